What follows belongs to an exercise in optimizing a design on an open flow for small area and a short achievable clock period; a production flow would make more cautious choices. The RTL was checked by simulation tests, not by an equivalence proof against the original design. Order is by start time. A run may have started before the one above it ended, and the first run may already hold edits. Some runs may be left out. An edit can pass the tests and still lose a function that they never use.

<file path="design/flow/run.sh">
#!/bin/bash
# synth_recipe.tcl (not shown) runs the flow's synth.tcl, then flattens the netlist and writes it again
# the make line also repeats each setting of config.mk as NAME=value (left out here)
make -C /OpenROAD-flow-scripts/flow DESIGN_CONFIG=/design/flow/config.mk WORK_HOME=/design/flow/orfs CLKGATE_MAP_FILE= SYNTH_SCRIPT=/design/flow/synth_recipe.tcl finish
</file>
<file path="design/flow/config.mk">
export PLATFORM = sky130hd
export DESIGN_NAME = axis_fir_lowpass
export DESIGN_NICKNAME = axis_fir_lowpass
export VERILOG_FILES = /design/flow/design.v
export SDC_FILE = /design/flow/constraint.sdc
export NUM_CORES = 4
export LEC_CHECK = 0
export CAP_MARGIN = 20
export CORE_MARGIN = 2
export CORE_UTILIZATION = 40
export SLEW_MARGIN = 20
</file>
<file path="design/flow/constraint.sdc">
create_clock -name core_clock -period 10.5 [get_ports {s00_axis_aclk}]
set_input_delay 2.1000 -clock core_clock [delete_from_list [all_inputs] [get_ports {s00_axis_aclk}]]
set_output_delay 2.1000 -clock core_clock [all_outputs]
set_load 0.01 [all_outputs]
</file>
<file path="design/flow/design.v">
package fir_pkg;
        typedef logic [64-1:0] bus_word_t;
        typedef logic signed [32-1:0] sample_t;
        typedef logic signed [16-1:0] coeff_t;
        typedef logic signed [64-1:0] acc_t;
        localparam logic [15*16-1:0] FIR_COEFFS = {
                16'(-16'sd12),
                16'(16'sd0),
                16'(16'sd31),
                16'(16'sd0),
                16'(-16'sd78),
                16'(16'sd0),
                16'(16'sd307),
                16'(16'sd512),
                16'(16'sd307),
                16'(16'sd0),
                16'(-16'sd78),
                16'(16'sd0),
                16'(16'sd31),
                16'(16'sd0),
                16'(-16'sd12)
        };
        function automatic logic signed [16-1:0] fir_coeff(input int k);
                fir_coeff = $signed(FIR_COEFFS[k*16 +: 16]);
        endfunction
endpackage
`timescale 1ns/1ps
module fir_tap_chain (
        input  logic             s00_axis_aclk,
        input  logic             rst_n,
        input  logic             accept,
        input  fir_pkg::sample_t sample,
        input  logic             sample_last,
        output fir_pkg::acc_t    result,
        output logic             result_last
);
        localparam int NUM_REGS = 15 - 1;
        fir_pkg::acc_t sample_ext;
        fir_pkg::acc_t prod [15];
        fir_pkg::acc_t chain [NUM_REGS];
        assign sample_ext = 64'(sample);
        always_comb begin
                for (int k = 0; k < 15; k++) begin
                        prod[k] = sample_ext * 64'(fir_pkg::fir_coeff(k));
                end
        end
        always_ff @(posedge s00_axis_aclk or negedge rst_n) begin
                if (!rst_n) begin
                        for (int i = 0; i < NUM_REGS; i++) begin
                                chain[i] <= '0;
                        end
                end else if (accept) begin
                        for (int i = 0; i < NUM_REGS; i++) begin
                                if (i == NUM_REGS - 1) begin
                                        chain[i] <= prod[i + 1];
                                end else begin
                                        chain[i] <= prod[i + 1] + chain[i + 1];
                                end
                        end
                end
        end
        assign result = prod[0] + chain[0];
        assign result_last = sample_last;
endmodule
`timescale 1ns/1ps
module fir_out_stage (
        input  logic               s00_axis_aclk,
        input  logic               rst_n,
        input  logic               in_valid,
        input  fir_pkg::acc_t      result,
        input  logic               result_last,
        input  logic               m00_axis_tready,
        output logic               in_ready,
        output logic               accept,
        output logic               m00_axis_tvalid,
        output fir_pkg::bus_word_t m00_axis_tdata,
        output logic               m00_axis_tlast
);
        logic deliver;
        assign in_ready = !m00_axis_tvalid || m00_axis_tready;
        assign accept   = in_valid && in_ready;
        assign deliver  = m00_axis_tvalid && m00_axis_tready;
        always_ff @(posedge s00_axis_aclk or negedge rst_n) begin
                if (!rst_n) begin
                        m00_axis_tvalid <= 1'b0;
                end else if (accept) begin
                        m00_axis_tvalid <= 1'b1;
                end else if (deliver) begin
                        m00_axis_tvalid <= 1'b0;
                end
        end
        always_ff @(posedge s00_axis_aclk) begin
                if (accept) begin
                        m00_axis_tdata <= 64'(result);
                        m00_axis_tlast <= result_last;
                end
        end
endmodule
`timescale 1ns/1ps
module axis_fir_lowpass (
        input  logic               s00_axis_aclk,
        input  logic               rst_n,
        input  logic               s00_axis_tvalid,
        input  fir_pkg::bus_word_t s00_axis_tdata,
        input  logic               s00_axis_tlast,
        output logic               s00_axis_tready,
        input  logic               m00_axis_tready,
        output logic               m00_axis_tvalid,
        output fir_pkg::bus_word_t m00_axis_tdata,
        output logic               m00_axis_tlast
);
        fir_pkg::sample_t sample;
        fir_pkg::acc_t    result;
        logic    result_last;
        logic    accept;
        assign sample = s00_axis_tdata[63 -: 32];
        fir_tap_chain i_fir_tap_chain (
                .s00_axis_aclk (s00_axis_aclk),
                .rst_n         (rst_n),
                .accept        (accept),
                .sample        (sample),
                .sample_last   (s00_axis_tlast),
                .result        (result),
                .result_last   (result_last)
        );
        fir_out_stage i_fir_out_stage (
                .s00_axis_aclk   (s00_axis_aclk),
                .rst_n           (rst_n),
                .in_valid        (s00_axis_tvalid),
                .result          (result),
                .result_last     (result_last),
                .m00_axis_tready (m00_axis_tready),
                .in_ready        (s00_axis_tready),
                .accept          (accept),
                .m00_axis_tvalid (m00_axis_tvalid),
                .m00_axis_tdata  (m00_axis_tdata),
                .m00_axis_tlast  (m00_axis_tlast)
        );
endmodule
</file>
==> impl_metrics.csv, run 1 <==
group,metric,value,unit
sta,clock-skew-final,0.03626,ns
detailed_routing,drtIter0Drc,4884,
detailed_routing,ant_nets,0,
logic_synthesis,synth_nets,9731,
logic_synthesis,synth_async_sr_flop_share,92.79,%
die,die_area,0.1867,mm²
sta,finalCritPeriodShare,93.93,%
sta,relSlewSlack,33.05,%
die,rows,157,
detailed_routing,m1WireLength,109100,µm
run_status,status,"timing/DRC/antenna clean",
sta,whs,0.4491,ns
setup_path,cp.required,11.09,ns
detailed_routing,vias,61470,
setup_path,cpMostUsedCell,"ha_1",
logic_synthesis,synth-edff-count,65,
logic_synthesis,synth_ff_type,"dfrtp_1",
sta,period_minus_slack,9.863,ns
worst_hold_path,hp-class,"reg2reg",
clock_tree,clock_sinks,902,
setup_path,cp_max_fo,5,
place,gp_congestion,0.9732,
setup_path,critPathLaunchType,"input port",
global_route,grt_pass1_vias,60490,
logic_synthesis,synth_seq_cells,902,
sta,max_slew.worst_pin.slew,1.004,ns
place,dp_hpwl,169300,µm
detailed_routing,via_per_inst,5.345,
clock_tree,cts_hold_buffers,0,
clock_tree,clk_pin_slew,0.06,ns
logic_synthesis,yosysSeqAreaShare,31.23,%
global_route,antenna_found_initial,10,
final_layout,drive_gt1_share,9.102,%
job,drv_cap,0,
sta,setup_viol,0,
sta,clock.fmax,101.4,MHz
setup_path,crit_arrival,10.46,ns
die,start_util,40.13,%
logic_synthesis,synthCells,8593,
logic_synthesis,syn_avg_cell_area,8.533,µm²
die,io_pins,136,
setup_path,cp_slowest_stage_delay,0.70,ns
final_layout,syn2layout_area_growth,14.25,%
clock_tree,cts_resized,0,
clock_tree,cts_tree,"done",
die,core,0.1827,mm²
clock_tree,post_cts_buffers,0,
final_layout,seqCellArea,0.02290,mm²
setup_path,crit_slowest_cell,"clkdlybuf4s50_1",
setup_path,path_class,"in2reg",
final_layout,multiInputGateArea,0.04713,mm²
global_route,grt_usage,22.78,%
setup_path,end_kind,"flip-flop",
clock_tree,htree_levels,3,
clock_tree,numCtsBuffers,102,
sta,rsz0062_at_grt,"false",
global_route,grt_pass1_wl,336700,µm
detailed_routing,remaining_drc_errors,0,
detailed_routing,wl_met2,88530,µm
final_layout,fin_nets,10160,
clock_tree,clk_latency,0.74,ns
detailed_routing,top_layer,"met5",
place,portBuffers,103,
detailed_routing,wl_met3,10710,µm
place,dp_worst_setup_slack,0.02980,ns
detailed_routing,dr.pass1.iters,7,
global_route,grt_max_degree,219,
die,die_x,432.1,µm
detailed_routing,wire_per_inst,18.58,µm
die,die_h,432.1,µm
logic_synthesis,ys_warn_count,4,
global_route,overflow,0,
sta,drv_slew,0,
clock_tree,cts-root-buf,"clkbuf_16",
sta,fin_ws,0.6369,ns
logic_synthesis,synth_area,0.07332,mm²
final_layout,fillerInstances,17920,
detailed_routing,totalWireLength,213700,µm
sta,hold_viol_final,0,
clock_tree,cts.path.max_buffers,3,
logic_synthesis,ys_types,104,
## routing by layer
metal | track usage, % | up-vias
li1 | - | 30510
met1 | 34.88 | 29340
met2 | 33.39 | 1340
met3 | 2.809 | 278
met4 | 6.340 | 4
met5 | 0 | -
## cell usage after synthesis, types with 12 or more instances
master / instances / area (µm²)
fa_1: 251 / 5025
or3_1: 20 / 125.1
a31oi_1: 61 / 381.6
or4_1: 12 / 90.09
a21oi_1: 597 / 2988
inv_1: 540 / 2027
nand3_1: 118 / 590.6
or2_2: 13 / 81.33
o21ai_0: 525 / 2628
edfxtp_1: 65 / 1952
a211o_1: 12 / 105.1
and2_1: 26 / 162.7
dfrtp_1: 837 / 20950
clkbuf_1: 309 / 1160
xor2_1: 216 / 1892
nand2b_1: 73 / 456.7
o21bai_1: 113 / 848.3
and4_1: 14 / 122.6
nor2b_1: 56 / 350.3
a221oi_1: 15 / 131.4
and3_1: 55 / 344.1
o21ai_1: 147 / 735.7
nor3_1: 64 / 320.3
nor2_1: 308 / 1156
o31ai_1: 47 / 352.8
nand2_1: 1951 / 7323
nand4_1: 134 / 838.3
o211ai_1: 32 / 240.2
xnor2_1: 342 / 2995
a21o_1: 427 / 3206
ha_1: 818 / 10230
buf_2: 18 / 90.09
a211oi_1: 46 / 345.3
o21a_1: 50 / 375.4
o22ai_1: 12 / 75.07
## placed cells by master (no fill, tap or decap), types with 12 or more instances in the layout
cell                n
nand2_1          1950
dfrtp_1           837
ha_1              818
a21oi_1           597
buf_4             554
inv_1             539
o21ai_0           525
a21o_1            427
xnor2_1           341
nor2_1            308
fa_1              251
xor2_1            216
o21ai_1           147
nand4_1           134
nand3_1           118
o21bai_1          113
clkbuf_16         102
clkdlybuf4s50_1   101
nand2b_1           73
edfxtp_1           65
nor3_1             64
a31oi_1            61
nor2b_1            56
and3_1             55
o21a_1             50
o31ai_1            47
a211oi_1           46
o211ai_1           32
and2_1             26
clkbuf_8           21
or3_1              20
clkinv_2           20
clkbuf_1           19
a221oi_1           15
and4_1             14
or2_2              13
or4_1              12
a211o_1            12
o22ai_1            12
## kinds of logic after synthesis
family	synth area share, %
buffers and inverters	4.541
muxes	0.1928
AOI/OAI and AO/OA	19.67
xor gates and xnor gates	6.804
DFF	31.23
adders and majority gates	20.81
and+or+nand+nor	16.75
## critical path, delay by kind of cell
kind / cells / cell delay [ns]
AO/OA/AOI/OAI: 10 / 1.69
XOR/XNOR: 2 / 0.25
adder cells (fa/ha/maj): 7 / 2.77
buffers and inverters: 6 / 1.29
AND/OR/NAND/NOR: 8 / 2.35
## layout make-up
cell class                      instances  area share [%]
Multi-Input combinational cell       6811           56.26
Sequential cell                       902           27.33
Timing Repair Buffer                  665           6.387
Tap cell                             2385           3.562
Clock buffer                          142           3.477
Inverter                              542           2.438
Clock inverter                         46          0.5168
Antenna cell                            8         0.02390
## flip-flops by register name, summed over array words and instances, names as in the netlist
| signal | cells |
|---|---|
| i_fir_tap_chain.chain | 836 |
| i_fir_out_stage.m00_axis_tdata | 64 |
| i_fir_out_stage.m00_axis_tvalid | 1 |
| i_fir_out_stage.m00_axis_tlast | 1 |
## through the flow
stage | cells | util [%] | TNS, ns | instance area [µm²]
floorplan | 8593 | - | 0 | 73320
global placement | 11310 | 44.01 | -0.01220 | 80400
detailed placement | 11310 | 44.01 | 0 | 80400
CTS | 11490 | 45.84 | 0 | 83750
global route | 11500 | 45.85 | 0 | 83770
finish | 11500 | 45.85 | 0 | 83770
## path summary, 6_finish.rpt
path	start	to	slack, ns	cells after the start
max	s00_axis_tdata[38]	i_fir_tap_chain.chain[5][55]$_DFFE_PN0P_	0.64	33
min	i_fir_tap_chain.chain[0][1]$_DFFE_PN0P_	i_fir_out_stage.m00_axis_tdata[1]$_DFFE_PP_	0.45	0
max reg2reg	i_fir_tap_chain.chain[0][2]$_DFFE_PN0P_	i_fir_out_stage.m00_axis_tdata[58]$_DFFE_PP_	6.21	15
min reg2reg	i_fir_tap_chain.chain[0][1]$_DFFE_PN0P_	i_fir_out_stage.m00_axis_tdata[1]$_DFFE_PP_	0.45	0
max in group asynchronous	rst_n	i_fir_tap_chain.chain[0][55]$_DFFE_PN0P_	7.15	3
min in group asynchronous	rst_n	i_fir_tap_chain.chain[8][3]$_DFFE_PN0P_	1.35	1
Power of run 1 is not shown: default switching activity piles up to over one toggle a cycle in this logic, so the estimate is an artifact.
==> inputs of run 2 (changes only) <==
--- a/design/flow/design.v
+++ b/design/flow/design.v
@@ -3,6 +3,7 @@
         typedef logic signed [32-1:0] sample_t;
         typedef logic signed [16-1:0] coeff_t;
         typedef logic signed [64-1:0] acc_t;
+        typedef logic signed [43-1:0] res_t;
         localparam logic [15*16-1:0] FIR_COEFFS = {
                 16'(-16'sd12),
                 16'(16'sd0),
@@ -31,35 +32,25 @@
         input  logic             accept,
         input  fir_pkg::sample_t sample,
         input  logic             sample_last,
-        output fir_pkg::acc_t    result,
+        output fir_pkg::res_t    result,
         output logic             result_last
 );
-        localparam int NUM_REGS = 15 - 1;
-        fir_pkg::acc_t sample_ext;
-        fir_pkg::acc_t prod [15];
-        fir_pkg::acc_t chain [NUM_REGS];
-        assign sample_ext = 64'(sample);
-        always_comb begin
-                for (int k = 0; k < 15; k++) begin
-                        prod[k] = sample_ext * 64'(fir_pkg::fir_coeff(k));
+        fir_pkg::sample_t h [1:14];
+        always_ff @(posedge s00_axis_aclk or negedge rst_n) begin
+                if (!rst_n) begin
+                        for (int k = 1; k <= 14; k++) h[k] <= '0;
+                end else if (accept) begin
+                        h[1] <= sample;
+                        for (int k = 2; k <= 14; k++) h[k] <= h[k - 1];
                 end
         end
-        always_ff @(posedge s00_axis_aclk or negedge rst_n) begin
-                if (!rst_n) begin
-                        for (int i = 0; i < NUM_REGS; i++) begin
-                                chain[i] <= '0;
-                        end
-                end else if (accept) begin
-                        for (int i = 0; i < NUM_REGS; i++) begin
-                                if (i == NUM_REGS - 1) begin
-                                        chain[i] <= prod[i + 1];
-                                end else begin
-                                        chain[i] <= prod[i + 1] + chain[i + 1];
-                                end
-                        end
-                end
-        end
-        assign result = prod[0] + chain[0];
+        fir_pkg::res_t part;
+        assign part = 43'(31)   * (43'(h[2])  + 43'(h[12]))
+                    - 43'(78)   * (43'(h[4])  + 43'(h[10]))
+                    + 43'(307)  * (43'(h[6])  + 43'(h[8]))
+                    + 43'(512)  *  43'(h[7])
+                    - 43'(12)   *  43'(h[14]);
+        assign result = part - 43'(12) * 43'(sample);
         assign result_last = sample_last;
 endmodule
 `timescale 1ns/1ps
@@ -67,7 +58,7 @@
         input  logic               s00_axis_aclk,
         input  logic               rst_n,
         input  logic               in_valid,
-        input  fir_pkg::acc_t      result,
+        input  fir_pkg::res_t      result,
         input  logic               result_last,
         input  logic               m00_axis_tready,
         output logic               in_ready,
@@ -89,12 +80,14 @@
                         m00_axis_tvalid <= 1'b0;
                 end
         end
+        fir_pkg::res_t word;
         always_ff @(posedge s00_axis_aclk) begin
                 if (accept) begin
-                        m00_axis_tdata <= 64'(result);
+                        word           <= result;
                         m00_axis_tlast <= result_last;
                 end
         end
+        assign m00_axis_tdata = 64'(word);
 endmodule
 `timescale 1ns/1ps
 module axis_fir_lowpass (
@@ -110,7 +103,7 @@
         output logic               m00_axis_tlast
 );
         fir_pkg::sample_t sample;
-        fir_pkg::acc_t    result;
+        fir_pkg::res_t    result;
         logic    result_last;
         logic    accept;
         assign sample = s00_axis_tdata[63 -: 32];
==> run 2 against run 1 <==
  * Clock skew fell by 0.0032 ns
  * Synthesized area down 38%
  * Flip-flop and latch count fell by 409
  * Routed wire length fell by 44%
  * First-iteration DRC count decreased by 59%
  * Maximum frequency decreased by 19%
  * Sequential share of layout area decreased by 4.8 points
  * Now fails the layout checks on setup timing
  * Non-clock buffer count up 49
  * Synthesized cell count decreased by 43%
  * Highest routed layer is now met4
==> impl_metrics.csv, run 2 <==
group,metric,value,unit
final_layout,fin_nets,6622,
clock_tree,htree_levels,2,
detailed_routing,drtIter0Drc,1989,
final_layout,largest_reg_flops,448,
final_layout,final_area,0.05562,mm²
detailed_routing,top_layer,"met4",
global_route,grt_pass1_vias,36410,
clock_tree,cts_tree,"done",
logic_synthesis,synthTopCellsByCount,"nand2_1, inv_1, ha_1",
setup_path,cp.required,10.89,ns
logic_synthesis,yosysTopAreaCellShare,24.85,%
sta,period_minus_slack,12.13,ns
clock_tree,clk_pin_slew,0.06,ns
logic_synthesis,synth_seq_cells,493,
clock_tree,cts-root-buf,"clkbuf_16",
die,rows,123,
clock_tree,cts_hold_buffers,0,
logic_synthesis,ys_warn_count,3,
setup_path,path_class,"reg2reg",
worst_hold_path,min_to,"i_fir_tap_chain.h[10][14]$_DFFE_PN0P_",
logic_synthesis,synth_area_leaders,"dfrtp_1, fa_1, ha_1",
detailed_routing,remaining_drc_errors,0,
die,io_pins,136,
detailed_routing,vias,34470,
logic_synthesis,synth_ff_type,"dfrtp_1",
sta,fin_ws,-1.627,ns
detailed_routing,totalWireLength,118700,µm
setup_path,r2r_cells,51,
die,die_h,340.2,µm
logic_synthesis,synthCells,4901,
final_layout,syn2layout_area_growth,23.01,%
run_status,status,"failed layout checks",
logic_synthesis,synth_async_sr_flop_share,91.08,%
setup_path,end_kind,"flip-flop",
die,die_x,340.2,µm
logic_synthesis,yosys.area.top_type,"dfrtp_1",
global_route,grt_usage,21.16,%
die,start_util,40.25,%
setup_path,cp_slowest_stage_delay,0.56,ns
setup_path,crit_slowest_cell,"fa_1",
setup_path,critPathTopFamily,"adder cells",
sta,clock.fmax,82.46,MHz
logic_synthesis,yosysSeqAreaShare,27.77,%
place,dp_worst_setup_slack,-1.795,ns
detailed_routing,m1WireLength,48740,µm
setup_path,cpMostUsedCell,"fa_1",
detailed_routing,dr.pass1.iters,7,
clock_tree,numCtsBuffers,56,
detailed_routing,ant_nets,0,
setup_path,r2r_slack,-1.63,ns
logic_synthesis,synth.most_common_cell,"nand2_1",
worst_hold_path,hp-start,"i_fir_tap_chain.h[9][14]$_DFFE_PN0P_",
final_layout,post-route-util,49.51,%
sta,hold_viol_final,0,
final_layout,mostFrequentLayoutCells,"nand2_1, inv_1, buf_4, ha_1, fa_1",
setup_path,path_buf_inv,7,
logic_synthesis,synth-edff-count,44,
final_layout,antenna_cells,0,
detailed_routing,wl_met2,61820,µm
setup_path,r2r_end,"i_fir_out_stage.word[42]$_DFFE_PP_",
sta,drv_slew,0,
global_route,grt_max_degree,210,
place,portBuffers,103,
global_route,grt_pass1_wl,193500,µm
die,core,0.1123,mm²
place,dpl_cell_area,0.05253,mm²
global_route,overflow,0,
logic_synthesis,synth_nets,5979,
clock_tree,clock_sinks,493,
logic_synthesis,synth_area,0.04521,mm²
final_layout,top_regs,"i_fir_tap_chain.h (448), i_fir_out_stage.word (43)",
die,die_area,0.1157,mm²
run_status,so.violations,"setup timing",
final_layout,drive_gt1_share,17.24,%
setup_path,critPathLaunchType,"flip-flop",
sta,max_slew.worst_pin.slew,1.096,ns
clock_tree,cts.path.max_buffers,3,
final_layout,largest-register,"i_fir_tap_chain.h",
sta,finalCritPeriodShare,115.5,%
detailed_routing,wire_per_inst,16.74,µm
detailed_routing,via_per_inst,4.861,
clock_tree,clk_latency,0.67,ns
place,dp_hpwl,94830,µm
logic_synthesis,ys_types,78,
final_layout,fillerInstances,10620,
global_route,antenna_found_initial,0,
sta,relSlewSlack,26.93,%
sta,setup_viol,25,
worst_hold_path,whs_path_depth,2,
logic_synthesis,syn_avg_cell_area,9.225,µm²
sta,clock-skew-final,0.03304,ns
worst_hold_path,hp-class,"reg2reg",
setup_path,cp_max_fo,4,
place,gp_congestion,0.8981,
setup_path,worstReg2RegStart,"i_fir_tap_chain.h[10][0]$_DFFE_PN0P_",
sta,rsz0062_at_grt,"true",
final_layout,layout_commonest_cell,"nand2_1",
detailed_routing,wl_met3,3240,µm
setup_path,crit_arrival,12.52,ns
job,drv_cap,0,
[run 2: how the worst max path moves through the flow]
stage	from	slack, ns	end	cells past startpoint
after CTS	i_fir_tap_chain.h[4][14]$_DFFE_PN0P_	-1.69	i_fir_out_stage.word[42]$_DFFE_PP_	50
final	i_fir_tap_chain.h[10][0]$_DFFE_PN0P_	-1.63	i_fir_out_stage.word[42]$_DFFE_PP_	51
after global placement	i_fir_tap_chain.h[10][0]$_DFFE_PN0P_	-1.77	i_fir_out_stage.word[42]$_DFFE_PP_	50
after detailed placement	i_fir_tap_chain.h[10][0]$_DFFE_PN0P_	-1.79	i_fir_out_stage.word[42]$_DFFE_PP_	52
after floorplan	i_fir_tap_chain.h[10][0]$_DFFE_PN0P_	-0.72	i_fir_out_stage.word[42]$_DFFE_PP_	49
after global routing	i_fir_tap_chain.h[10][0]$_DFFE_PN0P_	-2.19	i_fir_out_stage.word[42]$_DFFE_PP_	55
[run 2: through the flow]
| stage | hold WS (ns) | setup TNS [ns] | cells |
|---|---|---|---|
| after floorplan | 0.4386 | -1.710 | 4901 |
| after global placement | 0.4436 | -23.17 | 6946 |
| after detailed placement | 0.4512 | -25.23 | 6946 |
| after CTS | 0.4536 | -17.28 | 7082 |
| after global routing | 0.4661 | -31.23 | 7091 |
| final | 0.4566 | -19.59 | 7091 |
[run 2: kinds of logic (layout without fill, tap and decap cells)]
group | count (synthesis) | count (layout) | synth area share, %
xor gates and xnor gates | 242 | 242 | 4.765
DFF | 493 | 493 | 27.77
buffers and inverters | 879 | 1569 | 7.472
muxes | 3 | 3 | 0.06642
AOI/OAI and AO/OA | 659 | 659 | 9.531
and+or+nand+nor | 1616 | 1616 | 14.38
adders and majority gates | 1009 | 1009 | 36.01
[run 2: what timing repair did]
| item | CTS | global route |
|---|---|---|
| pin swaps | 107 | 50 |
| gates resized for setup | 142 | 45 |
| setup buffers | 34 | 11 |
| setup endpoints to repair | 29 | 28 |
[run 2: layout make-up]
cell class	count	area, µm²	share of cell area (%)
clock buffers	77	1624	2.920
inverters	750	2825	5.080
repair buffers	714	5704	10.26
flip-flops and latches	493	12560	22.58
well taps	1500	1877	3.374
clock inverters	28	301.5	0.5422
multi-input cells	3529	30730	55.25
[run 2: worst reg2reg max path: cells and delay by family (launching register included)]
family	cells	cell delay, ns
buf+inv	7	0.55
fa+ha+maj	15	5.95
compound gates	19	3.46
xor+xnor	5	1.00
flops	1	0.36
simple gates	5	0.58
[run 2: metal layers]
| metal | vias to the layer above | track usage [%] |
|---|---|---|
| met3 | 181 | 1.933 |
| li1 | 16840 | - |
| met4 | 0 | 7.975 |
| met5 | - | 0 |
| met1 | 16980 | 25.52 |
| met2 | 465 | 38.97 |
Power of run 2 is left out for the same reason.
==> run 3: too many edits to list; what changed since run 2 <==
design/flow/design.v: 132 -> 2227 lines; modules unchanged: 2
  fir_tap_chain: edited, 27 -> 2122 lines, shown in part
==> module fir_tap_chain, changes in run 3, first 30 of 2128 lines <==
@@ -7,21 +7,2116 @@
         output fir_pkg::res_t    result,
         output logic             result_last
 );
-        fir_pkg::sample_t h [1:14];
+        fir_pkg::sample_t h1;
+        fir_pkg::sample_t r13;
+        fir_pkg::sample_t r12;
+        logic [38:0] b11;
+        logic [4:0] k11;
+        logic [38:0] b10;
+        logic [4:0] k10;
+        logic [39:0] b9;
+        logic [4:0] k9;
+        logic [39:0] b8;
+        logic [4:0] k8;
+        logic [41:0] b7;
+        logic [4:0] k7;
+        logic [42:0] b6;
+        logic [4:0] k6;
+        logic [42:0] b5;
+        logic [4:0] k5;
+        logic [42:0] b4;
+        logic [4:0] k4;
+        logic [42:0] b3;
+        logic [4:0] k3;
+        logic [42:0] b2;
+        logic [4:0] k2;
+        logic [42:0] b1;
+        logic [4:0] k1;
==> run 3 against run 2 <==
  * The run now finishes clean
  * Final cell count fell by 15%
  * Routed wire length is 20% lower
  * Worst setup slack better by 5.9 ns
  * Clock skew is 0.0012 ns higher
  * Flip-flop and latch count increased by 156
  * Critical path depth down 35
  * Register-to-register slack better by 5.9 ns
  * First-iteration DRC count decreased by 20%
  * Design area shrank 9.6%
  * Non-clock buffer count decreased by 567
==> impl_metrics.csv, run 3 <==
group,metric,value,unit
global_route,grt_pass1_vias,29850,
global_route,globalRouteMet2Util,29.74,%
sta,fin_ws,4.288,ns
setup_path,cp_max_fo,11,
clock_tree,post_cts_buffers,0,
global_route,met1_usage,23.78,%
sta,finalSetupTns,0,ns
logic_synthesis,synth_adder_area_share,37.50,%
setup_path,critPathLaunchType,"flip-flop",
clock_tree,clock_sinks,649,
logic_synthesis,ys_types,49,
detailed_routing,remaining_drc_errors,0,
clock_tree,cts_hold_buffers,0,
die,die_area,0.1154,mm²
logic_synthesis,synth_xor_area_share,1.049,%
detailed_routing,dr.pass1.iters,5,
setup_path,cp.required,10.96,ns
die,io_pins,136,
logic_synthesis,yosys.area.top_type,"dfrtp_1",
sta,hold_viol_final,0,
logic_synthesis,yosysTopAreaCellShare,33.59,%
clock_tree,numCtsBuffers,74,
global_route,busiest_layer,"met2",
place,portBuffers,103,
detailed_routing,wire_per_inst,15.82,µm
worst_hold_path,hp-class,"reg2reg",
final_layout,final_cell_count_no_fill,6032,
setup_path,end_kind,"flip-flop",
sta,finalCritPeriodShare,59.16,%
logic_synthesis,synth-edff-count,44,
detailed_routing,totalWireLength,95410,µm
logic_synthesis,synth_area_leaders,"dfrtp_1, fa_1, nand2_1",
final_layout,fillerInstances,10510,
detailed_routing,ant_nets,0,
clock_tree,clk_latency,0.64,ns
sta,whs,0.4512,ns
clock_tree,cts-root-buf,"clkbuf_16",
setup_path,cpMostUsedCell,"fa_1",
place,numPlacedInstances,5893,
sta,clock-skew-final,0.03422,ns
clock_tree,cts.path.max_buffers,3,
logic_synthesis,synth_mux_area_share,0,%
logic_synthesis,synth_nets,5427,
die,die_h,339.7,µm
setup_path,path_cells,"inv_1, buf_4, fa_1, inv_1, fa_1, inv_1, fa_1, ha_1, fa_1, fa_1, fa_1, fa_1, fa_1, fa_1, nand2_1, o21ai_0",
job,drv_cap,0,
final_layout,fin_nets,5485,
sta,clock.fmax,161.0,MHz
global_route,antenna_found_initial,6,
place,dp_hpwl,69050,µm
logic_synthesis,synth_comb_area_leader,"adder cells",
final_layout,layout_commonest_cell,"nand2_1",
logic_synthesis,synth-compound-area-share,5.252,%
sta,relSlewSlack,31.78,%
logic_synthesis,synth_area,0.04507,mm²
final_layout,syn2layout_area_growth,11.53,%
setup_path,crit_slowest_cell,"dfrtp_1",
logic_synthesis,ys_warn_count,2,
die,core,0.1122,mm²
place,gp_congestion,0.8515,
run_status,status,"timing/DRC/antenna clean",
sta,max_slew.worst_pin.slew,1.023,ns
sta,rsz0062_at_grt,"false",
logic_synthesis,synth.most_common_cell,"nand2_1",
detailed_routing,vias,27740,
final_layout,mostFrequentLayoutCells,"nand2_1, inv_1, fa_1, dfrtp_1, ha_1",
die,rows,123,
clock_tree,clk_pin_slew,0.06,ns
final_layout,drive_gt1_share,3.865,%
die,start_util,40.18,%
die,die_x,339.7,µm
clock_tree,htree_levels,3,
logic_synthesis,synth_simple_gate_area_share,10.74,%
global_route,grt_usage,17.53,%
setup_path,cp_slowest_stage_delay,0.90,ns
sta,period_minus_slack,6.212,ns
detailed_routing,drtIter0Drc,1591,
setup_path,crit_arrival,6.67,ns
logic_synthesis,yosysSeqAreaShare,36.52,%
sta,setup_viol,0,
place,dp_worst_setup_slack,4.132,ns
logic_synthesis,synthCells,4412,
global_route,grt_pass1_wl,161000,µm
logic_synthesis,synthTopCellsByCount,"nand2_1, inv_1, fa_1",
logic_synthesis,synth_async_sr_flop_share,93.22,%
detailed_routing,via_per_inst,4.598,
global_route,overflow,0,
clock_tree,cts_resized,0,
logic_synthesis,syn_avg_cell_area,10.22,µm²
global_route,use_met3,2.604,%
sta,drv_slew,0,
logic_synthesis,synth_ff_type,"dfrtp_1",
logic_synthesis,synth_seq_cells,649,
clock_tree,cts_tree,"done",
global_route,grt_max_degree,225,
setup_path,path_class,"reg2reg",
-- run 3: final cells by class --
cell class	instances	area [µm²]	area share (%)
Timing Repair Buffer	147	1436	2.857
Sequential cell	649	16460	32.74
Clock inverter	38	474.2	0.9433
Antenna cell	4	10.01	0.01991
Clock buffer	96	2087	4.151
Multi-Input combinational cell	2711	24590	48.91
Tap cell	1500	1877	3.733
Inverter	887	3337	6.638
-- run 3: kinds of logic after synthesis --
group,Yosys count
and+or+nand+nor,1264
buffers and inverters,1052
DFF,649
AOI/OAI and AO/OA,447
xor gates and xnor gates,54
adders and majority gates,946
-- run 3: worst paths after layout --
kind	from	end	slack [ns]	cells past startpoint
worst max-delay path	i_fir_tap_chain.h1[3]$_DFFE_PN0P_	i_fir_tap_chain.b7[13]$_DFFE_PN0P_	4.29	16
worst min-delay path	i_fir_tap_chain.b1[0]$_DFFE_PN0P_	i_fir_out_stage.word[0]$_DFFE_PP_	0.45	0
worst max register to register	i_fir_tap_chain.h1[3]$_DFFE_PN0P_	i_fir_tap_chain.b7[13]$_DFFE_PN0P_	4.29	16
worst min register to register	i_fir_tap_chain.b1[0]$_DFFE_PN0P_	i_fir_out_stage.word[0]$_DFFE_PP_	0.45	0
max in group asynchronous	rst_n	i_fir_tap_chain.b4[9]$_DFFE_PN0P_	6.83	3
min in group asynchronous	rst_n	i_fir_tap_chain.b9[6]$_DFFE_PN0P_	1.47	1
-- run 3: through the flow --
step                instance area, µm²  util, %
floorplan                        45070        -
global placement                 47670    42.49
detailed placement               47670    42.49
CTS                              50240    44.78
global route                     50270    44.81
finish                           50270    44.81
-- run 3: worst max-delay path: cells and delay by family (launching register included) --
kind	cells	cell delay, ns
and+or+nand+nor	1	0.06
adders and majority gates	10	4.18
buffers and inverters	4	0.82
DFF	1	0.90
AOI/OAI and AO/OA	1	0.09
-- run 3: layer usage --
layer | part of all wire [%] | up-vias
met5 | 0.028 | -
met2 | 50 | 331
li1 | - | 13290
met3 | 3.2 | 115
met4 | 2.3 | 4
met1 | 45 | 13990
Power of run 3 is not shown: the default activity estimate is doubtful for this run.
## Run 4: large edit since run 3, in outline
design/flow/design.v: 2227 -> 2503 lines; modules unchanged: 2
  fir_tap_chain: edited, 2122 -> 2398 lines, shown in part
==> module fir_tap_chain, changes in run 4, first 40 of 4474 lines <==
@@ -7,2116 +7,2392 @@
         output fir_pkg::res_t    result,
         output logic             result_last
 );
-        fir_pkg::sample_t h1;
-        fir_pkg::sample_t r13;
-        fir_pkg::sample_t r12;
+        logic [31:0] h1, r13, r12;
         logic [38:0] b11;
-        logic [4:0] k11;
+        logic [6:0] k11;
         logic [38:0] b10;
-        logic [4:0] k10;
+        logic [6:0] k10;
         logic [39:0] b9;
-        logic [4:0] k9;
+        logic [6:0] k9;
         logic [39:0] b8;
-        logic [4:0] k8;
+        logic [6:0] k8;
         logic [41:0] b7;
-        logic [4:0] k7;
+        logic [7:0] k7;
         logic [42:0] b6;
-        logic [4:0] k6;
+        logic [7:0] k6;
         logic [42:0] b5;
-        logic [4:0] k5;
+        logic [7:0] k5;
         logic [42:0] b4;
-        logic [4:0] k4;
+        logic [7:0] k4;
         logic [42:0] b3;
-        logic [4:0] k3;
+        logic [7:0] k3;
         logic [42:0] b2;
-        logic [4:0] k2;
+        logic [7:0] k2;
         logic [42:0] b1;
-        logic [4:0] k1;
--- a/design/flow/config.mk
+++ b/design/flow/config.mk
@@ -7,5 +7,6 @@
 export LEC_CHECK = 0
 export CAP_MARGIN = 20
 export CORE_MARGIN = 2
-export CORE_UTILIZATION = 40
+export CORE_UTILIZATION = 55
+export SETUP_SLACK_MARGIN = 5
 export SLEW_MARGIN = 20
==> run 4 against run 3 <==
  * Synthesized area grew 4.9%
  * Flip-flop and latch count up 29
  * Register-to-register slack improved by 1.1 ns
  * Sequential share of layout area rose by 0.28 points
  * Count of clock-buffer cells in the layout grew 25
  * Die area is 23% lower
  * Hold slack lost 0.0026 ns
  * Final cell count decreased by 2.2%
  * Utilization grew 17 points
  * Non-clock buffer count rose by 19
  * Via count grew 4.6%
  * Clock skew down 0.0082 ns
  * Largest cell class unchanged
  * Highest routed layer is now met4
==> impl_metrics.csv, run 4 <==
group,metric,value,unit
clock_tree,clock_sinks,678,
sta,clock.fmax,185.2,MHz
die,rows,107,
logic_synthesis,ys_warn_count,2,
logic_synthesis,synthCells,4611,
detailed_routing,remaining_drc_errors,0,
sta,setup_viol,0,
logic_synthesis,synth-edff-count,44,
sta,finalCritPeriodShare,51.43,%
die,start_util,55.55,%
final_layout,layout_commonest_cell,"nand2_1",
final_layout,multiInputGateArea,0.02564,mm²
sta,relSlewSlack,34.51,%
logic_synthesis,yosysSeqAreaShare,36.54,%
die,die_x,297.3,µm
logic_synthesis,synthTopCellsByCount,"nand2_1, inv_1, fa_1",
run_status,status,"timing/DRC/antenna clean",
place,gp_congestion,0.8232,
die,die_area,0.08836,mm²
setup_path,r2r_slack,5.38,ns
setup_path,end_kind,"output port",
setup_path,critPathLaunchType,"input port",
setup_path,r2r_end,"i_fir_tap_chain.b7[29]$_DFFE_PN0P_",
final_layout,drive_gt1_share,6.166,%
setup_path,path_class,"in2out",
setup_path,r2r_cells,15,
die,die_h,297.3,µm
setup_path,cp_max_fo,3,
clock_tree,clk_pin_slew,0.06,ns
job,drv_cap,0,
worst_hold_path,hp-start,"i_fir_tap_chain.b11[5]$_DFFE_PN1P_",
place,dp_hpwl,72020,µm
place,numPlacedInstances,5749,
setup_path,cp.required,8.40,ns
setup_path,cp-startpoint,"m00_axis_tready",
global_route,grt_pass1_vias,31680,
sta,finalSetupTns,0,ns
logic_synthesis,yosysTopAreaCellShare,29.71,%
global_route,overflow,0,
die,core,0.08515,mm²
sta,period_minus_slack,5.401,ns
detailed_routing,drtIter0Drc,1385,
detailed_routing,totalWireLength,98870,µm
detailed_routing,via_per_inst,4.916,
sta,rsz0062_at_grt,"true",
global_route,grt_usage,24.35,%
logic_synthesis,synth_nets,5669,
place,portBuffers,103,
logic_synthesis,yosys.area.top_type,"fa_1",
sta,drv_slew,0,
final_layout,post-route-util,61.48,%
setup_path,crit_end,"s00_axis_tready",
logic_synthesis,synth_ff_type,"dfrtp_1",
logic_synthesis,ys_types,56,
clock_tree,cts_hold_buffers,0,
sta,max_slew.worst_pin.slew,0.9824,ns
logic_synthesis,syn_avg_cell_area,10.26,µm²
sta,whs,0.4487,ns
worst_hold_path,hp-class,"reg2reg",
global_route,grt_pass1_wl,168800,µm
detailed_routing,ant_nets,0,
setup_path,worstReg2RegStart,"i_fir_tap_chain.h1[24]$_DFFE_PN0P_",
detailed_routing,wire_per_inst,16.76,µm
clock_tree,numCtsBuffers,79,
sta,hold_viol_final,0,
clock_tree,cts_tree,"done",
detailed_routing,dr.pass1.iters,5,
final_layout,mostFrequentLayoutCells,"nand2_1, inv_1, fa_1, dfrtp_1, o21ai_0",
global_route,grt_max_degree,190,
final_layout,fin_nets,5745,
clock_tree,cts-root-buf,"clkbuf_16",
logic_synthesis,synth.most_common_cell,"nand2_1",
global_route,antenna_found_initial,4,
logic_synthesis,synth_area_leaders,"fa_1, dfrtp_1, nand2_1",
die,io_pins,136,
final_layout,seqCellArea,0.01729,mm²
logic_synthesis,synth_area,0.04730,mm²
clock_tree,htree_levels,3,
detailed_routing,vias,29000,
sta,clock-skew-final,0.02604,ns
final_layout,final_cell_count_no_fill,5900,
final_layout,syn2layout_area_growth,10.67,%
clock_tree,clk_latency,0.65,ns
final_layout,fillerInstances,7284,
logic_synthesis,synth_async_sr_flop_share,93.51,%
setup_path,crit_arrival,3.30,ns
clock_tree,cts.path.max_buffers,3,
logic_synthesis,synth_seq_cells,678,
run 4: cell count changes after synthesis, moves of 12 or more:
cell / change
a21o_1: +12
clkbuf_1: +13
dfrtp_1: -48
dfstp_2: +77
fa_1: +27
ha_1: +16
inv_1: +105
nand2_1: -53
o21ai_0: +139
o21ai_1: -81
run 4: critical path, stage by stage:
cell and delay, ns:
clkdlybuf4s50_1 0.45, nand2b_1 0.18, clkdlybuf4s50_1 0.56
run 4: kinds of logic after synthesis:
family	Yosys count	share of synthesized area (%)
compound gates	515	5.954
xor+xnor	47	0.8703
fa+ha+maj	989	37.30
buf+inv	1163	9.401
flops	678	36.54
simple gates	1219	9.933
run 4: per-stage QoR:
step	instance area [µm²]	setup slack [ns]
floorplan	47300	5.307
global placement	49590	4.372
detailed placement	49590	4.363
CTS	52270	5.033
global route	52350	4.910
finish	52350	5.099
run 4: worst min path at each step:
stage	end	cells past startpoint
floorplan	i_fir_out_stage.word[0]$_DFFE_PP_	0
global placement	i_fir_out_stage.word[0]$_DFFE_PP_	0
detailed placement	i_fir_out_stage.word[0]$_DFFE_PP_	0
CTS	i_fir_tap_chain.r12[19]$_DFFE_PN0P_	2
global route	i_fir_tap_chain.b2[39]$_DFFE_PN1P_	2
finish	i_fir_tap_chain.b10[5]$_DFFE_PN1P_	2
run 4: timing repair:
| item | 4_1_cts | 5_1_grt |
|---|---|---|
| gates resized for setup | 0 | 14 |
| setup endpoints to repair | 0 | 11 |
| setup buffers | 0 | 1 |
run 4: final cells by class:
cell class | count | area share [%]
multi-input combinational | 2770 | 48.98
sequential | 678 | 33.02
inverter | 992 | 7.127
clock buffer | 121 | 4.462
timing repair buffer | 166 | 3.002
tap | 1144 | 2.734
clock inverter | 25 | 0.6549
antenna | 4 | 0.01912
run 4: per-layer routing:
layer  up-vias  wire length (µm)  GRT usage, %
met1     14640             40590         31.23
met4         0              2840         7.383
li1      13890                 -             -
met2       322             52660         43.55
met5         -                 0             0
met3       149              2784         2.812
Power of run 4 is not shown: the default activity estimate is doubtful for this run.
--- run 5: outline of the changes from run 4 ---
design/flow/design.v: 2503 -> 2357 lines; modules unchanged: 2
  fir_tap_chain: edited, 2398 -> 2252 lines, shown in part
==> module fir_tap_chain as of run 5, first 16 of 2252 lines <==
module fir_tap_chain (
        input  logic             s00_axis_aclk,
        input  logic             rst_n,
        input  logic             accept,
        input  fir_pkg::sample_t sample,
        input  logic             sample_last,
        output fir_pkg::res_t    result,
        output logic             result_last
);
        logic [31:0] h1, h2, h3, h4, h5, h6, h7, h8, h9, h10, h11;
        logic [42:0] q3;
        logic [9:0] k3;
        logic [42:0] q2;
        logic [9:0] k2;
        logic [42:0] q1;
        logic [9:0] k1;
==> run 5 against run 4 <==
  * Still clean
  * Final cell count is 11% lower
  * Register-to-register slack gained 0.34 ns
  * Sequential share of layout area down 2.9 points
  * Design area fell by 10%
  * Routed wire length fell by 9.0%
  * Synthesized cell count shrank 11%
  * Flip-flop and latch count shrank 124
  * Utilization is 0.76 points lower
  * Non-clock buffer count decreased by 45
  * Clock skew increased by 0.0036 ns
  * First-iteration DRC count down 9.9%
  * Largest cell class unchanged
==> impl_metrics.csv, run 5 <==
group,metric,value,unit
run_status,status,"timing/DRC/antenna clean",
sta,clock.fmax,185.3,MHz
logic_synthesis,yosysSeqAreaShare,33.04,%
clock_tree,cts_hold_buffers,0,
logic_synthesis,yosysTopAreaCellShare,33.81,%
sta,clock-skew-final,0.02969,ns
logic_synthesis,synth_ff_type,"dfrtp_1",
global_route,grt_usage,24.85,%
detailed_routing,via_per_inst,4.976,
setup_path,cp_max_fo,3,
detailed_routing,wire_per_inst,17.13,µm
clock_tree,clock_sinks,554,
global_route,overflow,0,
sta,period_minus_slack,5.398,ns
logic_synthesis,synthCells,4116,
sta,finalCritPeriodShare,51.41,%
logic_synthesis,syn_avg_cell_area,10.37,µm²
logic_synthesis,synth_async_sr_flop_share,92.06,%
place,gp_congestion,0.8676,
logic_synthesis,synth.most_common_cell,"inv_1",
detailed_routing,vias,26140,
final_layout,top_regs,"i_fir_out_stage.word (43), i_fir_tap_chain.q1 (43), i_fir_tap_chain.q2 (43)",
sta,whs,0.4577,ns
clock_tree,htree_levels,3,
die,die_x,282.6,µm
final_layout,fin_nets,5186,
logic_synthesis,synth_area,0.04269,mm²
detailed_routing,dr.pass1.iters,5,
place,portBuffers,103,
setup_path,crit_arrival,3.30,ns
die,die_area,0.07987,mm²
setup_path,cp.required,8.40,ns
logic_synthesis,ys_warn_count,2,
sta,drv_slew,0,
clock_tree,cts_tree,"done",
sta,hold_viol_final,0,
global_route,antenna_found_initial,0,
die,rows,102,
die,die_h,282.6,µm
sta,max_slew.worst_pin.slew,1.062,ns
logic_synthesis,synth_area_leaders,"fa_1, dfrtp_1, inv_1",
global_route,grt_max_degree,247,
final_layout,mostFrequentLayoutCells,"inv_1, fa_1, nand2_1, dfrtp_1, o21ai_0",
detailed_routing,ant_nets,0,
sta,setup_viol,0,
global_route,grt_pass1_wl,151800,µm
final_layout,syn2layout_area_growth,9.809,%
detailed_routing,remaining_drc_errors,0,
clock_tree,numCtsBuffers,67,
final_layout,drive_gt1_share,4.416,%
logic_synthesis,synth-edff-count,44,
die,io_pins,136,
setup_path,critPathLaunchType,"input port",
detailed_routing,drtIter0Drc,1248,
sta,finalSetupTns,0,ns
setup_path,path_class,"in2out",
global_route,grt_pass1_vias,29000,
clock_tree,clk_latency,0.63,ns
final_layout,antenna_cells,0,
final_layout,layout_commonest_cell,"inv_1",
logic_synthesis,synth_nets,5140,
job,drv_cap,0,
sta,rsz0062_at_grt,"false",
logic_synthesis,synth_seq_cells,554,
worst_hold_path,hp-class,"reg2reg",
place,dp_hpwl,69890,µm
clock_tree,cts-root-buf,"clkbuf_16",
clock_tree,cts.path.max_buffers,3,
logic_synthesis,ys_types,58,
logic_synthesis,yosys.area.top_type,"fa_1",
logic_synthesis,synthTopCellsByCount,"inv_1, fa_1, nand2_1",
detailed_routing,totalWireLength,89950,µm
die,core,0.07721,mm²
setup_path,end_kind,"output port",
clock_tree,clk_pin_slew,0.05,ns
die,start_util,55.29,%
sta,relSlewSlack,29.19,%
[run 5: cells by family after synthesis]
kind of cell	count (synthesis)	synth area share, %
xor gates and xnor gates	44	0.9027
adders and majority gates	955	40.67
muxes	1	0.02345
DFF	554	33.04
buffers and inverters	1254	11.24
and+or+nand+nor	746	6.949
AOI/OAI and AO/OA	562	7.180
[run 5: per-stage QoR]
stage          instances  setup slack [ns]  utilization (%)  area (µm²)
2_1_floorplan       4116             5.409                -       42690
3_3_place_gp        5129             4.218            57.69       44540
4_1_cts             5249             4.990            60.55       46750
6_report            5252             5.102            60.72       46880
3_5_place_dp        5129             4.224            57.69       44540
5_1_grt             5252             4.999            60.72       46880
[run 5: final timing paths]
check | startpoint | endpoint | slack, ns | depth (start not counted)
worst max-delay path | m00_axis_tready | s00_axis_tready | 5.10 | 3
min in group asynchronous | rst_n | i_fir_tap_chain.h9[2]$_DFFE_PN0P_ | 1.52 | 1
max in group asynchronous | rst_n | i_fir_tap_chain.q2[41]$_DFFE_PN0P_ | 6.86 | 3
worst min-delay path | i_fir_tap_chain.q3[41]$_DFFE_PN1P_ | i_fir_tap_chain.q3[41]$_DFFE_PN1P_ | 0.46 | 2
worst max register to register | i_fir_tap_chain.h6[27]$_DFFE_PN0P_ | i_fir_tap_chain.q2[39]$_DFFE_PN1P_ | 5.72 | 16
worst min register to register | i_fir_tap_chain.q3[41]$_DFFE_PN1P_ | i_fir_tap_chain.q3[41]$_DFFE_PN1P_ | 0.46 | 2
[run 5: area by class of cell]
type,instances,area [µm²]
Fill cell,6623,30330
Tap cell,1040,1301
Inverter,1110,4174
Clock inverter,30,305.3
Clock buffer,89,1889
Multi-Input combinational cell,2308,23900
Timing Repair Buffer,121,1204
Sequential cell,554,14100
[run 5: worst max-delay path, stage by stage]
cell and delay [ns]:
clkdlybuf4s50_1 0.44, nand2b_1 0.19, clkdlybuf4s50_1 0.57
[run 5: repair_timing]
item / in CTS / in global routing
pin swaps: 1 / 11
setup endpoints to repair: 3 / 12
gates cloned: 0 / 0
gates resized for setup: 1 / 21
setup buffers: 1 / 3
[run 5: per-layer routing]
metal / wire length (µm) / track usage, % / vias to the layer above / share of wire [%]
met5: 0 / 0 / - / 0
met4: 2981 / 7.909 / 0 / 3.3
met3: 2123 / 2.395 / 149 / 2.4
met2: 48450 / 45.73 / 294 / 54
met1: 36400 / 30.83 / 13450 / 40
li1: - / - / 12240 / -
Power of run 5 is not shown: default switching activity piles up to over one toggle a cycle in this logic, so the estimate is an artifact.
==> run 6: too many edits to list; what changed since run 5 <==
design/flow/design.v: 2357 -> 1385 lines; modules unchanged: 2
  fir_tap_chain: edited, 2252 -> 1261 lines, shown in part
  fir_fa: new, 10 lines
  fir_ha: new, 9 lines
==> module fir_tap_chain as of run 6, first 14 of 1261 lines <==
module fir_tap_chain (
        input  logic             s00_axis_aclk,
        input  logic             rst_n,
        input  logic             accept,
        input  fir_pkg::sample_t sample,
        input  logic             sample_last,
        output fir_pkg::res_t    result,
        output logic             result_last
);
        logic [31:0] h1, h2, h3, h4, h5, h6, h7, h8, h9, h10, h11, h12;
        logic [41:0] q2;
        logic [12:0] k2;
        logic [42:0] q1;
        logic [13:0] k1;
==> module fir_fa as of run 6 <==
module fir_fa (
        input  logic a,
        input  logic b,
        input  logic c,
        output logic s,
        output logic co
);
        assign s  = a ^ b ^ c;
        assign co = (a & b) | (a & c) | (b & c);
endmodule
==> module fir_ha as of run 6 <==
module fir_ha (
        input  logic a,
        input  logic b,
        output logic s,
        output logic co
);
        assign s  = a ^ b;
        assign co = a & b;
endmodule
--- a/design/flow/config.mk
+++ b/design/flow/config.mk
@@ -7,6 +7,7 @@
 export LEC_CHECK = 0
 export CAP_MARGIN = 20
 export CORE_MARGIN = 2
-export CORE_UTILIZATION = 55
+export CORE_UTILIZATION = 60
 export SETUP_SLACK_MARGIN = 5
 export SLEW_MARGIN = 20
+export SYNTH_HIERARCHICAL = 1
==> run 6 against run 5 <==
  * Synthesized cell count is 32% lower
  * Count of clock-buffer cells in the layout is 1 lower
  * Via count is 20% lower
  * Maximum frequency hardly changed
  * Largest cell class unchanged
  * Register-to-register slack better by 0.10 ns
  * Flip-flop and latch count is 13 lower
==> impl_metrics.csv, run 6 <==
group,metric,value,unit
run_status,status,"timing/DRC/antenna clean",
detailed_routing,top_layer,"met4",
logic_synthesis,synth.most_common_cell,"fa_1",
die,core,0.06551,mm²
logic_synthesis,synth_seq_cells,541,
logic_synthesis,ys_types,60,
final_layout,antenna_cells,0,
setup_path,critPathLaunchType,"input port",
sta,clock-skew-final,0.01804,ns
detailed_routing,vias,20960,
final_layout,drive_gt1_share,18.61,%
sta,hold_viol_final,0,
detailed_routing,drtIter0Drc,1100,
die,die_h,260.9,µm
sta,setup_viol,0,
detailed_routing,wire_per_inst,20.71,µm
setup_path,path_class,"in2reg",
die,io_pins,136,
setup_path,cp-startpoint,"s00_axis_tdata[39]",
logic_synthesis,ys_warn_count,8,
clock_tree,cts_hold_buffers,0,
clock_tree,cts_tree,"done",
place,gp_congestion,0.9036,
detailed_routing,wl_met2,44140,µm
sta,finalSetupTns,0,ns
global_route,grt_pass1_vias,24210,
worst_hold_path,hp-class,"reg2reg",
sta,clock.fmax,185.4,MHz
sta,relSlewSlack,30.97,%
clock_tree,cts-root-buf,"clkbuf_16",
setup_path,cp_max_fo,8,
sta,finalCritPeriodShare,51.37,%
die,die_area,0.06806,mm²
logic_synthesis,syn_avg_cell_area,14.16,µm²
global_route,grt_max_degree,172,
logic_synthesis,synth_area_leaders,"fa_1, dfrtp_1, mux2_2",
logic_synthesis,synth_area,0.03959,mm²
detailed_routing,via_per_inst,5.535,
clock_tree,numCtsBuffers,61,
place,dp_hpwl,61390,µm
worst_hold_path,hp-start,"i_fir_tap_chain.h4[23]$_DFFE_PN0P_",
final_layout,mostFrequentLayoutCells,"fa_1, dfrtp_1, mux2_2, inv_1, ha_1",
global_route,grt_usage,25.04,%
logic_synthesis,yosysTopAreaCellShare,36.41,%
detailed_routing,totalWireLength,78440,µm
detailed_routing,dr.pass1.iters,5,
clock_tree,clk_pin_slew,0.06,ns
job,drv_cap,0,
setup_path,crit_arrival,5.75,ns
setup_path,cp.required,10.86,ns
logic_synthesis,yosys.area.top_type,"fa_1",
die,start_util,60.44,%
detailed_routing,remaining_drc_errors,0,
clock_tree,cts.path.max_buffers,3,
logic_synthesis,synth-edff-count,44,
die,die_x,260.9,µm
global_route,antenna_found_initial,0,
sta,period_minus_slack,5.394,ns
worst_hold_path,whs_path_depth,2,
detailed_routing,ant_nets,0,
final_layout,layout_commonest_cell,"fa_1",
global_route,grt_pass1_wl,130600,µm
clock_tree,clk_latency,0.62,ns
detailed_routing,wl_met3,2388,µm
setup_path,r2r_end,"i_fir_tap_chain.q1[23]$_DFFE_PN0P_",
setup_path,r2r_cells,9,
place,portBuffers,103,
logic_synthesis,synth_ff_type,"dfrtp_1",
die,rows,94,
detailed_routing,m1WireLength,29970,µm
sta,max_slew.worst_pin.slew,1.035,ns
worst_hold_path,min_to,"i_fir_tap_chain.h5[23]$_DFFE_PN0P_",
sta,drv_slew,0,
global_route,overflow,0,
setup_path,r2r_slack,5.82,ns
clock_tree,htree_levels,2,
sta,rsz0062_at_grt,"false",
final_layout,top_regs,"i_fir_out_stage.word (43), i_fir_tap_chain.q1 (43), i_fir_tap_chain.q2 (42)",
final_layout,syn2layout_area_growth,9.727,%
clock_tree,post_cts_buffers,0,
logic_synthesis,synth_async_sr_flop_share,91.87,%
clock_tree,clock_sinks,541,
logic_synthesis,synth_nets,3774,
setup_path,end_kind,"flip-flop",
logic_synthesis,yosysSeqAreaShare,34.80,%
setup_path,worstReg2RegStart,"i_fir_tap_chain.h6[9]$_DFFE_PN0P_",
logic_synthesis,synthTopCellsByCount,"fa_1, dfrtp_1, mux2_2",
logic_synthesis,synthCells,2796,
final_layout,fin_nets,3850,
[run 6: cell count changes in the layout (fill, tap and decap cells not counted), moves of 10 or more]
cell / before / now
a21oi_1: 33 / 46
dfrtp_1: 494 / 482
buf_4: 16 / 6
mux2_2: 0 / 401
inv_1: 1109 / 394
nand3_1: 15 / 5
ha_1: 226 / 189
nand2_1: 666 / 117
o21ai_0: 459 / 111
xnor2_1: 32 / 22
[run 6: cells by family after synthesis]
kind of cell	count (synthesis)	synth area share, %
XOR/XNOR	38	0.8406
buffers and inverters	494	4.933
adder cells (fa/ha/maj)	909	42.38
AO/OA/AOI/OAI	219	3.309
AND/OR/NAND/NOR	186	2.133
multiplexers	409	11.61
flip-flops	541	34.80
[run 6: worst max-delay path, stage by stage]
cell and delay, ns:
clkdlybuf4s50_1 0.55, inv_1 0.07, fa_1 0.39, fa_1 0.43
ha_1 0.42, a211oi_1 0.48, o211ai_1 0.17, a21o_1 0.24
a211oi_2 0.39, nor3_4 0.12, a221oi_2 0.28, xnor2_1 0.09
[run 6: cell type report]
cell class              count  area [µm²]
multi-input cells        1761       23880
fillers                  4839       22070
flip-flops and latches    541       13780
clock buffers              88        1802
inverters                 394        1479
repair buffers            113        1161
well taps                 864        1081
clock inverters            26       259.0
[run 6: through the flow]
stage | setup WS (ns) | util [%] | std cells | area (µm²) | hold slack [ns]
6_report | 5.106 | 66.31 | 3787 | 43440 | 0.4773
5_1_grt | 5.005 | 66.31 | 3787 | 43440 | 0.5069
4_1_cts | 5.084 | 66.28 | 3787 | 43420 | 0.4801
3_5_place_dp | 4.420 | 63.13 | 3673 | 41360 | 0.4637
3_3_place_gp | 4.453 | 63.13 | 3673 | 41360 | 0.4569
2_1_floorplan | 5.428 | - | 2796 | 39590 | 0.4492
[run 6: per-module statistics from Yosys, one instance, submodules excluded, excerpt]
module	times used	cell area, µm²
fir_ha	71	12.51
fir_tap_chain	1	22780
fir_fa	719	20.02
fir_out_stage	1	1533
[run 6: worst max-delay path by stage]
stage                                    endpoint  depth (start not counted)
4_1_cts        i_fir_out_stage.word[40]$_DFFE_PP_                         12
2_1_floorplan  i_fir_out_stage.word[39]$_DFFE_PP_                         10
6_report       i_fir_out_stage.word[42]$_DFFE_PP_                         12
5_1_grt        i_fir_out_stage.word[36]$_DFFE_PP_                         12
3_5_place_dp   i_fir_out_stage.word[40]$_DFFE_PP_                         12
3_3_place_gp   i_fir_out_stage.word[39]$_DFFE_PP_                         11
[run 6: layer usage]
| metal | vias up | GRT usage [%] |
|---|---|---|
| met3 | 130 | 2.758 |
| met1 | 11360 | 31.12 |
| met5 | - | 0.1425 |
| met4 | 0 | 6.889 |
| met2 | 313 | 46.41 |
| li1 | 9162 | - |
[run 6: what timing repair did]
action,CTS,global route
hold endpoints to repair,0,0
setup endpoints to repair,0,8
resized for setup,0,3
Power of run 6 is left out for the same reason.
==> inputs of run 7 (changes only) <==
==> design/flow/flow/run.sh (new file) <==
#!/bin/bash
set -euo pipefail
bash standard.sh SETUP_SLACK_MARGIN=5.7 finish > standard.log 2>&1
==> design/flow/standard.sh (new file) <==
#!/bin/bash
# synth_recipe.tcl (not shown) runs the flow's synth.tcl, then flattens the netlist and writes it again
# the make line also repeats each setting of config.mk as NAME=value (left out here)
make -C /OpenROAD-flow-scripts/flow DESIGN_CONFIG=/design/flow/config.mk WORK_HOME=/design/flow/orfs CLKGATE_MAP_FILE= SYNTH_SCRIPT=/design/flow/synth_recipe.tcl "${@:-finish}"
--- a/design/flow/config.mk
+++ b/design/flow/config.mk
@@ -8,6 +8,5 @@
 export CAP_MARGIN = 20
 export CORE_MARGIN = 2
 export CORE_UTILIZATION = 60
-export SETUP_SLACK_MARGIN = 5
 export SLEW_MARGIN = 20
 export SYNTH_HIERARCHICAL = 1
removed: design/flow/run.sh
==> run 7 against run 6 <==
  * Via count rose by 0.14%
  * Still clean on timing, DRC and antenna
  * Largest cell class unchanged
  * First-iteration DRC count fell by 8.5%
  * Design area rose by 1.3%
  * Highest routed layer unchanged
==> impl_metrics.csv, run 7 <==
group,metric,value,unit
die,die_h,260.9,µm
detailed_routing,via_per_inst,5.518,
setup_path,path_class,"in2reg",
global_route,met1_usage,30.74,%
die,core,0.06551,mm²
clock_tree,cts.path.max_buffers,3,
detailed_routing,drtIter0Drc,1006,
final_layout,antenna_cells,0,
setup_path,path_buf_inv,3,
global_route,globalRouteMet2Util,46.78,%
global_route,use_met3,2.758,%
sta,hold_viol_final,0,
setup_path,cp.required,10.88,ns
logic_synthesis,yosysTopAreaCellShare,36.41,%
setup_path,critPathLaunchType,"input port",
worst_hold_path,hp-class,"reg2reg",
setup_path,path_cells,"buf_8, fa_1, fa_1, ha_4, or3_4, o221a_4, a21o_4, a211oi_4, nor3_4, buf_6, buf_6, a221oi_4, xnor2_1",
logic_synthesis,synth_comb_area_leader,"adder cells",
detailed_routing,ant_nets,0,
global_route,grt_usage,25.03,%
sta,clock-skew-final,0.01706,ns
final_layout,drive_gt1_share,21.73,%
die,start_util,60.44,%
clock_tree,numCtsBuffers,60,
global_route,grt_max_degree,173,
job,drv_cap,0,
logic_synthesis,synth_mux_area_share,11.61,%
sta,finalCritPeriodShare,46.62,%
logic_synthesis,synth.most_common_cell,"fa_1",
logic_synthesis,synth_simple_gate_area_share,2.133,%
die,io_pins,136,
logic_synthesis,synth_ff_type,"dfrtp_1",
global_route,busiest_layer,"met2",
logic_synthesis,ys_warn_count,8,
setup_path,critPathTopFamily,"adder cells",
logic_synthesis,synth_adder_area_share,42.38,%
clock_tree,clk_latency,0.63,ns
logic_synthesis,synthTopCellsByCount,"fa_1, dfrtp_1, mux2_2",
setup_path,crit_arrival,5.28,ns
sta,max_slew.worst_pin.slew,1.021,ns
logic_synthesis,synth_nets,3774,
final_layout,mostFrequentLayoutCells,"fa_1, dfrtp_1, mux2_2, inv_1, ha_1",
clock_tree,clock_sinks,541,
logic_synthesis,syn_avg_cell_area,14.16,µm²
setup_path,cp_slowest_stage_delay,0.54,ns
logic_synthesis,synth_seq_cells,541,
place,gp_congestion,0.8867,
die,die_x,260.9,µm
global_route,overflow,0,
setup_path,cp_max_fo,6,
final_layout,fin_nets,3867,
setup_path,worstReg2RegStart,"i_fir_tap_chain.h6[24]$_DFFE_PN0P_",
run_status,status,"timing/DRC/antenna clean",
clock_tree,cts-root-buf,"clkbuf_16",
sta,finalSetupTns,0,ns
sta,setup_viol,0,
die,rows,94,
logic_synthesis,yosysSeqAreaShare,34.80,%
global_route,grt_pass1_vias,24150,
clock_tree,clk_pin_slew,0.06,ns
sta,period_minus_slack,4.896,ns
logic_synthesis,synthCells,2796,
final_layout,top_regs,"i_fir_out_stage.word (43), i_fir_tap_chain.q1 (43), i_fir_tap_chain.q2 (42)",
logic_synthesis,synth_area,0.03959,mm²
worst_hold_path,hp-start,"i_fir_tap_chain.h4[23]$_DFFE_PN0P_",
sta,drv_slew,0,
logic_synthesis,yosys.area.top_type,"fa_1",
sta,relSlewSlack,31.95,%
global_route,grt_pass1_wl,130100,µm
detailed_routing,vias,20990,
detailed_routing,dr.pass1.iters,5,
logic_synthesis,synth-compound-area-share,3.309,%
detailed_routing,totalWireLength,79150,µm
place,dp_hpwl,61410,µm
final_layout,syn2layout_area_growth,11.16,%
logic_synthesis,synth_async_sr_flop_share,91.87,%
clock_tree,cts_tree,"done",
logic_synthesis,synth_xor_area_share,0.8406,%
global_route,antenna_found_initial,0,
clock_tree,htree_levels,2,
die,die_area,0.06806,mm²
logic_synthesis,ys_types,60,
sta,clock.fmax,204.3,MHz
place,portBuffers,103,
sta,rsz0062_at_grt,"true",
setup_path,cp-startpoint,"s00_axis_tdata[36]",
detailed_routing,wire_per_inst,20.81,µm
logic_synthesis,synth-edff-count,44,
final_layout,layout_commonest_cell,"fa_1",
detailed_routing,remaining_drc_errors,0,
setup_path,end_kind,"flip-flop",
logic_synthesis,synth_area_leaders,"fa_1, dfrtp_1, mux2_2",
setup_path,crit_slowest_cell,"fa_1",
-- run 7: tightest hold or removal path, stage by stage (launching register included) --
cell     delay (ns)
dfrtp_1        0.34
nand2_1        0.05
o21ai_0        0.06
-- run 7: per-layer routing --
layer	routed length, µm	part of all wire (%)	up-vias
met2	44830	57	313
met5	0	0	-
met1	30140	38	11380
met4	1993	2.5	0
li1	-	-	9174
met3	2189	2.8	122
-- run 7: final cells by class --
type                            instances  area (µm²)
Clock inverter                         25       259.0
Timing Repair Buffer                  131        1271
Multi-Input combinational cell       1761       24350
Inverter                              394        1479
Tap cell                              864        1081
Sequential cell                       541       13780
Fill cell                            4714       21500
Clock buffer                           88        1789
-- run 7: final timing paths --
kind | endpoint | slack (ns) | cells past startpoint
worst max-delay path | i_fir_out_stage.word[42]$_DFFE_PP_ | 5.60 | 13
worst min-delay path | i_fir_tap_chain.h5[23]$_DFFE_PN0P_ | 0.47 | 2
worst max register to register | i_fir_tap_chain.q2[32]$_DFFE_PN0P_ | 5.87 | 9
worst min register to register | i_fir_tap_chain.h5[23]$_DFFE_PN0P_ | 0.47 | 2
max in group asynchronous | i_fir_tap_chain.h6[26]$_DFFE_PN0P_ | 7.49 | 2
min in group asynchronous | i_fir_out_stage.m00_axis_tvalid$_DFFE_PN0P_ | 1.52 | 1
-- run 7: repair_timing --
item / in CTS / in global routing
pin swaps: 18 / 25
hold buffers: 0 / 0
endpoints found under the setup margin: 23 / 19
setup buffers: 10 / 9
resized for setup: 96 / 51
-- run 7: logic make-up after synthesis --
| group | after synthesis |
|---|---|
| flops | 541 |
| simple gates | 186 |
| xor+xnor | 38 |
| fa+ha+maj | 909 |
| compound gates | 219 |
| buf+inv | 494 |
| mux | 409 |
-- run 7: Yosys stat by module, one instance, submodules excluded, a selection --
| module | area (µm²) | flops+latches |
|---|---|---|
| fir_fa | 20.02 | 0 |
| fir_ha | 12.51 | 0 |
| fir_tap_chain | 22780 | 496 |
| fir_out_stage | 1533 | 45 |
-- run 7: per-stage QoR --
step	setup slack, ns	utilization, %	instance area [µm²]	cells	hold slack, ns
floorplan	5.546	-	39660	2796	0.4492
global placement	4.580	63.23	41420	3672	0.4592
detailed placement	4.480	63.23	41420	3672	0.4665
CTS	5.633	66.82	43780	3795	0.4744
global route	5.585	67.18	44010	3804	0.4978
finish	5.604	67.18	44010	3804	0.4700
Power of run 7 is left out for the same reason.
==> inputs of run 8 (changes only) <==
==> design/flow/flow/run.sh (replaced) <==
#!/bin/bash
set -euo pipefail
bash standard.sh SETUP_SLACK_MARGIN=5.7 "BUFFER_PORTS_ARGS=-buffer_cell sky130_fd_sc_hd__buf_1" finish > standard.log 2>&1
--- a/design/flow/config.mk
+++ b/design/flow/config.mk
@@ -5,8 +5,9 @@
 export SDC_FILE = /design/flow/constraint.sdc
 export NUM_CORES = 4
 export LEC_CHECK = 0
+export ABC_CLOCK_PERIOD_IN_PS = 1500
 export CAP_MARGIN = 20
 export CORE_MARGIN = 2
-export CORE_UTILIZATION = 60
+export CORE_UTILIZATION = 70
 export SLEW_MARGIN = 20
 export SYNTH_HIERARCHICAL = 1
==> run 8 against run 7 <==
  * Register-to-register slack worse by 0.02 ns
  * Utilization is 9.1 points higher
  * Clock skew is 0.0048 ns higher
  * Maximum frequency is 1.5% higher
  * Global-route usage is 3.8 points higher
==> impl_metrics.csv, run 8 <==
group,metric,value,unit
clock_tree,cts-root-buf,"clkbuf_16",
setup_path,critPathLaunchType,"input port",
die,die_area,0.05848,mm²
die,io_pins,136,
logic_synthesis,syn_avg_cell_area,14.16,µm²
worst_hold_path,hp-class,"reg2reg",
global_route,grt_usage,28.85,%
setup_path,crit_arrival,5.20,ns
clock_tree,numCtsBuffers,57,
logic_synthesis,ys_types,60,
global_route,grt_max_degree,186,
detailed_routing,via_per_inst,5.767,
setup_path,r2r_cells,10,
die,die_h,241.8,µm
clock_tree,htree_levels,2,
detailed_routing,drtIter0Drc,1205,
detailed_routing,vias,21210,
worst_hold_path,whs_path_depth,2,
sta,drv_slew,0,
setup_path,cp.required,10.87,ns
run_status,status,"timing/DRC/antenna clean",
sta,setup_viol,0,
logic_synthesis,synth_async_sr_flop_share,91.87,%
place,dp_hpwl,60060,µm
logic_synthesis,ys_warn_count,8,
final_layout,fillerInstances,3548,
sta,max_slew.worst_pin.slew,1.064,ns
detailed_routing,dr.pass1.iters,5,
setup_path,cp_max_fo,7,
sta,finalSetupTns,0,ns
global_route,overflow,0,
sta,clock.fmax,207.3,MHz
clock_tree,cts.path.max_buffers,3,
final_layout,syn2layout_area_growth,8.261,%
place,gp_congestion,0.9222,
logic_synthesis,synth-edff-count,44,
logic_synthesis,synthTopCellsByCount,"fa_1, dfrtp_1, mux2_2",
job,drv_cap,0,
sta,period_minus_slack,4.823,ns
final_layout,top_regs,"i_fir_out_stage.word (43), i_fir_tap_chain.q1 (43), i_fir_tap_chain.q2 (42)",
global_route,grt_pass1_vias,24540,
logic_synthesis,synthCells,2796,
logic_synthesis,synth_nets,3774,
setup_path,path_class,"in2reg",
clock_tree,clk_latency,0.62,ns
clock_tree,clock_sinks,541,
global_route,grt_pass1_wl,130500,µm
clock_tree,clk_pin_slew,0.06,ns
clock_tree,cts_hold_buffers,0,
final_layout,mostFrequentLayoutCells,"fa_1, dfrtp_1, mux2_2, inv_1, ha_1",
final_layout,antenna_cells,0,
final_layout,layout_commonest_cell,"fa_1",
final_layout,seqCellArea,0.01378,mm²
logic_synthesis,synth.most_common_cell,"fa_1",
logic_synthesis,synth_ff_type,"dfrtp_1",
logic_synthesis,synth_seq_cells,541,
sta,hold_viol_final,0,
place,portBuffers,103,
clock_tree,cts_tree,"done",
detailed_routing,totalWireLength,78150,µm
final_layout,drive_gt1_share,20.23,%
die,die_x,241.8,µm
sta,clock-skew-final,0.02187,ns
logic_synthesis,yosysSeqAreaShare,34.80,%
detailed_routing,remaining_drc_errors,0,
final_layout,fin_nets,3850,
sta,relSlewSlack,29.06,%
die,rows,87,
final_layout,multiInputGateArea,0.02414,mm²
die,core,0.05617,mm²
sta,rsz0062_at_grt,"true",
logic_synthesis,yosysTopAreaCellShare,36.41,%
logic_synthesis,synth_area,0.03959,mm²
setup_path,end_kind,"flip-flop",
global_route,antenna_found_initial,0,
detailed_routing,wire_per_inst,21.25,µm
sta,finalCritPeriodShare,45.93,%
logic_synthesis,yosys.area.top_type,"fa_1",
logic_synthesis,synth_area_leaders,"fa_1, dfrtp_1, mux2_2",
die,start_util,70.49,%
detailed_routing,ant_nets,0,
## run 8: what timing repair did
item	4_1_cts	5_1_grt
pin swaps	0	8
endpoints found under the setup margin	5	18
hold endpoints to repair	0	0
resized for setup	3	59
setup buffers	0	5
## run 8: per-module statistics from Yosys (local to each module, per instance), a selection
module,cells inside,flip-flops and latches,times used,area (µm²)
fir_out_stage,69,45,1,1533
fir_tap_chain,1937,496,1,22780
fir_ha,1,0,71,12.51
fir_fa,1,0,719,20.02
## run 8: logic make-up after synthesis
group                      synth area share (%)
xor gates and xnor gates                 0.8406
AOI/OAI and AO/OA                         3.309
muxes                                     11.61
DFF                                       34.80
adders and majority gates                 42.38
buffers and inverters                     4.933
and+or+nand+nor                           2.133
## run 8: worst max-delay path, stage by stage
cell	delay, ns
buf_8	0.10
fa_1	0.55
fa_1	0.45
ha_4	0.20
or3_4	0.37
o221a_4	0.25
a21o_1	0.22
a211oi_4	0.34
nor3_4	0.13
buf_4	0.16
a221oi_2	0.23
xnor2_1	0.09
## run 8: final cells by class
cell class                 count  share of cell area [%]
clock buffer                  87                   4.063
clock inverter                21                  0.4729
inverter                     394                   3.450
multi-input combinational   1761                   56.31
sequential                   541                   32.15
tap                          756                   2.207
timing repair buffer         117                   1.340
## run 8: stage by stage
step | std cells | cell area, µm² | hold WS, ns | utilization (%) | setup WS (ns)
floorplan | 2796 | 39660 | 0.4492 | - | 5.546
global placement | 3564 | 40640 | 0.4580 | 72.35 | 5.007
detailed placement | 3564 | 40640 | 0.4659 | 72.35 | 4.911
CTS | 3672 | 42600 | 0.4796 | 75.84 | 5.693
global route | 3677 | 42860 | 0.4969 | 76.31 | 5.611
finish | 3677 | 42860 | 0.4744 | 76.31 | 5.677
## run 8: per-layer routing
layer,GRT usage [%],vias up,share of wire [%]
met5,0,-,0
met4,8.769,0,3.0
met3,3.374,167,3.1
met2,53.30,398,57
met1,35.89,11490,37
li1,-,9149,-
## run 8: worst paths after layout
| path | startpoint | end | slack [ns] |
|---|---|---|---|
| worst max-delay path | s00_axis_tdata[36] | i_fir_out_stage.word[42]$_DFFE_PP_ | 5.68 |
| worst min-delay path | i_fir_tap_chain.h4[21]$_DFFE_PN0P_ | i_fir_tap_chain.h5[21]$_DFFE_PN0P_ | 0.47 |
| worst max register to register | i_fir_tap_chain.h5[9]$_DFFE_PN0P_ | i_fir_tap_chain.q1[11]$_DFFE_PN0P_ | 5.85 |
| worst min register to register | i_fir_tap_chain.h4[21]$_DFFE_PN0P_ | i_fir_tap_chain.h5[21]$_DFFE_PN0P_ | 0.47 |
| max in group asynchronous | rst_n | i_fir_tap_chain.h6[23]$_DFFE_PN0P_ | 6.90 |
| min in group asynchronous | rst_n | i_fir_out_stage.m00_axis_tvalid$_DFFE_PN0P_ | 1.49 |
Power of run 8 is left out for the same reason.
==> inputs of run 9 (changes only) <==
==> design/flow/flow/run.sh (replaced) <==
#!/bin/bash
set -euo pipefail
bash standard.sh SETUP_SLACK_MARGIN=6.0 "BUFFER_PORTS_ARGS=-buffer_cell sky130_fd_sc_hd__buf_1" finish > standard.log 2>&1
==> run 9 against run 8 <==
  * First-iteration DRC count decreased by 5.1%
  * Critical path depth unchanged
  * Worst setup slack improved by 0.10 ns
==> impl_metrics.csv, run 9 <==
group,metric,value,unit
detailed_routing,ant_nets,0,
logic_synthesis,synth_comb_area_leader,"adder cells",
sta,setup_viol,0,
setup_path,crit_slowest_cell,"fa_1",
logic_synthesis,synth-compound-area-share,3.309,%
logic_synthesis,synth_area,0.03959,mm²
final_layout,syn2layout_area_growth,11.90,%
setup_path,worst-path-stages,12,
die,io_pins,136,
setup_path,end_kind,"flip-flop",
final_layout,final_area,0.04430,mm²
detailed_routing,via_per_inst,5.730,
worst_hold_path,hp-class,"reg2reg",
setup_path,cpMostUsedCell,"fa_1",
clock_tree,clock_sinks,541,
clock_tree,cts_tree,"done",
global_route,overflow,0,
logic_synthesis,synth-edff-count,44,
setup_path,r2r_end,"i_fir_tap_chain.q2[35]$_DFFE_PN0P_",
final_layout,layout_commonest_cell,"fa_1",
logic_synthesis,synth_nets,3774,
final_layout,fillerInstances,3339,
global_route,met1_usage,36.09,%
detailed_routing,drtIter0Drc,1144,
die,die_h,241.8,µm
final_layout,drive_gt1_share,29.85,%
global_route,grt_usage,29.38,%
detailed_routing,remaining_drc_errors,0,
global_route,use_met3,3.441,%
final_layout,fin_nets,3954,
clock_tree,clk_pin_slew,0.06,ns
global_route,grt_max_degree,175,
sta,clock-skew-final,0.02162,ns
logic_synthesis,syn_avg_cell_area,14.16,µm²
setup_path,cp_max_fo,7,
detailed_routing,totalWireLength,81810,µm
setup_path,path_buf_inv,2,
clock_tree,htree_levels,2,
setup_path,critPathTopFamily,"adder cells",
setup_path,crit_arrival,5.08,ns
sta,hold_viol_final,0,
final_layout,mostFrequentLayoutCells,"fa_1, mux2_2, inv_1, dfrtp_1, ha_1",
sta,finalCritPeriodShare,44.98,%
place,dp_hpwl,60340,µm
sta,fin_ws,5.777,ns
clock_tree,numCtsBuffers,57,
setup_path,cp.required,10.86,ns
logic_synthesis,synth_simple_gate_area_share,2.133,%
setup_path,path_class,"in2reg",
job,drv_cap,0,
setup_path,path_cells,"buf_8, fa_1, fa_1, ha_4, or3_4, o221a_4, a21o_1, a211oi_4, nor3_4, buf_4, a21boi_2, xnor2_1",
clock_tree,cts.path.max_buffers,3,
place,numPlacedInstances,3563,
logic_synthesis,synth.most_common_cell,"fa_1",
die,rows,87,
setup_path,r2r_cells,10,
logic_synthesis,ys_types,60,
logic_synthesis,synth_seq_cells,541,
global_route,antenna_found_initial,1,
logic_synthesis,synth_mux_area_share,11.61,%
place,gp_congestion,0.9223,
sta,drv_slew,0,
global_route,globalRouteMet2Util,54.33,%
logic_synthesis,ys_warn_count,8,
die,core,0.05617,mm²
die,die_x,241.8,µm
logic_synthesis,synth_xor_area_share,0.8406,%
sta,rsz0062_at_grt,"true",
global_route,busiest_layer,"met2",
final_layout,seqCellArea,0.01395,mm²
sta,relSlewSlack,27.37,%
setup_path,crit_end,"i_fir_out_stage.word[38]$_DFFE_PP_",
clock_tree,cts-root-buf,"clkbuf_16",
die,die_area,0.05848,mm²
setup_path,r2r_slack,6.01,ns
logic_synthesis,yosysTopAreaCellShare,36.41,%
logic_synthesis,synth_area_leaders,"fa_1, dfrtp_1, mux2_2",
setup_path,cp-startpoint,"s00_axis_tdata[36]",
die,start_util,70.49,%
global_route,grt_pass1_vias,25000,
sta,max_slew.worst_pin.slew,1.089,ns
sta,clock.fmax,211.7,MHz
final_layout,final_cell_count_no_fill,3779,
place,portBuffers,103,
final_layout,multiInputGateArea,0.02450,mm²
logic_synthesis,yosys.area.top_type,"fa_1",
setup_path,critPathLaunchType,"input port",
global_route,grt_pass1_wl,132700,µm
setup_path,worstReg2RegStart,"i_fir_tap_chain.h6[23]$_DFFE_PN0P_",
sta,finalSetupTns,0,ns
logic_synthesis,synth_ff_type,"dfrtp_1",
place,dp_worst_setup_slack,4.893,ns
run_status,status,"timing/DRC/antenna clean",
place,dpl_cell_area,0.04067,mm²
logic_synthesis,synth_adder_area_share,42.38,%
logic_synthesis,synthCells,2796,
clock_tree,clk_latency,0.62,ns
logic_synthesis,synth_async_sr_flop_share,91.87,%
detailed_routing,vias,21650,
logic_synthesis,yosysSeqAreaShare,34.80,%
logic_synthesis,synthTopCellsByCount,"fa_1, dfrtp_1, mux2_2",
setup_path,cp_slowest_stage_delay,0.54,ns
detailed_routing,wire_per_inst,21.65,µm
final_layout,top_regs,"i_fir_out_stage.word (43), i_fir_tap_chain.q1 (43), i_fir_tap_chain.q2 (42)",
detailed_routing,dr.pass1.iters,6,
sta,period_minus_slack,4.723,ns
run 9: cell counts after synthesis:
Identical to the previous run, type by type.
run 9: worst min-delay path by stage:
stage                     slack (ns)  cells after the start                                 end                                from
after floorplan                 0.45                      2  i_fir_tap_chain.h10[0]$_DFFE_PN0P_   i_fir_tap_chain.h9[0]$_DFFE_PN0P_
after global placement          0.46                      2  i_fir_tap_chain.h5[30]$_DFFE_PN0P_  i_fir_tap_chain.h4[30]$_DFFE_PN0P_
after detailed placement        0.47                      2  i_fir_tap_chain.h5[24]$_DFFE_PN0P_  i_fir_tap_chain.h4[24]$_DFFE_PN0P_
after CTS                       0.48                      2   i_fir_tap_chain.q1[7]$_DFFE_PN1P_   i_fir_tap_chain.q1[7]$_DFFE_PN1P_
after global routing            0.49                      2  i_fir_tap_chain.q2[41]$_DFFE_PN1P_  i_fir_tap_chain.q2[41]$_DFFE_PN1P_
final                           0.47                      2  i_fir_tap_chain.q2[41]$_DFFE_PN1P_  i_fir_tap_chain.q2[41]$_DFFE_PN1P_
run 9: metrics by stage:
step	hold WS, ns	util [%]
final	0.4745	78.87
after global routing	0.4897	78.87
after CTS	0.4797	76.92
after detailed placement	0.4675	72.41
after global placement	0.4562	72.41
after floorplan	0.4492	-
run 9: per-layer routing:
layer | vias to the layer above | wire length, µm
li1 | 9365 | -
met1 | 11700 | 29720
met2 | 410 | 46940
met3 | 183 | 2505
met4 | 0 | 2645
met5 | - | 0
run 9: timing repair:
item                                    in CTS  in global routing
pin swaps                                   28                 76
endpoints found under the hold margin        0                  0
resized for setup                          146                160
endpoints found under the setup margin      57                 54
setup buffers                               25                 85
hold buffers                                 0                  0
run 9: cell families (layout without fill, tap and decap cells):
logic type | after synthesis | count (layout)
XOR/XNOR | 38 | 38
AO/OA/AOI/OAI | 219 | 219
AND/OR/NAND/NOR | 186 | 186
flip-flops | 541 | 541
adder cells (fa/ha/maj) | 909 | 909
multiplexers | 409 | 409
other | 0 | 1
buffers and inverters | 494 | 720
run 9: layout make-up:
cell class	count	area share [%]
tap	756	2.135
clock buffer	85	3.689
multi-input combinational	1761	55.30
inverter	394	3.338
sequential	541	31.49
antenna	1	0.005649
clock inverter	20	0.6100
timing repair buffer	221	3.432
run 9: Yosys stat by module, one instance, submodules excluded, a selection:
module | cells inside | cell area, µm² | copies in the design | flops+latches
fir_out_stage | 69 | 1533 | 1 | 45
fir_tap_chain | 1937 | 22780 | 1 | 496
fir_ha | 1 | 12.51 | 71 | 0
fir_fa | 1 | 20.02 | 719 | 0
run 9: worst register-to-register path, delay by kind of cell (launching register included):
kind | cells | cell delay, ns
DFF | 1 | 0.52
buffers and inverters | 1 | 0.16
adders and majority gates | 8 | 3.42
muxes | 1 | 0.27
Power of run 9 is left out for the same reason.
## Run 10: large edit since run 9, in outline
design/flow/design.v: 1385 -> 1335 lines; modules unchanged: 4
  fir_tap_chain: edited, 1261 -> 1211 lines, shown in part
==> module fir_tap_chain as of run 10, first 14 of 1211 lines <==
module fir_tap_chain (
        input  logic             s00_axis_aclk,
        input  logic             rst_n,
        input  logic             accept,
        input  fir_pkg::sample_t sample,
        input  logic             sample_last,
        output fir_pkg::res_t    result,
        output logic             result_last
);
        logic [31:0] h1, h2, h3, h4, h5, h6, h7, h8, h9, h10, h11, h12;
        logic [41:0] q2;
        logic [12:0] k2;
        logic [42:0] q1;
        logic [13:0] k1;
==> design/flow/flow/run.sh (replaced) <==
#!/bin/bash
set -euo pipefail
bash standard.sh SETUP_SLACK_MARGIN=5.7 "BUFFER_PORTS_ARGS=-buffer_cell sky130_fd_sc_hd__buf_1" finish > standard.log 2>&1
==> run 10 against run 9 <==
  * Still clean
  * Clock skew decreased by 0.0011 ns
  * Via count fell by 3.8%
  * Utilization down 2.6 points
  * Hold slack worse by 0.022 ns
  * Synthesized cell count shrank 2.4%
  * Non-clock buffer count fell by 108
  * Count of clock-buffer cells in the layout up 6
  * Critical path type unchanged
==> impl_metrics.csv, run 10 <==
group,metric,value,unit
sta,max_slew.worst_pin.slew,1.002,ns
setup_path,cp.required,10.86,ns
final_layout,fin_nets,3787,
clock_tree,clk_latency,0.63,ns
global_route,antenna_found_initial,0,
global_route,use_met3,3.441,%
logic_synthesis,yosysTopAreaCellShare,36.47,%
global_route,globalRouteMet2Util,52.35,%
place,gp_congestion,0.8805,
detailed_routing,dr.pass1.iters,4,
global_route,met1_usage,34.44,%
logic_synthesis,synth-edff-count,44,
place,dp_worst_setup_slack,5.077,ns
setup_path,crit_arrival,5.11,ns
die,io_pins,136,
die,rows,87,
setup_path,path_class,"in2reg",
final_layout,top_regs,"i_fir_out_stage.word (43), i_fir_tap_chain.q1 (43), i_fir_tap_chain.q2 (42)",
die,die_area,0.05838,mm²
final_layout,antenna_cells,0,
setup_path,cp_max_fo,6,
detailed_routing,totalWireLength,77350,µm
logic_synthesis,synth_area,0.03952,mm²
die,die_x,241.6,µm
detailed_routing,remaining_drc_errors,0,
final_layout,layout_commonest_cell,"fa_1",
final_layout,drive_gt1_share,22.95,%
clock_tree,clock_sinks,541,
final_layout,seqCellArea,0.01386,mm²
logic_synthesis,synthCells,2729,
sta,hold_viol_final,0,
global_route,overflow,0,
setup_path,end_kind,"flip-flop",
clock_tree,cts-root-buf,"clkbuf_16",
clock_tree,numCtsBuffers,57,
setup_path,r2r_end,"i_fir_tap_chain.q2[26]$_DFFE_PN1P_",
place,dp_hpwl,59750,µm
sta,drv_slew,0,
clock_tree,cts.path.max_buffers,3,
sta,rsz0062_at_grt,"true",
sta,fin_ws,5.742,ns
global_route,grt_pass1_vias,24230,
logic_synthesis,synth_ff_type,"dfrtp_1",
logic_synthesis,synth_seq_cells,541,
place,portBuffers,103,
logic_synthesis,synth_nets,3707,
detailed_routing,ant_nets,0,
global_route,busiest_layer,"met2",
logic_synthesis,syn_avg_cell_area,14.48,µm²
logic_synthesis,synth.most_common_cell,"fa_1",
final_layout,mostFrequentLayoutCells,"fa_1, mux2_2, dfrtp_1, inv_1, ha_1",
clock_tree,cts_tree,"done",
sta,clock-skew-final,0.02053,ns
clock_tree,htree_levels,2,
global_route,grt_usage,28.31,%
detailed_routing,wire_per_inst,21.40,µm
logic_synthesis,yosysSeqAreaShare,35.06,%
logic_synthesis,yosys.area.top_type,"fa_1",
final_layout,multiInputGateArea,0.02407,mm²
detailed_routing,via_per_inst,5.765,
run_status,status,"timing/DRC/antenna clean",
logic_synthesis,synth_async_sr_flop_share,91.87,%
final_layout,syn2layout_area_growth,8.231,%
sta,relSlewSlack,33.18,%
detailed_routing,drtIter0Drc,1138,
worst_hold_path,whs_path_depth,0,
worst_hold_path,hp-start,"i_fir_tap_chain.q1[1]$_DFFE_PN0P_",
sta,period_minus_slack,4.758,ns
sta,clock.fmax,210.2,MHz
logic_synthesis,ys_warn_count,8,
detailed_routing,vias,20840,
global_route,grt_max_degree,181,
logic_synthesis,ys_types,58,
job,drv_cap,0,
sta,finalCritPeriodShare,45.31,%
die,die_h,241.6,µm
logic_synthesis,synth_area_leaders,"fa_1, dfrtp_1, mux2_2",
worst_hold_path,min_to,"i_fir_out_stage.word[1]$_DFFE_PP_",
setup_path,r2r_slack,5.91,ns
final_layout,fillerInstances,3549,
worst_hold_path,hp-class,"reg2reg",
setup_path,r2r_cells,9,
setup_path,worstReg2RegStart,"i_fir_tap_chain.h6[24]$_DFFE_PN0P_",
sta,finalSetupTns,0,ns
setup_path,critPathLaunchType,"input port",
global_route,grt_pass1_wl,127700,µm
sta,setup_viol,0,
logic_synthesis,synthTopCellsByCount,"fa_1, mux2_2, dfrtp_1",
die,core,0.05606,mm²
die,start_util,70.50,%
clock_tree,clk_pin_slew,0.06,ns
-- run 10: cell count changes in the layout (fill, tap and decap cells not counted), sizes merged, moves of 6 or more --
cell    change
buf       -110
dfrtp      -63
dfstp      +63
inv        -35
mux2       +25
o21ai      -25
nand2      -18
clkbuf      +8
a211oi      -6
-- run 10: metrics by stage --
step | instances | hold WS (ns) | instance area, µm² | utilization, %
after floorplan | 2729 | 0.4492 | 39660 | -
after global placement | 3504 | 0.4304 | 40680 | 72.56
after detailed placement | 3504 | 0.4433 | 40680 | 72.56
after CTS | 3612 | 0.4569 | 42680 | 76.13
after global routing | 3614 | 0.4674 | 42780 | 76.30
final | 3614 | 0.4527 | 42780 | 76.30
-- run 10: timing repair --
item | CTS | global route
setup endpoints to repair | 0 | 11
gates resized for setup | 0 | 20
hold buffers | 0 | 0
setup buffers | 0 | 2
-- run 10: cells by family (layout without fill, tap and decap cells) --
group,after synthesis,count (layout),synth area share [%]
adder cells (fa/ha/maj),909,909,42.45
AO/OA/AOI/OAI,194,194,2.998
XOR/XNOR,40,40,0.8864
multiplexers,430,430,12.24
flip-flops,541,541,35.06
buffers and inverters,456,585,4.549
AND/OR/NAND/NOR,159,159,1.817
-- run 10: worst max path at each step --
stage / start / endpoint / slack (ns) / cells past startpoint
after floorplan: s00_axis_tdata[50] / i_fir_out_stage.word[42]$_DFFE_PP_ / 5.62 / 11
after global placement: s00_axis_tdata[50] / i_fir_out_stage.word[42]$_DFFE_PP_ / 5.16 / 11
after detailed placement: s00_axis_tdata[40] / i_fir_out_stage.word[37]$_DFFE_PP_ / 5.08 / 12
after CTS: s00_axis_tdata[40] / i_fir_out_stage.word[41]$_DFFE_PP_ / 5.71 / 12
after global routing: s00_axis_tdata[41] / i_fir_out_stage.word[41]$_DFFE_PP_ / 5.67 / 12
final: s00_axis_tdata[45] / i_fir_out_stage.word[42]$_DFFE_PP_ / 5.74 / 12
-- run 10: modules after synthesis, one instance, submodules excluded, a selection --
module	times used	cell area (µm²)	cells inside
fir_ha	63	12.51	1
fir_out_stage	1	1533	69
fir_fa	719	20.02	1
fir_tap_chain	1	22810	1878
-- run 10: per-layer routing --
layer | wire length [µm] | up-vias
met5 | 0 | -
met4 | 2622 | 0
met3 | 2499 | 164
met2 | 43920 | 379
met1 | 28310 | 11300
li1 | - | 8991
-- run 10: worst max-delay path: stages --
cell and delay (ns):
buf_1 0.20, fa_1 0.47, fa_1 0.51, ha_4 0.32
o21a_1 0.12, o211ai_1 0.12, a31oi_1 0.30, nand3_1 0.25
nor3_4 0.33, o21a_1 0.21, a2111oi_4 0.05, xnor2_1 0.13
-- run 10: area by class of cell --
cell class                 count  share of cell area [%]
tap                          756                   2.211
timing repair buffer         113                   1.243
multi-input combinational   1732                   56.28
clock buffer                  91                   4.156
clock inverter                17                  0.5207
inverter                     364                   3.194
sequential                   541                   32.40
Power of run 10 is left out for the same reason.
==> inputs of run 11 (changes only) <==
--- a/design/flow/config.mk
+++ b/design/flow/config.mk
@@ -9,5 +9,6 @@
 export CAP_MARGIN = 20
 export CORE_MARGIN = 2
 export CORE_UTILIZATION = 70
+export CTS_BUF_LIST = sky130_fd_sc_hd__clkbuf_4 sky130_fd_sc_hd__clkbuf_8
 export SLEW_MARGIN = 20
 export SYNTH_HIERARCHICAL = 1
==> run 11 against run 10 <==
  * Design area increased by 0.19%
  * Routed wire length decreased by 1.0%
  * Synthesized area unchanged
  * Highest routed layer unchanged
==> impl_metrics.csv, run 11 <==
group,metric,value,unit
sta,relSlewSlack,32.80,%
global_route,grt_pass1_wl,126600,µm
global_route,grt_max_degree,181,
global_route,busiest_layer,"met2",
clock_tree,cts_tree,"done",
die,die_area,0.05838,mm²
sta,period_minus_slack,4.737,ns
setup_path,path_cells,"buf_1, fa_1, fa_1, ha_4, o21a_1, o211ai_1, a31oi_1, nand3_1, nor3_2, nor3_1, o21ai_1, xnor2_1",
logic_synthesis,synth_nets,3707,
logic_synthesis,ys_types,58,
setup_path,critPathLaunchType,"input port",
place,portBuffers,103,
sta,drv_slew,0,
sta,max_slew.worst_pin.slew,1.008,ns
global_route,antenna_found_initial,2,
setup_path,cp_max_fo,6,
final_layout,mostFrequentLayoutCells,"fa_1, mux2_2, dfrtp_1, inv_1, ha_1",
final_layout,top_regs,"i_fir_out_stage.word (43), i_fir_tap_chain.q1 (43), i_fir_tap_chain.q2 (42)",
die,core,0.05606,mm²
final_layout,fin_nets,3822,
sta,finalSetupTns,0,ns
setup_path,path_class,"in2reg",
setup_path,cp.required,10.93,ns
detailed_routing,via_per_inst,5.712,
clock_tree,clk_latency,0.69,ns
logic_synthesis,synthTopCellsByCount,"fa_1, mux2_2, dfrtp_1",
sta,clock.fmax,211.1,MHz
setup_path,path_buf_inv,1,
die,die_h,241.6,µm
detailed_routing,wire_per_inst,20.81,µm
logic_synthesis,synth_seq_cells,541,
logic_synthesis,yosys.area.top_type,"fa_1",
setup_path,critPathTopFamily,"adder cells",
detailed_routing,remaining_drc_errors,0,
logic_synthesis,synth_area_leaders,"fa_1, dfrtp_1, mux2_2",
global_route,overflow,0,
die,die_x,241.6,µm
final_layout,syn2layout_area_growth,8.437,%
logic_synthesis,synthCells,2729,
worst_hold_path,hp-class,"reg2reg",
sta,finalCritPeriodShare,45.11,%
run_status,status,"timing/DRC/antenna clean",
setup_path,crit_slowest_cell,"fa_1",
clock_tree,cts.path.max_buffers,3,
detailed_routing,drtIter0Drc,999,
detailed_routing,dr.pass1.iters,5,
clock_tree,clk_pin_slew,0.06,ns
sta,hold_viol_final,0,
global_route,grt_pass1_vias,24290,
sta,setup_viol,0,
setup_path,crit_arrival,5.17,ns
logic_synthesis,yosysSeqAreaShare,35.06,%
clock_tree,htree_levels,3,
global_route,grt_usage,28.19,%
detailed_routing,vias,21020,
logic_synthesis,synth-edff-count,44,
setup_path,end_kind,"flip-flop",
sta,rsz0062_at_grt,"true",
logic_synthesis,synth.most_common_cell,"fa_1",
clock_tree,clock_sinks,541,
logic_synthesis,synth_area,0.03952,mm²
clock_tree,numCtsBuffers,92,
place,gp_congestion,0.8805,
job,drv_cap,0,
setup_path,cpMostUsedCell,"fa_1",
logic_synthesis,yosysTopAreaCellShare,36.47,%
clock_tree,cts_hold_buffers,0,
global_route,globalRouteMet2Util,51.49,%
global_route,use_met3,4.417,%
logic_synthesis,ys_warn_count,8,
clock_tree,cts-root-buf,"clkbuf_8",
logic_synthesis,synth_ff_type,"dfrtp_1",
setup_path,cp_slowest_stage_delay,0.51,ns
sta,whs,0.4521,ns
global_route,met1_usage,33.91,%
place,dp_hpwl,59750,µm
logic_synthesis,syn_avg_cell_area,14.48,µm²
detailed_routing,ant_nets,0,
die,start_util,70.50,%
final_layout,layout_commonest_cell,"fa_1",
final_layout,drive_gt1_share,24.75,%
die,io_pins,136,
sta,clock-skew-final,0.03612,ns
detailed_routing,totalWireLength,76570,µm
die,rows,87,
logic_synthesis,synth_async_sr_flop_share,91.87,%
[run 11: modules after synthesis, one instance, submodules excluded, a selection]
| module | cell area [µm²] | flops+latches |
|---|---|---|
| fir_out_stage | 1533 | 45 |
| fir_fa | 20.02 | 0 |
| fir_tap_chain | 22810 | 496 |
| fir_ha | 12.51 | 0 |
[run 11: kinds of logic (layout without fill, tap and decap cells)]
family,count (synthesis),after routing,share of synthesized area [%]
simple gates,159,159,1.817
xor+xnor,40,40,0.8864
flops,541,541,35.06
buf+inv,456,648,4.549
fa+ha+maj,909,909,42.45
compound gates,194,194,2.998
other cells,0,2,0
mux,430,430,12.24
[run 11: path summary, 6_finish.rpt]
path                                                          from                            endpoint  slack, ns  cells after the start
worst min register to register   i_fir_tap_chain.q1[1]$_DFFE_PN0P_   i_fir_out_stage.word[1]$_DFFE_PP_       0.45                      0
worst max-delay path                            s00_axis_tdata[45]  i_fir_out_stage.word[40]$_DFFE_PP_       5.76                     12
worst max register to register  i_fir_tap_chain.h6[24]$_DFFE_PN0P_  i_fir_tap_chain.q2[26]$_DFFE_PN1P_       5.90                      9
min in group asynchronous                                    rst_n   i_fir_tap_chain.h1[1]$_DFFE_PN0P_       1.54                      1
worst min-delay path             i_fir_tap_chain.q1[1]$_DFFE_PN0P_   i_fir_out_stage.word[1]$_DFFE_PP_       0.45                      0
max in group asynchronous                                    rst_n  i_fir_tap_chain.h6[25]$_DFFE_PN0P_       6.77                      3
[run 11: layout make-up]
type | instances | area (µm²)
antenna | 2 | 5.005
clock buffer | 156 | 1953
clock inverter | 15 | 190.2
fill | 3599 | 13200
inverter | 364 | 1366
multi-input combinational | 1732 | 24010
sequential | 541 | 13860
tap | 756 | 945.9
timing repair buffer | 113 | 528.0
[run 11: repair_timing]
action / CTS / global route
endpoints found under the setup margin: 0 / 8
resized for setup: 0 / 6
setup buffers: 0 / 2
[run 11: per-layer routing]
metal | wire (µm) | vias up | part of all wire, %
li1 | - | 9073 | -
met1 | 27810 | 11330 | 36
met2 | 43300 | 428 | 57
met3 | 2691 | 185 | 3.5
met4 | 2765 | 0 | 3.6
met5 | 0 | - | 0
[run 11: per-stage QoR]
stage / utilization, % / cells / setup WS, ns / instance area (µm²)
2_1_floorplan: - / 2729 / 5.617 / 39660
3_3_place_gp: 72.56 / 3504 / 5.156 / 40680
3_5_place_dp: 72.56 / 3504 / 5.077 / 40680
4_1_cts: 76.38 / 3675 / 5.824 / 42820
5_1_grt: 76.45 / 3679 / 5.663 / 42860
6_report: 76.45 / 3679 / 5.763 / 42860
Power of run 11 is left out for the same reason.
==> inputs of run 12 (changes only) <==
--- a/design/flow/design.v
+++ b/design/flow/design.v
@@ -40,7 +40,7 @@
         logic [12:0] k2;
         logic [42:0] q1;
         logic [13:0] k1;
-        logic t1, t2, t3, t4, t5, t6, t7, t8, t9, t10, t11, t12, t13, t14, t15, t16, t17, t18, t19, t20, t21, t22, t23, t24, t25, t26, t27, t28, t29, t30, t31, t32, t33, t34, t35, t36, t37, t38, t39, t40, t41, t42, t43, t44, t45, t46, t47, t48, t49, t50, t51, t52, t53, t54, t55, t56, t57, t58, t59, t60, t61, t62, t63, t64, t65, t66, t67, t68, t69, t70, t71, t72, t73, t74, t75, t76, t77, t78, t79, t80, t81, t82, t83, t84, t85, t86, t87, t88, t89, t90, t91, t92, t93, t94, t95, t96, t97, t98, t99, t100, t101, t102, t103, t104, t105, t106, t107, t108, t109, t110, t111, t112, t113, t114, t115, t116, t117, t118, t119, t120, t121, t122, t123, t124, t125, t126, t127, t128, t129, t130, t131, t132, t133, t134, t135, t136, t137, t138, t139, t140, t141, t142, t143, t144, t145, t146, t147, t148, t149, t150, t151, t152, t153, t154, t155, t156, t157, t158, t159, t160, t161, t162, t163, t164, t165, t166, t167, t168, t169, t170, t171, t172, t173, t174, t175, t176, t177, t178, t179, t180, t181, t182, t183, t184, t185, t186, t187, t188, t189, t190, t191, t192, t193, t194, t195, t196, t197, t198, t199, t200, t201, t202, t203, t204, t205, t206, t207, t208, t209, t210, t211, t212, t213, t214, t215, t216, t217, t218, t219, t220, t221, t222, t223, t224, t225, t226, t227, t228, t229, t230, t231, t232, t233, t234, t235, t236, t237, t238, t239, t240, t241, t242, t243, t244, t245, t246, t247, t248, t249, t250, t251, t252, t253, t254, t255, t256, t257, t258, t259, t260, t261, t262, t263, t264, t265, t266, t267, t268, t269, t270, t271, t272, t273, t274, t275, t276, t277, t278, t279, t280, t281, t282, t283, t284, t285, t286, t287, t288, t289, t290, t291, t292, t293, t294, t295, t296, t297, t298, t299, t300, t301, t302, t303, t304, t305, t306, t307, t308, t309, t310, t311, t312, t313, t314, t315, t316, t317, t318, t319, t320, t321, t322, t323, t324, t325, t326, t327, t328, t329, t330, t331, t332, t333, t334, t335, t336, t337, t338, t339, t340, t341, t342, t343, t344, t345, t346, t347, t348, t349, t350, t351, t352, t353, t354, t355, t356, t357, t358, t359, t360, t361, t362, t363, t364, t365, t366, t367, t368, t369, t370, t371, t372, t373, t374, t375, t376, t377, t378, t379, t380, t381, t382, t383, t384, t385, t386, t387, t388, t389, t390, t391, t392, t393, t394, t395, t396, t397, t398, t399, t400, t401, t402, t403, t404, t405, t406, t407, t408, t409, t410, t411, t412, t413, t414, t415, t416, t417, t418, t419, t420, t421, t422, t423, t424, t425, t426, t427, t428, t429, t430, t431, t432, t433, t434, t435, t436, t437, t438, t439, t440, t441, t442, t443, t444, t445, t446, t447, t448, t449, t450, t451, t452, t453, t454, t455, t456, t457, t458, t459, t460, t461, t462, t463, t464, t465, t466, t467, t468, t469, t470, t471, t472, t473, t474, t475, t476, t477, t478, t479, t480, t481, t482, t483, t484, t485, t486, t487, t488, t489, t490, t491, t492, t493, t494, t495, t496, t497, t498, t499, t500, t501, t502, t503, t504, t505, t506, t507, t508, t509, t510, t511, t512, t513, t514, t515, t516, t517, t518, t519, t520, t521, t522, t523, t524, t525, t526, t527, t528, t529, t530, t531, t532, t533, t534, t535, t536, t537, t538, t539, t540, t541, t542, t543, t544, t545, t546, t547, t548, t549, t550, t551, t552, t553, t554, t555, t556, t557, t558, t559, t560, t561, t562, t563, t564, t565, t566, t567, t568, t569, t570, t571, t572, t573, t574, t575, t576, t577, t578, t579, t580, t581, t582, t583, t584, t585, t586, t587, t588, t589, t590, t591, t592, t593, t594, t595, t596, t597, t598, t599, t600, t601, t602, t603, t604, t605, t606, t607, t608, t609, t610, t611, t612, t613, t614, t615, t616, t617, t618, t619, t620, t621, t622, t623, t624, t625, t626, t627, t628, t629, t630, t631, t632, t633, t634, t635, t636, t637, t638, t639, t640, t641, t642, t643, t644, t645, t646, t647, t648, t649, t650, t651, t652, t653, t654, t655, t656, t657, t658, t659, t660, t661, t662, t663, t664, t665, t666, t667, t668, t669, t670, t671, t672, t673, t674, t675, t676, t677, t678, t679, t680, t681, t682, t683, t684, t685, t686, t687, t688, t689, t690, t691, t692, t693, t694, t695, t696, t697, t698, t699, t700, t701, t702, t703, t704, t705, t706, t707, t708, t709, t710, t711, t712, t713, t714, t715, t716, t717, t718, t719, t720, t721, t722, t723, t724, t725, t726, t727, t728, t729, t730, t731, t732, t733, t734, t735, t736, t737, t738, t739, t740, t741, t742, t743, t744, t745, t746, t747, t748, t749, t750, t751, t752, t753, t754, t755, t756, t757, t758, t759, t760, t761, t762, t763, t764, t765, t766, t767, t768, t769, t770, t771, t772, t773, t774, t775, t776, t777, t778, t779, t780, t781, t782, t783, t784, t785, t786, t787, t788, t789, t790, t791, t792, t793, t794, t795, t796, t797, t798, t799, t800, t801, t802, t803, t804, t805, t806, t807, t808, t809, t810, t811, t812, t813, t814, t815, t816, t817, t818, t819, t820, t821, t822, t823, t824, t825, t826, t827, t828, t829, t830, t831, t832, t833, t834, t835, t836, t837, t838, t839, t840, t841, t842, t843, t844, t845, t846, t847, t848, t849, t850, t851, t852, t853, t854, t855, t856, t857, t858, t859, t860, t861, t862, t863, t864, t865, t866, t867, t868, t869, t870, t871, t872, t873, t874, t875, t876, t877, t878, t879, t880, t881, t882, t883, t884, t885, t886, t887, t888, t889, t890, t891, t892, t893, t894, t895, t896, t897, t898, t899, t900, t901, t902, t903, t904, t905, t906, t907, t908, t909, t910, t911, t912, t913, t914, t915, t916, t917, t918, t919, t920, t921, t922, t923, t924, t925, t926, t927, t928, t929, t930, t931, t932, t933, t934, t935, t936, t937, t938, t939, t940, t941, t942, t943, t944, t945, t946, t947, t948, t949, t950, t951, t952, t953, t954, t955, t956, t957, t958, t959, t960, t961, t962, t963, t964, t965, t966, t967, t968, t969, t970, t971, t972, t973, t974, t975, t976, t977, t978, t979, t980, t981, t982, t983, t984, t985, t986, t987, t988, t989, t990, t991, t992, t993, t994, t995, t996, t997, t998, t999, t1000, t1001, t1002, t1003, t1004, t1005, t1006, t1007, t1008, t1009, t1010, t1011, t1012, t1013, t1014, t1015, t1016, t1017, t1018, t1019, t1020, t1021, t1022, t1023, t1024, t1025, t1026, t1027, t1028, t1029, t1030, t1031, t1032, t1033, t1034, t1035, t1036, t1037, t1038, t1039, t1040, t1041, t1042, t1043, t1044, t1045, t1046, t1047, t1048, t1049, t1050, t1051, t1052, t1053, t1054, t1055, t1056, t1057, t1058, t1059, t1060, t1061, t1062, t1063, t1064, t1065, t1066, t1067, t1068, t1069, t1070, t1071, t1072, t1073, t1074, t1075, t1076, t1077, t1078, t1079, t1080, t1081, t1082, t1083, t1084, t1085, t1086, t1087, t1088, t1089, t1090, t1091, t1092, t1093, t1094, t1095, t1096, t1097, t1098, t1099, t1100, t1101, t1102, t1103, t1104, t1105, t1106, t1107, t1108, t1109, t1110, t1111, t1112, t1113, t1114, t1115, t1116, t1117, t1118, t1119, t1120, t1121, t1122, t1123, t1124, t1125, t1126, t1127, t1128, t1129, t1130, t1131, t1132, t1133, t1134, t1135, t1136, t1137, t1138, t1139, t1140, t1141, t1142, t1143, t1144, t1145, t1146, t1147, t1148, t1149, t1150, t1151, t1152, t1153, t1154, t1155, t1156, t1157, t1158, t1159, t1160, t1161, t1162, t1163, t1164, t1165, t1166, t1167, t1168, t1169, t1170, t1171, t1172, t1173, t1174, t1175, t1176, t1177, t1178, t1179, t1180, t1181, t1182, t1183, t1184, t1185, t1186, t1187, t1188, t1189, t1190, t1191, t1192, t1193, t1194, t1195, t1196, t1197, t1198, t1199, t1200, t1201, t1202, t1203, t1204, t1205, t1206, t1207, t1208, t1209, t1210, t1211, t1212, t1213, t1214, t1215, t1216, t1217, t1218, t1219, t1220, t1221, t1222, t1223, t1224, t1225, t1226, t1227, t1228, t1229, t1230, t1231, t1232, t1233, t1234, t1235, t1236, t1237, t1238, t1239, t1240, t1241, t1242, t1243, t1244, t1245, t1246, t1247, t1248, t1249, t1250, t1251, t1252, t1253, t1254, t1255, t1256, t1257, t1258, t1259, t1260, t1261, t1262, t1263, t1264, t1265, t1266, t1267, t1268, t1269, t1270, t1271, t1272, t1273, t1274, t1275, t1276, t1277, t1278, t1279, t1280, t1281, t1282, t1283, t1284, t1285, t1286, t1287, t1288, t1289, t1290, t1291, t1292, t1293, t1294, t1295, t1296, t1297, t1298, t1299, t1300, t1301, t1302, t1303, t1304, t1305, t1306, t1307, t1308, t1309, t1310, t1311, t1312, t1313, t1314, t1315, t1316, t1317, t1318, t1319, t1320, t1321, t1322, t1323, t1324, t1325, t1326, t1327, t1328, t1329, t1330, t1331, t1332, t1333, t1334, t1335, t1336, t1337, t1338, t1339, t1340, t1341, t1342, t1343, t1344, t1345, t1346, t1347, t1348, t1349, t1350, t1351, t1352, t1353, t1354, t1355, t1356, t1357, t1358, t1359, t1360, t1361, t1362, t1363, t1364, t1365, t1366, t1367, t1368, t1369, t1370, t1371, t1372, t1373, t1374, t1375, t1376, t1377, t1378, t1379, t1380, t1381, t1382, t1383, t1384, t1385, t1386, t1387, t1388, t1389, t1390, t1391, t1392, t1393, t1394, t1395, t1396, t1397, t1398, t1399, t1400, t1401, t1402, t1403, t1404, t1405, t1406, t1407, t1408, t1409, t1410, t1411, t1412, t1413, t1414, t1415, t1416, t1417, t1418, t1419, t1420, t1421, t1422, t1423, t1424, t1425, t1426, t1427, t1428, t1429, t1430, t1431, t1432, t1433, t1434, t1435, t1436, t1437, t1438, t1439, t1440, t1441, t1442, t1443, t1444, t1445, t1446, t1447, t1448, t1449, t1450, t1451, t1452, t1453, t1454, t1455, t1456, t1457, t1458, t1459, t1460, t1461, t1462, t1463, t1464, t1465, t1466, t1467, t1468, t1469, t1470, t1471, t1472, t1473, t1474, t1475, t1476, t1477, t1478, t1479, t1480, t1481, t1482, t1483, t1484, t1485, t1486, t1487, t1488, t1489, t1490, t1491, t1492, t1493, t1494, t1495, t1496, t1497, t1498, t1499, t1500, t1501, t1502, t1503, t1504, t1505, t1506, t1507, t1508, t1509, t1510, t1511, t1512, t1513, t1514, t1515, t1516, t1517, t1518, t1519, t1520, t1521, t1522, t1523, t1524, t1525, t1526, t1527, t1528, t1529, t1530, t1531, t1532, t1533, t1534, t1535, t1536, t1537, t1538, t1539, t1540, t1541, t1542, t1543, t1544, t1545, t1546, t1547, t1548, t1549, t1550, t1551, t1552, t1553, t1554, t1555, t1556, t1557, t1558, t1559, t1560, t1561, t1562, t1563, t1564, t1565, t1566, t1567, t1568, t1569, t1570, t1571, t1572, t1573, t1574, t1575, t1576, t1577, t1578, t1579, t1580, t1581, t1582, t1583, t1584, t1585, t1586, t1587, t1588, t1589, t1590, t1591, t1592, t1593, t1594, t1595, t1596, t1597, t1598, t1599, t1600, t1601, t1602, t1603, t1604, t1605, t1606, t1607, t1608, t1609, t1610, t1611, t1612, t1613, t1614, t1615, t1616, t1617, t1618, t1619, t1620, t1621, t1622, t1623, t1624, t1625, t1626, t1627, t1628, t1629, t1630, t1631, t1632, t1633, t1634, t1635, t1636, t1637, t1638, t1639, t1640, t1641, t1642, t1643, t1644, t1645, t1646, t1647, t1648, t1649, t1650, t1651, t1652, t1653, t1654, t1655, t1656, t1657, t1658, t1659, t1660, t1661, t1662, t1663, t1664, t1665, t1666, t1667, t1668, t1669, t1670, t1671, t1672, t1673, t1674, t1675, t1676, t1677, t1678, t1679, t1680, t1681, t1682, t1683, t1684, t1685, t1686, t1687, t1688, t1689, t1690, t1691, t1692, t1693, t1694, t1695, t1696, t1697, t1698, t1699, t1700, t1701, t1702, t1703, t1704, t1705, t1706, t1707, t1708, t1709, t1710, t1711, t1712, t1713, t1714, t1715, t1716, t1717, t1718, t1719, t1720, t1721, t1722, t1723, t1724, t1725, t1726, t1727, t1728, t1729, t1730, t1731, t1732, t1733, t1734, t1735, t1736, t1737, t1738, t1739, t1740, t1741, t1742, t1743, t1744, t1745, t1746, t1747, t1748, t1749, t1750, t1751, t1752, t1753, t1754, t1755, t1756, t1757, t1758, t1759, t1760, t1761, t1762, t1763, t1764, t1765, t1766, t1767, t1768, t1769, t1770, t1771, t1772, t1773, t1774, t1775, t1776, t1777, t1778, t1779, t1780, t1781, t1782, t1783, t1784, t1785, t1786, t1787, t1788, t1789, t1790, t1791, t1792, t1793, t1794, t1795, t1796, t1797, t1798, t1799, t1800, t1801, t1802, t1803, t1804, t1805, t1806, t1807, t1808, t1809, t1810, t1811, t1812, t1813, t1814, t1815, t1816, t1817, t1818, t1819, t1820, t1821, t1822, t1823, t1824, t1825, t1826, t1827, t1828, t1829, t1830, t1831, t1832, t1833, t1834, t1835, t1836, t1837, t1838, t1839, t1840, t1841, t1842, t1843, t1844, t1845, t1846, t1847, t1848, t1849, t1850, t1851, t1852, t1853, t1854, t1855, t1856, t1857, t1858, t1859, t1860, t1861, t1862, t1863, t1864, t1865, t1866, t1867, t1868, t1869, t1870, t1871, t1872, t1873, t1874, t1875, t1876, t1877, t1878, t1879, t1880, t1881, t1882, t1883, t1884, t1885, t1886, t1887, t1888, t1889, t1890, t1891, t1892, t1893, t1894, t1895, t1896, t1897, t1898, t1899, t1900, t1901, t1902, t1903, t1904, t1905, t1906, t1907, t1908, t1909, t1910, t1911, t1912, t1913, t1914, t1915, t1916, t1917, t1918, t1919, t1920, t1921, t1922, t1923, t1924, t1925, t1926, t1927, t1928, t1929, t1930, t1931, t1932, t1933, t1934, t1935;
+        logic t1, t2, t3, t4, t5, t6, t7, t8, t9, t10, t11, t12, t13, t14, t15, t16, t17, t18, t19, t20, t21, t22, t23, t24, t25, t26, t27, t28, t29, t30, t31, t32, t33, t34, t35, t36, t37, t38, t39, t40, t41, t42, t43, t44, t45, t46, t47, t48, t49, t50, t51, t52, t53, t54, t55, t56, t57, t58, t59, t60, t61, t62, t63, t64, t65, t66, t67, t68, t69, t70, t71, t72, t73, t74, t75, t76, t77, t78, t79, t80, t81, t82, t83, t84, t85, t86, t87, t88, t89, t90, t91, t92, t93, t94, t95, t96, t97, t98, t99, t100, t101, t102, t103, t104, t105, t106, t107, t108, t109, t110, t111, t112, t113, t114, t115, t116, t117, t118, t119, t120, t121, t122, t123, t124, t125, t126, t127, t128, t129, t130, t131, t132, t133, t134, t135, t136, t137, t138, t139, t140, t141, t142, t143, t144, t145, t146, t147, t148, t149, t150, t151, t152, t153, t154, t155, t156, t157, t158, t159, t160, t161, t162, t163, t164, t165, t166, t167, t168, t169, t170, t171, t172, t173, t174, t175, t176, t177, t178, t179, t180, t181, t182, t183, t184, t185, t186, t187, t188, t189, t190, t191, t192, t193, t194, t195, t196, t197, t198, t199, t200, t201, t202, t203, t204, t205, t206, t207, t208, t209, t210, t211, t212, t213, t214, t215, t216, t217, t218, t219, t220, t221, t222, t223, t224, t225, t226, t227, t228, t229, t230, t231, t232, t233, t234, t235, t236, t237, t238, t239, t240, t241, t242, t243, t244, t245, t246, t247, t248, t249, t250, t251, t252, t253, t254, t255, t256, t257, t258, t259, t260, t261, t262, t263, t264, t265, t266, t267, t268, t269, t270, t271, t272, t273, t274, t275, t276, t277, t278, t279, t280, t281, t282, t283, t284, t285, t286, t287, t288, t289, t290, t291, t292, t293, t294, t295, t296, t297, t298, t299, t300, t301, t302, t303, t304, t305, t306, t307, t308, t309, t310, t311, t312, t313, t314, t315, t316, t317, t318, t319, t320, t321, t322, t323, t324, t325, t326, t327, t328, t329, t330, t331, t332, t333, t334, t335, t336, t337, t338, t339, t340, t341, t342, t343, t344, t345, t346, t347, t348, t349, t350, t351, t352, t353, t354, t355, t356, t357, t358, t359, t360, t361, t362, t363, t364, t365, t366, t367, t368, t369, t370, t371, t372, t373, t374, t375, t376, t377, t378, t379, t380, t381, t382, t383, t384, t385, t386, t387, t388, t389, t390, t391, t392, t393, t394, t395, t396, t397, t398, t399, t400, t401, t402, t403, t404, t405, t406, t407, t408, t409, t410, t411, t412, t413, t414, t415, t416, t417, t418, t419, t420, t421, t422, t423, t424, t425, t426, t427, t428, t429, t430, t431, t432, t433, t434, t435, t436, t437, t438, t439, t440, t441, t442, t443, t444, t445, t446, t447, t448, t449, t450, t451, t452, t453, t454, t455, t456, t457, t458, t459, t460, t461, t462, t463, t464, t465, t466, t467, t468, t469, t470, t471, t472, t473, t474, t475, t476, t477, t478, t479, t480, t481, t482, t483, t484, t485, t486, t487, t488, t489, t490, t491, t492, t493, t494, t495, t496, t497, t498, t499, t500, t501, t502, t503, t504, t505, t506, t507, t508, t509, t510, t511, t512, t513, t514, t515, t516, t517, t518, t519, t520, t521, t522, t523, t524, t525, t526, t527, t528, t529, t530, t531, t532, t533, t534, t535, t536, t537, t538, t539, t540, t541, t542, t543, t544, t545, t546, t547, t548, t549, t550, t551, t552, t553, t554, t555, t556, t557, t558, t559, t560, t561, t562, t563, t564, t565, t566, t567, t568, t569, t570, t571, t572, t573, t574, t575, t576, t577, t578, t579, t580, t581, t582, t583, t584, t585, t586, t587, t588, t589, t590, t591, t592, t593, t594, t595, t596, t597, t598, t599, t600, t601, t602, t603, t604, t605, t606, t607, t608, t609, t610, t611, t612, t613, t614, t615, t616, t617, t618, t619, t620, t621, t622, t623, t624, t625, t626, t627, t628, t629, t630, t631, t632, t633, t634, t635, t636, t637, t638, t639, t640, t641, t642, t643, t644, t645, t646, t647, t648, t649, t650, t651, t652, t653, t654, t655, t656, t657, t658, t659, t660, t661, t662, t663, t664, t665, t666, t667, t668, t669, t670, t671, t672, t673, t674, t675, t676, t677, t678, t679, t680, t681, t682, t683, t684, t685, t686, t687, t688, t689, t690, t691, t692, t693, t694, t695, t696, t697, t698, t699, t700, t701, t702, t703, t704, t705, t706, t707, t708, t709, t710, t711, t712, t713, t714, t715, t716, t717, t718, t719, t720, t721, t722, t723, t724, t725, t726, t727, t728, t729, t730, t731, t732, t733, t734, t735, t736, t737, t738, t739, t740, t741, t742, t743, t744, t745, t746, t747, t748, t749, t750, t751, t752, t753, t754, t755, t756, t757, t758, t759, t760, t761, t762, t763, t764, t765, t766, t767, t768, t769, t770, t771, t772, t773, t774, t775, t776, t777, t778, t779, t780, t781, t782, t783, t784, t785, t786, t787, t788, t789, t790, t791, t792, t793, t794, t795, t796, t797, t798, t799, t800, t801, t802, t803, t804, t805, t806, t807, t808, t809, t810, t811, t812, t813, t814, t815, t816, t817, t818, t819, t820, t821, t822, t823, t824, t825, t826, t827, t828, t829, t830, t831, t832, t833, t834, t835, t836, t837, t838, t839, t840, t841, t842, t843, t844, t845, t846, t847, t848, t849, t850, t851, t852, t853, t854, t855, t856, t857, t858, t859, t860, t861, t862, t863, t864, t865, t866, t867, t868, t869, t870, t871, t872, t873, t874, t875, t876, t877, t878, t879, t880, t881, t882, t883, t884, t885, t886, t887, t888, t889, t890, t891, t892, t893, t894, t895, t896, t897, t898, t899, t900, t901, t902, t903, t904, t905, t906, t907, t908, t909, t910, t911, t912, t913, t914, t915, t916, t917, t918, t919, t920, t921, t922, t923, t924, t925, t926, t927, t928, t929, t930, t931, t932, t933, t934, t935, t936, t937, t938, t939, t940, t941, t942, t943, t944, t945, t946, t947, t948, t949, t950, t951, t952, t953, t954, t955, t956, t957, t958, t959, t960, t961, t962, t963, t964, t965, t966, t967, t968, t969, t970, t971, t972, t973, t974, t975, t976, t977, t978, t979, t980, t981, t982, t983, t984, t985, t986, t987, t988, t989, t990, t991, t992, t993, t994, t995, t996, t997, t998, t999, t1000, t1001, t1002, t1003, t1004, t1005, t1006, t1007, t1008, t1009, t1010, t1011, t1012, t1013, t1014, t1015, t1016, t1017, t1018, t1019, t1020, t1021, t1022, t1023, t1024, t1025, t1026, t1027, t1028, t1029, t1030, t1031, t1032, t1033, t1034, t1035, t1036, t1037, t1038, t1039, t1040, t1041, t1042, t1043, t1044, t1045, t1046, t1047, t1048, t1049, t1050, t1051, t1052, t1053, t1054, t1055, t1056, t1057, t1058, t1059, t1060, t1061, t1062, t1063, t1064, t1065, t1066, t1067, t1068, t1069, t1070, t1071, t1072, t1073, t1074, t1075, t1076, t1077, t1078, t1079, t1080, t1081, t1082, t1083, t1084, t1085, t1086, t1087, t1088, t1089, t1090, t1091, t1092, t1093, t1094, t1095, t1096, t1097, t1098, t1099, t1100, t1101, t1102, t1103, t1104, t1105, t1106, t1107, t1108, t1109, t1110, t1111, t1112, t1113, t1114, t1115, t1116, t1117, t1118, t1119, t1120, t1121, t1122, t1123, t1124, t1125, t1126, t1127, t1128, t1129, t1130, t1131, t1132, t1133, t1134, t1135, t1136, t1137, t1138, t1139, t1140, t1141, t1142, t1143, t1144, t1145, t1146, t1147, t1148, t1149, t1150, t1151, t1152, t1153, t1154, t1155, t1156, t1157, t1158, t1159, t1160, t1161, t1162, t1163, t1164, t1165, t1166, t1167, t1168, t1169, t1170, t1171, t1172, t1173, t1174, t1175, t1176, t1177, t1178, t1179, t1180, t1181, t1182, t1183, t1184, t1185, t1186, t1187, t1188, t1189, t1190, t1191, t1192, t1193, t1194, t1195, t1196, t1197, t1198, t1199, t1200, t1201, t1202, t1203, t1204, t1205, t1206, t1207, t1208, t1209, t1210, t1211, t1212, t1213, t1214, t1215, t1216, t1217, t1218, t1219, t1220, t1221, t1222, t1223, t1224, t1225, t1226, t1227, t1228, t1229, t1230, t1231, t1232, t1233, t1234, t1235, t1236, t1237, t1238, t1239, t1240, t1241, t1242, t1243, t1244, t1245, t1246, t1247, t1248, t1249, t1250, t1251, t1252, t1253, t1254, t1255, t1256, t1257, t1258, t1259, t1260, t1261, t1262, t1263, t1264, t1265, t1266, t1267, t1268, t1269, t1270, t1271, t1272, t1273, t1274, t1275, t1276, t1277, t1278, t1279, t1280, t1281, t1282, t1283, t1284, t1285, t1286, t1287, t1288, t1289, t1290, t1291, t1292, t1293, t1294, t1295, t1296, t1297, t1298, t1299, t1300, t1301, t1302, t1303, t1304, t1305, t1306, t1307, t1308, t1309, t1310, t1311, t1312, t1313, t1314, t1315, t1316, t1317, t1318, t1319, t1320, t1321, t1322, t1323, t1324, t1325, t1326, t1327, t1328, t1329, t1330, t1331, t1332, t1333, t1334, t1335, t1336, t1337, t1338, t1339, t1340, t1341, t1342, t1343, t1344, t1345, t1346, t1347, t1348, t1349, t1350, t1351, t1352, t1353, t1354, t1355, t1356, t1357, t1358, t1359, t1360, t1361, t1362, t1363, t1364, t1365, t1366, t1367, t1368, t1369, t1370, t1371, t1372, t1373, t1374, t1375, t1376, t1377, t1378, t1379, t1380, t1381, t1382, t1383, t1384, t1385, t1386, t1387, t1388, t1389, t1390, t1391, t1392, t1393, t1394, t1395, t1396, t1397, t1398, t1399, t1400, t1401, t1402, t1403, t1404, t1405, t1406, t1407, t1408, t1409, t1410, t1411, t1412, t1413, t1414, t1415, t1416, t1417, t1418, t1419, t1420, t1421, t1422, t1423, t1424, t1425, t1426, t1427, t1428, t1429, t1430, t1431, t1432, t1433, t1434, t1435, t1436, t1437, t1438, t1439, t1440, t1441, t1442, t1443, t1444, t1445, t1446, t1447, t1448, t1449, t1450, t1451, t1452, t1453, t1454, t1455, t1456, t1457, t1458, t1459, t1460, t1461, t1462, t1463, t1464, t1465, t1466, t1467, t1468, t1469, t1470, t1471, t1472, t1473, t1474, t1475, t1476, t1477, t1478, t1479, t1480, t1481, t1482, t1483, t1484, t1485, t1486, t1487, t1488, t1489, t1490, t1491, t1492, t1493, t1494, t1495, t1496, t1497, t1498, t1499, t1500, t1501, t1502, t1503, t1504, t1505, t1506, t1507, t1508, t1509, t1510, t1511, t1512, t1513, t1514, t1515, t1516, t1517, t1518, t1519, t1520, t1521, t1522, t1523, t1524, t1525, t1526, t1527, t1528, t1529, t1530, t1531, t1532, t1533, t1534, t1535, t1536, t1537, t1538, t1539, t1540, t1541, t1542, t1543, t1544, t1545, t1546, t1547, t1548, t1549, t1550, t1551, t1552, t1553, t1554, t1555, t1556, t1557, t1558, t1559, t1560, t1561, t1562, t1563, t1564, t1565, t1566, t1567, t1568, t1569, t1570, t1571, t1572, t1573, t1574, t1575, t1576, t1577, t1578, t1579, t1580, t1581, t1582, t1583, t1584, t1585, t1586, t1587, t1588, t1589, t1590, t1591, t1592, t1593, t1594, t1595, t1596, t1597, t1598, t1599, t1600, t1601, t1602, t1603, t1604, t1605, t1606, t1607, t1608, t1609, t1610, t1611, t1612, t1613, t1614, t1615, t1616, t1617, t1618, t1619, t1620, t1621, t1622, t1623, t1624, t1625, t1626, t1627, t1628, t1629, t1630, t1631, t1632, t1633, t1634, t1635, t1636, t1637, t1638, t1639, t1640, t1641, t1642, t1643, t1644, t1645, t1646, t1647, t1648, t1649, t1650, t1651, t1652, t1653, t1654, t1655, t1656, t1657, t1658, t1659, t1660, t1661, t1662, t1663, t1664, t1665, t1666, t1667, t1668, t1669, t1670, t1671, t1672, t1673, t1674, t1675, t1676, t1677, t1678, t1679, t1680, t1681, t1682, t1683, t1684, t1685, t1686, t1687, t1688, t1689, t1690, t1691, t1692, t1693, t1694, t1695, t1696, t1697, t1698, t1699, t1700, t1701, t1702, t1703, t1704, t1705, t1706, t1707, t1708, t1709, t1710, t1711, t1712, t1713, t1714, t1715, t1716, t1717, t1718, t1719, t1720, t1721, t1722, t1723, t1724, t1725, t1726, t1727, t1728, t1729, t1730, t1731, t1732, t1733, t1734, t1735, t1736, t1737, t1738, t1739, t1740, t1741, t1742, t1743, t1744, t1745, t1746, t1747, t1748, t1749, t1750, t1751, t1752, t1753, t1754, t1755, t1756, t1757, t1758, t1759, t1760, t1761, t1762, t1763, t1764, t1765, t1766, t1767, t1768, t1769, t1770, t1771, t1772, t1773, t1774, t1775, t1776, t1777, t1778, t1779, t1780, t1781, t1782, t1783, t1784, t1785, t1786, t1787, t1788, t1789, t1790, t1791, t1792, t1793, t1794, t1795, t1796, t1797, t1798, t1799, t1800, t1801, t1802, t1803, t1804, t1805, t1806, t1807, t1808, t1809, t1810, t1811, t1812, t1813, t1814, t1815, t1816, t1817, t1818, t1819, t1820, t1821, t1822, t1823, t1824, t1825, t1826, t1827, t1828, t1829, t1830, t1831, t1832, t1833, t1834, t1835, t1836, t1837, t1838, t1839, t1840, t1841, t1842, t1843, t1844, t1845, t1846, t1847, t1848, t1849, t1850, t1851, t1852, t1853, t1854, t1855, t1856, t1857, t1858, t1859, t1860, t1861, t1862, t1863, t1864, t1865, t1866, t1867, t1868, t1869, t1870, t1871, t1872, t1873, t1874, t1875, t1876, t1877;
         assign t1 = ~h8[0];
         fir_fa u_fa0 (.a(h6[1]), .b(h10[1]), .c(t1), .s(t2), .co(t3));
         fir_fa u_fa1 (.a(h6[0]), .b(h8[1]), .c(h12[0]), .s(t4), .co(t5));
@@ -1096,104 +1096,80 @@
         fir_fa u_fa677 (.a(t1772), .b(t1596), .c(t1771), .s(t1773), .co(t1774));
         assign t1775 = t1597 ^ t1354;
         assign t1776 = t1597 | t1354;
-        fir_fa u_fa678 (.a(sample[0]), .b(sample[1]), .c(q1[3]), .s(t1777), .co(t1778));
-        fir_fa u_fa679 (.a(sample[1]), .b(sample[2]), .c(q1[4]), .s(t1779), .co(t1780));
-        fir_fa u_fa680 (.a(sample[2]), .b(sample[3]), .c(q1[5]), .s(t1781), .co(t1782));
-        fir_fa u_fa681 (.a(sample[3]), .b(sample[4]), .c(q1[6]), .s(t1783), .co(t1784));
-        fir_fa u_fa682 (.a(sample[4]), .b(sample[5]), .c(q1[7]), .s(t1785), .co(t1786));
-        fir_fa u_fa683 (.a(sample[5]), .b(sample[6]), .c(q1[8]), .s(t1787), .co(t1788));
-        fir_fa u_fa684 (.a(sample[6]), .b(sample[7]), .c(q1[9]), .s(t1789), .co(t1790));
-        fir_fa u_fa685 (.a(sample[7]), .b(sample[8]), .c(q1[10]), .s(t1791), .co(t1792));
-        fir_fa u_fa686 (.a(sample[8]), .b(sample[9]), .c(q1[11]), .s(t1793), .co(t1794));
-        fir_fa u_fa687 (.a(sample[9]), .b(sample[10]), .c(q1[12]), .s(t1795), .co(t1796));
-        fir_fa u_fa688 (.a(sample[10]), .b(sample[11]), .c(q1[13]), .s(t1797), .co(t1798));
-        fir_fa u_fa689 (.a(sample[11]), .b(sample[12]), .c(q1[14]), .s(t1799), .co(t1800));
-        fir_fa u_fa690 (.a(sample[12]), .b(sample[13]), .c(q1[15]), .s(t1801), .co(t1802));
-        fir_fa u_fa691 (.a(sample[13]), .b(sample[14]), .c(q1[16]), .s(t1803), .co(t1804));
-        fir_fa u_fa692 (.a(sample[14]), .b(sample[15]), .c(q1[17]), .s(t1805), .co(t1806));
-        fir_fa u_fa693 (.a(sample[15]), .b(sample[16]), .c(q1[18]), .s(t1807), .co(t1808));
-        fir_fa u_fa694 (.a(sample[16]), .b(sample[17]), .c(q1[19]), .s(t1809), .co(t1810));
-        fir_fa u_fa695 (.a(sample[17]), .b(sample[18]), .c(q1[20]), .s(t1811), .co(t1812));
-        fir_fa u_fa696 (.a(sample[18]), .b(sample[19]), .c(q1[21]), .s(t1813), .co(t1814));
-        fir_fa u_fa697 (.a(sample[19]), .b(sample[20]), .c(q1[22]), .s(t1815), .co(t1816));
-        fir_fa u_fa698 (.a(sample[20]), .b(sample[21]), .c(q1[23]), .s(t1817), .co(t1818));
-        fir_fa u_fa699 (.a(sample[21]), .b(sample[22]), .c(q1[24]), .s(t1819), .co(t1820));
-        fir_fa u_fa700 (.a(sample[22]), .b(sample[23]), .c(q1[25]), .s(t1821), .co(t1822));
-        fir_fa u_fa701 (.a(sample[23]), .b(sample[24]), .c(q1[26]), .s(t1823), .co(t1824));
-        fir_fa u_fa702 (.a(sample[24]), .b(sample[25]), .c(q1[27]), .s(t1825), .co(t1826));
-        fir_fa u_fa703 (.a(sample[25]), .b(sample[26]), .c(q1[28]), .s(t1827), .co(t1828));
-        fir_fa u_fa704 (.a(sample[26]), .b(sample[27]), .c(q1[29]), .s(t1829), .co(t1830));
-        fir_fa u_fa705 (.a(sample[27]), .b(sample[28]), .c(q1[30]), .s(t1831), .co(t1832));
-        fir_fa u_fa706 (.a(sample[28]), .b(sample[29]), .c(q1[31]), .s(t1833), .co(t1834));
-        fir_fa u_fa707 (.a(sample[29]), .b(sample[30]), .c(q1[32]), .s(t1835), .co(t1836));
-        assign t1837 = sample[30] ^ q1[33];
-        assign t1838 = sample[30] | q1[33];
-        assign t1839 = sample[31] ^ k1[10];
-        assign t1840 = k1[10] & ~sample[31];
-        assign t1841 = sample[31] ^ q1[34];
-        assign t1842 = q1[34] & ~sample[31];
-        assign t1843 = q1[36] ^ k1[11];
-        assign t1844 = q1[36] | k1[11];
-        assign t1845 = k1[12] ^ q1[39];
-        assign t1846 = q1[39] & ~k1[12];
-        assign t1847 = k1[13] ^ q1[42];
-        assign t1848 = q1[42] & ~k1[13];
-        fir_fa u_fa708 (.a(t1782), .b(t1783), .c(k1[1]), .s(t1849), .co(t1850));
-        fir_ha u_ha126 (.a(t1784), .b(t1785), .s(t1851), .co(t1852));
-        fir_ha u_ha127 (.a(t1786), .b(t1787), .s(t1853), .co(t1854));
-        fir_fa u_fa709 (.a(t1788), .b(t1789), .c(k1[2]), .s(t1855), .co(t1856));
-        fir_ha u_ha128 (.a(t1790), .b(t1791), .s(t1857), .co(t1858));
-        fir_ha u_ha129 (.a(t1792), .b(t1793), .s(t1859), .co(t1860));
-        fir_fa u_fa710 (.a(t1794), .b(t1795), .c(k1[3]), .s(t1861), .co(t1862));
-        fir_ha u_ha130 (.a(t1796), .b(t1797), .s(t1863), .co(t1864));
-        fir_ha u_ha131 (.a(t1798), .b(t1799), .s(t1865), .co(t1866));
-        fir_fa u_fa711 (.a(t1800), .b(t1801), .c(k1[4]), .s(t1867), .co(t1868));
-        fir_ha u_ha132 (.a(t1802), .b(t1803), .s(t1869), .co(t1870));
-        fir_ha u_ha133 (.a(t1804), .b(t1805), .s(t1871), .co(t1872));
-        fir_fa u_fa712 (.a(t1806), .b(t1807), .c(k1[5]), .s(t1873), .co(t1874));
-        fir_ha u_ha134 (.a(t1808), .b(t1809), .s(t1875), .co(t1876));
-        fir_ha u_ha135 (.a(t1810), .b(t1811), .s(t1877), .co(t1878));
-        fir_fa u_fa713 (.a(t1812), .b(t1813), .c(k1[6]), .s(t1879), .co(t1880));
-        fir_ha u_ha136 (.a(t1814), .b(t1815), .s(t1881), .co(t1882));
-        fir_ha u_ha137 (.a(t1816), .b(t1817), .s(t1883), .co(t1884));
-        fir_fa u_fa714 (.a(t1818), .b(t1819), .c(k1[7]), .s(t1885), .co(t1886));
-        fir_ha u_ha138 (.a(t1820), .b(t1821), .s(t1887), .co(t1888));
-        fir_ha u_ha139 (.a(t1822), .b(t1823), .s(t1889), .co(t1890));
-        fir_fa u_fa715 (.a(t1824), .b(t1825), .c(k1[8]), .s(t1891), .co(t1892));
-        fir_ha u_ha140 (.a(t1826), .b(t1827), .s(t1893), .co(t1894));
-        fir_ha u_ha141 (.a(t1828), .b(t1829), .s(t1895), .co(t1896));
-        fir_fa u_fa716 (.a(t1830), .b(t1831), .c(k1[9]), .s(t1897), .co(t1898));
-        fir_ha u_ha142 (.a(t1832), .b(t1833), .s(t1899), .co(t1900));
-        fir_ha u_ha143 (.a(t1834), .b(t1835), .s(t1901), .co(t1902));
-        assign t1903 = ~t1836;
-        fir_fa u_fa717 (.a(t1903), .b(t1837), .c(t1839), .s(t1904), .co(t1905));
-        assign t1906 = ~t1841;
-        fir_fa u_fa718 (.a(t1838), .b(t1840), .c(t1906), .s(t1907), .co(t1908));
-        assign t1909 = q1[35] ^ t1842;
-        assign t1910 = t1842 & ~q1[35];
-        assign t1911 = t1843 ^ q1[35];
-        assign t1912 = q1[35] & ~t1843;
-        assign t1913 = q1[37] ^ t1844;
-        assign t1914 = t1844 & ~q1[37];
-        assign t1915 = q1[38] ^ q1[37];
-        assign t1916 = q1[37] & ~q1[38];
-        fir_ha u_ha148 (.a(q1[38]), .b(t1845), .s(t1917), .co(t1918));
-        assign t1919 = t1846 ^ q1[40];
-        assign t1920 = t1846 | q1[40];
-        assign t1921 = q1[41] ^ q1[40];
-        assign t1922 = q1[40] & ~q1[41];
-        fir_ha u_ha151 (.a(q1[41]), .b(t1847), .s(t1923), .co(t1924));
-        assign t1925 = ~q1[1];
-        assign t1926 = ~t1905;
-        assign t1927 = ~t1920;
-        assign t1928 = ~q1[2];
-        assign t1929 = ~k1[0];
-        assign t1930 = ~t1904;
-        assign t1931 = ~t1909;
-        assign t1932 = ~t1911;
-        assign t1933 = ~t1913;
-        assign t1934 = ~t1915;
-        assign t1935 = ~t1921;
+        assign t1777 = ~q1[1];
+        assign t1778 = ~q1[2];
+        assign t1779 = ~q1[39];
+        assign t1780 = ~q1[42];
+        assign t1781 = ~k1[0];
+        logic [42:0] qv, kv, qk;
+        assign qv = {t1780, q1[41], q1[40], t1779, q1[38], q1[37], q1[36], q1[35], q1[34], q1[33], q1[32], q1[31], q1[30], q1[29], q1[28], q1[27], q1[26], q1[25], q1[24], q1[23], q1[22], q1[21], q1[20], q1[19], q1[18], q1[17], q1[16], q1[15], q1[14], q1[13], q1[12], q1[11], q1[10], q1[9], q1[8], q1[7], q1[6], q1[5], q1[4], q1[3], t1778, t1777, q1[0]};
+        assign kv = {k1[13], 1'b0, 1'b0, k1[12], 1'b0, 1'b0, k1[11], 1'b0, 1'b0, k1[10], 1'b0, 1'b0, k1[9], 1'b0, 1'b0, k1[8], 1'b0, 1'b0, k1[7], 1'b0, 1'b0, k1[6], 1'b0, 1'b0, k1[5], 1'b0, 1'b0, k1[4], 1'b0, 1'b0, k1[3], 1'b0, 1'b0, k1[2], 1'b0, 1'b0, k1[1], 1'b0, 1'b0, t1781, 1'b0, 1'b0, 1'b0};
+        assign qk = qv + kv;
+        fir_fa u_fa678 (.a(sample[0]), .b(sample[1]), .c(qk[3]), .s(t1782), .co(t1783));
+        fir_fa u_fa679 (.a(sample[1]), .b(sample[2]), .c(qk[4]), .s(t1784), .co(t1785));
+        fir_fa u_fa680 (.a(sample[2]), .b(sample[3]), .c(qk[5]), .s(t1786), .co(t1787));
+        fir_fa u_fa681 (.a(sample[3]), .b(sample[4]), .c(qk[6]), .s(t1788), .co(t1789));
+        fir_fa u_fa682 (.a(sample[4]), .b(sample[5]), .c(qk[7]), .s(t1790), .co(t1791));
+        fir_fa u_fa683 (.a(sample[5]), .b(sample[6]), .c(qk[8]), .s(t1792), .co(t1793));
+        fir_fa u_fa684 (.a(sample[6]), .b(sample[7]), .c(qk[9]), .s(t1794), .co(t1795));
+        fir_fa u_fa685 (.a(sample[7]), .b(sample[8]), .c(qk[10]), .s(t1796), .co(t1797));
+        fir_fa u_fa686 (.a(sample[8]), .b(sample[9]), .c(qk[11]), .s(t1798), .co(t1799));
+        fir_fa u_fa687 (.a(sample[9]), .b(sample[10]), .c(qk[12]), .s(t1800), .co(t1801));
+        fir_fa u_fa688 (.a(sample[10]), .b(sample[11]), .c(qk[13]), .s(t1802), .co(t1803));
+        fir_fa u_fa689 (.a(sample[11]), .b(sample[12]), .c(qk[14]), .s(t1804), .co(t1805));
+        fir_fa u_fa690 (.a(sample[12]), .b(sample[13]), .c(qk[15]), .s(t1806), .co(t1807));
+        fir_fa u_fa691 (.a(sample[13]), .b(sample[14]), .c(qk[16]), .s(t1808), .co(t1809));
+        fir_fa u_fa692 (.a(sample[14]), .b(sample[15]), .c(qk[17]), .s(t1810), .co(t1811));
+        fir_fa u_fa693 (.a(sample[15]), .b(sample[16]), .c(qk[18]), .s(t1812), .co(t1813));
+        fir_fa u_fa694 (.a(sample[16]), .b(sample[17]), .c(qk[19]), .s(t1814), .co(t1815));
+        fir_fa u_fa695 (.a(sample[17]), .b(sample[18]), .c(qk[20]), .s(t1816), .co(t1817));
+        fir_fa u_fa696 (.a(sample[18]), .b(sample[19]), .c(qk[21]), .s(t1818), .co(t1819));
+        fir_fa u_fa697 (.a(sample[19]), .b(sample[20]), .c(qk[22]), .s(t1820), .co(t1821));
+        fir_fa u_fa698 (.a(sample[20]), .b(sample[21]), .c(qk[23]), .s(t1822), .co(t1823));
+        fir_fa u_fa699 (.a(sample[21]), .b(sample[22]), .c(qk[24]), .s(t1824), .co(t1825));
+        fir_fa u_fa700 (.a(sample[22]), .b(sample[23]), .c(qk[25]), .s(t1826), .co(t1827));
+        fir_fa u_fa701 (.a(sample[23]), .b(sample[24]), .c(qk[26]), .s(t1828), .co(t1829));
+        fir_fa u_fa702 (.a(sample[24]), .b(sample[25]), .c(qk[27]), .s(t1830), .co(t1831));
+        fir_fa u_fa703 (.a(sample[25]), .b(sample[26]), .c(qk[28]), .s(t1832), .co(t1833));
+        fir_fa u_fa704 (.a(sample[26]), .b(sample[27]), .c(qk[29]), .s(t1834), .co(t1835));
+        fir_fa u_fa705 (.a(sample[27]), .b(sample[28]), .c(qk[30]), .s(t1836), .co(t1837));
+        fir_fa u_fa706 (.a(sample[28]), .b(sample[29]), .c(qk[31]), .s(t1838), .co(t1839));
+        fir_fa u_fa707 (.a(sample[29]), .b(sample[30]), .c(qk[32]), .s(t1840), .co(t1841));
+        assign t1842 = sample[30] ^ qk[33];
+        assign t1843 = sample[30] | qk[33];
+        assign t1844 = sample[31] ^ qk[34];
+        assign t1845 = qk[34] & ~sample[31];
+        assign t1846 = ~t1841;
+        fir_fa u_fa708 (.a(t1846), .b(t1842), .c(sample[31]), .s(t1847), .co(t1848));
+        assign t1849 = t1844 ^ t1843;
+        assign t1850 = t1843 & ~t1844;
+        assign t1851 = qk[35] ^ t1845;
+        assign t1852 = t1845 & ~qk[35];
+        assign t1853 = qk[36] ^ qk[35];
+        assign t1854 = qk[35] & ~qk[36];
+        assign t1855 = qk[37] ^ qk[36];
+        assign t1856 = qk[36] & ~qk[37];
+        assign t1857 = qk[38] ^ qk[37];
+        assign t1858 = qk[37] & ~qk[38];
+        assign t1859 = qk[39] ^ qk[38];
+        assign t1860 = qk[38] & ~qk[39];
+        assign t1861 = qk[40] ^ qk[39];
+        assign t1862 = qk[39] & ~qk[40];
+        assign t1863 = qk[41] ^ qk[40];
+        assign t1864 = qk[40] & ~qk[41];
+        assign t1865 = qk[42] ^ qk[41];
+        assign t1866 = qk[41] & ~qk[42];
+        assign t1867 = ~t1847;
+        assign t1868 = ~t1848;
+        assign t1869 = ~t1849;
+        assign t1870 = ~t1851;
+        assign t1871 = ~t1853;
+        assign t1872 = ~t1855;
+        assign t1873 = ~t1857;
+        assign t1874 = ~t1859;
+        assign t1875 = ~t1861;
+        assign t1876 = ~t1863;
+        assign t1877 = ~t1865;
         always_ff @(posedge s00_axis_aclk or negedge rst_n) begin
                 if (!rst_n) begin
                         h1 <= '0;
@@ -1232,8 +1208,8 @@
                 end
         end
         logic [42:0] ya, yb;
-        assign ya = {t1922, t1927, t1918, t1916, t1914, t1912, t1910, t1908, t1926, t1902, t1900, t1898, t1896, t1894, t1892, t1890, t1888, t1886, t1884, t1882, t1880, t1878, t1876, t1874, t1872, t1870, t1868, t1866, t1864, t1862, t1860, t1858, t1856, t1854, t1852, t1850, t1849, t1780, t1778, t1777, sample[0], t1925, q1[0]};
-        assign yb = {t1923, t1935, t1919, t1917, t1934, t1933, t1932, t1931, t1907, t1930, t1901, t1899, t1897, t1895, t1893, t1891, t1889, t1887, t1885, t1883, t1881, t1879, t1877, t1875, t1873, t1871, t1869, t1867, t1865, t1863, t1861, t1859, t1857, t1855, t1853, t1851, 1'b0, t1781, t1779, t1929, t1928, 1'b0, 1'b0};
+        assign ya = {t1864, t1862, t1860, t1858, t1856, t1854, t1852, t1850, t1868, t1867, t1839, t1837, t1835, t1833, t1831, t1829, t1827, t1825, t1823, t1821, t1819, t1817, t1815, t1813, t1811, t1809, t1807, t1805, t1803, t1801, t1799, t1797, t1795, t1793, t1791, t1789, t1787, t1785, t1783, t1782, sample[0], qk[1], qk[0]};
+        assign yb = {t1877, t1876, t1875, t1874, t1873, t1872, t1871, t1870, t1869, 1'b0, t1840, t1838, t1836, t1834, t1832, t1830, t1828, t1826, t1824, t1822, t1820, t1818, t1816, t1814, t1812, t1810, t1808, t1806, t1804, t1802, t1800, t1798, t1796, t1794, t1792, t1790, t1788, t1786, t1784, 1'b0, qk[2], 1'b0, 1'b0};
         assign result = ~(ya + yb);
         assign result_last = sample_last;
 endmodule
--- a/design/flow/config.mk
+++ b/design/flow/config.mk
@@ -9,6 +9,5 @@
 export CAP_MARGIN = 20
 export CORE_MARGIN = 2
 export CORE_UTILIZATION = 70
-export CTS_BUF_LIST = sky130_fd_sc_hd__clkbuf_4 sky130_fd_sc_hd__clkbuf_8
 export SLEW_MARGIN = 20
 export SYNTH_HIERARCHICAL = 1
==> run 12 against run 11 <==
  * Design area is 1.5% higher
  * Count of clock-buffer cells in the layout decreased by 74
  * Register-to-register slack worse by 0.11 ns
  * Hold slack improved by 0.011 ns
  * Via count up 2.5%
  * Maximum frequency up 0.41%
  * Utilization up 0.68 points
  * Synthesized area rose by 1.0%
  * Final cell count increased by 0.73%
==> impl_metrics.csv, run 12 <==
group,metric,value,unit
detailed_routing,dr.pass1.iters,4,
logic_synthesis,ys_warn_count,8,
logic_synthesis,yosysSeqAreaShare,34.70,%
sta,setup_viol,0,
logic_synthesis,synth_ff_type,"dfrtp_1",
logic_synthesis,synth_nets,3768,
place,gp_congestion,0.8858,
global_route,overflow,0,
place,dp_hpwl,60500,µm
logic_synthesis,ys_types,62,
detailed_routing,vias,21540,
die,start_util,70.81,%
logic_synthesis,synth_area_leaders,"fa_1, dfrtp_1, mux2_2",
sta,clock-skew-final,0.01469,ns
global_route,grt_pass1_vias,24660,
clock_tree,numCtsBuffers,58,
detailed_routing,via_per_inst,5.812,
sta,hold_viol_final,0,
setup_path,end_kind,"flip-flop",
run_status,status,"timing/DRC/antenna clean",
clock_tree,cts_tree,"done",
logic_synthesis,synth.most_common_cell,"fa_1",
final_layout,drive_gt1_share,23.39,%
sta,finalCritPeriodShare,44.93,%
detailed_routing,wire_per_inst,21.37,µm
die,io_pins,136,
logic_synthesis,yosysTopAreaCellShare,35.55,%
detailed_routing,ant_nets,0,
sta,clock.fmax,212.0,MHz
final_layout,final_cell_count_no_fill,3706,
clock_tree,clk_latency,0.62,ns
setup_path,critPathLaunchType,"input port",
sta,relSlewSlack,33.81,%
sta,period_minus_slack,4.717,ns
place,portBuffers,103,
die,core,0.05639,mm²
setup_path,cp_slowest_stage_delay,0.46,ns
detailed_routing,totalWireLength,79180,µm
detailed_routing,drtIter0Drc,1067,
worst_hold_path,hp-class,"reg2reg",
setup_path,crit_slowest_cell,"fa_1",
clock_tree,clk_pin_slew,0.06,ns
clock_tree,clock_sinks,541,
final_layout,antenna_cells,0,
die,rows,87,
global_route,grt_usage,28.71,%
logic_synthesis,synthCells,2808,
final_layout,syn2layout_area_growth,8.921,%
final_layout,top_regs,"i_fir_out_stage.word (43), i_fir_tap_chain.q1 (43), i_fir_tap_chain.q2 (42)",
place,dpl_cell_area,0.04100,mm²
final_layout,final_area,0.04349,mm²
global_route,grt_max_degree,172,
clock_tree,htree_levels,2,
logic_synthesis,synth_seq_cells,541,
sta,drv_slew,0,
place,numPlacedInstances,3587,
setup_path,cp_max_fo,4,
sta,finalSetupTns,0,ns
setup_path,path_class,"in2reg",
detailed_routing,remaining_drc_errors,0,
die,die_area,0.05897,mm²
setup_path,path_cells,"buf_1, fa_1, ha_1, nand3_1, o211ai_1, a211oi_2, nand4bb_1, nand2_1, a21oi_1, a21bo_2, a2111oi_0, a211oi_1",
global_route,grt_pass1_wl,130500,µm
logic_synthesis,synth_area,0.03993,mm²
die,die_h,242.8,µm
final_layout,mostFrequentLayoutCells,"fa_1, mux2_2, dfrtp_1, inv_1, ha_1",
logic_synthesis,synthTopCellsByCount,"fa_1, mux2_2, dfrtp_1",
sta,rsz0062_at_grt,"true",
sta,max_slew.worst_pin.slew,0.9928,ns
final_layout,fin_nets,3862,
setup_path,crit_arrival,5.06,ns
final_layout,fillerInstances,3536,
global_route,antenna_found_initial,0,
logic_synthesis,synth-edff-count,44,
clock_tree,cts.path.max_buffers,3,
setup_path,cp.required,10.84,ns
clock_tree,cts-root-buf,"clkbuf_16",
logic_synthesis,syn_avg_cell_area,14.22,µm²
logic_synthesis,synth_async_sr_flop_share,91.87,%
die,die_x,242.8,µm
final_layout,layout_commonest_cell,"fa_1",
logic_synthesis,yosys.area.top_type,"fa_1",
job,drv_cap,0,
run 12: per-module statistics from Yosys, one instance, submodules excluded, a selection:
| module | cells | flip-flops and latches | area (µm²) | copies in the design |
|---|---|---|---|---|
| fir_out_stage | 69 | 45 | 1533 | 1 |
| fir_fa | 1 | 0 | 20.02 | 709 |
| fir_ha | 1 | 0 | 12.51 | 43 |
| fir_tap_chain | 1987 | 496 | 23670 | 1 |
run 12: final timing paths:
kind / slack, ns / cells after the start / from / endpoint
max: 5.78 / 12 / s00_axis_tdata[34] / i_fir_out_stage.word[31]$_DFFE_PP_
min: 0.46 / 0 / i_fir_tap_chain.q1[1]$_DFFE_PN0P_ / i_fir_out_stage.word[1]$_DFFE_PP_
max reg2reg: 5.79 / 18 / i_fir_tap_chain.k1[0]$_DFFE_PN1P_ / i_fir_out_stage.word[36]$_DFFE_PP_
min reg2reg: 0.46 / 0 / i_fir_tap_chain.q1[1]$_DFFE_PN0P_ / i_fir_out_stage.word[1]$_DFFE_PP_
max in group asynchronous: 6.89 / 3 / rst_n / i_fir_tap_chain.h10[22]$_DFFE_PN0P_
min in group asynchronous: 1.62 / 1 / rst_n / i_fir_tap_chain.q1[2]$_DFFE_PN0P_
run 12: critical path, delay by kind of cell:
family,cells,cell delay [ns]
compound gates,6,1.31
fa+ha+maj,2,0.83
buf+inv,1,0.20
simple gates,3,0.63
run 12: cell type report:
| class | instances | area, µm² | area share, % |
|---|---|---|---|
| Clock inverter | 26 | 354.1 | 0.8142 |
| Clock buffer | 82 | 1715 | 3.944 |
| Inverter | 365 | 1370 | 3.150 |
| Multi-Input combinational cell | 1814 | 24650 | 56.68 |
| Timing Repair Buffer | 122 | 598.1 | 1.375 |
| Tap cell | 756 | 945.9 | 2.175 |
| Sequential cell | 541 | 13860 | 31.86 |
run 12: cell families (layout without fill, tap and decap cells):
group / Yosys count / in the layout / share of synthesized area, %
flip-flops: 541 / 541 / 34.70
AO/OA/AOI/OAI: 206 / 206 / 3.184
XOR/XNOR: 77 / 77 / 1.689
adder cells (fa/ha/maj): 891 / 891 / 41.25
AND/OR/NAND/NOR: 203 / 203 / 2.388
buffers and inverters: 453 / 595 / 4.475
multiplexers: 437 / 437 / 12.31
run 12: layer usage:
layer / track usage (%) / wire [µm] / up-vias
li1: - / - / 9321
met1: 35.38 / 29300 / 11630
met3: 3.339 / 2402 / 185
met4: 10.16 / 2754 / 0
met5: 0 / 0 / -
met2: 52.66 / 44720 / 403
run 12: what timing repair did:
| action | in CTS | in global routing |
|---|---|---|
| hold buffers | 0 | 0 |
| pin swaps | 16 | 31 |
| gates resized for setup | 31 | 37 |
| setup endpoints to repair | 16 | 17 |
| setup buffers | 5 | 6 |
run 12: metrics by stage:
step	util (%)	hold WS (ns)	setup WS, ns
floorplan	-	0.4492	5.669
global placement	72.70	0.4344	4.980
detailed placement	72.70	0.4458	4.926
CTS	76.70	0.4599	5.698
global route	77.13	0.4664	5.607
finish	77.13	0.4629	5.783
Power of run 12 is left out for the same reason.
==> inputs of run 13 (changes only) <==
--- a/design/flow/config.mk
+++ b/design/flow/config.mk
@@ -8,6 +8,6 @@
 export ABC_CLOCK_PERIOD_IN_PS = 1500
 export CAP_MARGIN = 20
 export CORE_MARGIN = 2
-export CORE_UTILIZATION = 70
+export CORE_UTILIZATION = 80
 export SLEW_MARGIN = 20
 export SYNTH_HIERARCHICAL = 1
==> run 13 against run 12 <==
  * Clock skew is 0.018 ns higher
  * Count of clock-buffer cells in the layout is 1 lower
  * Largest cell class unchanged
  * Maximum frequency is 2.6% lower
  * Still clean on timing, DRC and antenna
  * Hold slack worse by 0.012 ns
  * Synthesized cell count stayed put
  * Non-clock buffer count is 11 higher
  * Via count is 6.2% higher
  * First-iteration DRC count is 47% higher
  * Synthesized area stayed put
  * Critical path depth is 8 higher
  * Utilization is 11 points higher
==> impl_metrics.csv, run 13 <==
group,metric,value,unit
setup_path,cpMostUsedCell,"ha_4",
clock_tree,htree_levels,2,
setup_path,path_class,"reg2reg",
setup_path,critPathTopFamily,"compound AO/OA/AOI/OAI gates",
detailed_routing,dr.pass1.iters,5,
clock_tree,cts-root-buf,"clkbuf_16",
sta,max_slew.worst_pin.slew,1.078,ns
final_layout,fillerInstances,2091,
die,rows,81,
setup_path,path_buf_inv,2,
detailed_routing,m1WireLength,30320,µm
logic_synthesis,ys_types,62,
setup_path,r2r_end,"i_fir_out_stage.word[36]$_DFFE_PP_",
final_layout,top_regs,"i_fir_out_stage.word (43), i_fir_tap_chain.q1 (43), i_fir_tap_chain.q2 (42)",
global_route,grt_usage,37.29,%
clock_tree,clock_sinks,541,
detailed_routing,wl_met2,50360,µm
setup_path,r2r_cells,20,
global_route,grt_max_degree,204,
logic_synthesis,synth.most_common_cell,"fa_1",
logic_synthesis,synth_ff_type,"dfrtp_1",
logic_synthesis,synthTopCellsByCount,"fa_1, mux2_2, dfrtp_1",
logic_synthesis,synth-edff-count,44,
setup_path,worst-path-stages,20,
sta,hold_viol_final,0,
die,die_area,0.05172,mm²
logic_synthesis,synth_area,0.03993,mm²
logic_synthesis,synth_area_leaders,"fa_1, dfrtp_1, mux2_2",
detailed_routing,top_layer,"met4",
die,core,0.04915,mm²
logic_synthesis,synth_seq_cells,541,
die,die_h,227.4,µm
logic_synthesis,yosysTopAreaCellShare,35.55,%
final_layout,seqCellArea,0.01386,mm²
final_layout,fin_nets,3869,
detailed_routing,totalWireLength,90320,µm
place,portBuffers,103,
setup_path,end_kind,"flip-flop",
detailed_routing,wl_met3,4070,µm
setup_path,crit_arrival,5.19,ns
logic_synthesis,synth_nets,3768,
detailed_routing,remaining_drc_errors,0,
clock_tree,clk_pin_slew,0.06,ns
setup_path,cp-startpoint,"i_fir_tap_chain.k1[0]$_DFFE_PN1P_",
sta,setup_viol,0,
global_route,overflow,0,
final_layout,layout_commonest_cell,"fa_1",
sta,finalCritPeriodShare,46.11,%
final_layout,multiInputGateArea,0.02470,mm²
detailed_routing,vias,22880,
detailed_routing,ant_nets,0,
detailed_routing,wire_per_inst,24.96,µm
logic_synthesis,yosys.area.top_type,"fa_1",
setup_path,crit_slowest_cell,"dfstp_2",
logic_synthesis,syn_avg_cell_area,14.22,µm²
logic_synthesis,synthCells,2808,
detailed_routing,drtIter0Drc,1565,
final_layout,antenna_cells,0,
sta,relSlewSlack,28.12,%
place,gp_congestion,0.9195,
final_layout,syn2layout_area_growth,8.373,%
final_layout,drive_gt1_share,24.04,%
setup_path,cp_slowest_stage_delay,0.52,ns
clock_tree,cts.path.max_buffers,3,
setup_path,critPathLaunchType,"flip-flop",
global_route,grt_pass1_wl,142900,µm
clock_tree,cts_tree,"done",
sta,clock-skew-final,0.03228,ns
final_layout,mostFrequentLayoutCells,"fa_1, mux2_2, dfrtp_1, inv_1, ha_1",
worst_hold_path,hp-class,"reg2reg",
setup_path,worstReg2RegStart,"i_fir_tap_chain.k1[0]$_DFFE_PN1P_",
die,start_util,81.23,%
logic_synthesis,synth_async_sr_flop_share,91.87,%
sta,period_minus_slack,4.841,ns
clock_tree,cts_hold_buffers,0,
detailed_routing,via_per_inst,6.325,
logic_synthesis,ys_warn_count,8,
global_route,grt_pass1_vias,26830,
sta,finalSetupTns,0,ns
sta,clock.fmax,206.5,MHz
die,io_pins,136,
setup_path,path_cells,"inv_2, ha_4, ha_4, a311o_1, a31oi_4, buf_6, o21ai_4, a21oi_4, nor2_2, xor2_1, fa_1, ha_4, and3_4, nand2_2, or3_4, o211ai_1, nand2_1, o21bai_1, a21oi_1, xor2_1",
global_route,antenna_found_initial,0,
job,drv_cap,0,
run_status,status,"timing/DRC/antenna clean",
die,die_x,227.4,µm
clock_tree,clk_latency,0.63,ns
setup_path,cp_max_fo,5,
sta,rsz0062_at_grt,"true",
setup_path,cp.required,10.85,ns
logic_synthesis,yosysSeqAreaShare,34.70,%
setup_path,crit_end,"i_fir_out_stage.word[36]$_DFFE_PP_",
setup_path,r2r_slack,5.66,ns
clock_tree,numCtsBuffers,54,
place,dp_hpwl,63040,µm
sta,drv_slew,0,
[run 13: cell counts after synthesis]
No cell type changed its count.
[run 13: Yosys stat by module (local to each module, per instance), a selection]
| module | copies in the design | flip-flops and latches | cell area (µm²) | cells |
|---|---|---|---|---|
| fir_tap_chain | 1 | 496 | 23670 | 1987 |
| fir_ha | 43 | 0 | 12.51 | 1 |
| fir_fa | 709 | 0 | 20.02 | 1 |
| fir_out_stage | 1 | 45 | 1533 | 69 |
[run 13: logic make-up (layout without fill, tap and decap cells)]
| logic type | count (synthesis) | after routing | share of synthesized area [%] |
|---|---|---|---|
| adders and majority gates | 891 | 891 | 41.25 |
| DFF | 541 | 541 | 34.70 |
| buffers and inverters | 453 | 599 | 4.475 |
| muxes | 437 | 437 | 12.31 |
| AOI/OAI and AO/OA | 206 | 206 | 3.184 |
| and+or+nand+nor | 203 | 203 | 2.388 |
| xor gates and xnor gates | 77 | 77 | 1.689 |
[run 13: worst min path at each step]
| stage | slack (ns) | endpoint | cells after the start | start |
|---|---|---|---|---|
| final | 0.45 | i_fir_out_stage.word[1]$_DFFE_PP_ | 0 | i_fir_tap_chain.q1[1]$_DFFE_PN0P_ |
| after CTS | 0.45 | i_fir_out_stage.word[1]$_DFFE_PP_ | 0 | i_fir_tap_chain.q1[1]$_DFFE_PN0P_ |
| after detailed placement | 0.44 | i_fir_out_stage.word[1]$_DFFE_PP_ | 0 | i_fir_tap_chain.q1[1]$_DFFE_PN0P_ |
| after global routing | 0.47 | i_fir_out_stage.word[1]$_DFFE_PP_ | 0 | i_fir_tap_chain.q1[1]$_DFFE_PN0P_ |
| after floorplan | 0.45 | i_fir_tap_chain.h10[0]$_DFFE_PN0P_ | 2 | i_fir_tap_chain.h9[0]$_DFFE_PN0P_ |
| after global placement | 0.44 | i_fir_out_stage.word[1]$_DFFE_PP_ | 0 | i_fir_tap_chain.q1[1]$_DFFE_PN0P_ |
[run 13: repair_timing]
| action | 4_1_cts | 5_1_grt |
|---|---|---|
| endpoints found under the setup margin | 16 | 21 |
| pin swaps | 11 | 34 |
| gates resized for setup | 27 | 63 |
| setup buffers | 3 | 19 |
[run 13: stage by stage]
| step | utilization [%] | setup WS [ns] | cells | hold WS [ns] | area [µm²] |
|---|---|---|---|---|---|
| after global placement | 83.17 | 5.005 | 3495 | 0.4377 | 40880 |
| after global routing | 88.04 | 5.558 | 3618 | 0.4712 | 43270 |
| after detailed placement | 83.17 | 4.931 | 3495 | 0.4371 | 40880 |
| after CTS | 87.19 | 5.703 | 3599 | 0.4517 | 42860 |
| final | 88.04 | 5.659 | 3618 | 0.4507 | 43270 |
| after floorplan | - | 5.669 | 2808 | 0.4492 | 39950 |
[run 13: routing by layer]
| metal | global-route usage (%) | vias up |
|---|---|---|
| met5 | 0 | - |
| met1 | 42.17 | 12280 |
| met3 | 5.692 | 421 |
| met2 | 67.79 | 843 |
| met4 | 21.13 | 0 |
| li1 | - | 9339 |
[run 13: layout make-up]
type                    count  area share [%]
clock buffers              81           3.753
multi-input cells        1814           57.07
inverters                 365           3.166
repair buffers            133           1.582
clock inverters            20          0.4771
flip-flops and latches    541           32.03
well taps                 664           1.920
Power of run 13 is left out for the same reason.
==> inputs of run 14 (changes only) <==
==> design/flow/flow/run.sh (replaced) <==
#!/bin/bash
set -euo pipefail
bash standard.sh SETUP_SLACK_MARGIN=6.0 "BUFFER_PORTS_ARGS=-buffer_cell sky130_fd_sc_hd__buf_1" finish > standard.log 2>&1
--- a/design/flow/config.mk
+++ b/design/flow/config.mk
@@ -8,6 +8,6 @@
 export ABC_CLOCK_PERIOD_IN_PS = 1500
 export CAP_MARGIN = 20
 export CORE_MARGIN = 2
-export CORE_UTILIZATION = 80
+export CORE_UTILIZATION = 70
 export SLEW_MARGIN = 20
 export SYNTH_HIERARCHICAL = 1
==> run 14 against run 13 <==
  * Final cell count up 4.3%
  * Routed wire length down 9.7%
  * Count of clock-buffer cells in the layout up 8
  * Design area up 3.0%
  * Largest cell class unchanged
  * Die area up 14%
==> impl_metrics.csv, run 14 <==
group,metric,value,unit
detailed_routing,ant_nets,0,
die,die_x,242.8,µm
logic_synthesis,synthCells,2808,
global_route,grt_pass1_wl,132700,µm
final_layout,drive_gt1_share,29.73,%
sta,rsz0062_at_grt,"true",
logic_synthesis,synth_ff_type,"dfrtp_1",
clock_tree,clk_pin_slew,0.06,ns
global_route,antenna_found_initial,0,
clock_tree,cts_tree,"done",
logic_synthesis,synth_nets,3768,
global_route,grt_usage,29.21,%
logic_synthesis,syn_avg_cell_area,14.22,µm²
worst_hold_path,hp-start,"i_fir_tap_chain.q1[1]$_DFFE_PN0P_",
detailed_routing,wire_per_inst,21.62,µm
sta,period_minus_slack,4.800,ns
sta,setup_viol,0,
global_route,grt_pass1_vias,25140,
sta,finalSetupTns,0,ns
final_layout,mostFrequentLayoutCells,"fa_1, mux2_2, inv_1, dfrtp_1, ha_1",
final_layout,fin_nets,3926,
setup_path,cp_max_fo,5,
detailed_routing,via_per_inst,5.787,
logic_synthesis,synth-edff-count,44,
sta,relSlewSlack,23.54,%
logic_synthesis,synth_seq_cells,541,
logic_synthesis,synthTopCellsByCount,"fa_1, mux2_2, dfrtp_1",
die,die_area,0.05897,mm²
detailed_routing,dr.pass1.iters,7,
die,start_util,70.81,%
job,drv_cap,0,
logic_synthesis,ys_warn_count,8,
sta,clock-skew-final,0.02241,ns
setup_path,r2r_slack,5.70,ns
setup_path,path_class,"reg2reg",
global_route,grt_max_degree,190,
detailed_routing,remaining_drc_errors,0,
logic_synthesis,synth_async_sr_flop_share,91.87,%
detailed_routing,vias,21830,
logic_synthesis,yosys.area.top_type,"fa_1",
clock_tree,cts.path.max_buffers,3,
clock_tree,cts_hold_buffers,0,
detailed_routing,totalWireLength,81560,µm
setup_path,crit_arrival,5.17,ns
clock_tree,htree_levels,2,
final_layout,multiInputGateArea,0.02506,mm²
setup_path,end_kind,"flip-flop",
clock_tree,numCtsBuffers,59,
place,gp_congestion,0.8797,
sta,hold_viol_final,0,
logic_synthesis,yosysTopAreaCellShare,35.55,%
final_layout,layout_commonest_cell,"fa_1",
logic_synthesis,synth_area_leaders,"fa_1, dfrtp_1, mux2_2",
sta,max_slew.worst_pin.slew,1.147,ns
detailed_routing,drtIter0Drc,1150,
setup_path,critPathLaunchType,"flip-flop",
logic_synthesis,synth.most_common_cell,"fa_1",
logic_synthesis,yosysSeqAreaShare,34.70,%
global_route,overflow,0,
die,io_pins,136,
logic_synthesis,ys_types,62,
run_status,status,"timing/DRC/antenna clean",
final_layout,fillerInstances,3380,
place,portBuffers,103,
sta,finalCritPeriodShare,45.71,%
final_layout,seqCellArea,0.01397,mm²
sta,drv_slew,0,
final_layout,antenna_cells,0,
clock_tree,cts-root-buf,"clkbuf_16",
logic_synthesis,synth_area,0.03993,mm²
worst_hold_path,hp-class,"reg2reg",
setup_path,r2r_cells,19,
clock_tree,clock_sinks,541,
die,die_h,242.8,µm
setup_path,r2r_end,"i_fir_out_stage.word[36]$_DFFE_PP_",
setup_path,worstReg2RegStart,"i_fir_tap_chain.k1[0]$_DFFE_PN1P_",
clock_tree,clk_latency,0.62,ns
die,rows,87,
worst_hold_path,min_to,"i_fir_out_stage.word[1]$_DFFE_PP_",
die,core,0.05639,mm²
sta,clock.fmax,208.3,MHz
worst_hold_path,whs_path_depth,0,
setup_path,cp.required,10.87,ns
place,dp_hpwl,61130,µm
final_layout,syn2layout_area_growth,11.60,%
final_layout,top_regs,"i_fir_out_stage.word (43), i_fir_tap_chain.q1 (43), i_fir_tap_chain.q2 (42)",
## run 14: timing repair
action                     4_1_cts  5_1_grt
pin swaps                       42       65
setup buffers                   21       52
setup endpoints to repair       48       52
gates resized for setup         85      149
## run 14: worst max-delay path by stage
stage	startpoint	end	slack [ns]
CTS	i_fir_tap_chain.k1[0]$_DFFE_PN1P_	i_fir_out_stage.word[42]$_DFFE_PP_	5.88
floorplan	s00_axis_tdata[35]	i_fir_out_stage.word[27]$_DFFE_PP_	5.75
finish	i_fir_tap_chain.k1[0]$_DFFE_PN1P_	i_fir_out_stage.word[36]$_DFFE_PP_	5.70
global route	i_fir_tap_chain.k1[0]$_DFFE_PN1P_	i_fir_out_stage.word[36]$_DFFE_PP_	5.54
global placement	s00_axis_tdata[39]	i_fir_out_stage.word[41]$_DFFE_PP_	5.24
detailed placement	s00_axis_tdata[39]	i_fir_out_stage.word[41]$_DFFE_PP_	5.18
## run 14: final cells by class
class | instances | area share, %
Sequential cell | 541 | 31.35
Clock buffer | 89 | 4.024
Timing Repair Buffer | 185 | 2.569
Inverter | 365 | 3.075
Tap cell | 756 | 2.123
Clock inverter | 23 | 0.6233
Multi-Input combinational cell | 1814 | 56.23
## run 14: logic make-up after synthesis
group	count (synthesis)	share of synthesized area, %
multiplexers	437	12.31
flip-flops	541	34.70
buffers and inverters	453	4.475
AO/OA/AOI/OAI	206	3.184
XOR/XNOR	77	1.689
AND/OR/NAND/NOR	203	2.388
adder cells (fa/ha/maj)	891	41.25
## run 14: routing by layer
metal / wire (µm) / track usage, % / vias to the layer above / part of all wire, %
met1: 29950 / 35.76 / 11800 / 37
met4: 2357 / 9.202 / 0 / 2.9
met5: 0 / 0 / - / 0
met2: 46640 / 53.88 / 393 / 57
li1: - / - / 9484 / -
met3: 2606 / 3.992 / 161 / 3.2
## run 14: Yosys stat by module, one instance, submodules excluded, excerpt
module         cell area (µm²)  flops+latches  cells
fir_fa                   20.02              0      1
fir_ha                   12.51              0      1
fir_out_stage             1533             45     69
fir_tap_chain            23670            496   1987
## run 14: critical path, cell delays in order, from the launching register on
cell and delay [ns]:
dfstp_2 0.54, inv_2 0.05, ha_4 0.17, ha_4 0.16
a311o_1 0.33, a31oi_4 0.29, buf_6 0.15, o21ai_4 0.07
a21oi_1 0.19, nand2b_4 0.16, xnor2_2 0.09, fa_1 0.53
ha_4 0.31, nand4_1 0.17, or3_4 0.45, o211ai_1 0.28
nand2_1 0.15, o21bai_1 0.21, a21oi_2 0.10, xor2_1 0.14
## run 14: per-stage QoR
step	utilization (%)	setup WS [ns]	cell area (µm²)	hold WS, ns	cells
6_report	79.03	5.700	44560	0.4560	3773
5_1_grt	79.03	5.538	44560	0.4686	3773
4_1_cts	77.41	5.880	43650	0.4555	3721
3_5_place_dp	72.86	5.185	41080	0.4409	3588
3_3_place_gp	72.86	5.236	41080	0.4396	3588
2_1_floorplan	-	5.749	40050	0.4492	2808
Power of run 14 is left out for the same reason.
--- run 15: outline of the changes from run 14 ---
design/flow/design.v: 1311 -> 1306 lines; modules unchanged: 4
  fir_tap_chain: edited, 1187 -> 1182 lines, shown in part
==> module fir_tap_chain as of run 15, first 14 of 1182 lines <==
module fir_tap_chain (
        input  logic             s00_axis_aclk,
        input  logic             rst_n,
        input  logic             accept,
        input  fir_pkg::sample_t sample,
        input  logic             sample_last,
        output fir_pkg::res_t    result,
        output logic             result_last
);
        logic [31:0] h1, h2, h3, h4, h5, h6, h7, h8, h9, h10, h11, h12;
        logic [41:0] q2;
        logic [19:0] k2;
        logic [42:0] q1;
        logic [20:0] k1;
==> run 15 against run 14 <==
  * Count of clock-buffer cells in the layout fell by 3
  * Register-to-register slack about the same
  * Sequential share of layout area up 0.34 points
  * Die area grew 1.9%
  * Global-route usage about the same
  * Design area hardly changed
  * First-iteration DRC count decreased by 6.7%
  * Non-clock buffer count down 32
  * Critical endpoint is now i_fir_out_stage.word[41]$_DFFE_PP_
  * Clock skew decreased by 0.0048 ns
  * Flip-flop and latch count is 11 higher
  * Via count rose by 0.55%
  * Utilization fell by 1.6 points
==> impl_metrics.csv, run 15 <==
group,metric,value,unit
logic_synthesis,synth-compound-area-share,3.828,%
run_status,status,"timing/DRC/antenna clean",
die,die_area,0.06008,mm²
global_route,overflow,0,
final_layout,fin_nets,3929,
final_layout,drive_gt1_share,26.39,%
global_route,grt_usage,29.25,%
setup_path,path_class,"reg2reg",
worst_hold_path,min_to,"i_fir_out_stage.word[1]$_DFFE_PP_",
setup_path,r2r_slack,5.70,ns
setup_path,end_kind,"flip-flop",
sta,setup_viol,0,
sta,hold_viol_final,0,
sta,relSlewSlack,34.73,%
sta,drv_slew,0,
place,portBuffers,103,
clock_tree,htree_levels,2,
logic_synthesis,synth_seq_cells,552,
die,start_util,70.67,%
sta,clock-skew-final,0.01760,ns
logic_synthesis,syn_avg_cell_area,14.28,µm²
detailed_routing,totalWireLength,81490,µm
final_layout,largest-register,"i_fir_out_stage.word",
clock_tree,cts-root-buf,"clkbuf_16",
logic_synthesis,synth_comb_area_leader,"adder cells",
logic_synthesis,synth_area,0.04069,mm²
logic_synthesis,synthCells,2850,
final_layout,layout_commonest_cell,"fa_1",
worst_hold_path,hp-start,"i_fir_tap_chain.q1[1]$_DFFE_PN0P_",
global_route,grt_pass1_wl,134500,µm
setup_path,cp_max_fo,5,
die,die_x,245.1,µm
logic_synthesis,synth_ff_type,"dfrtp_1",
detailed_routing,remaining_drc_errors,0,
setup_path,cp.required,10.85,ns
setup_path,critPathTopFamily,"compound AO/OA/AOI/OAI gates",
die,die_h,245.1,µm
clock_tree,clk_latency,0.61,ns
global_route,antenna_found_initial,0,
clock_tree,cts_tree,"done",
detailed_routing,drtIter0Drc,1073,
sta,clock.fmax,208.5,MHz
logic_synthesis,yosysTopAreaCellShare,34.68,%
setup_path,critPathLaunchType,"flip-flop",
global_route,grt_max_degree,181,
setup_path,crit_arrival,5.15,ns
job,drv_cap,0,
setup_path,path_cells,"ha_4, a31oi_1, o21ai_4, a21oi_4, o21ai_2, nor2b_1, o21ai_1, xnor2_1, fa_1, ha_4, and3_4, nand2_2, or2_4, a2111oi_4, buf_4, o31ai_4, nor3b_4, o21ba_4, o21ai_2, xnor2_1",
global_route,grt_pass1_vias,25450,
logic_synthesis,synth_adder_area_share,40.46,%
final_layout,largest_reg_flops,43,
clock_tree,clock_sinks,552,
setup_path,cp_slowest_stage_delay,0.56,ns
logic_synthesis,synth.most_common_cell,"fa_1",
detailed_routing,vias,21950,
logic_synthesis,synth_mux_area_share,12.45,%
detailed_routing,dr.pass1.iters,6,
place,dp_hpwl,62020,µm
setup_path,crit_slowest_cell,"dfstp_2",
setup_path,worstReg2RegStart,"i_fir_tap_chain.q1[8]$_DFFE_PN1P_",
final_layout,syn2layout_area_growth,9.596,%
clock_tree,cts.path.max_buffers,3,
sta,max_slew.worst_pin.slew,0.9791,ns
setup_path,r2r_end,"i_fir_out_stage.word[41]$_DFFE_PP_",
die,io_pins,136,
logic_synthesis,ys_types,73,
sta,rsz0062_at_grt,"true",
die,rows,88,
worst_hold_path,hp-class,"reg2reg",
logic_synthesis,synth_area_leaders,"fa_1, dfrtp_1, mux2_2",
final_layout,antenna_cells,0,
worst_hold_path,whs_path_depth,0,
final_layout,top_regs,"i_fir_out_stage.word (43), i_fir_tap_chain.q1 (42), i_fir_tap_chain.q2 (40)",
setup_path,r2r_cells,20,
final_layout,mostFrequentLayoutCells,"fa_1, mux2_2, dfrtp_1, inv_1, ha_1",
setup_path,path_buf_inv,1,
detailed_routing,wire_per_inst,21.58,µm
logic_synthesis,synth_xor_area_share,1.796,%
sta,finalSetupTns,0,ns
logic_synthesis,synth_async_sr_flop_share,92.03,%
logic_synthesis,yosys.area.top_type,"fa_1",
logic_synthesis,yosysSeqAreaShare,34.72,%
clock_tree,clk_pin_slew,0.06,ns
logic_synthesis,ys_warn_count,8,
sta,period_minus_slack,4.796,ns
logic_synthesis,synth_simple_gate_area_share,2.389,%
die,core,0.05759,mm²
logic_synthesis,synth-edff-count,44,
clock_tree,cts_hold_buffers,0,
logic_synthesis,synthTopCellsByCount,"fa_1, mux2_2, dfrtp_1",
place,gp_congestion,0.8761,
sta,finalCritPeriodShare,45.68,%
detailed_routing,ant_nets,0,
clock_tree,numCtsBuffers,58,
detailed_routing,via_per_inst,5.812,
logic_synthesis,synth_nets,3812,
[run 15: cell count changes after synthesis, sizes merged, moves of 11 or more]
cell	delta
dfrtp	+12
a31oi	+12
nand2	+11
inv	-17
nand3	-16
mux2	+15
nor2	-12
[run 15: per-layer routing]
metal	GRT usage [%]	share of wire [%]
met5	0	0
met2	53.82	57
met4	9.039	3.0
met3	3.433	3.1
met1	36.32	37
[run 15: repair_timing]
action,in CTS,in global routing
pin swaps,54,35
setup buffers,28,11
resized for setup,53,39
gates cloned,0,0
setup endpoints to repair,19,22
[run 15: how the worst max path moves through the flow]
stage | start | endpoint | slack [ns] | cells past startpoint
after CTS | i_fir_tap_chain.k1[1]$_DFFE_PN0P_ | i_fir_out_stage.word[40]$_DFFE_PP_ | 5.77 | 23
after global placement | s00_axis_tdata[52] | i_fir_out_stage.word[41]$_DFFE_PP_ | 5.26 | 12
after global routing | i_fir_tap_chain.k1[7]$_DFFE_PN0P_ | i_fir_out_stage.word[42]$_DFFE_PP_ | 5.53 | 21
after floorplan | s00_axis_tdata[37] | i_fir_out_stage.word[23]$_DFFE_PP_ | 5.83 | 11
after detailed placement | s00_axis_tdata[52] | i_fir_out_stage.word[41]$_DFFE_PP_ | 5.25 | 12
final | i_fir_tap_chain.q1[8]$_DFFE_PN1P_ | i_fir_out_stage.word[41]$_DFFE_PP_ | 5.70 | 20
[run 15: through the flow]
step | instance area, µm² | std cells | worst slack [ns] | hold slack, ns | utilization, %
after floorplan | 40860 | 2850 | 5.835 | 0.4492 | -
after global placement | 41870 | 3633 | 5.260 | 0.4587 | 72.71
after detailed placement | 41870 | 3633 | 5.252 | 0.4594 | 72.71
after CTS | 44310 | 3766 | 5.770 | 0.4743 | 76.94
after global routing | 44600 | 3777 | 5.533 | 0.5020 | 77.45
final | 44600 | 3777 | 5.704 | 0.4666 | 77.45
[run 15: kinds of logic (layout without fill, tap and decap cells)]
kind of cell,count (synthesis),count (layout)
compound gates,235,235
xor+xnor,81,81
fa+ha+maj,893,893
buf+inv,444,606
flops,552,552
mux,450,450
other cells,1,1
simple gates,194,194
[run 15: per-module statistics from Yosys (local to each module, per instance), a selection]
module	cells	flip-flops and latches
fir_tap_chain	2026	507
fir_ha	1	0
fir_fa	1	0
fir_out_stage	69	45
[run 15: layout make-up]
cell class / instances / area (µm²)
fillers: 3446 / 12990
repair buffers: 153 / 845.8
well taps: 765 / 957.2
clock buffers: 86 / 1773
multi-input cells: 1854 / 25410
clock inverters: 19 / 170.2
flip-flops and latches: 552 / 14130
inverters: 348 / 1306
[run 15: worst reg2reg max path, stage by stage (launching register included)]
cell and delay, ns:
dfstp_2 0.56, ha_4 0.22, a31oi_1 0.25, o21ai_4 0.14, a21oi_4 0.22, o21ai_2 0.09, nor2b_1 0.15, o21ai_1 0.14
xnor2_1 0.17, fa_1 0.50, ha_4 0.30, and3_4 0.19, nand2_2 0.06, or2_4 0.29, a2111oi_4 0.31, buf_4 0.21
o31ai_4 0.08, nor3b_4 0.19, o21ba_4 0.24, o21ai_2 0.14, xnor2_1 0.08
Power of run 15 is left out for the same reason.
==> inputs of run 16 (changes only) <==
==> design/flow/design.v: back to that of run 10 <==
==> design/flow/flow/run.sh (replaced) <==
#!/bin/bash
set -euo pipefail
bash standard.sh SETUP_SLACK_MARGIN=5.7 "BUFFER_PORTS_ARGS=-buffer_cell sky130_fd_sc_hd__buf_1" finish > standard.log 2>&1
--- a/design/flow/config.mk
+++ b/design/flow/config.mk
@@ -11,3 +11,4 @@
 export CORE_UTILIZATION = 70
 export SLEW_MARGIN = 20
 export SYNTH_HIERARCHICAL = 1
+export TNS_END_PERCENT = 0
==> run 16 against run 15 <==
  * Utilization is 1.2 points lower
  * Worst setup slack improved by 0.036 ns
  * First-iteration DRC count up 10%
  * Register-to-register slack gained 0.19 ns
  * Maximum frequency increased by 0.75%
  * Flip-flop and latch count decreased by 11
  * Design area down 4.2%
  * Final cell count down 4.2%
  * Die area decreased by 2.8%
  * Non-clock buffer count shrank 39
  * Critical path type is now in2reg
==> impl_metrics.csv, run 16 <==
group,metric,value,unit
run_status,status,"timing/DRC/antenna clean",
die,rows,87,
global_route,use_met3,3.518,%
sta,max_slew.worst_pin.slew,1.090,ns
logic_synthesis,yosysSeqAreaShare,35.06,%
logic_synthesis,ys_warn_count,8,
clock_tree,cts_tree,"done",
setup_path,cp_max_fo,4,
setup_path,cp_slowest_stage_delay,0.51,ns
detailed_routing,drtIter0Drc,1185,
final_layout,layout_commonest_cell,"fa_1",
die,io_pins,136,
place,portBuffers,103,
logic_synthesis,synth_nets,3707,
die,die_x,241.6,µm
setup_path,r2r_end,"i_fir_tap_chain.q2[17]$_DFFE_PN1P_",
global_route,grt_max_degree,200,
setup_path,end_kind,"flip-flop",
place,gp_congestion,0.8815,
clock_tree,htree_levels,2,
logic_synthesis,ys_types,58,
final_layout,antenna_cells,0,
setup_path,worstReg2RegStart,"i_fir_tap_chain.h6[11]$_DFFE_PN0P_",
setup_path,cp-startpoint,"s00_axis_tdata[44]",
global_route,overflow,0,
final_layout,fillerInstances,3578,
clock_tree,clk_pin_slew,0.06,ns
logic_synthesis,synth-edff-count,44,
final_layout,seqCellArea,0.01386,mm²
clock_tree,cts.path.max_buffers,3,
die,start_util,70.50,%
sta,setup_viol,0,
logic_synthesis,synthCells,2729,
final_layout,mostFrequentLayoutCells,"fa_1, mux2_2, dfrtp_1, inv_1, ha_1",
logic_synthesis,synth_seq_cells,541,
detailed_routing,via_per_inst,5.813,
die,die_area,0.05838,mm²
worst_hold_path,hp-start,"i_fir_tap_chain.q1[1]$_DFFE_PN0P_",
setup_path,cp.required,10.86,ns
global_route,met1_usage,34.59,%
place,dp_hpwl,60260,µm
global_route,grt_usage,28.49,%
clock_tree,clk_latency,0.63,ns
logic_synthesis,synth_area_leaders,"fa_1, dfrtp_1, mux2_2",
sta,clock.fmax,210.1,MHz
logic_synthesis,synth_ff_type,"dfrtp_1",
place,numPlacedInstances,3504,
sta,finalSetupTns,0,ns
worst_hold_path,hp-class,"reg2reg",
die,core,0.05606,mm²
setup_path,crit_slowest_cell,"fa_1",
logic_synthesis,synth_async_sr_flop_share,91.87,%
clock_tree,cts_hold_buffers,0,
detailed_routing,dr.pass1.iters,5,
detailed_routing,remaining_drc_errors,0,
final_layout,top_regs,"i_fir_out_stage.word (43), i_fir_tap_chain.q1 (43), i_fir_tap_chain.q2 (42)",
clock_tree,clock_sinks,541,
logic_synthesis,yosys.area.top_type,"fa_1",
sta,rsz0062_at_grt,"true",
logic_synthesis,synthTopCellsByCount,"fa_1, mux2_2, dfrtp_1",
setup_path,r2r_cells,9,
logic_synthesis,synth.most_common_cell,"fa_1",
final_layout,syn2layout_area_growth,8.139,%
global_route,grt_pass1_wl,128300,µm
detailed_routing,ant_nets,0,
global_route,busiest_layer,"met2",
global_route,antenna_found_initial,0,
detailed_routing,vias,21030,
final_layout,multiInputGateArea,0.02406,mm²
global_route,globalRouteMet2Util,52.92,%
detailed_routing,wire_per_inst,21.52,µm
setup_path,path_cells,"buf_1, fa_1, fa_1, ha_1, a21oi_1, o21ai_0, a21oi_1, a21bo_2, o2bb2ai_2, a211oi_4, o31ai_1, xnor2_1",
sta,relSlewSlack,27.32,%
clock_tree,cts-root-buf,"clkbuf_16",
job,drv_cap,0,
final_layout,drive_gt1_share,23.03,%
clock_tree,numCtsBuffers,58,
logic_synthesis,syn_avg_cell_area,14.48,µm²
setup_path,critPathLaunchType,"input port",
sta,clock-skew-final,0.02465,ns
sta,drv_slew,0,
sta,period_minus_slack,4.760,ns
sta,finalCritPeriodShare,45.34,%
logic_synthesis,synth_area,0.03952,mm²
logic_synthesis,yosysTopAreaCellShare,36.47,%
setup_path,r2r_slack,5.89,ns
final_layout,fin_nets,3789,
final_layout,final_cell_count_no_fill,3617,
die,die_h,241.6,µm
sta,hold_viol_final,0,
detailed_routing,totalWireLength,77840,µm
setup_path,path_class,"in2reg",
global_route,grt_pass1_vias,24240,
setup_path,crit_arrival,5.12,ns
setup_path,crit_end,"i_fir_out_stage.word[37]$_DFFE_PP_",
## run 16: Yosys stat by module, one instance, submodules excluded, excerpt
module	area, µm²	cells	flip-flops and latches	copies in the design
fir_tap_chain	22810	1878	496	1
fir_out_stage	1533	69	45	1
fir_fa	20.02	1	0	719
fir_ha	12.51	1	0	63
## run 16: how the worst min path moves through the flow
stage                                                    end  slack, ns  depth (start not counted)
final                      i_fir_out_stage.word[1]$_DFFE_PP_       0.46                          0
after detailed placement   i_fir_out_stage.word[1]$_DFFE_PP_       0.44                          0
after global placement     i_fir_out_stage.word[1]$_DFFE_PP_       0.43                          0
after floorplan           i_fir_tap_chain.h10[0]$_DFFE_PN0P_       0.45                          2
after CTS                  i_fir_out_stage.word[1]$_DFFE_PP_       0.45                          0
after global routing       i_fir_out_stage.word[1]$_DFFE_PP_       0.47                          0
## run 16: repair_timing
action                                  in CTS  in global routing
resized for setup                            0                 21
endpoints found under the setup margin       0                 11
setup buffers                                0                  3
## run 16: routing by layer
metal	vias to the layer above	part of all wire [%]
met1	11440	36
met5	-	0
met2	417	57
met4	0	3.1
li1	9005	-
met3	161	3.3
## run 16: cell type report
cell class	instances	share of cell area, %
flip-flops and latches	541	32.42
multi-input cells	1732	56.29
clock inverters	27	0.7699
well taps	756	2.213
repair buffers	114	1.265
clock buffers	83	3.850
inverters	364	3.197
## run 16: cells by family after synthesis
family	share of synthesized area [%]
AO/OA/AOI/OAI	2.998
buffers and inverters	4.549
flip-flops	35.06
AND/OR/NAND/NOR	1.817
adder cells (fa/ha/maj)	42.45
multiplexers	12.24
XOR/XNOR	0.8864
## run 16: worst max-delay path: cells and delay by family
| kind | cells | cell delay, ns |
|---|---|---|
| AOI/OAI and AO/OA | 7 | 1.45 |
| adders and majority gates | 3 | 1.27 |
| xor gates and xnor gates | 1 | 0.15 |
| buffers and inverters | 1 | 0.13 |
## run 16: metrics by stage
| stage | area, µm² | worst slack [ns] | hold WS [ns] | util [%] |
|---|---|---|---|---|
| after floorplan | 39650 | 5.616 | 0.4492 | - |
| after CTS | 42640 | 5.715 | 0.4531 | 76.07 |
| after global routing | 42740 | 5.636 | 0.4681 | 76.24 |
| after detailed placement | 40670 | 5.071 | 0.4395 | 72.55 |
| final | 42740 | 5.740 | 0.4594 | 76.24 |
| after global placement | 40670 | 5.148 | 0.4312 | 72.55 |
Power of run 16 is left out for the same reason.
==> inputs of run 17 (changes only) <==
--- a/design/flow/config.mk
+++ b/design/flow/config.mk
@@ -6,9 +6,9 @@
 export NUM_CORES = 4
 export LEC_CHECK = 0
 export ABC_CLOCK_PERIOD_IN_PS = 1500
-export CAP_MARGIN = 20
+export CAP_MARGIN = 0
 export CORE_MARGIN = 2
 export CORE_UTILIZATION = 70
-export SLEW_MARGIN = 20
+export SLEW_MARGIN = 0
 export SYNTH_HIERARCHICAL = 1
 export TNS_END_PERCENT = 0
==> run 17 against run 16 <==
  * Count of clock-buffer cells in the layout is the same
  * Worst setup slack is the same
  * Via count is the same
  * Clock skew is the same
  * Non-clock buffer count is the same
  * Utilization is the same
  * Global-route usage is the same
  * Maximum frequency is the same
  * Routed wire length is the same
  * Synthesized area is the same
  * Critical path type unchanged
==> impl_metrics.csv, run 17 <==
group,metric,value,unit
logic_synthesis,synth_seq_cells,541,
clock_tree,numCtsBuffers,58,
worst_hold_path,hp-class,"reg2reg",
final_layout,fillerInstances,3578,
place,portBuffers,103,
final_layout,top_regs,"i_fir_out_stage.word (43), i_fir_tap_chain.q1 (43), i_fir_tap_chain.q2 (42)",
setup_path,r2r_cells,9,
final_layout,syn2layout_area_growth,8.139,%
sta,drv_slew,0,
final_layout,layout_commonest_cell,"fa_1",
logic_synthesis,ys_types,58,
sta,setup_viol,0,
die,die_x,241.6,µm
clock_tree,clock_sinks,541,
setup_path,cp_max_fo,4,
sta,finalSetupTns,0,ns
place,dp_hpwl,60260,µm
setup_path,crit_arrival,5.12,ns
logic_synthesis,synthTopCellsByCount,"fa_1, mux2_2, dfrtp_1",
clock_tree,cts_tree,"done",
die,die_area,0.05838,mm²
global_route,grt_pass1_vias,24240,
final_layout,fin_nets,3789,
setup_path,path_cells,"buf_1, fa_1, fa_1, ha_1, a21oi_1, o21ai_0, a21oi_1, a21bo_2, o2bb2ai_2, a211oi_4, o31ai_1, xnor2_1",
final_layout,multiInputGateArea,0.02406,mm²
setup_path,cp-startpoint,"s00_axis_tdata[44]",
logic_synthesis,synthCells,2729,
logic_synthesis,synth_area_leaders,"fa_1, dfrtp_1, mux2_2",
detailed_routing,vias,21030,
logic_synthesis,synth_async_sr_flop_share,91.87,%
global_route,overflow,0,
clock_tree,cts.path.max_buffers,3,
job,drv_cap,0,
sta,period_minus_slack,4.760,ns
sta,rsz0062_at_grt,"true",
final_layout,mostFrequentLayoutCells,"fa_1, mux2_2, dfrtp_1, inv_1, ha_1",
die,die_h,241.6,µm
detailed_routing,dr.pass1.iters,5,
logic_synthesis,ys_warn_count,8,
die,start_util,70.50,%
logic_synthesis,yosysTopAreaCellShare,36.47,%
final_layout,seqCellArea,0.01386,mm²
sta,relSlewSlack,27.32,%
die,io_pins,136,
detailed_routing,wire_per_inst,21.52,µm
detailed_routing,via_per_inst,5.813,
logic_synthesis,yosys.area.top_type,"fa_1",
place,gp_congestion,0.8815,
sta,whs,0.4594,ns
logic_synthesis,syn_avg_cell_area,14.48,µm²
clock_tree,clk_latency,0.63,ns
logic_synthesis,yosysSeqAreaShare,35.06,%
setup_path,end_kind,"flip-flop",
setup_path,cp_slowest_stage_delay,0.51,ns
sta,finalCritPeriodShare,45.34,%
die,rows,87,
setup_path,cp.required,10.86,ns
setup_path,worstReg2RegStart,"i_fir_tap_chain.h6[11]$_DFFE_PN0P_",
clock_tree,clk_pin_slew,0.06,ns
logic_synthesis,synth_area,0.03952,mm²
clock_tree,cts-root-buf,"clkbuf_16",
global_route,grt_max_degree,200,
logic_synthesis,synth.most_common_cell,"fa_1",
final_layout,antenna_cells,0,
die,core,0.05606,mm²
global_route,grt_usage,28.49,%
setup_path,crit_slowest_cell,"fa_1",
setup_path,critPathLaunchType,"input port",
setup_path,r2r_end,"i_fir_tap_chain.q2[17]$_DFFE_PN1P_",
detailed_routing,totalWireLength,77840,µm
setup_path,crit_end,"i_fir_out_stage.word[37]$_DFFE_PP_",
final_layout,drive_gt1_share,23.03,%
detailed_routing,ant_nets,0,
run_status,status,"timing/DRC/antenna clean",
clock_tree,cts_hold_buffers,0,
logic_synthesis,synth-edff-count,44,
global_route,grt_pass1_wl,128300,µm
setup_path,r2r_slack,5.89,ns
detailed_routing,drtIter0Drc,1185,
sta,clock.fmax,210.1,MHz
sta,max_slew.worst_pin.slew,1.090,ns
global_route,antenna_found_initial,0,
detailed_routing,remaining_drc_errors,0,
sta,hold_viol_final,0,
clock_tree,htree_levels,2,
final_layout,post-route-util,76.24,%
logic_synthesis,synth_ff_type,"dfrtp_1",
logic_synthesis,synth_nets,3707,
sta,clock-skew-final,0.02465,ns
setup_path,path_class,"in2reg",
-- run 17: worst max-delay path: cells and delay by family --
family / cells / cell delay [ns]
buf+inv: 1 / 0.13
compound gates: 7 / 1.45
fa+ha+maj: 3 / 1.27
xor+xnor: 1 / 0.15
-- run 17: how the worst min path moves through the flow --
stage / startpoint / to / cells after the start
3_3_place_gp: i_fir_tap_chain.q1[1]$_DFFE_PN0P_ / i_fir_out_stage.word[1]$_DFFE_PP_ / 0
5_1_grt: i_fir_tap_chain.q1[1]$_DFFE_PN0P_ / i_fir_out_stage.word[1]$_DFFE_PP_ / 0
6_report: i_fir_tap_chain.q1[1]$_DFFE_PN0P_ / i_fir_out_stage.word[1]$_DFFE_PP_ / 0
4_1_cts: i_fir_tap_chain.q1[1]$_DFFE_PN0P_ / i_fir_out_stage.word[1]$_DFFE_PP_ / 0
2_1_floorplan: i_fir_tap_chain.h9[0]$_DFFE_PN0P_ / i_fir_tap_chain.h10[0]$_DFFE_PN0P_ / 2
3_5_place_dp: i_fir_tap_chain.q1[1]$_DFFE_PN0P_ / i_fir_out_stage.word[1]$_DFFE_PP_ / 0
-- run 17: cell families after synthesis --
group	synth area share, %
compound gates	2.998
xor+xnor	0.8864
fa+ha+maj	42.45
buf+inv	4.549
flops	35.06
mux	12.24
simple gates	1.817
-- run 17: Yosys stat by module, one instance, submodules excluded, a selection --
module / area (µm²) / flops+latches / times used
fir_ha: 12.51 / 0 / 63
fir_out_stage: 1533 / 45 / 1
fir_tap_chain: 22810 / 496 / 1
fir_fa: 20.02 / 0 / 719
-- run 17: layout make-up --
cell class,instances,share of cell area [%]
repair buffers,114,1.265
well taps,756,2.213
inverters,364,3.197
flip-flops and latches,541,32.42
clock buffers,83,3.850
clock inverters,27,0.7699
multi-input cells,1732,56.29
-- run 17: routing by layer --
metal	GRT usage (%)	routed length (µm)	share of wire, %
met1	34.59	28170	36
met2	52.92	44700	57
met3	3.518	2549	3.3
met4	9.518	2419	3.1
met5	0	0	0
-- run 17: stage by stage --
stage	instances	setup WS, ns	area [µm²]
after floorplan	2729	5.616	39650
after global placement	3504	5.148	40670
after detailed placement	3504	5.071	40670
after CTS	3614	5.715	42640
after global routing	3617	5.636	42740
final	3617	5.740	42740
-- run 17: timing repair --
action | 4_1_cts | 5_1_grt
setup endpoints to repair | 0 | 11
resized for setup | 0 | 21
setup buffers | 0 | 3
Power of run 17 is left out for the same reason.
==> inputs of run 18 (changes only) <==
==> design/flow/flow/run.sh (replaced) <==
#!/bin/bash
set -euo pipefail
bash standard.sh SETUP_SLACK_MARGIN=5.8 "BUFFER_PORTS_ARGS=-buffer_cell sky130_fd_sc_hd__buf_1" finish > standard.log 2>&1
--- a/design/flow/config.mk
+++ b/design/flow/config.mk
@@ -6,9 +6,8 @@
 export NUM_CORES = 4
 export LEC_CHECK = 0
 export ABC_CLOCK_PERIOD_IN_PS = 1500
-export CAP_MARGIN = 0
+export CAP_MARGIN = 20
 export CORE_MARGIN = 2
-export CORE_UTILIZATION = 70
-export SLEW_MARGIN = 0
+export CORE_UTILIZATION = 75
+export SLEW_MARGIN = 20
 export SYNTH_HIERARCHICAL = 1
-export TNS_END_PERCENT = 0
==> run 18 against run 17 <==
  * Synthesized area unchanged
  * Clock skew decreased by 0.00087 ns
  * Global-route usage increased by 3.7 points
  * Via count increased by 1.5%
  * Routed wire length increased by 4.3%
  * Count of clock-buffer cells in the layout decreased by 5
  * Non-clock buffer count increased by 6
  * Final cell count decreased by 1.8%
  * Flip-flop and latch count unchanged
  * Critical path depth decreased by 1
  * Critical endpoint is now i_fir_out_stage.word[42]$_DFFE_PP_
==> impl_metrics.csv, run 18 <==
group,metric,value,unit
setup_path,cp_slowest_stage_delay,0.54,ns
final_layout,syn2layout_area_growth,9.083,%
logic_synthesis,ys_warn_count,8,
clock_tree,clock_sinks,541,
sta,setup_viol,0,
run_status,status,"timing/DRC/antenna clean",
final_layout,antenna_cells,0,
setup_path,cp_max_fo,5,
sta,clock-skew-final,0.02378,ns
sta,drv_slew,0,
clock_tree,cts.path.max_buffers,3,
setup_path,r2r_cells,9,
logic_synthesis,syn_avg_cell_area,14.48,µm²
setup_path,end_kind,"flip-flop",
place,portBuffers,103,
clock_tree,htree_levels,2,
detailed_routing,drtIter0Drc,1062,
sta,finalCritPeriodShare,44.73,%
logic_synthesis,synthCells,2729,
final_layout,fin_nets,3794,
die,core,0.05234,mm²
sta,hold_viol_final,0,
job,drv_cap,0,
clock_tree,cts_hold_buffers,0,
setup_path,crit_slowest_cell,"fa_1",
worst_hold_path,hp-start,"i_fir_tap_chain.q1[1]$_DFFE_PN0P_",
setup_path,path_cells,"buf_4, fa_1, fa_1, ha_4, nand2_2, or4_4, and3_4, nor3_4, o21a_1, a2111oi_2, xnor2_1",
setup_path,cpMostUsedCell,"fa_1",
setup_path,r2r_slack,5.88,ns
clock_tree,clk_pin_slew,0.06,ns
final_layout,final_area,0.04311,mm²
setup_path,cp.required,10.84,ns
final_layout,final_cell_count_no_fill,3553,
detailed_routing,via_per_inst,6.007,
logic_synthesis,synth.most_common_cell,"fa_1",
sta,finalSetupTns,0,ns
detailed_routing,totalWireLength,81210,µm
global_route,grt_pass1_wl,131700,µm
place,dpl_cell_area,0.04060,mm²
final_layout,layout_commonest_cell,"fa_1",
global_route,antenna_found_initial,0,
die,io_pins,136,
setup_path,critPathLaunchType,"input port",
detailed_routing,dr.pass1.iters,6,
logic_synthesis,synth_ff_type,"dfrtp_1",
final_layout,mostFrequentLayoutCells,"fa_1, mux2_2, dfrtp_1, inv_1, ha_1",
detailed_routing,ant_nets,0,
global_route,grt_max_degree,174,
die,die_x,233.6,µm
global_route,grt_pass1_vias,24860,
worst_hold_path,hp-class,"reg2reg",
die,start_util,75.51,%
sta,clock.fmax,212.9,MHz
die,die_area,0.05455,mm²
sta,relSlewSlack,30.13,%
setup_path,worstReg2RegStart,"i_fir_tap_chain.h6[15]$_DFFE_PN0P_",
sta,period_minus_slack,4.697,ns
logic_synthesis,yosysTopAreaCellShare,36.47,%
final_layout,drive_gt1_share,25.10,%
die,die_h,233.6,µm
logic_synthesis,synth_seq_cells,541,
logic_synthesis,yosysSeqAreaShare,35.06,%
sta,max_slew.worst_pin.slew,1.048,ns
logic_synthesis,synth_nets,3707,
worst_hold_path,min_to,"i_fir_out_stage.word[1]$_DFFE_PP_",
logic_synthesis,synth_simple_gate_area_share,1.817,%
global_route,grt_usage,32.19,%
place,numPlacedInstances,3438,
clock_tree,cts_tree,"done",
logic_synthesis,yosys.area.top_type,"fa_1",
setup_path,path_class,"in2reg",
clock_tree,clk_latency,0.62,ns
final_layout,top_regs,"i_fir_out_stage.word (43), i_fir_tap_chain.q1 (43), i_fir_tap_chain.q2 (42)",
die,rows,84,
detailed_routing,remaining_drc_errors,0,
sta,rsz0062_at_grt,"true",
setup_path,crit_arrival,5.04,ns
global_route,overflow,0,
setup_path,r2r_end,"i_fir_tap_chain.q2[17]$_DFFE_PN1P_",
logic_synthesis,synth-compound-area-share,2.998,%
place,gp_congestion,0.9084,
detailed_routing,vias,21340,
worst_hold_path,whs_path_depth,0,
logic_synthesis,synth_xor_area_share,0.8864,%
logic_synthesis,synthTopCellsByCount,"fa_1, mux2_2, dfrtp_1",
detailed_routing,wire_per_inst,22.86,µm
place,dp_hpwl,60140,µm
logic_synthesis,synth_area_leaders,"fa_1, dfrtp_1, mux2_2",
clock_tree,cts-root-buf,"clkbuf_16",
logic_synthesis,ys_types,58,
logic_synthesis,synth_async_sr_flop_share,91.87,%
logic_synthesis,synth_adder_area_share,42.45,%
logic_synthesis,synth-edff-count,44,
logic_synthesis,synth_comb_area_leader,"adder cells",
logic_synthesis,synth_area,0.03952,mm²
logic_synthesis,synth_mux_area_share,12.24,%
clock_tree,numCtsBuffers,57,
==> run 18: cell counts after synthesis <==
No cell type changed its count.
==> run 18: metrics by stage <==
stage               util [%]  hold WS [ns]  worst slack [ns]
global placement       77.56        0.4342             5.168
floorplan                  -        0.4492             5.617
global route           82.37        0.4733             5.647
finish                 82.37        0.4512             5.803
CTS                    81.82        0.4524             5.799
detailed placement     77.56        0.4382             5.101
==> run 18: per-layer routing <==
metal / up-vias / part of all wire (%) / track usage, %
li1: 8997 / - / -
met4: 0 / 4.0 / 12.92
met3: 226 / 3.7 / 4.272
met1: 11570 / 35 / 38.22
met5: - / 0 / 0
met2: 548 / 57 / 59.40
==> run 18: what timing repair did <==
action | 4_1_cts | 5_1_grt
gates resized for setup | 5 | 72
setup buffers | 0 | 7
cloned | 0 | 0
setup endpoints to repair | 4 | 30
pin swaps | 1 | 13
==> run 18: how the worst max path moves through the flow <==
stage / from / cells after the start / slack (ns) / to
finish: s00_axis_tdata[42] / 11 / 5.80 / i_fir_out_stage.word[42]$_DFFE_PP_
global route: s00_axis_tdata[50] / 11 / 5.65 / i_fir_out_stage.word[42]$_DFFE_PP_
CTS: s00_axis_tdata[59] / 12 / 5.80 / i_fir_out_stage.word[40]$_DFFE_PP_
detailed placement: s00_axis_tdata[53] / 11 / 5.10 / i_fir_out_stage.word[40]$_DFFE_PP_
global placement: s00_axis_tdata[50] / 11 / 5.17 / i_fir_out_stage.word[42]$_DFFE_PP_
floorplan: s00_axis_tdata[50] / 11 / 5.62 / i_fir_out_stage.word[42]$_DFFE_PP_
==> run 18: kinds of logic (layout without fill, tap and decap cells) <==
group                    count (synthesis)  count (layout)
multiplexers                           430             430
AND/OR/NAND/NOR                        159             159
adder cells (fa/ha/maj)                909             909
XOR/XNOR                                40              40
flip-flops                             541             541
AO/OA/AOI/OAI                          194             194
buffers and inverters                  456             592
==> run 18: Yosys stat by module, one instance, submodules excluded, a selection <==
module | copies in the design | area (µm²)
fir_fa | 719 | 20.02
fir_tap_chain | 1 | 22810
fir_out_stage | 1 | 1533
fir_ha | 63 | 12.51
==> run 18: final cells by class <==
class,count,area (µm²)
clock buffers,78,1680
inverters,364,1366
multi-input cells,1732,24230
clock inverters,30,523.0
fillers,2796,9228
repair buffers,120,581.8
well taps,688,860.8
flip-flops and latches,541,13870
==> run 18: critical path, delay by kind of cell <==
kind,cells,cell delay [ns]
xor+xnor,1,0.13
simple gates,4,1.10
compound gates,2,0.21
buf+inv,1,0.13
fa+ha+maj,3,1.36
Power of run 18 is left out for the same reason.
==> run 19: too many edits to list; what changed since run 18 <==
design/flow/design.v: 1335 -> 1325 lines; modules unchanged: 4
  fir_tap_chain: edited, 1211 -> 1201 lines, shown in part
==> module fir_tap_chain as of run 19, first 14 of 1201 lines <==
module fir_tap_chain (
        input  logic             s00_axis_aclk,
        input  logic             rst_n,
        input  logic             accept,
        input  fir_pkg::sample_t sample,
        input  logic             sample_last,
        output fir_pkg::res_t    result,
        output logic             result_last
);
        logic [31:0] h1, h2, h3, h4, h5, h6, h7, h8, h9, h10, h11, h12;
        logic [41:0] q2;
        logic [12:0] k2;
        logic [42:0] q1;
        logic [13:0] k1;
==> design/flow/flow/run.sh (replaced) <==
#!/bin/bash
set -euo pipefail
bash standard.sh SETUP_SLACK_MARGIN=5.7 "BUFFER_PORTS_ARGS=-buffer_cell sky130_fd_sc_hd__buf_1" finish > standard.log 2>&1
--- a/design/flow/config.mk
+++ b/design/flow/config.mk
@@ -8,6 +8,6 @@
 export ABC_CLOCK_PERIOD_IN_PS = 1500
 export CAP_MARGIN = 20
 export CORE_MARGIN = 2
-export CORE_UTILIZATION = 75
+export CORE_UTILIZATION = 70
 export SLEW_MARGIN = 20
 export SYNTH_HIERARCHICAL = 1
==> run 19 against run 18 <==
  * Still clean on timing, DRC and antenna
  * Count of clock-buffer cells in the layout is 7 higher
  * Synthesized area is 0.41% lower
  * Hold slack better by 0.026 ns
  * Non-clock buffer count is 118 higher
  * Largest cell class unchanged
==> impl_metrics.csv, run 19 <==
group,metric,value,unit
final_layout,mostFrequentLayoutCells,"fa_1, mux2_2, dfrtp_1, inv_1, ha_1",
logic_synthesis,synthTopCellsByCount,"fa_1, dfrtp_1, mux2_2",
setup_path,cp.required,11.05,ns
detailed_routing,remaining_drc_errors,0,
sta,clock-skew-final,0.03596,ns
die,rows,86,
clock_tree,cts_hold_buffers,0,
setup_path,r2r_cells,11,
job,drv_cap,0,
setup_path,cp-startpoint,"i_fir_tap_chain.h6[9]$_DFFE_PN0P_",
detailed_routing,wire_per_inst,22.88,µm
setup_path,crit_end,"i_fir_tap_chain.q2[17]$_DFFE_PN1P_",
final_layout,drive_gt1_share,32.54,%
die,die_h,241.1,µm
global_route,grt_pass1_vias,24970,
global_route,overflow,0,
die,core,0.05531,mm²
sta,finalSetupTns,0,ns
die,die_x,241.1,µm
sta,max_slew.worst_pin.slew,1.092,ns
place,dp_hpwl,62060,µm
detailed_routing,vias,21860,
logic_synthesis,yosysTopAreaCellShare,36.72,%
place,gp_congestion,0.8790,
detailed_routing,ant_nets,0,
clock_tree,cts-root-buf,"clkbuf_16",
clock_tree,htree_levels,2,
logic_synthesis,synth.most_common_cell,"fa_1",
final_layout,layout_commonest_cell,"fa_1",
setup_path,path_class,"reg2reg",
die,io_pins,136,
run_status,status,"timing/DRC/antenna clean",
place,portBuffers,103,
logic_synthesis,synth_nets,3738,
clock_tree,numCtsBuffers,57,
die,die_area,0.05814,mm²
logic_synthesis,syn_avg_cell_area,14.26,µm²
logic_synthesis,synth-edff-count,44,
final_layout,top_regs,"i_fir_out_stage.word (43), i_fir_tap_chain.q1 (43), i_fir_tap_chain.q2 (42)",
clock_tree,clk_pin_slew,0.07,ns
worst_hold_path,hp-class,"reg2reg",
place,dp_worst_setup_slack,5.081,ns
logic_synthesis,synthCells,2761,
global_route,grt_pass1_wl,134200,µm
setup_path,end_kind,"flip-flop",
detailed_routing,drtIter0Drc,1167,
setup_path,r2r_end,"i_fir_tap_chain.q2[17]$_DFFE_PN1P_",
sta,hold_viol_final,0,
logic_synthesis,synth_area_leaders,"fa_1, dfrtp_1, mux2_2",
setup_path,worstReg2RegStart,"i_fir_tap_chain.h6[9]$_DFFE_PN0P_",
logic_synthesis,yosysSeqAreaShare,35.20,%
sta,clock.fmax,204.9,MHz
clock_tree,cts.path.max_buffers,3,
sta,period_minus_slack,4.881,ns
clock_tree,clock_sinks,541,
setup_path,r2r_slack,5.62,ns
detailed_routing,via_per_inst,5.810,
final_layout,fin_nets,3938,
final_layout,syn2layout_area_growth,12.26,%
logic_synthesis,ys_types,56,
sta,drv_slew,0,
setup_path,critPathLaunchType,"flip-flop",
sta,rsz0062_at_grt,"true",
detailed_routing,totalWireLength,86090,µm
setup_path,crit_arrival,5.43,ns
clock_tree,cts_tree,"done",
die,start_util,71.16,%
logic_synthesis,synth_area,0.03936,mm²
logic_synthesis,synth_seq_cells,541,
logic_synthesis,synth_async_sr_flop_share,91.87,%
sta,finalCritPeriodShare,46.48,%
sta,fin_ws,5.619,ns
global_route,antenna_found_initial,3,
detailed_routing,dr.pass1.iters,5,
sta,relSlewSlack,27.17,%
sta,setup_viol,0,
logic_synthesis,yosys.area.top_type,"fa_1",
clock_tree,clk_latency,0.63,ns
logic_synthesis,ys_warn_count,8,
setup_path,cp_max_fo,5,
logic_synthesis,synth_ff_type,"dfrtp_1",
global_route,grt_usage,30.84,%
global_route,grt_max_degree,208,
[run 19: routing by layer]
layer	GRT usage, %	share of wire (%)	up-vias
met4	11.82	4.7	0
met3	3.809	3.3	229
met5	0	0	-
met2	57.13	56	492
li1	-	-	9368
met1	36.90	36	11770
[run 19: layout make-up]
class                           instances  area [µm²]
Antenna cell                            5       12.51
Clock buffer                           85        1673
Clock inverter                         22       200.2
Fill cell                            3181       11120
Inverter                              322        1209
Multi-Input combinational cell       1801       24500
Sequential cell                       541       14000
Tap cell                              748       935.9
Timing Repair Buffer                  238        1654
[run 19: cells by family (layout without fill, tap and decap cells)]
group	count (synthesis)	count (layout)	share of synthesized area [%]
fa+ha+maj	908	908	42.64
flops	541	541	35.20
buf+inv	419	667	4.250
mux	388	388	11.10
compound gates	240	240	3.481
simple gates	230	230	2.556
xor+xnor	35	35	0.7789
other cells	0	5	0
[run 19: what timing repair did]
action                                  in CTS  in global routing
gates resized for setup                    144                150
endpoints found under the setup margin      22                 35
setup buffers                               77                 51
pin swaps                                   21                 77
[run 19: how the worst min path moves through the flow]
| stage | start | endpoint | slack (ns) | depth (start not counted) |
|---|---|---|---|---|
| 2_1_floorplan | i_fir_tap_chain.h9[0]$_DFFE_PN0P_ | i_fir_tap_chain.h10[0]$_DFFE_PN0P_ | 0.45 | 2 |
| 3_3_place_gp | i_fir_tap_chain.h4[19]$_DFFE_PN0P_ | i_fir_tap_chain.h5[19]$_DFFE_PN0P_ | 0.46 | 2 |
| 3_5_place_dp | i_fir_tap_chain.h4[10]$_DFFE_PN0P_ | i_fir_tap_chain.h5[10]$_DFFE_PN0P_ | 0.46 | 2 |
| 4_1_cts | i_fir_tap_chain.h4[30]$_DFFE_PN0P_ | i_fir_tap_chain.h5[30]$_DFFE_PN0P_ | 0.48 | 2 |
| 5_1_grt | i_fir_tap_chain.h11[25]$_DFFE_PN0P_ | i_fir_tap_chain.h12[25]$_DFFE_PN0P_ | 0.50 | 2 |
| 6_report | i_fir_tap_chain.h4[30]$_DFFE_PN0P_ | i_fir_tap_chain.h5[30]$_DFFE_PN0P_ | 0.48 | 2 |
[run 19: through the flow]
step / cell area (µm²) / hold WS, ns / utilization (%) / cells
floorplan: 39470 / 0.4492 / - / 2761
global placement: 40460 / 0.4605 / 73.15 / 3522
detailed placement: 40460 / 0.4641 / 73.15 / 3522
CTS: 43250 / 0.4812 / 78.20 / 3706
global route: 44180 / 0.4993 / 79.88 / 3760
finish: 44180 / 0.4768 / 79.89 / 3762
[run 19: modules after synthesis (local to each module, per instance), excerpt]
| module | cells | flip-flops and latches | times used |
|---|---|---|---|
| fir_ha | 1 | 0 | 77 |
| fir_fa | 1 | 0 | 721 |
| fir_out_stage | 69 | 45 | 1 |
| fir_tap_chain | 1894 | 496 | 1 |
[run 19: worst max-delay path: stages (launching register included)]
cell and delay, ns:
dfrtp_4 0.53, fa_1 0.50, fa_1 0.65, fa_2 0.50
fa_2 0.58, fa_2 0.45, fa_2 0.37, ha_2 0.20
fa_2 0.33, fa_1 0.49, nand2_1 0.06, o21ai_1 0.14
Power of run 19 is left out for the same reason.

## static timing again, ports no longer ideal
No port has a modelled driver above. Below, the same layouts with a new extraction and two added sets of constraints.
Step 1 assumes that a clkbuf_16 drives the clock port and a buf_2 every other input.
Step 2 adds t to the input delays and takes it off the output delays; t is the mean of the earliest and latest rising clock arrival at the registers after step 1. Input paths then give back, and output paths get back, about the clock's delay inside the block.
Three values: no drivers, after step 1, after step 2; two values: the first two.
run | t, ns | slack for setup (ns) | clock arrival spread, ns | worst register clock-pin slew, ns | worst data-port slew with drivers (ns)
run 1 | 0.816 | 0.637 / 0.694 / -0.121 | 0.039 / 0.039 | 0.08 / 0.08 | 0.17
run 2 | 0.726 | -1.627 / -1.627 / -1.627 | 0.037 / 0.038 | 0.07 / 0.07 | 0.05
run 3 | 0.699 | 4.288 / 4.288 / 4.040 | 0.036 / 0.036 | 0.07 / 0.07 | 0.13
run 4 | 0.697 | 5.099 / 5.073 / 4.483 | 0.031 / 0.031 | 0.06 / 0.06 | 0.09
run 5 | 0.687 | 5.102 / 5.078 / 4.499 | 0.032 / 0.032 | 0.07 / 0.07 | 0.06
run 6 | 0.682 | 5.106 / 5.146 / 4.464 | 0.022 / 0.022 | 0.07 / 0.07 | 0.05
run 7 | 0.689 | 5.604 / 5.631 / 4.942 | 0.018 / 0.019 | 0.06 / 0.06 | 0.05
run 8 | 0.673 | 5.677 / 5.703 / 5.030 | 0.024 / 0.024 | 0.07 / 0.07 | 0.06
run 9 | 0.672 | 5.777 / 5.798 / 5.126 | 0.024 / 0.024 | 0.07 / 0.07 | 0.07
run 10 | 0.679 | 5.742 / 5.740 / 5.060 | 0.020 / 0.021 | 0.06 / 0.06 | 0.06
run 11 | 0.733 | 5.763 / 5.755 / 5.022 | 0.038 / 0.038 | 0.07 / 0.07 | 0.08
run 12 | 0.675 | 5.783 / 5.787 / 5.150 | 0.018 / 0.017 | 0.06 / 0.06 | 0.05
run 13 | 0.679 | 5.659 / 5.659 / 5.166 | 0.032 / 0.032 | 0.07 / 0.07 | 0.06
run 14 | 0.675 | 5.700 / 5.700 / 5.243 | 0.025 / 0.026 | 0.06 / 0.06 | 0.07
run 15 | 0.666 | 5.704 / 5.704 / 5.225 | 0.022 / 0.022 | 0.06 / 0.06 | 0.06
run 16 | 0.680 | 5.740 / 5.741 / 5.061 | 0.026 / 0.025 | 0.06 / 0.06 | 0.07
run 17 | 0.680 | 5.740 / 5.741 / 5.061 | 0.026 / 0.025 | 0.06 / 0.06 | 0.07
run 18 | 0.663 | 5.803 / 5.816 / 5.153 | 0.030 / 0.029 | 0.07 / 0.07 | 0.07
run 19 | 0.673 | 5.619 / 5.619 / 5.031 | 0.038 / 0.037 | 0.07 / 0.07 | 0.08
With both steps, setup timing fails in run 1, where it was met with ideal ports. The setup slack of run 1, which loses most, moves by +0.057 ns with the drivers and by -0.758 ns with both steps.
